This design comes from an exercise in tuning for small area, a short achievable clock period and few clock cycles on the open sky130 flow, not from production work. RTL that was checked went through simulation tests only; none was proved equivalent to the original. The runs stand in the order in which they began. Some may have run side by side, so a run need not build on the results above it, and the first need not be the original design. The series may have gaps, and a smaller design here may also do less where the tests do not look. Function not checked in runs 1 to 5 and 8 to 11: the RTL went through the layout flow alone. Power figures rest on the tool's default switching activity, not on a simulated workload.

==> flow/design.v <==
package mapache64;
    localparam int FG_ROW_LEN = 8;
    typedef struct packed {
        logic [7:0] x;
        logic [7:0] y;
        logic [4:0] pmfa;
        logic       hflip;
        logic       vflip;
        logic [2:0] color;
        logic [5:0] rsvd;
    } obm_object_t;
    typedef struct packed {
        logic [1:0] lightness;
        logic [2:0] rgb;
    } pixel_t;
endpackage
module fg_line_buffer
#(
    parameter int N = 16
) (
    input  logic            clk,
    input  logic            rst_n,
    input  logic            start_i,
    input  logic [7:0]      start_y_i,
    input  logic            commit_i,
    input  logic [4:0]      commit_cnt_i,
    input  logic            xc_we_i,
    input  logic [3:0]      xc_slot_i,
    input  logic [7:0]      x_i,
    input  logic [2:0]      color_i,
    input  logic            l_we_i,
    input  logic [3:0]      l_slot_i,
    input  logic [15:0]     l_i,
    input  logic [7:0]      rd_x_i,
    input  logic [7:0]      rd_y_i,
    output logic            match_o,
    output logic [N-1:0]    nz_o,
    output logic [2*N-1:0]  lum_o,
    output logic [3*N-1:0]  color_o
);
    logic [7:0]  ex_q [N];
    logic [2:0]  ec_q [N];
    logic [15:0] el_q [N];
    logic [4:0]  cnt_q;
    logic        tag_valid_q;
    logic [7:0]  tag_y_q;
    always_ff @(posedge clk or negedge rst_n) begin
        if (!rst_n) begin
            tag_valid_q <= 1'b0;
        end else if (start_i) begin
            tag_valid_q <= 1'b0;
        end else if (commit_i) begin
            tag_valid_q <= 1'b1;
        end
    end
    always_ff @(posedge clk) begin
        if (start_i) tag_y_q <= start_y_i;
        if (commit_i) cnt_q <= commit_cnt_i;
    end
    for (genvar e = 0; e < N; e++) begin : g_ent
        logic       ge, in;
        logic [4:0] hi1;
        logic [1:0] lum;
        always_ff @(posedge clk) begin
            if (xc_we_i && xc_slot_i == 4'(e)) begin
                ex_q[e] <= x_i;
                ec_q[e] <= color_i;
            end
            if (l_we_i && l_slot_i == 4'(e)) el_q[e] <= l_i;
        end
        assign ge  = rd_x_i[2:0] >= ex_q[e][2:0];
        assign hi1 = ex_q[e][7:3] + 5'd1;
        assign in  = ge ? rd_x_i[7:3] == ex_q[e][7:3] : rd_x_i[7:3] == hi1;
        assign lum = el_q[e][2*rd_x_i[2:0] +: 2];
        assign nz_o[e]          = in && cnt_q > 5'(e) && lum != 2'd0;
        assign lum_o[2*e +: 2]  = lum;
        assign color_o[3*e +: 3] = ec_q[e];
    end
    assign match_o = tag_valid_q && tag_y_q == rd_y_i;
endmodule
module foreground_line_engine
#(
    parameter int NUM_OBJECTS  = 64,
    parameter int MAX_PER_LINE = 16,
    localparam int OW = $clog2(NUM_OBJECTS),
    localparam int HW = $clog2(MAX_PER_LINE + 1),
    localparam int N  = MAX_PER_LINE
) (
    input  logic          gpu_clk,
    input  logic          rst_n,
    input  logic          prefetch_start_i,
    input  logic [7:0]    prefetch_y_i,
    output logic          busy_o,
    output logic          done_o,
    output logic          miss_o,
    output logic          overflow_o,
    output logic [OW-1:0] obm_addr_o,
    input  mapache64::obm_object_t   obm_object_i,
    output logic [7:0]    pmf_addr_o,
    input  logic [15:0]   pmf_line_i,
    input  logic [7:0]    display_x_i,
    input  logic [7:0]    display_y_i,
    output mapache64::pixel_t        pixel_o,
    output logic          valid_o
);
    localparam bit EARLY_STOP = 1'b1;
    logic           busy_q, scan_q, drain_q, done_q, miss_q, ovf_q, overflow_q;
    logic           rr_q, victim_q;
    logic [OW-1:0]  idx_q;
    logic [HW-1:0]  hcnt_q;
    logic [7:0]     y_q, pmf_addr_q, dy;
    logic           hit1_q, hit2_q, hflip1_q, hflip2_q;
    logic [3:0]     slot1_q, slot2_q;
    logic [2:0]     xlo1_q, xlo2_q;
    logic           accept, on_line, full, new_hit, drop, last, stop, unused_rsvd;
    logic [15:0]    lrot;
    assign accept      = prefetch_start_i && !busy_q;
    assign dy          = y_q - obm_object_i.y;
    assign on_line     = dy[7:3] == 5'd0;
    assign full        = hcnt_q == HW'(MAX_PER_LINE);
    assign new_hit     = scan_q && on_line && !full;
    assign drop        = scan_q && on_line && full;
    assign last        = idx_q == '0;
    assign stop        = last || (EARLY_STOP && drop);
    assign unused_rsvd = ^obm_object_i.rsvd;
    always_ff @(posedge gpu_clk or negedge rst_n) begin
        if (!rst_n) begin
            busy_q     <= 1'b0;
            scan_q     <= 1'b0;
            drain_q    <= 1'b0;
            done_q     <= 1'b0;
            miss_q     <= 1'b0;
            overflow_q <= 1'b0;
            rr_q       <= 1'b0;
            idx_q      <= '0;
            hit1_q     <= 1'b0;
            hit2_q     <= 1'b0;
        end else begin
            miss_q  <= prefetch_start_i && busy_q;
            drain_q <= 1'b0;
            done_q  <= 1'b0;
            hit1_q  <= new_hit;
            hit2_q  <= hit1_q;
            if (accept) begin
                busy_q <= 1'b1;
                scan_q <= 1'b1;
                rr_q   <= !rr_q;
                idx_q  <= OW'(1);
            end
            if (scan_q) begin
                if (stop) begin
                    scan_q  <= 1'b0;
                    idx_q   <= '0;
                    drain_q <= new_hit;
                    done_q  <= !new_hit;
                end else begin
                    idx_q <= idx_q + 1'b1;
                end
            end
            if (drain_q) done_q <= 1'b1;
            if (done_q) begin
                busy_q     <= 1'b0;
                overflow_q <= ovf_q;
            end
        end
    end
    always_ff @(posedge gpu_clk) begin
        if (accept) begin
            y_q      <= prefetch_y_i;
            victim_q <= rr_q;
            hcnt_q   <= '0;
            ovf_q    <= 1'b0;
        end
        if (new_hit) hcnt_q <= hcnt_q + 1'b1;
        if (drop) ovf_q <= 1'b1;
        pmf_addr_q <= {obm_object_i.pmfa, dy[2:0] ^ {3{obm_object_i.vflip}}};
        slot1_q    <= hcnt_q[3:0];
        xlo1_q     <= obm_object_i.x[2:0];
        hflip1_q   <= obm_object_i.hflip;
        slot2_q    <= slot1_q;
        xlo2_q     <= xlo1_q;
        hflip2_q   <= hflip1_q;
    end
    always_comb begin
        for (int j = 0; j < 8; j++) begin
            logic [2:0] c;
            c = 3'(j) - xlo2_q;
            c = c ^ {3{hflip2_q}};
            lrot[2*j +: 2] = pmf_line_i[14 - 2*c +: 2];
        end
    end
    logic [1:0]     match;
    logic [N-1:0]   nz [2];
    logic [2*N-1:0] lum [2];
    logic [3*N-1:0] color [2];
    for (genvar g = 0; g < 2; g++) begin : g_buf
        fg_line_buffer #(.N(N)) u_buf (
            .clk         (gpu_clk),
            .rst_n       (rst_n),
            .start_i     (accept && rr_q == 1'(g)),
            .start_y_i   (prefetch_y_i),
            .commit_i    (done_q && victim_q == 1'(g)),
            .commit_cnt_i(hcnt_q),
            .xc_we_i     (scan_q && !full && victim_q == 1'(g)),
            .xc_slot_i   (hcnt_q[3:0]),
            .x_i         (obm_object_i.x),
            .color_i     (obm_object_i.color),
            .l_we_i      (hit2_q && victim_q == 1'(g)),
            .l_slot_i    (slot2_q),
            .l_i         (lrot),
            .rd_x_i      (display_x_i),
            .rd_y_i      (display_y_i),
            .match_o     (match[g]),
            .nz_o        (nz[g]),
            .lum_o       (lum[g]),
            .color_o     (color[g])
        );
    end
    logic           rd_a_q;
    logic [N-1:0]   rd_nz_q;
    logic [2*N-1:0] rd_lum_q;
    always_ff @(posedge gpu_clk or negedge rst_n) begin
        if (!rst_n) rd_nz_q <= '0;
        else        rd_nz_q <= match[0] ? nz[0] : match[1] ? nz[1] : '0;
    end
    always_ff @(posedge gpu_clk) begin
        rd_a_q   <= match[0];
        rd_lum_q <= match[0] ? lum[0] : lum[1];
    end
    mapache64::pixel_t disp_pix;
    logic [N-1:0]      rd_first;
    always_comb begin
        rd_first = rd_nz_q & ~(rd_nz_q - 1'b1);
        disp_pix = '0;
        for (int e = 0; e < N; e++) begin
            if (rd_first[e])
                disp_pix = disp_pix | {rd_lum_q[2*e +: 2], rd_a_q ? color[0][3*e +: 3] : color[1][3*e +: 3]};
        end
    end
    assign busy_o     = busy_q;
    assign done_o     = done_q;
    assign miss_o     = miss_q;
    assign overflow_o = overflow_q;
    assign obm_addr_o = idx_q;
    assign pmf_addr_o = pmf_addr_q;
    assign pixel_o    = disp_pix;
    assign valid_o    = |rd_nz_q;
endmodule
==> flow/run.sh <==
#!/bin/bash
# synth_recipe.tcl (not shown) runs the flow's synth.tcl, then flattens the netlist and writes it again
# the make line also repeats each setting of config.mk as NAME=value (left out here)
make -C /OpenROAD-flow-scripts/flow DESIGN_CONFIG=/design/flow/config.mk WORK_HOME=/design/flow/orfs CLKGATE_MAP_FILE= SYNTH_SCRIPT=/design/flow/synth_recipe.tcl finish
==> flow/config.mk <==
export PLATFORM = sky130hd
export DESIGN_NAME = foreground_line_engine
export DESIGN_NICKNAME = foreground_line_engine
export VERILOG_FILES = /design/flow/design.v
export SDC_FILE = /design/flow/constraint.sdc
export NUM_CORES = 4
export LEC_CHECK = 0
export CAP_MARGIN = 20
export CORE_MARGIN = 2
export CORE_UTILIZATION = 40
export SLEW_MARGIN = 20
==> flow/constraint.sdc <==
create_clock -name core_clock -period 10.0 [get_ports {gpu_clk}]
set_input_delay 2.0000 -clock core_clock [delete_from_list [all_inputs] [get_ports {gpu_clk}]]
set_output_delay 2.0000 -clock core_clock [all_outputs]
set_load 0.01 [all_outputs]
==> impl_metrics.csv, run 1 <==
group,metric,value,unit
status,status,"finished clean",
yosys,synth_fa_ha_area_frac,0.0408,
sta,finalMaxSlewViolations,0,
finish,diodes,0,
yosys,yosys_warnings,8,
yosys,synth_edf_count,904,
floorplan,ios,99,
clocking,hold_buffers,0,
drt,vias_per_cell,5.67,
pwr,p_leak,16.8,nW
clocking,cts_htree_levels,3,
yosys,synth-seq-cells,995,
setup_path,arrival,4.16,ns
drt,vias,25638,
sta,worst_pin_slew,1.17,ns
floorplan,dieWidth,337,um
clocking,cts_buffers,104,
clocking,cts_tree,"built",
drt,first_pass_iters,6,
worst_hold_path,worstHoldPathType,"flip-flop to flip-flop",
clocking,cts_resized,0,
yosys,synthesis.instances,2814,
yosys,syn_nets,3033,
yosys,synth-simple-area-share,0.0626,
yosys,async_reset_ff_frac,0.0332,
finish,drive_gt1_frac,0.149,
sta,tns,0,ns
yosys,synth.largest_area_cell,"edfxtp_1",
sta,finalHoldViolations,0,
yosys,synth_mux_area_frac,0.106,
clocking,clk_root_buffer_cell,"clkbuf_16",
pwr,peakVddDrop,0.000129,V
grt,antenna_found_initial,7,
sta,clock_skew,0.0203,ns
clocking,postCtsSetupBuffers,0,
yosys,synth_most_common_cell,"edfxtp_1",
grt,grt_max_degree,103,
yosys,ys.flop_type,"edfxtp_1",
floorplan,fp-row-count,122,
yosys,yosysSeqAreaShare,0.657,
floorplan,die_area,113000,um^2
setup_path,cp-end-kind,"primary output",
clocking,cts.clk_slew.worst_paths,0.07,ns
setup_path,path_max_fanout,18,
run,drv_cap,0,
drt,drcViolationCount,0,
yosys,synth_area,44300,um^2
place,hpwl,71100,um
finish,area_growth,13.9,%
finish,post-route-cell-area,50500,um^2
floorplan,initial_utilization,0.402,
yosys,synth_top_area_share,0.613,
sta,slew_headroom,0.217,
drt,drt_wl_total,115000,um
drt,post_drt_wl_per_cell,25.5,um
sta,fmax,0.162,GHz
sta,setup_violations,0,
place,preCtsSetupSlack,4.25,ns
sta,fin_ws,3.84,ns
pwr,powerDensity,191,nW/um^2
setup_path,start_kind,"flip-flop",
grt,grt_usage,0.203,
yosys,synth_comb_area_leader,"multiplexers",
finish,nNetsFinal,3164,
yosys,synthTopCellsByArea,"edfxtp_1, mux4_2, ha_1",
sta,fin_crit_sh,0.616,
clocking,clkSinkCount,995,
floorplan,die_h,337,um
grt,grt_remaining_overflow,0,
sta,min_period,6.16,ns
floorplan,core_area,110000,um^2
setup_path,critPathKind,"flip-flop to primary output",
clocking,clockBufferDepth,3,
setup_path,cp.required,8.00,ns
finish,fillers,9494,
sta,rsz0062_at_grt,"no",
drt,drtIter0Drc,2469,
drt,ant_nets,0,
clocking,clk-insertion-delay-late,0.69,ns
yosys,synth_cell_type_count,85,
grt,grt_pass1_wl,169000,um
place,gp_congestion,0.858,
grt,grt_pass1_vias,26241,
yosys,synth_xor_area_frac,0.0531,
place,io_buffers,92,
yosys,syn_area_per_cell,15.7,um^2
yosys,yosys-top-cells-count,"edfxtp_1, xnor2_1, nor2_1, ha_1, mux4_2",
place,placed_cell_area,46800,um^2
yosys,synth_compound_area_frac,0.0589,
layer usage:
layer / wire length (um) / up-vias / global-route usage
li1: - / 11292 / -
met1: 48100 / 13189 / 0.269
met2: 56500 / 945 / 0.343
met3: 7670 / 210 / 0.0322
met4: 3150 / 2 / 0.0668
met5: 12 / - / 0
cells by family (layout without fill, tap and decap cells):
kind of cell             after synthesis  in the layout
AO/OA/AOI/OAI                        380            380
adder cells (fa/ha/maj)              144            144
buffers and inverters                200            417
multiplexers                         273            273
XOR/XNOR                             268            268
flip-flops                           995            995
AND/OR/NAND/NOR                      554            554
metrics by stage:
stage,power [mW],util,instances,hold WS (ns)
after floorplan,5.32,-,2814,0.310
final,9.66,0.458,4519,0.334
after CTS,9.74,0.457,4518,0.338
after detailed placement,5.75,0.425,4326,0.312
after global routing,9.96,0.458,4519,0.342
after global placement,5.73,0.424,4325,0.315
final timing paths:
| path | startpoint | to | slack [ns] | cells past startpoint |
|---|---|---|---|---|
| setup reg to reg | g_buf[0].u_buf.tag_y_q[2] | rd_nz_q[6] | 6.36 | 8 |
| hold reg to reg | hflip1_q | hflip2_q | 0.33 | 0 |
| setup / recovery | rd_nz_q[0] | pixel_o[0] | 3.84 | 7 |
| hold / removal | hflip1_q | hflip2_q | 0.33 | 0 |
| max in group asynchronous | rst_n | rd_nz_q[14] | 8.12 | 2 |
| min in group asynchronous | rst_n | rd_nz_q[4] | 1.44 | 2 |
layout make-up:
class,count,area [um^2],area share
tap,1488,1860,0.0369
inverter,100,375,0.00744
clock inverter,62,691,0.0137
clock buffer,130,2880,0.0570
multi-input combinational,1619,14400,0.285
sequential,995,29100,0.577
timing repair buffer,125,1150,0.0228
registers in the layout (all words and copies together), names as in the netlist, 2 cells and up:
| register | count |
|---|---|
| g_buf.u_buf.cnt_q | 10 |
| g_buf.u_buf.ec_q | 96 |
| g_buf.u_buf.el_q | 512 |
| g_buf.u_buf.ex_q | 256 |
| g_buf.u_buf.tag_valid_q | 2 |
| g_buf.u_buf.tag_y_q | 16 |
| hcnt_q | 5 |
| idx_q | 6 |
| pmf_addr_q | 8 |
| rd_lum_q | 32 |
| rd_nz_q | 16 |
| slot1_q | 4 |
| slot2_q | 4 |
| xlo1_q | 3 |
| xlo2_q | 3 |
| y_q | 8 |
worst max-delay path: stages (launching register included):
cell,delay (ns)
dfrtp_1,0.68
nor4_4,0.76
nand2b_2,0.21
nor2_4,0.30
and3_1,0.46
a221oi_1,0.15
o21ai_1,0.31
clkdlybuf4s50_1,0.60
report_power, final:
group | total [mW] | internal [mW] | switching [mW]
sequential | 4.79 | 4.73 | 0.0537
combinational | 0.874 | 0.261 | 0.614
clock | 4.00 | 2.36 | 1.64
total | 9.66 | 7.35 | 2.31
cell usage in the layout, fill, tap and decap left out, types with 11 or more instances in the layout:
cell and n:
a211oi_1 23, a21o_1 25, a21oi_1 72, a22oi_1 15, a31oi_1 29, buf_4 32, bufinv_16 12, clkbuf_1 13
clkbuf_16 108, clkdlybuf4s50_1 77, clkinv_2 23, dfrtp_1 33, dfxtp_1 57, edfxtp_1 904, ha_1 143, inv_1 99
mux2_2 32, mux2i_1 90, mux4_1 11, mux4_2 140, nand2_1 103, nand2b_1 31, nand3_1 67, nand4_1 43
nor2_1 111, nor2_2 41, nor2b_1 39, nor3_1 51, o21ai_0 63, o22ai_1 11, o32ai_1 11, xnor2_1 167
xor2_1 100
==> run 2, diff against run 1 <==
--- a/flow/design.v
+++ b/flow/design.v
@@ -35,7 +35,5 @@
     input  logic [7:0]      rd_y_i,
     output logic            match_o,
-    output logic [N-1:0]    nz_o,
-    output logic [2*N-1:0]  lum_o,
-    output logic [3*N-1:0]  color_o
+    output logic [4:0]      rd_pix_o
 );
     logic [7:0]  ex_q [N];
@@ -44,4 +42,5 @@
     logic [4:0]  cnt_q;
     logic        tag_valid_q;
+    logic [4:0]  node [2*N-1];
     logic [7:0]  tag_y_q;
     always_ff @(posedge clk or negedge rst_n) begin
@@ -73,8 +72,10 @@
         assign in  = ge ? rd_x_i[7:3] == ex_q[e][7:3] : rd_x_i[7:3] == hi1;
         assign lum = el_q[e][2*rd_x_i[2:0] +: 2];
-        assign nz_o[e]          = in && cnt_q > 5'(e) && lum != 2'd0;
-        assign lum_o[2*e +: 2]  = lum;
-        assign color_o[3*e +: 3] = ec_q[e];
-    end
+        assign node[N-1+e] = {(in && cnt_q > 5'(e)) ? lum : 2'd0, ec_q[e]};
+    end
+    for (genvar i = N - 2; i >= 0; i--) begin : g_tree
+        assign node[i] = node[2*i+1][4:3] != 2'd0 ? node[2*i+1] : node[2*i+2];
+    end
+    assign rd_pix_o = node[0][4:3] != 2'd0 ? node[0] : 5'd0;
     assign match_o = tag_valid_q && tag_y_q == rd_y_i;
 endmodule
@@ -190,8 +191,7 @@
         end
     end
-    logic [1:0]     match;
-    logic [N-1:0]   nz [2];
-    logic [2*N-1:0] lum [2];
-    logic [3*N-1:0] color [2];
+    logic [1:0]        match;
+    logic [9:0]        rd_pix;
+    mapache64::pixel_t pixel_q;
     for (genvar g = 0; g < 2; g++) begin : g_buf
         fg_line_buffer #(.N(N)) u_buf (
@@ -212,29 +212,10 @@
             .rd_y_i      (display_y_i),
             .match_o     (match[g]),
-            .nz_o        (nz[g]),
-            .lum_o       (lum[g]),
-            .color_o     (color[g])
+            .rd_pix_o    (rd_pix[5*g +: 5])
         );
     end
-    logic           rd_a_q;
-    logic [N-1:0]   rd_nz_q;
-    logic [2*N-1:0] rd_lum_q;
     always_ff @(posedge gpu_clk or negedge rst_n) begin
-        if (!rst_n) rd_nz_q <= '0;
-        else        rd_nz_q <= match[0] ? nz[0] : match[1] ? nz[1] : '0;
-    end
-    always_ff @(posedge gpu_clk) begin
-        rd_a_q   <= match[0];
-        rd_lum_q <= match[0] ? lum[0] : lum[1];
-    end
-    mapache64::pixel_t disp_pix;
-    logic [N-1:0]      rd_first;
-    always_comb begin
-        rd_first = rd_nz_q & ~(rd_nz_q - 1'b1);
-        disp_pix = '0;
-        for (int e = 0; e < N; e++) begin
-            if (rd_first[e])
-                disp_pix = disp_pix | {rd_lum_q[2*e +: 2], rd_a_q ? color[0][3*e +: 3] : color[1][3*e +: 3]};
-        end
+        if (!rst_n) pixel_q <= '0;
+        else        pixel_q <= match[0] ? rd_pix[4:0] : match[1] ? rd_pix[9:5] : '0;
     end
     assign busy_o     = busy_q;
@@ -244,5 +225,5 @@
     assign obm_addr_o = idx_q;
     assign pmf_addr_o = pmf_addr_q;
-    assign pixel_o    = disp_pix;
-    assign valid_o    = |rd_nz_q;
+    assign pixel_o    = pixel_q;
+    assign valid_o    = pixel_q.lightness != 2'd0;
 endmodule
--- a/flow/config.mk
+++ b/flow/config.mk
@@ -6,6 +6,8 @@
 export NUM_CORES = 4
 export LEC_CHECK = 0
+export ABC_CLOCK_PERIOD_IN_PS = 3500
 export CAP_MARGIN = 20
 export CORE_MARGIN = 2
-export CORE_UTILIZATION = 40
+export CORE_UTILIZATION = 60
+export SETUP_SLACK_MARGIN = 5
 export SLEW_MARGIN = 20
==> impl_metrics.csv, run 2 <==
group,metric,value,unit
drt,dr_wl_met3,6660,um
sta,fin_hold_ws,0.326,ns
floorplan,dieWidth,275,um
finish,largest_register_ffs,512,
floorplan,die_h,275,um
finish,fillers,4842,
place,gp_congestion,0.870,
clocking,clk_root_buffer_cell,"clkbuf_16",
worst_hold_path,hp-start,"hflip1_q",
drt,drt_wl_total,110000,um
yosys,synth-simple-area-share,0.0691,
drt,vias,25925,
place,dp.cells,3872,
worst_hold_path,hold_path_depth,0,
sta,finalHoldViolations,0,
yosys,synth_cell_type_count,110,
finish,final_cells,4110,
finish,multi_input_area,15700,um^2
clocking,cts.clk_slew.worst_paths,0.06,ns
status,status,"finished clean",
setup_path,cp_top_family,"simple AND/OR/NAND/NOR gates",
setup_path,worstReg2RegEnd,"pixel_q[3]",
yosys,synth_area,44100,um^2
grt,antenna_found_initial,1,
pwr,powerDensity,188,nW/um^2
drt,first_pass_iters,5,
yosys,synth_most_common_cell,"edfxtp_1",
yosys,synth.largest_area_cell,"edfxtp_1",
yosys,yosys_warnings,6,
pwr,peakVddDrop,0.000211,V
yosys,synth_mux_area_frac,0.115,
finish,post-route-cell-area,50800,um^2
setup_path,start_kind,"input port",
clocking,cts_tree,"built",
setup_path,r2r_slack,6.43,ns
drt,vias_per_cell,6.31,
place,hpwl,65700,um
finish,final-seq-area,28200,um^2
yosys,syn_area_per_cell,15.5,um^2
finish,post-route-util,0.698,
sta,worst_pin_slew,1.09,ns
sta,tns,0,ns
setup_path,arrival,5.53,ns
yosys,synthesis.instances,2854,
drt,drtIter0Drc,2266,
finish,drive_gt1_frac,0.191,
setup_path,path_buf_inv,4,
grt,grt_pass1_vias,26002,
setup_path,path_max_fanout,9,
finish,final_common_cell,"edfxtp_1",
clocking,hold_buffers,0,
run,drv_cap,0,
place,io_buffers,92,
grt,grt_remaining_overflow,0,
finish,diodes,0,
yosys,synth_xor_area_frac,0.0485,
clocking,cts_htree_levels,3,
yosys,syn_nets,3073,
floorplan,initial_utilization,0.606,
setup_path,rr_worst_depth,14,
finish,most-common-layout-cells,"edfxtp_1, nand2_1, mux2i_1, ha_1, xnor2_1",
yosys,async_reset_ff_frac,0.0231,
sta,fin_ws,5.00,ns
yosys,synth_fa_ha_area_frac,0.0410,
drt,ant_nets,0,
setup_path,cp_slowest_cell,"or4_4",
drt,post_drt_wl_per_cell,26.8,um
grt,grt_pass1_wl,160000,um
worst_hold_path,min_to,"hflip2_q",
setup_path,reg2reg_from,"g_buf[0].u_buf.ex_q[10][0]",
setup_path,critPathKind,"input port to flip-flop",
place,placed_cell_area,46200,um^2
drt,top_layer,"met4",
yosys,synthTopCellsByArea,"edfxtp_1, mux4_2, ha_1",
yosys,synth_top_area_share,0.615,
floorplan,die_area,75700,um^2
floorplan,fp-row-count,99,
yosys,synth_edf_count,904,
sta,fmax,0.200,GHz
floorplan,core_area,72800,um^2
grt,grt_usage,0.290,
finish,top_register,"g_buf.u_buf.el_q",
setup_path,cp-end-kind,"flip-flop",
finish,nNetsFinal,3287,
yosys,yosys-top-cells-count,"edfxtp_1, nand2_1, mux2i_1, ha_1, xnor2_1",
yosys,synth-seq-cells,951,
sta,min_period,5.00,ns
pwr,power.total,9.57,mW
clocking,clk-insertion-delay-late,0.67,ns
drt,drcViolationCount,0,
drt,routedLengthMet1,45300,um
pwr,p_leak,17.9,nW
sta,clock_skew,0.0283,ns
setup_path,max_stage_delay,0.57,ns
worst_hold_path,worstHoldPathType,"flip-flop to flip-flop",
clocking,clkSinkCount,951,
setup_path,cp.required,10.53,ns
finish,reg.largest.list,"g_buf.u_buf.el_q x512, g_buf.u_buf.ex_q x256, g_buf.u_buf.ec_q x96",
sta,rsz0062_at_grt,"yes",
sta,slew_headroom,0.275,
place,preCtsSetupSlack,2.91,ns
drt,met2_length,55600,um
floorplan,ios,99,
sta,finalMaxSlewViolations,0,
grt,grt_max_degree,67,
finish,area_growth,15.2,%
sta,fin_crit_sh,0.500,
yosys,yosysSeqAreaShare,0.639,
setup_path,path_cells,"buf_16 -> clkinvlp_4 -> buf_12 -> clkbuf_16 -> ha_1 -> nand2b_1 -> a31oi_4 -> mux2i_1 -> xnor2_1 -> or4_4 -> nor2_1 -> o32a_1 -> a21oi_1 -> a211o_1 -> nand3b_1 -> nand2_2 -> o2bb2ai_1",
sta,setup_violations,0,
yosys,ys.flop_type,"edfxtp_1",
clocking,cts_buffers,97,
yosys,synth_comb_area_leader,"multiplexers",
yosys,synth_compound_area_frac,0.0641,
clocking,clockBufferDepth,3,
-- run 2: cell count changes after synthesis, moves of 18 or more --
cell,change
o211ai_1,+21
inv_1,+24
nand4_1,-18
dfxtp_1,-33
nor2_1,-40
mux2i_1,+58
xnor2_1,-28
nand2_1,+54
nand3_1,-27
-- run 2: kinds of logic after synthesis --
family	after synthesis
DFF	951
and+or+nand+nor	584
AOI/OAI and AO/OA	397
muxes	331
xor gates and xnor gates	239
buffers and inverters	208
adders and majority gates	144
-- run 2: worst max path at each step --
stage / slack, ns / cells past startpoint / from / end
floorplan: 4.68 / 17 / display_x_i[0] / pixel_q[3]
global placement: 3.00 / 17 / display_x_i[0] / pixel_q[0]
detailed placement: 2.91 / 17 / display_x_i[0] / pixel_q[1]
CTS: 5.00 / 17 / display_x_i[0] / pixel_q[3]
global route: 4.92 / 19 / display_x_i[0] / pixel_q[2]
finish: 5.00 / 17 / display_x_i[0] / pixel_q[1]
-- run 2: where the power goes --
group	switching (mW)	internal, mW	leakage, nW	total [mW]
logic	0.807	0.391	7.65	1.20
clock network	1.53	2.15	1.59	3.68
registers	0.0909	4.61	8.64	4.70
total	2.43	7.14	17.9	9.57
-- run 2: worst reg2reg max path, cell delays in order, from the launching register on --
cell	delay, ns
edfxtp_1	0.41
ha_4	0.28
nand2b_4	0.12
a31oi_4	0.09
buf_4	0.16
and4b_1	0.20
or4_1	0.53
a211oi_4	0.31
nor2b_4	0.20
o31a_1	0.20
nor3b_4	0.26
o31ai_4	0.11
a221o_1	0.32
a21boi_1	0.18
o21ai_1	0.08
-- run 2: routing by layer --
layer	vias up	global-route usage
met1	13375	0.392
li1	11559	-
met2	825	0.499
met3	166	0.0380
met4	0	0.0821
met5	-	0
-- run 2: repair_timing --
item                       4_1_cts  5_1_grt
setup endpoints to repair        5        5
gates resized for setup         95       59
cloned                           4        4
pin swaps                       20       28
setup buffers                   24       23
-- run 2: area by class of cell --
cell class / instances / area share
Inverter: 124 / 0.00923
Clock inverter: 55 / 0.0126
Multi-Input combinational cell: 1695 / 0.309
Timing Repair Buffer: 199 / 0.0393
Clock buffer: 127 / 0.0516
Tap cell: 959 / 0.0236
Sequential cell: 951 / 0.555
==> run 3, diff against run 2 <==
--- a/flow/config.mk
+++ b/flow/config.mk
@@ -6,8 +6,6 @@
 export NUM_CORES = 4
 export LEC_CHECK = 0
-export ABC_CLOCK_PERIOD_IN_PS = 3500
 export CAP_MARGIN = 20
 export CORE_MARGIN = 2
-export CORE_UTILIZATION = 60
-export SETUP_SLACK_MARGIN = 5
+export CORE_UTILIZATION = 40
 export SLEW_MARGIN = 20
==> impl_metrics.csv, run 3 <==
group,metric,value,unit
clocking,postCtsSetupBuffers,0,
worst_hold_path,worstHoldPathType,"flip-flop to flip-flop",
sta,rsz0062_at_grt,"no",
finish,most-common-layout-cells,"edfxtp_1, nand2_1, mux2i_1, ha_1, xnor2_1",
yosys,syn_area_per_cell,15.5,um^2
yosys,syn_nets,3073,
grt,antenna_found_initial,0,
place,preCtsSetupSlack,2.71,ns
pwr,peakVddDrop,0.000133,V
floorplan,die_h,336,um
clocking,clk-insertion-delay-late,0.68,ns
floorplan,fp-row-count,121,
drt,first_pass_iters,6,
yosys,yosysSeqAreaShare,0.639,
finish,drive_gt1_frac,0.155,
floorplan,dieWidth,336,um
clocking,cts_htree_levels,3,
clocking,clkSinkCount,951,
setup_path,max_stage_delay,0.79,ns
yosys,synth_cell_type_count,110,
finish,top_register,"g_buf.u_buf.el_q",
grt,grt_remaining_overflow,0,
yosys,ys.flop_type,"edfxtp_1",
sta,clock_skew,0.0346,ns
setup_path,path_max_fanout,38,
pwr,powerDensity,192,nW/um^2
finish,final_common_cell,"edfxtp_1",
yosys,synth.largest_area_cell,"edfxtp_1",
place,gp_congestion,0.876,
sta,fmax,0.149,GHz
sta,setup_violations,0,
drt,drt_wl_total,112000,um
grt,grt_pass1_vias,26301,
sta,finalHoldViolations,0,
setup_path,start_kind,"input port",
drt,drtIter0Drc,2313,
clocking,cts_tree,"built",
grt,grt_pass1_wl,166000,um
sta,fin_crit_sh,0.673,
grt,grt_usage,0.198,
place,io_buffers,92,
sta,finalMaxSlewViolations,0,
clocking,cts_buffers,99,
setup_path,cp_slowest_cell,"inv_2",
drt,drcViolationCount,0,
floorplan,core_area,109000,um^2
drt,vias_per_cell,5.63,
pwr,p_leak,17.4,nW
clocking,clockBufferDepth,3,
yosys,async_reset_ff_frac,0.0231,
setup_path,cp-end-kind,"flip-flop",
clocking,hold_buffers,0,
run,drv_cap,0,
finish,reg.largest.list,"g_buf.u_buf.el_q x512, g_buf.u_buf.ex_q x256, g_buf.u_buf.ec_q x96",
floorplan,initial_utilization,0.404,
yosys,synth_top_area_share,0.615,
yosys,synth_most_common_cell,"edfxtp_1",
finish,nNetsFinal,3229,
clocking,cts_resized,0,
yosys,synth-seq-cells,951,
drt,ant_nets,0,
finish,post-route-cell-area,50200,um^2
floorplan,ios,99,
floorplan,die_area,113000,um^2
clocking,cts.clk_slew.worst_paths,0.06,ns
yosys,synthesis.instances,2854,
setup_path,path_buf_inv,3,
drt,vias,25724,
sta,slew_headroom,0.214,
finish,fillers,9295,
yosys,yosys-top-cells-count,"edfxtp_1, nand2_1, mux2i_1, ha_1, xnor2_1",
setup_path,cp_top_family,"compound AO/OA/AOI/OAI gates",
yosys,synth_edf_count,904,
setup_path,arrival,7.27,ns
sta,fin_ws,3.27,ns
setup_path,path_cells,"buf_6 -> inv_2 -> buf_4 -> ha_1 -> nor2b_1 -> o21a_1 -> mux2_2 -> mux2i_1 -> a22oi_1 -> nor4_1 -> a21boi_1 -> mux2i_1 -> a21oi_1 -> mux2_2 -> o22ai_1 -> o2bb2ai_1",
status,status,"finished clean",
grt,grt_max_degree,85,
clocking,clk_root_buffer_cell,"clkbuf_16",
setup_path,cp.required,10.54,ns
finish,area_growth,13.8,%
pwr,power.total,9.63,mW
yosys,yosys_warnings,6,
drt,post_drt_wl_per_cell,24.6,um
sta,worst_pin_slew,1.18,ns
sta,min_period,6.73,ns
sta,tns,0,ns
finish,largest_register_ffs,512,
place,hpwl,67900,um
place,placed_cell_area,46700,um^2
finish,post-route-util,0.460,
setup_path,critPathKind,"input port to flip-flop",
yosys,synth_area,44100,um^2
yosys,synthTopCellsByArea,"edfxtp_1, mux4_2, ha_1",
-- run 3: through the flow --
stage	hold WS, ns	instances
final	0.327	4570
after global routing	0.340	4568
after CTS	0.330	4566
after detailed placement	0.312	4383
after global placement	0.318	4382
after floorplan	0.310	2854
-- run 3: area by class of cell --
cell class                      instances  area (um^2)  share of cell area
Inverter                              124          465             0.00927
Multi-Input combinational cell       1695        15000               0.300
Antenna cell                            2         5.00           0.0000997
Clock buffer                          134         2800              0.0559
Clock inverter                         49          578              0.0115
Tap cell                             1476         1850              0.0368
Timing Repair Buffer                  139         1250              0.0249
Sequential cell                       951        28200               0.562
-- run 3: layer usage --
| layer | vias to the layer above | global-route usage | routed length [um] |
|---|---|---|---|
| met3 | 204 | 0.0334 | 6870 |
| met2 | 830 | 0.344 | 56000 |
| li1 | 11440 | - | - |
| met5 | - | 0 | 0 |
| met1 | 13250 | 0.255 | 46600 |
| met4 | 0 | 0.0602 | 2850 |
-- run 3: worst reg2reg max path, cell delays in order, from the launching register on --
cell       delay [ns]
edfxtp_1         0.36
inv_1            0.07
ha_1             0.24
a21oi_1          0.35
o211ai_1         0.24
a211oi_1         0.29
a211oi_1         0.09
o2bb2ai_1        0.58
a211oi_1         0.28
o21ba_2          0.40
nor3b_2          0.35
and4bb_1         0.40
o21ai_0          0.16
o22ai_1          0.28
o2bb2ai_1        0.12
-- run 3: path summary, 6_finish.rpt --
check / startpoint / endpoint / slack, ns / cells past startpoint
max: display_x_i[0] / pixel_q[0] / 3.27 / 16
min: xlo1_q[1] / xlo2_q[1] / 0.33 / 0
max reg2reg: g_buf[0].u_buf.ex_q[0][2] / pixel_q[0] / 5.65 / 14
min reg2reg: xlo1_q[1] / xlo2_q[1] / 0.33 / 0
max in group asynchronous: rst_n / pixel_q[0] / 8.00 / 2
min in group asynchronous: rst_n / busy_q / 1.70 / 2
-- run 3: kinds of logic after synthesis --
kind of cell | share of synthesized area
XOR/XNOR | 0.0485
AND/OR/NAND/NOR | 0.0691
flip-flops | 0.639
multiplexers | 0.115
AO/OA/AOI/OAI | 0.0641
adder cells (fa/ha/maj) | 0.0410
buffers and inverters | 0.0229
-- run 3: report_power, final --
part	internal [mW]	total [mW]	switching [mW]
clock network	2.25	3.81	1.55
logic	0.346	1.12	0.777
registers	4.61	4.70	0.0956
total	7.21	9.63	2.43
==> run 4, diff against run 3 <==
--- a/flow/design.v
+++ b/flow/design.v
@@ -42,5 +42,5 @@
     logic [4:0]  cnt_q;
     logic        tag_valid_q;
-    logic [4:0]  node [2*N-1];
+    logic [4:0]  leaf [N];
     logic [7:0]  tag_y_q;
     always_ff @(posedge clk or negedge rst_n) begin
@@ -57,4 +57,10 @@
         if (commit_i) cnt_q <= commit_cnt_i;
     end
+    logic [7:0] rd_lo_oh;
+    logic [4:0] rd_hi;
+    for (genvar j = 0; j < 8; j++) begin : g_dec
+        assign rd_lo_oh[j] = rd_x_i[2:0] == 3'(j);
+    end
+    assign rd_hi    = rd_x_i[7:3];
     for (genvar e = 0; e < N; e++) begin : g_ent
         logic       ge, in;
@@ -70,12 +76,26 @@
         assign ge  = rd_x_i[2:0] >= ex_q[e][2:0];
         assign hi1 = ex_q[e][7:3] + 5'd1;
-        assign in  = ge ? rd_x_i[7:3] == ex_q[e][7:3] : rd_x_i[7:3] == hi1;
-        assign lum = el_q[e][2*rd_x_i[2:0] +: 2];
-        assign node[N-1+e] = {(in && cnt_q > 5'(e)) ? lum : 2'd0, ec_q[e]};
-    end
-    for (genvar i = N - 2; i >= 0; i--) begin : g_tree
-        assign node[i] = node[2*i+1][4:3] != 2'd0 ? node[2*i+1] : node[2*i+2];
-    end
-    assign rd_pix_o = node[0][4:3] != 2'd0 ? node[0] : 5'd0;
+        assign in  = ge ? rd_hi == ex_q[e][7:3] : rd_hi == hi1;
+        always_comb begin
+            lum = 2'd0;
+            for (int j = 0; j < 8; j++) lum = lum | ({2{rd_lo_oh[j]}} & el_q[e][2*j +: 2]);
+        end
+        assign leaf[e] = {(in && cnt_q > 5'(e)) ? lum : 2'd0, ec_q[e]};
+    end
+    function automatic logic [4:0] first4(input logic [19:0] d);
+        logic [4:0] r;
+        r = d[19:15];
+        if (d[14:13] != 2'd0) r = d[14:10];
+        if (d[9:8] != 2'd0)   r = d[9:5];
+        if (d[4:3] != 2'd0)   r = d[4:0];
+        first4 = r;
+    endfunction
+    logic [4:0] grp [N/4];
+    for (genvar q = 0; q < N/4; q++) begin : g_grp
+        assign grp[q] = first4({leaf[4*q+3], leaf[4*q+2], leaf[4*q+1], leaf[4*q]});
+    end
+    logic [4:0] root;
+    assign root     = first4({grp[3], grp[2], grp[1], grp[0]});
+    assign rd_pix_o = root[4:3] != 2'd0 ? root : 5'd0;
     assign match_o = tag_valid_q && tag_y_q == rd_y_i;
 endmodule
@@ -111,4 +131,5 @@
     logic [HW-1:0]  hcnt_q;
     logic [7:0]     y_q, pmf_addr_q, dy;
+    logic [4:0]     y_hi_m1;
     logic           hit1_q, hit2_q, hflip1_q, hflip2_q;
     logic [3:0]     slot1_q, slot2_q;
@@ -118,5 +139,7 @@
     assign accept      = prefetch_start_i && !busy_q;
     assign dy          = y_q - obm_object_i.y;
-    assign on_line     = dy[7:3] == 5'd0;
+    assign y_hi_m1     = y_q[7:3] - 5'd1;
+    assign on_line     = obm_object_i.y[7:3] == y_q[7:3] ? obm_object_i.y[2:0] <= y_q[2:0]
+                       : obm_object_i.y[7:3] == y_hi_m1 && obm_object_i.y[2:0] > y_q[2:0];
     assign full        = hcnt_q == HW'(MAX_PER_LINE);
     assign new_hit     = scan_q && on_line && !full;
--- a/flow/config.mk
+++ b/flow/config.mk
@@ -6,6 +6,8 @@
 export NUM_CORES = 4
 export LEC_CHECK = 0
+export ABC_CLOCK_PERIOD_IN_PS = 3500
 export CAP_MARGIN = 20
 export CORE_MARGIN = 2
-export CORE_UTILIZATION = 40
+export CORE_UTILIZATION = 60
+export SETUP_SLACK_MARGIN = 5
 export SLEW_MARGIN = 20
==> impl_metrics.csv, run 4 <==
group,metric,value,unit
finish,reg.largest.list,"g_buf.u_buf.el_q x512, g_buf.u_buf.ex_q x256, g_buf.u_buf.ec_q x96",
floorplan,die_area,76000,um^2
yosys,syn_nets,3332,
yosys,yosysSeqAreaShare,0.637,
clocking,hold_buffers,0,
drt,met2_length,58600,um
sta,fin_ws,4.81,ns
sta,rsz0062_at_grt,"yes",
pwr,switchingPower,2.47,mW
drt,first_pass_iters,6,
yosys,synth_mux_area_frac,0.0745,
finish,final-seq-area,28200,um^2
status,status,"finished clean",
pwr,pwr-share-comb,0.131,
yosys,syn_area_per_cell,14.2,um^2
yosys,async_reset_ff_frac,0.0231,
drt,dr_wl_met3,13000,um
sta,finalHoldViolations,0,
drt,drcViolationCount,0,
pwr,peakVddDrop,0.000181,V
clocking,clk-insertion-delay-late,0.65,ns
drt,drt_wl_total,126000,um
pwr,powerDensity,188,nW/um^2
setup_path,cp-end-kind,"flip-flop",
drt,drtIter0Drc,3444,
grt,grt_max_degree,51,
yosys,synth_fa_ha_area_frac,0.0400,
place,preCtsSetupSlack,2.83,ns
yosys,synthTopCellsByArea,"edfxtp_1, ha_1, xnor2_1",
finish,most-common-layout-cells,"edfxtp_1, nand2_1, xnor2_1, ha_1, inv_1",
yosys,synth_compound_area_frac,0.0955,
grt,antenna_found_initial,2,
sta,slew_headroom,0.202,
finish,largest_register_ffs,512,
finish,post-route-cell-area,51100,um^2
floorplan,ios,99,
run,drv_cap,0,
yosys,ys.flop_type,"edfxtp_1",
finish,multi_input_area,15800,um^2
grt,grt_pass1_vias,28491,
sta,finalMaxSlewViolations,0,
setup_path,max_stage_delay,0.51,ns
pwr,p_sw_frac,0.257,
yosys,synth_comb_area_leader,"compound AO/OA/AOI/OAI gates",
sta,tns,0,ns
yosys,yosys_warnings,7,
setup_path,cp.required,10.59,ns
finish,drive_gt1_frac,0.161,
sta,clock_skew,0.0215,ns
sta,worst_pin_slew,1.20,ns
yosys,synth.largest_area_cell,"edfxtp_1",
clocking,clkSinkCount,951,
clocking,clk_root_buffer_cell,"clkbuf_16",
floorplan,dieWidth,276,um
setup_path,path_cells,"buf_16 -> clkinv_16 -> buf_16 -> ha_4 -> and2b_2 -> o21ai_2 -> or4_1 -> and3_4 -> or3_4 -> nor3b_4 -> o21ai_1 -> nand2_1 -> or3_4 -> mux2_4 -> a2111oi_4 -> a22o_1",
yosys,synth_most_common_cell,"edfxtp_1",
yosys,synth_xor_area_frac,0.0488,
yosys,synth-seq-cells,951,
pwr,clkPwrFrac,0.381,
yosys,yosys-top-cells-count,"edfxtp_1, nand2_1, xnor2_1, ha_1, nor2_1",
place,io_buffers,92,
drt,top_layer,"met5",
place,placed_cell_area,46600,um^2
grt,grt_usage,0.330,
sta,fmax,0.193,GHz
finish,final_common_cell,"edfxtp_1",
drt,vias,29016,
pwr,internal_power,7.14,mW
yosys,synth_edf_count,904,
setup_path,start_kind,"input port",
setup_path,path_max_fanout,4,
sta,fin_crit_sh,0.519,
place,gp_congestion,0.876,
drt,ant_nets,0,
drt,post_drt_wl_per_cell,28.9,um
finish,diodes,0,
grt,grt_pass1_wl,181000,um
floorplan,fp-row-count,99,
clocking,cts.clk_slew.worst_paths,0.06,ns
finish,top_register,"g_buf.u_buf.el_q",
clocking,cts_buffers,97,
setup_path,cp_slowest_cell,"a2111oi_4",
setup_path,cp_top_family,"simple AND/OR/NAND/NOR gates",
pwr,sequentialPowerShare,0.488,
sta,setup_violations,0,
pwr,power.total,9.61,mW
finish,fillers,4834,
pwr,p_leak,17.7,nW
yosys,synth_area,44300,um^2
yosys,synth-simple-area-share,0.0796,
drt,vias_per_cell,6.69,
floorplan,die_h,276,um
yosys,synth_top_area_share,0.613,
clocking,clockBufferDepth,3,
setup_path,critPathKind,"input port to flip-flop",
finish,nNetsFinal,3517,
floorplan,core_area,73000,um^2
place,hpwl,71200,um
setup_path,arrival,5.78,ns
worst_hold_path,worstHoldPathType,"flip-flop to flip-flop",
clocking,cts_tree,"built",
yosys,synthesis.instances,3116,
yosys,synth_cell_type_count,97,
setup_path,path_buf_inv,3,
grt,grt_remaining_overflow,0,
drt,routedLengthMet1,48900,um
clocking,cts_htree_levels,3,
finish,area_growth,15.5,%
sta,min_period,5.19,ns
floorplan,initial_utilization,0.607,
run 4: kinds of logic after synthesis:
group	after synthesis
AND/OR/NAND/NOR	689
AO/OA/AOI/OAI	592
multiplexers	258
adder cells (fa/ha/maj)	141
flip-flops	951
XOR/XNOR	240
buffers and inverters	245
run 4: metrics by stage:
stage                     std cells  hold WS [ns]  utilization
after floorplan                3116         0.310            -
after global placement         4121         0.316        0.638
after detailed placement       4123         0.316        0.638
after CTS                      4330         0.333        0.695
after global routing           4338         0.342        0.701
final                          4338         0.332        0.701
run 4: worst register-to-register path, cell delays in order (launching register included):
cell and delay [ns]:
edfxtp_1 0.48, ha_1 0.32, xor3_1 0.36, or3_1 0.33
a2111oi_2 0.37, a311oi_2 0.07, or4_4 0.48, or3_4 0.37
a31oi_4 0.21, or3_4 0.19, mux2_4 0.34, a2111oi_4 0.51
a22o_1 0.21
run 4: final cells by class:
class,instances,share of cell area
sequential,951,0.552
clock buffer,121,0.0509
tap,959,0.0235
clock inverter,56,0.0121
timing repair buffer,195,0.0423
multi-input combinational,1920,0.309
timing repair inverter,2,0.000392
inverter,134,0.0105
run 4: path summary, 6_finish.rpt:
| kind | from | to | slack [ns] | cells after the start |
|---|---|---|---|---|
| min | slot1_q[1] | slot2_q[1] | 0.33 | 0 |
| max in group asynchronous | rst_n | hit2_q | 8.30 | 1 |
| min reg2reg | slot1_q[1] | slot2_q[1] | 0.33 | 0 |
| min in group asynchronous | rst_n | idx_q[5] | 1.33 | 1 |
| max | display_x_i[0] | pixel_q[1] | 4.81 | 16 |
| max reg2reg | g_buf[0].u_buf.ex_q[11][3] | pixel_q[1] | 5.72 | 12 |
run 4: per-layer routing:
layer	global-route usage	up-vias
li1	-	12490
met1	0.460	14609
met2	0.522	1633
met3	0.0559	282
met4	0.131	2
met5	0	-
run 4: repair_timing:
item	in CTS	in global routing
endpoints found under the setup margin	5	5
cloned	13	1
setup buffers	17	7
pin swaps	14	23
gates resized for setup	79	58
run 4: power groups by stage:
stage | registers (mW) | logic (mW) | clock network [mW]
CTS | 4.68 | 1.21 | 3.70
global route | 4.69 | 1.32 | 3.87
global placement | 4.76 | 1.12 | 0
finish | 4.69 | 1.26 | 3.66
floorplan | 4.72 | 0.656 | 0
detailed placement | 4.76 | 1.15 | 0
==> run 5, diff against run 4 <==
==> flow/flow/run.sh (new file) <==
#!/bin/bash
set -euo pipefail
bash standard.sh SETUP_SLACK_MARGIN=6.5 finish > standard_flow.log 2>&1
==> flow/standard.sh (new file) <==
#!/bin/bash
# synth_recipe.tcl (not shown) runs the flow's synth.tcl, then flattens the netlist and writes it again
# the make line also repeats each setting of config.mk as NAME=value (left out here)
make -C /OpenROAD-flow-scripts/flow DESIGN_CONFIG=/design/flow/config.mk WORK_HOME=/design/flow/orfs CLKGATE_MAP_FILE= SYNTH_SCRIPT=/design/flow/synth_recipe.tcl "${@:-finish}"
--- a/flow/config.mk
+++ b/flow/config.mk
@@ -10,4 +10,3 @@
 export CORE_MARGIN = 2
 export CORE_UTILIZATION = 60
-export SETUP_SLACK_MARGIN = 5
 export SLEW_MARGIN = 20
removed: flow/run.sh
==> impl_metrics.csv, run 5 <==
group,metric,value,unit
status,status,"finished clean",
drt,post_drt_wl_per_cell,29.0,um
floorplan,initial_utilization,0.607,
grt,busiest_layer,"met2",
finish,top_register,"g_buf.u_buf.el_q",
drt,drtIter0Drc,3065,
grt,grt_pass1_wl,182000,um
setup_path,r2r_slack,5.73,ns
setup_path,rr_worst_depth,12,
drt,drcViolationCount,0,
pwr,p_sw_frac,0.261,
yosys,synth-seq-cells,951,
setup_path,cp-end-kind,"flip-flop",
yosys,synth_cell_type_count,97,
drt,ant_nets,0,
setup_path,start_kind,"input port",
place,hpwl,72400,um
sta,worst_pin_slew,1.19,ns
clocking,clk-insertion-delay-late,0.66,ns
setup_path,cp.required,10.59,ns
finish,nNetsFinal,3555,
floorplan,ios,99,
yosys,ys.flop_type,"edfxtp_1",
pwr,clkPwrFrac,0.380,
setup_path,arrival,5.62,ns
setup_path,path_max_fanout,8,
floorplan,fp-row-count,99,
grt,grt_pass1_vias,28850,
sta,finalHoldViolations,0,
floorplan,die_area,76000,um^2
finish,final-seq-area,28200,um^2
worst_hold_path,hp-start,"hflip1_q",
sta,rsz0062_at_grt,"yes",
grt,antenna_found_initial,1,
finish,fillers,4750,
yosys,synth.largest_area_cell,"edfxtp_1",
drt,vias_per_cell,6.66,
yosys,synth_comb_area_leader,"compound AO/OA/AOI/OAI gates",
grt,grt.met1_usage,0.456,
pwr,sequentialPowerShare,0.484,
sta,tns,0,ns
drt,first_pass_iters,7,
clocking,cts_tree,"built",
yosys,synth_compound_area_frac,0.0955,
grt,met3_usage,0.0576,
sta,min_period,5.03,ns
floorplan,core_area,73000,um^2
floorplan,die_h,276,um
finish,largest_register_ffs,512,
yosys,syn_nets,3332,
finish,multi_input_area,16200,um^2
yosys,synth_top_area_share,0.613,
yosys,synth_most_common_cell,"edfxtp_1",
finish,most-common-layout-cells,"edfxtp_1, nand2_1, xnor2_1, ha_1, inv_1",
place,io_buffers,92,
pwr,powerDensity,187,nW/um^2
pwr,switchingPower,2.52,mW
clocking,clockBufferDepth,3,
pwr,p_leak,18.1,nW
pwr,peakVddDrop,0.000309,V
sta,finalMaxSlewViolations,0,
yosys,yosys_warnings,7,
sta,fin_ws,4.97,ns
place,gp_congestion,0.886,
finish,drive_gt1_frac,0.186,
worst_hold_path,worstHoldPathType,"flip-flop to flip-flop",
grt,grtUsageMet2,0.522,
pwr,internal_power,7.15,mW
pwr,pwr-share-comb,0.136,
setup_path,reg2reg_from,"g_buf[0].u_buf.ex_q[11][3]",
floorplan,dieWidth,276,um
yosys,async_reset_ff_frac,0.0231,
yosys,synthesis.instances,3116,
yosys,synth_fa_ha_area_frac,0.0400,
finish,area_growth,17.2,%
drt,drt_wl_total,127000,um
clocking,cts.clk_slew.worst_paths,0.06,ns
finish,final_common_cell,"edfxtp_1",
yosys,synth_edf_count,904,
yosys,synth_area,44300,um^2
grt,grt_usage,0.333,
clocking,cts_htree_levels,3,
yosys,syn_area_per_cell,14.2,um^2
yosys,synth_mux_area_frac,0.0745,
clocking,clkSinkCount,951,
sta,fin_crit_sh,0.503,
grt,grt_max_degree,50,
yosys,yosys-top-cells-count,"edfxtp_1, nand2_1, xnor2_1, ha_1, nor2_1",
sta,slew_headroom,0.208,
sta,setup_violations,0,
drt,vias,29185,
grt,grt_remaining_overflow,0,
yosys,yosysSeqAreaShare,0.637,
run,drv_cap,0,
finish,reg.largest.list,"g_buf.u_buf.el_q x512, g_buf.u_buf.ex_q x256, g_buf.u_buf.ec_q x96",
sta,fmax,0.199,GHz
clocking,cts_buffers,97,
clocking,clk_root_buffer_cell,"clkbuf_16",
worst_hold_path,hold_path_depth,0,
yosys,synth-simple-area-share,0.0796,
place,preCtsSetupSlack,3.27,ns
yosys,synthTopCellsByArea,"edfxtp_1, ha_1, xnor2_1",
setup_path,critPathLaunch,"display_x_i[2]",
yosys,synth_xor_area_frac,0.0488,
setup_path,critPathKind,"input port to flip-flop",
finish,diodes,0,
sta,clock_skew,0.0162,ns
==> run 5: cells by family (layout without fill, tap and decap cells) <==
kind of cell | count (synthesis) | count (layout)
adders and majority gates | 141 | 141
buffers and inverters | 245 | 552
AOI/OAI and AO/OA | 592 | 592
xor gates and xnor gates | 240 | 240
muxes | 258 | 258
and+or+nand+nor | 689 | 689
DFF | 951 | 951
==> run 5: path summary, 6_finish.rpt <==
path                         endpoint
max                        pixel_q[2]
min                          hflip2_q
min reg2reg                  hflip2_q
max reg2reg                pixel_q[2]
max in group asynchronous      done_q
min in group asynchronous  pixel_q[4]
==> run 5: final cells by class <==
cell class                      instances  share of cell area
Inverter                              134              0.0105
Clock buffer                          135              0.0515
Timing Repair Buffer                  232              0.0474
Clock inverter                         48              0.0110
Multi-Input combinational cell       1920               0.312
Tap cell                              959              0.0231
Timing Repair inverter                  3            0.000868
Sequential cell                       951               0.544
==> run 5: metal layers <==
metal	share of wire	routed length (um)
met3	0.098	12400
met5	0	0
met1	0.39	49400
met2	0.46	59000
met4	0.048	6120
==> run 5: power by group through the flow <==
stage	logic, mW	registers, mW	clock network, mW
floorplan	0.662	4.72	0
global placement	1.13	4.76	0
detailed placement	1.16	4.76	0
CTS	1.23	4.68	3.71
global route	1.38	4.69	3.87
finish	1.31	4.68	3.68
==> run 5: stage by stage <==
stage	instances	power, mW	cell area, um^2	hold WS (ns)	utilization
6_report	4382	9.68	51900	0.326	0.711
2_1_floorplan	3116	5.38	44600	0.310	-
3_5_place_dp	4126	5.92	46600	0.312	0.639
4_1_cts	4359	9.62	51100	0.326	0.700
3_3_place_gp	4125	5.88	46600	0.313	0.639
5_1_grt	4382	9.94	51900	0.336	0.711
==> run 5: worst max-delay path, cell delays in order <==
cell	delay [ns]
buf_16	0.15
buf_16	0.16
ha_4	0.23
a21oi_4	0.13
o21ai_2	0.08
or4_1	0.47
and3_4	0.19
or3_4	0.38
nor3b_2	0.17
o21ai_1	0.16
nand2_1	0.07
or3_4	0.43
mux2_4	0.35
a2111oi_4	0.42
a22o_1	0.22
==> run 5: repair_timing <==
| item | in CTS | in global routing |
|---|---|---|
| pin swaps | 23 | 43 |
| cloned | 13 | 1 |
| hold buffers | 0 | 0 |
| setup endpoints to repair | 50 | 233 |
| setup buffers | 37 | 22 |
| resized for setup | 159 | 107 |
==> run 6, diff against run 5 <==
--- a/flow/design.v
+++ b/flow/design.v
@@ -57,4 +57,10 @@
         if (commit_i) cnt_q <= commit_cnt_i;
     end
+    function automatic logic lt3(input logic [2:0] a, input logic [2:0] b);
+        lt3 = (!a[2] && b[2]) || (a[2] == b[2] && ((!a[1] && b[1]) || (a[1] == b[1] && !a[0] && b[0])));
+    endfunction
+    function automatic logic [4:0] inc5(input logic [4:0] a);
+        for (int i = 0; i < 5; i++) inc5[i] = a[i] ^ (&(a | ~((5'd1 << i) - 5'd1)));
+    endfunction
     logic [7:0] rd_lo_oh;
     logic [4:0] rd_hi;
@@ -74,6 +80,6 @@
             if (l_we_i && l_slot_i == 4'(e)) el_q[e] <= l_i;
         end
-        assign ge  = rd_x_i[2:0] >= ex_q[e][2:0];
-        assign hi1 = ex_q[e][7:3] + 5'd1;
+        assign ge  = !lt3(rd_x_i[2:0], ex_q[e][2:0]);
+        assign hi1 = inc5(ex_q[e][7:3]);
         assign in  = ge ? rd_hi == ex_q[e][7:3] : rd_hi == hi1;
         always_comb begin
@@ -238,8 +244,16 @@
         );
     end
+    logic       rd_a_q;
+    logic [9:0] rd_pix_q;
     always_ff @(posedge gpu_clk or negedge rst_n) begin
-        if (!rst_n) pixel_q <= '0;
-        else        pixel_q <= match[0] ? rd_pix[4:0] : match[1] ? rd_pix[9:5] : '0;
-    end
+        if (!rst_n) begin
+            rd_a_q   <= 1'b0;
+            rd_pix_q <= '0;
+        end else begin
+            rd_a_q   <= match[0];
+            rd_pix_q <= {match[1] ? rd_pix[9:5] : 5'd0, rd_pix[4:0]};
+        end
+    end
+    assign pixel_q = rd_a_q ? rd_pix_q[4:0] : rd_pix_q[9:5];
     assign busy_o     = busy_q;
     assign done_o     = done_q;
--- a/flow/config.mk
+++ b/flow/config.mk
@@ -6,5 +6,4 @@
 export NUM_CORES = 4
 export LEC_CHECK = 0
-export ABC_CLOCK_PERIOD_IN_PS = 3500
 export CAP_MARGIN = 20
 export CORE_MARGIN = 2
==> impl_metrics.csv, run 6 <==
group,metric,value,unit
worst_hold_path,hp-start,"xlo1_q[1]",
pwr,peakVddDrop,0.000236,V
worst_hold_path,min_to,"xlo2_q[1]",
grt,grt_max_degree,49,
setup_path,r2r_slack,6.37,ns
setup_path,rr_worst_depth,12,
yosys,synthesis.instances,2901,
sta,clock_skew,0.0254,ns
setup_path,start_kind,"input port",
finish,largest_register_ffs,512,
drt,drt_wl_total,126000,um
finish,reg.largest.list,"g_buf.u_buf.el_q x512, g_buf.u_buf.ex_q x256, g_buf.u_buf.ec_q x96",
yosys,synthTopCellsByArea,"edfxtp_1, ha_1, mux4_2",
setup_path,arrival,5.15,ns
place,hpwl,71400,um
yosys,synth.largest_area_cell,"edfxtp_1",
yosys,synth_edf_count,904,
sta,finalHoldViolations,0,
yosys,yosys-top-cells-count,"edfxtp_1, xnor2_1, ha_1, nand2_1",
finish,top_register,"g_buf.u_buf.el_q",
clocking,clk_root_buffer_cell,"clkbuf_16",
drt,vias,27872,
sta,tns,0,ns
worst_hold_path,hold_path_depth,0,
sta,worst_pin_slew,1.16,ns
yosys,async_reset_ff_frac,0.0293,
yosys,synth_cell_type_count,96,
setup_path,critPathKind,"input port to flip-flop",
drt,drcViolationCount,0,
setup_path,cp-end-kind,"flip-flop",
status,status,"finished clean",
sta,fin_crit_sh,0.465,
drt,post_drt_wl_per_cell,30.2,um
grt,grt_remaining_overflow,0,
clocking,cts_htree_levels,3,
sta,rsz0062_at_grt,"yes",
grt,grt_pass1_wl,178000,um
run,drv_cap,0,
drt,vias_per_cell,6.69,
yosys,syn_nets,3117,
sta,min_period,4.65,ns
sta,fin_ws,5.35,ns
grt,antenna_found_initial,0,
setup_path,path_max_fanout,7,
floorplan,ios,99,
finish,most-common-layout-cells,"edfxtp_1, xnor2_1, ha_1, nand2_1, xor2_1",
drt,ant_nets,0,
sta,finalMaxSlewViolations,0,
pwr,p_leak,17.9,nW
clocking,cts_buffers,96,
finish,drive_gt1_frac,0.199,
yosys,ys.flop_type,"edfxtp_1",
grt,grt_pass1_vias,27693,
yosys,synth_area,43800,um^2
floorplan,die_area,75200,um^2
place,io_buffers,92,
clocking,clkSinkCount,957,
drt,drtIter0Drc,3024,
clocking,clk-insertion-delay-late,0.67,ns
setup_path,worstReg2RegEnd,"rd_pix_q[5]",
drt,first_pass_iters,5,
yosys,synth_most_common_cell,"edfxtp_1",
sta,fmax,0.215,GHz
clocking,cts.clk_slew.worst_paths,0.06,ns
finish,final_common_cell,"edfxtp_1",
setup_path,cp.required,10.50,ns
floorplan,core_area,72600,um^2
sta,slew_headroom,0.227,
place,preCtsSetupSlack,3.08,ns
clocking,clockBufferDepth,3,
grt,grt_usage,0.331,
floorplan,dieWidth,274,um
sta,setup_violations,0,
finish,nNetsFinal,3347,
floorplan,initial_utilization,0.603,
finish,area_growth,17.5,%
floorplan,fp-row-count,99,
floorplan,die_h,274,um
setup_path,reg2reg_from,"g_buf[1].u_buf.ex_q[10][3]",
yosys,yosys_warnings,7,
worst_hold_path,worstHoldPathType,"flip-flop to flip-flop",
yosys,syn_area_per_cell,15.1,um^2
setup_path,critPathLaunch,"display_x_i[2]",
pwr,powerDensity,185,nW/um^2
yosys,synth_top_area_share,0.620,
place,gp_congestion,0.879,
yosys,synth-seq-cells,957,
yosys,yosysSeqAreaShare,0.647,
clocking,cts_tree,"built",
run 6: logic make-up (layout without fill, tap and decap cells):
group / after synthesis / in the layout / synth area share
other: 0 / 2 / 0
buffers and inverters: 140 / 445 / 0.0164
AO/OA/AOI/OAI: 466 / 466 / 0.0770
AND/OR/NAND/NOR: 668 / 668 / 0.0849
flip-flops: 957 / 957 / 0.647
XOR/XNOR: 264 / 264 / 0.0534
multiplexers: 265 / 265 / 0.0806
adder cells (fa/ha/maj): 141 / 141 / 0.0405
run 6: layer usage:
| metal | GRT usage | share of wire | vias to the layer above |
|---|---|---|---|
| li1 | - | - | 11939 |
| met2 | 0.532 | 0.47 | 1502 |
| met1 | 0.464 | 0.39 | 14177 |
| met3 | 0.0437 | 0.094 | 254 |
| met5 | 0 | 0 | - |
| met4 | 0.126 | 0.043 | 0 |
run 6: critical path, stage by stage:
cell	delay (ns)
buf_16	0.14
clkinv_16	0.11
ha_4	0.31
nand4b_1	0.17
a21oi_1	0.20
a2bb2oi_1	0.08
or4b_4	0.60
buf_4	0.16
a21oi_2	0.18
mux2_2	0.37
o221ai_1	0.18
mux2i_1	0.11
o211ai_1	0.39
a21boi_2	0.11
run 6: what timing repair did:
item,4_1_cts,5_1_grt
setup buffers,47,37
hold buffers,0,0
hold endpoints to repair,0,0
pin swaps,34,28
gates resized for setup,268,102
gates cloned,12,4
setup endpoints to repair,106,188
run 6: worst max path at each step:
stage,endpoint,slack (ns),depth (start not counted)
2_1_floorplan,rd_pix_q[0],4.64,17
3_3_place_gp,rd_pix_q[5],3.10,12
3_5_place_dp,rd_pix_q[5],3.08,12
4_1_cts,rd_pix_q[5],5.48,15
5_1_grt,rd_pix_q[5],5.27,14
6_report,rd_pix_q[5],5.35,14
run 6: area by class of cell:
type                            instances  area, um^2
Multi-Input combinational cell       1804       16000
Sequential cell                       957       28400
Timing Repair inverter                  3        48.8
Clock buffer                          129        2570
Inverter                               32         199
Fill cell                            4705       21100
Timing Repair Buffer                  237        2670
Tap cell                              959        1200
Clock inverter                         44         417
Antenna cell                            2        5.00
run 6: metrics by stage:
stage	util	std cells	cell area, um^2	power [mW]	hold WS, ns
3_3_place_gp	0.630	3889	45700	5.92	0.314
3_5_place_dp	0.630	3892	45800	5.95	0.313
2_1_floorplan	-	2901	44000	5.40	0.310
4_1_cts	0.695	4124	50400	9.45	0.325
6_report	0.709	4167	51500	9.50	0.324
5_1_grt	0.709	4165	51500	9.76	0.329
run 6: power by group:
group          switching (mW)  internal, mW
registers               0.107          4.63
logic                   0.878         0.422
clock network            1.50          1.96
Testbench counts for the RTL of run 6, summed over its fixed seeds: cycles 12,278.
==> run 7, diff against run 6 <==
==> flow/run.sh (new file) <==
#!/bin/bash
# synth_recipe.tcl (not shown) runs the flow's synth.tcl, then flattens the netlist and writes it again
# the make line also repeats each setting of config.mk as NAME=value (left out here)
make -C /OpenROAD-flow-scripts/flow DESIGN_CONFIG=/design/flow/config.mk WORK_HOME=/design/flow/orfs CLKGATE_MAP_FILE= SYNTH_SCRIPT=/design/flow/synth_recipe.tcl finish
--- a/flow/config.mk
+++ b/flow/config.mk
@@ -9,3 +9,4 @@
 export CORE_MARGIN = 2
 export CORE_UTILIZATION = 60
+export SETUP_SLACK_MARGIN = 5
 export SLEW_MARGIN = 20
removed: flow/flow/run.sh
removed: flow/standard.sh
==> impl_metrics.csv, run 7 <==
group,metric,value,unit
status,status,"finished clean",
finish,area_growth,13.5,%
pwr,powerDensity,196,nW/um^2
worst_hold_path,hold_path_depth,0,
setup_path,rr_worst_depth,11,
clocking,cts_buffers,98,
clocking,cts_tree,"built",
clocking,cts_htree_levels,3,
yosys,synth-seq-cells,957,
run,drv_cap,0,
setup_path,critPathKind,"input port to flip-flop",
drt,vias,26828,
pwr,peakVddDrop,0.000159,V
setup_path,start_kind,"input port",
yosys,yosys_warnings,7,
drt,post_drt_wl_per_cell,28.5,um
place,gp_congestion,0.863,
finish,nNetsFinal,3256,
setup_path,critPathLaunch,"display_x_i[0]",
sta,finalMaxSlewViolations,0,
pwr,p_leak,17.1,nW
pwr,switchingPower,2.43,mW
worst_hold_path,hp-start,"slot1_q[0]",
finish,drive_gt1_frac,0.146,
yosys,synthesis.instances,2901,
floorplan,initial_utilization,0.603,
clocking,clk-insertion-delay-late,0.66,ns
finish,largest_register_ffs,512,
drt,drcViolationCount,0,
setup_path,max_stage_delay,0.69,ns
floorplan,fp-row-count,99,
clocking,clk_root_buffer_cell,"clkbuf_16",
place,placed_cell_area,45700,um^2
floorplan,dieWidth,274,um
finish,reg.largest.list,"g_buf.u_buf.el_q x512, g_buf.u_buf.ex_q x256, g_buf.u_buf.ec_q x96",
floorplan,ios,99,
drt,ant_nets,0,
grt,grt_pass1_vias,26979,
setup_path,cp_num_cells,12,
drt,drtIter0Drc,2566,
finish,post-route-cell-area,49700,um^2
drt,vias_per_cell,6.57,
pwr,power.total,9.75,mW
yosys,synthTopCellsByArea,"edfxtp_1, ha_1, mux4_2",
pwr,p_sw_frac,0.249,
sta,fin_crit_sh,0.496,
drt,first_pass_iters,6,
sta,finalHoldViolations,0,
clocking,clockBufferDepth,3,
grt,grt_remaining_overflow,0,
sta,fin_hold_ws,0.328,ns
sta,fmax,0.202,GHz
yosys,synth_edf_count,904,
floorplan,die_h,274,um
yosys,syn_nets,3117,
finish,final_common_cell,"edfxtp_1",
place,io_buffers,92,
sta,worst_pin_slew,1.13,ns
yosys,synth_cell_type_count,96,
sta,setup_violations,0,
setup_path,path_buf_inv,3,
place,hpwl,69900,um
clocking,hold_buffers,0,
yosys,yosysSeqAreaShare,0.647,
clocking,clkSinkCount,957,
yosys,async_reset_ff_frac,0.0293,
yosys,synth_top_area_share,0.620,
setup_path,reg2reg_from,"g_buf[1].u_buf.ex_q[10][3]",
grt,grt_pass1_wl,170000,um
sta,slew_headroom,0.246,
yosys,synth_most_common_cell,"edfxtp_1",
sta,tns,0,ns
setup_path,arrival,5.49,ns
grt,grt_usage,0.312,
setup_path,cp_top_family,"compound AO/OA/AOI/OAI gates",
place,dp.cells,3887,
grt,grt_max_degree,56,
floorplan,core_area,72600,um^2
worst_hold_path,worstHoldPathType,"flip-flop to flip-flop",
pwr,pwr-share-comb,0.116,
finish,most-common-layout-cells,"edfxtp_1, xnor2_1, ha_1, nand2_1, xor2_1",
setup_path,path_max_fanout,27,
floorplan,die_area,75200,um^2
yosys,synth.largest_area_cell,"edfxtp_1",
setup_path,cp-end-kind,"flip-flop",
pwr,clkPwrFrac,0.398,
setup_path,cp_slowest_cell,"a221oi_1",
setup_path,path_cells,"buf_6 -> inv_4 -> buf_6 -> nor2_1 -> a221oi_1 -> o221ai_1 -> mux2_2 -> mux2_2 -> mux2i_1 -> mux2i_1 -> o211ai_1 -> a21boi_1",
sta,min_period,4.96,ns
yosys,yosys-top-cells-count,"edfxtp_1, xnor2_1, ha_1, nand2_1",
yosys,syn_area_per_cell,15.1,um^2
clocking,cts.clk_slew.worst_paths,0.06,ns
pwr,sequentialPowerShare,0.486,
finish,top_register,"g_buf.u_buf.el_q",
pwr,internal_power,7.32,mW
sta,clock_skew,0.0213,ns
yosys,synth_area,43800,um^2
finish,final_cells,4081,
setup_path,cp.required,10.53,ns
drt,drt_wl_total,117000,um
sta,rsz0062_at_grt,"yes",
yosys,ys.flop_type,"edfxtp_1",
grt,antenna_found_initial,6,
[run 7: power by group through the flow]
stage          Sequential, mW  Clock [mW]  Combinational, mW
2_1_floorplan            4.76           0              0.640
3_3_place_gp             4.81           0               1.07
3_5_place_dp             4.82           0               1.10
4_1_cts                  4.73        3.91               1.12
5_1_grt                  4.75        4.07               1.21
6_report                 4.74        3.87               1.13
[run 7: kinds of logic (layout without fill, tap and decap cells)]
logic type	Yosys count	after routing	synth area share
AOI/OAI and AO/OA	466	466	0.0770
other	0	1	0
DFF	957	957	0.647
adders and majority gates	141	141	0.0405
xor gates and xnor gates	264	264	0.0534
buffers and inverters	140	360	0.0164
and+or+nand+nor	668	668	0.0849
muxes	265	265	0.0806
[run 7: final cells by class]
type	count	area (um^2)
Sequential cell	957	28300
Fill cell	4989	22900
Multi-Input combinational cell	1804	15000
Clock buffer	128	2760
Timing Repair Buffer	146	1450
Tap cell	959	1200
Clock inverter	53	702
Inverter	32	170
Timing Repair inverter	1	16.3
Antenna cell	1	2.50
[run 7: metal layers]
metal / share of wire / track usage / vias up
li1: - / - / 11731
met1: 0.39 / 0.425 / 13687
met2: 0.49 / 0.520 / 1224
met3: 0.081 / 0.0391 / 186
met4: 0.031 / 0.111 / 0
met5: 0 / 0 / -
[run 7: per-stage QoR]
step            util  setup WS (ns)
6_report       0.685           5.04
2_1_floorplan      -           4.64
4_1_cts        0.681           5.01
3_5_place_dp   0.630           3.37
3_3_place_gp   0.629           3.45
5_1_grt        0.685           4.95
[run 7: repair_timing]
action	in CTS	in global routing
setup endpoints to repair	10	14
pin swaps	2	1
resized for setup	41	33
setup buffers	8	1
cloned	2	1
[run 7: final timing paths]
kind,endpoint,slack [ns]
setup / recovery,rd_pix_q[6],5.04
hold reg to reg,slot2_q[0],0.33
max in group asynchronous,rd_pix_q[8],8.06
setup reg to reg,rd_pix_q[7],6.52
hold / removal,slot2_q[0],0.33
min in group asynchronous,rr_q,1.43
==> run 8, diff against run 7 <==
--- a/flow/design.v
+++ b/flow/design.v
@@ -35,5 +35,5 @@
     input  logic [7:0]      rd_y_i,
     output logic            match_o,
-    output logic [4:0]      rd_pix_o
+    output logic [5*N/4-1:0] rd_grp_o
 );
     logic [7:0]  ex_q [N];
@@ -97,11 +97,7 @@
         first4 = r;
     endfunction
-    logic [4:0] grp [N/4];
     for (genvar q = 0; q < N/4; q++) begin : g_grp
-        assign grp[q] = first4({leaf[4*q+3], leaf[4*q+2], leaf[4*q+1], leaf[4*q]});
-    end
-    logic [4:0] root;
-    assign root     = first4({grp[3], grp[2], grp[1], grp[0]});
-    assign rd_pix_o = root[4:3] != 2'd0 ? root : 5'd0;
+        assign rd_grp_o[5*q +: 5] = first4({leaf[4*q+3], leaf[4*q+2], leaf[4*q+1], leaf[4*q]});
+    end
     assign match_o = tag_valid_q && tag_y_q == rd_y_i;
 endmodule
@@ -221,5 +217,5 @@
     end
     logic [1:0]        match;
-    logic [9:0]        rd_pix;
+    logic [5*N/2-1:0]  rd_grp;
     mapache64::pixel_t pixel_q;
     for (genvar g = 0; g < 2; g++) begin : g_buf
@@ -241,19 +237,28 @@
             .rd_y_i      (display_y_i),
             .match_o     (match[g]),
-            .rd_pix_o    (rd_pix[5*g +: 5])
+            .rd_grp_o    (rd_grp[5*N/4*g +: 5*N/4])
         );
     end
-    logic       rd_a_q;
-    logic [9:0] rd_pix_q;
+    logic                rd_a_q;
+    logic [5*N/2-1:0]    rd_grp_q;
+    logic [4:0]          rd_pix_a, rd_pix_b;
     always_ff @(posedge gpu_clk or negedge rst_n) begin
         if (!rst_n) begin
             rd_a_q   <= 1'b0;
-            rd_pix_q <= '0;
+            rd_grp_q <= '0;
         end else begin
             rd_a_q   <= match[0];
-            rd_pix_q <= {match[1] ? rd_pix[9:5] : 5'd0, rd_pix[4:0]};
-        end
-    end
-    assign pixel_q = rd_a_q ? rd_pix_q[4:0] : rd_pix_q[9:5];
+            rd_grp_q <= {match[1] ? rd_grp[5*N/2-1:5*N/4] : '0, rd_grp[5*N/4-1:0]};
+        end
+    end
+    always_comb begin
+        rd_pix_a = '0;
+        rd_pix_b = '0;
+        for (int q = N/4 - 1; q >= 0; q--) begin
+            if (rd_grp_q[5*q+3 +: 2] != 2'd0)       rd_pix_a = rd_grp_q[5*q +: 5];
+            if (rd_grp_q[5*N/4+5*q+3 +: 2] != 2'd0) rd_pix_b = rd_grp_q[5*N/4+5*q +: 5];
+        end
+    end
+    assign pixel_q = rd_a_q ? rd_pix_a : rd_pix_b;
     assign busy_o     = busy_q;
     assign done_o     = done_q;
==> impl_metrics.csv, run 8 <==
group,metric,value,unit
setup_path,path_max_fanout,4,
finish,nNetsFinal,3250,
drt,drtIter0Drc,2577,
finish,most-common-layout-cells,"edfxtp_1, xnor2_1, ha_1, nand2_1, mux2i_1",
finish,drive_gt1_frac,0.129,
drt,drt_wl_total,115000,um
sta,fin_crit_sh,0.496,
floorplan,fp-row-count,99,
grt,grt_remaining_overflow,0,
pwr,pwr-share-comb,0.115,
status,status,"finished clean",
sta,worst_pin_slew,1.21,ns
yosys,syn_area_per_cell,15.1,um^2
sta,rsz0062_at_grt,"no",
finish,reg.largest.list,"g_buf.u_buf.el_q x512, g_buf.u_buf.ex_q x256, g_buf.u_buf.ec_q x96",
setup_path,path_cells,"or2_2 -> a22oi_1 -> a211oi_1 -> a211oi_1 -> a21oi_2 -> clkdlybuf4s50_1",
pwr,peakVddDrop,0.000270,V
yosys,syn_nets,3110,
setup_path,critPathKind,"flip-flop to primary output",
drt,drcViolationCount,0,
clocking,clk_root_buffer_cell,"clkbuf_16",
sta,fmax,0.202,GHz
floorplan,ios,99,
grt,grt_pass1_vias,25962,
finish,post-route-cell-area,49100,um^2
setup_path,arrival,2.96,ns
pwr,sequentialPowerShare,0.502,
place,gp_congestion,0.864,
yosys,yosys-top-cells-count,"edfxtp_1, xnor2_1, nor2_1, ha_1, nand2_1",
pwr,power.total,9.66,mW
finish,largest_register_ffs,512,
yosys,synthesis.instances,2894,
finish,post-route-util,0.676,
yosys,synth-seq-cells,987,
yosys,yosysSeqAreaShare,0.665,
sta,slew_headroom,0.194,
grt,grtUsageMet2,0.505,
pwr,p_sw_frac,0.252,
yosys,synthTopCellsByArea,"edfxtp_1, ha_1, xnor2_1",
sta,tns,0,ns
grt,met3_usage,0.0444,
clocking,clk-insertion-delay-late,0.67,ns
yosys,synth_top_area_share,0.620,
setup_path,path_common_cell,"a211oi_1",
sta,setup_violations,0,
clocking,cts_buffers,98,
finish,final_common_cell,"edfxtp_1",
clocking,clockBufferDepth,3,
yosys,synth_most_common_cell,"edfxtp_1",
drt,ant_nets,0,
place,preCtsSetupSlack,3.87,ns
pwr,internal_power,7.22,mW
clocking,cts_tree,"built",
pwr,powerDensity,197,nW/um^2
place,placed_cell_area,45600,um^2
clocking,clkSinkCount,987,
yosys,yosys_warnings,6,
worst_hold_path,worstHoldPathType,"flip-flop to flip-flop",
setup_path,start_kind,"flip-flop",
drt,vias_per_cell,6.50,
drt,vias,26505,
yosys,synth_area,43800,um^2
finish,diodes,0,
grt,grt.met1_usage,0.438,
pwr,p_leak,16.9,nW
floorplan,die_h,274,um
floorplan,core_area,72600,um^2
sta,clock_skew,0.0237,ns
finish,final_cells,4075,
floorplan,die_area,75100,um^2
grt,grt_usage,0.310,
sta,finalMaxSlewViolations,0,
yosys,synth_edf_count,904,
floorplan,initial_utilization,0.603,
run,drv_cap,0,
yosys,async_reset_ff_frac,0.0588,
setup_path,cp_slowest_cell,"a211oi_1",
yosys,synth_cell_type_count,107,
pwr,switchingPower,2.44,mW
yosys,synth.largest_area_cell,"edfxtp_1",
clocking,cts_htree_levels,3,
setup_path,cp.required,8.00,ns
place,io_buffers,92,
clocking,cts.clk_slew.worst_paths,0.06,ns
drt,first_pass_iters,7,
setup_path,max_stage_delay,0.53,ns
drt,post_drt_wl_per_cell,28.3,um
setup_path,r2r_slack,6.83,ns
sta,fin_ws,5.04,ns
setup_path,cp-end-kind,"primary output",
sta,fin_hold_ws,0.320,ns
pwr,clkPwrFrac,0.383,
finish,area_growth,12.1,%
grt,grt_max_degree,105,
place,hpwl,69100,um
yosys,ys.flop_type,"edfxtp_1",
grt,antenna_found_initial,3,
grt,busiest_layer,"met2",
sta,finalHoldViolations,0,
sta,min_period,4.96,ns
place,dp.cells,3887,
finish,top_register,"g_buf.u_buf.el_q",
floorplan,dieWidth,274,um
grt,grt_pass1_wl,168000,um
run 8: changes by cell type in the layout (fill, tap and decap cells not counted), moves of 22 or more:
cell      before  now
inv_1         27   61
dfrtp_1       28   58
xor2_1       121   91
xnor2_1      140  169
mux2_2        82   54
nand2b_1      45   17
mux4_2        62   36
a221oi_1      44   67
nor2_1        99  122
a21oi_1       85  107
run 8: worst paths after layout:
check,start,end,cells past startpoint
max in group asynchronous,rst_n,rd_grp_q[1],2
min reg2reg,slot1_q[2],slot2_q[2],0
max,rd_grp_q[34],pixel_o[1],6
max reg2reg,hflip2_q,g_buf[0].u_buf.el_q[6][10],3
min,slot1_q[2],slot2_q[2],0
min in group asynchronous,rst_n,scan_q,2
run 8: critical path: cells and delay by family (launching register included):
| kind | cells | cell delay (ns) |
|---|---|---|
| buffers and inverters | 1 | 0.52 |
| AOI/OAI and AO/OA | 4 | 1.06 |
| and+or+nand+nor | 1 | 0.34 |
| DFF | 1 | 0.38 |
run 8: per-layer routing:
layer / part of all wire / wire length (um) / vias up
met5: 0 / 0 / -
met4: 0.025 / 2870 / 0
met3: 0.079 / 9110 / 202
met2: 0.48 / 55400 / 1229
met1: 0.42 / 48000 / 13505
li1: - / - / 11569
run 8: area by class of cell:
cell class,count,area (um^2)
multi-input combinational,1738,13900
tap,959,1200
clock inverter,62,642
timing repair buffer,145,1330
fill,5094,23500
sequential,987,29100
inverter,64,255
clock buffer,120,2610
run 8: power by group through the flow:
stage                     clock network (mW)  registers (mW)  logic (mW)
after floorplan                            0            4.88       0.609
after global placement                     0            4.93        1.07
after detailed placement                   0            4.93        1.09
after CTS                               3.74            4.85        1.10
after global routing                    3.90            4.86        1.18
final                                   3.70            4.85        1.11
run 8: what timing repair did:
action / in CTS / in global routing
gates resized for setup: 11 / 15
setup endpoints to repair: 36 / 17
hold buffers: 0 / 0
setup buffers: 0 / 3
pin swaps: 0 / 2
run 8: cell families (layout without fill, tap and decap cells):
family | after synthesis | after routing | share of synthesized area
DFF | 987 | 987 | 0.665
and+or+nand+nor | 612 | 612 | 0.0735
AOI/OAI and AO/OA | 500 | 500 | 0.0845
xor gates and xnor gates | 266 | 266 | 0.0544
muxes | 219 | 219 | 0.0620
buffers and inverters | 169 | 391 | 0.0200
adders and majority gates | 141 | 141 | 0.0405
==> run 9, diff against run 8 <==
--- a/flow/config.mk
+++ b/flow/config.mk
@@ -9,4 +9,5 @@
 export CORE_MARGIN = 2
 export CORE_UTILIZATION = 60
+export CTS_BUF_LIST = sky130_fd_sc_hd__clkbuf_4
 export SETUP_SLACK_MARGIN = 5
 export SLEW_MARGIN = 20
==> impl_metrics.csv, run 9 <==
group,metric,value,unit
pwr,peakVddDrop,0.000178,V
sta,tns,0,ns
drt,vias_per_cell,6.30,
status,status,"finished clean",
drt,post_drt_wl_per_cell,26.8,um
yosys,synth_area,43800,um^2
floorplan,fp-row-count,99,
place,preCtsSetupSlack,3.87,ns
setup_path,rr_worst_depth,9,
yosys,ys.flop_type,"edfxtp_1",
pwr,powerDensity,189,nW/um^2
setup_path,worstReg2RegEnd,"rd_grp_q[21]",
setup_path,path_max_fanout,4,
clocking,cts_htree_levels,4,
sta,rsz0062_at_grt,"yes",
clocking,cts_buffers,235,
pwr,internal_power,6.73,mW
finish,largest_register_ffs,512,
place,hpwl,69100,um
yosys,syn_area_per_cell,15.1,um^2
sta,slew_headroom,0.223,
clocking,hold_buffers,0,
sta,fin_crit_sh,0.498,
setup_path,r2r_slack,6.77,ns
run,drv_cap,0,
finish,top_register,"g_buf.u_buf.el_q",
floorplan,initial_utilization,0.603,
sta,fin_hold_ws,0.312,ns
setup_path,critPathCapture,"pixel_o[2]",
drt,drtIter0Drc,2670,
yosys,synth.largest_area_cell,"edfxtp_1",
yosys,async_reset_ff_frac,0.0588,
sta,clock_skew,0.0693,ns
finish,reg.largest.list,"g_buf.u_buf.el_q x512, g_buf.u_buf.ex_q x256, g_buf.u_buf.ec_q x96",
grt,grt_usage,0.312,
pwr,p_leak,17.1,nW
yosys,synth_most_common_cell,"edfxtp_1",
yosys,syn_nets,3110,
setup_path,cp.required,8.00,ns
setup_path,start_kind,"flip-flop",
finish,final_common_cell,"edfxtp_1",
drt,drcViolationCount,0,
setup_path,critPathKind,"flip-flop to primary output",
floorplan,die_h,274,um
sta,min_period,4.98,ns
sta,finalHoldViolations,0,
sta,setup_violations,0,
clocking,clockBufferDepth,3,
pwr,clkPwrFrac,0.354,
yosys,yosysSeqAreaShare,0.665,
clocking,cts_tree,"built",
clocking,clk-insertion-delay-late,1.08,ns
sta,fin_ws,5.02,ns
sta,fmax,0.201,GHz
yosys,synthTopCellsByArea,"edfxtp_1, ha_1, xnor2_1",
pwr,power.total,9.20,mW
floorplan,core_area,72600,um^2
yosys,yosys-top-cells-count,"edfxtp_1, xnor2_1, nor2_1, ha_1, nand2_1",
yosys,yosys_warnings,6,
pwr,switchingPower,2.47,mW
yosys,synthesis.instances,2894,
drt,first_pass_iters,7,
grt,grt_remaining_overflow,0,
yosys,synth_cell_type_count,107,
place,gp_congestion,0.864,
yosys,synth-seq-cells,987,
grt,grt_max_degree,105,
setup_path,reg2reg_from,"g_buf[1].u_buf.ex_q[2][4]",
finish,area_growth,11.5,%
place,io_buffers,92,
drt,vias,27274,
clocking,cts.clk_slew.worst_paths,0.08,ns
pwr,p_sw_frac,0.268,
clocking,clkSinkCount,987,
drt,ant_nets,0,
floorplan,dieWidth,274,um
pwr,pwr-share-comb,0.119,
place,dp.cells,3887,
pwr,sequentialPowerShare,0.527,
clocking,clk_root_buffer_cell,"clkbuf_4",
grt,antenna_found_initial,3,
floorplan,ios,99,
worst_hold_path,worstHoldPathType,"flip-flop to flip-flop",
finish,most-common-layout-cells,"edfxtp_1, clkbuf_4, xnor2_1, ha_1, nand2_1",
finish,drive_gt1_frac,0.185,
floorplan,die_area,75100,um^2
setup_path,path_cells,"or2_2 -> nor2_2 -> a22oi_1 -> o211ai_1 -> o21ai_0 -> a21oi_2 -> dlygate4sd2_1",
finish,final_cells,4326,
sta,finalMaxSlewViolations,0,
sta,worst_pin_slew,1.17,ns
grt,grt_pass1_wl,169000,um
setup_path,cp_slowest_cell,"dfrtp_1",
grt,grt_pass1_vias,27050,
setup_path,cp-end-kind,"primary output",
yosys,synth_edf_count,904,
drt,drt_wl_total,116000,um
setup_path,max_stage_delay,0.39,ns
setup_path,arrival,2.98,ns
finish,nNetsFinal,3383,
yosys,synth_top_area_share,0.620,
setup_path,critPathLaunch,"rd_grp_q[13]",
[run 9: cell counts after synthesis]
Identical to the previous run, type by type.
[run 9: logic make-up after synthesis]
family | after synthesis | synth area share
mux | 219 | 0.0620
xor+xnor | 266 | 0.0544
compound gates | 500 | 0.0845
buf+inv | 169 | 0.0200
flops | 987 | 0.665
fa+ha+maj | 141 | 0.0405
simple gates | 612 | 0.0735
[run 9: power by group through the flow]
stage                     registers, mW  logic [mW]  clock network, mW
after floorplan                    4.88       0.609                  0
after global placement             4.93        1.07                  0
after detailed placement           4.93        1.09                  0
after CTS                          4.85        1.09               3.31
after global routing               4.85        1.17               3.52
final                              4.85        1.10               3.25
[run 9: worst min path at each step]
stage                from         end  slack (ns)  cells after the start
6_report        xlo1_q[2]   xlo2_q[2]        0.31                      0
5_1_grt          hflip1_q    hflip2_q        0.33                      0
4_1_cts        slot1_q[2]  slot2_q[2]        0.31                      0
3_5_place_dp    xlo1_q[2]   xlo2_q[2]        0.31                      0
3_3_place_gp   slot1_q[0]  slot2_q[0]        0.32                      0
2_1_floorplan    hflip1_q    hflip2_q        0.31                      0
[run 9: stage by stage]
step,util,area [um^2]
after floorplan,-,43800
after global placement,0.627,45500
after detailed placement,0.628,45600
after CTS,0.671,48700
after global routing,0.672,48800
final,0.672,48800
[run 9: cell type report]
| cell class | instances | area (um^2) |
|---|---|---|
| sequential | 987 | 29100 |
| fill | 5232 | 23800 |
| multi-input combinational | 1738 | 13900 |
| clock buffer | 342 | 2570 |
| timing repair buffer | 141 | 1230 |
| tap | 959 | 1200 |
| clock inverter | 94 | 502 |
| inverter | 64 | 243 |
| antenna | 1 | 2.50 |
[run 9: worst max-delay path: cells and delay by family (launching register included)]
kind / cells / cell delay [ns]
AOI/OAI and AO/OA: 4 / 0.76
buffers and inverters: 1 / 0.31
DFF: 1 / 0.39
and+or+nand+nor: 2 / 0.50
[run 9: repair_timing]
action                     in CTS  in global routing
setup buffers                   1                  0
hold endpoints to repair        0                  0
setup endpoints to repair       5                 10
gates resized for setup        19                  5
pin swaps                       1                  2
[run 9: routing by layer]
| metal | part of all wire | up-vias | track usage |
|---|---|---|---|
| met5 | 0 | - | 0 |
| met4 | 0.027 | 0 | 0.108 |
| met3 | 0.078 | 229 | 0.0539 |
| met2 | 0.48 | 1237 | 0.502 |
| met1 | 0.42 | 13788 | 0.435 |
| li1 | - | 12020 | - |
==> run 10, diff against run 9 <==
--- a/flow/config.mk
+++ b/flow/config.mk
@@ -8,5 +8,5 @@
 export CAP_MARGIN = 20
 export CORE_MARGIN = 2
-export CORE_UTILIZATION = 60
+export CORE_UTILIZATION = 75
 export CTS_BUF_LIST = sky130_fd_sc_hd__clkbuf_4
 export SETUP_SLACK_MARGIN = 5
==> impl_metrics.csv, run 10 <==
group,metric,value,unit
status,status,"finished clean",
finish,reg.largest.list,"g_buf.u_buf.el_q x512, g_buf.u_buf.ex_q x256, g_buf.u_buf.ec_q x96",
yosys,synth_most_common_cell,"edfxtp_1",
pwr,power.total,9.20,mW
floorplan,ios,99,
clocking,cts_tree,"built",
sta,rsz0062_at_grt,"no",
setup_path,path_cells,"buf_6 -> inv_2 -> buf_4 -> ha_1 -> a21oi_1 -> nand2_1 -> a2bb2oi_1 -> a2111oi_2 -> nand3_1 -> mux2i_1 -> a211o_1 -> a21oi_1",
setup_path,start_kind,"input port",
drt,post_drt_wl_per_cell,27.5,um
drt,drtIter0Drc,3677,
sta,setup_violations,0,
sta,min_period,4.91,ns
yosys,synth_cell_type_count,107,
run,drv_cap,0,
grt,grt_remaining_overflow,0,
finish,nNetsFinal,3377,
sta,tns,0,ns
finish,most-common-layout-cells,"edfxtp_1, clkbuf_4, xnor2_1, ha_1, nand2_1",
setup_path,path_common_cell,"a21oi_1",
finish,drive_gt1_frac,0.191,
yosys,synth_area,43800,um^2
floorplan,core_area,57700,um^2
sta,fmax,0.204,GHz
setup_path,cp_slowest_cell,"buf_4",
clocking,clkSinkCount,987,
floorplan,die_area,60300,um^2
yosys,async_reset_ff_frac,0.0588,
drt,top_layer,"met4",
finish,post-route-cell-area,48500,um^2
yosys,synth_top_area_share,0.620,
yosys,syn_nets,3110,
clocking,cts_buffers,228,
yosys,yosys-top-cells-count,"edfxtp_1, xnor2_1, nor2_1, ha_1, nand2_1",
sta,clock_skew,0.0653,ns
setup_path,cp-end-kind,"flip-flop",
yosys,synthesis.instances,2894,
drt,vias,27983,
pwr,peakVddDrop,0.000209,V
pwr,sequentialPowerShare,0.528,
yosys,ys.flop_type,"edfxtp_1",
place,dp.cells,3696,
sta,fin_crit_sh,0.491,
yosys,yosys_warnings,6,
place,hpwl,68300,um
setup_path,path_max_fanout,43,
clocking,clockBufferDepth,3,
yosys,synth_edf_count,904,
drt,routedLengthMet1,39300,um
finish,post-route-util,0.841,
pwr,internal_power,6.75,mW
pwr,p_leak,17.1,nW
sta,fin_hold_ws,0.319,ns
finish,largest_register_ffs,512,
setup_path,arrival,5.90,ns
finish,final_common_cell,"edfxtp_1",
sta,fin_ws,5.09,ns
finish,area_growth,10.9,%
pwr,p_sw_frac,0.266,
sta,worst_pin_slew,1.21,ns
place,gp_congestion,0.911,
drt,dr_wl_met3,13800,um
yosys,yosysSeqAreaShare,0.665,
setup_path,path_buf_inv,3,
drt,ant_nets,0,
pwr,clkPwrFrac,0.355,
pwr,switchingPower,2.44,mW
floorplan,die_h,246,um
drt,drcViolationCount,0,
drt,drt_wl_total,113000,um
setup_path,cp.required,11.00,ns
grt,antenna_found_initial,5,
drt,met2_length,55400,um
yosys,synth.largest_area_cell,"edfxtp_1",
clocking,clk-insertion-delay-late,1.12,ns
sta,finalHoldViolations,0,
grt,grt_usage,0.384,
pwr,pwr-share-comb,0.118,
place,preCtsSetupSlack,4.05,ns
finish,top_register,"g_buf.u_buf.el_q",
floorplan,initial_utilization,0.758,
floorplan,dieWidth,246,um
grt,grt_pass1_wl,167000,um
place,io_buffers,92,
yosys,synthTopCellsByArea,"edfxtp_1, ha_1, xnor2_1",
setup_path,cp_top_family,"compound AO/OA/AOI/OAI gates",
finish,final_cells,4124,
grt,grt_pass1_vias,28509,
yosys,syn_area_per_cell,15.1,um^2
pwr,powerDensity,190,nW/um^2
clocking,cts.clk_slew.worst_paths,0.07,ns
sta,finalMaxSlewViolations,0,
setup_path,critPathKind,"input port to flip-flop",
worst_hold_path,worstHoldPathType,"flip-flop to flip-flop",
setup_path,max_stage_delay,0.63,ns
clocking,cts_htree_levels,4,
clocking,clk_root_buffer_cell,"clkbuf_4",
yosys,synth-seq-cells,987,
drt,vias_per_cell,6.79,
grt,grt_max_degree,59,
drt,first_pass_iters,5,
place,placed_cell_area,45400,um^2
sta,slew_headroom,0.194,
floorplan,fp-row-count,88,
-- run 10: cell counts after synthesis --
No cell type changed its count.
-- run 10: repair_timing --
item                       in CTS  in global routing
gates resized for setup        20                 20
hold buffers                    0                  0
setup buffers                   0                  0
gates cloned                    0                  0
setup endpoints to repair       5                  8
pin swaps                       7                  8
-- run 10: worst paths after layout --
| path | start | endpoint | slack [ns] | depth (start not counted) |
|---|---|---|---|---|
| worst min-delay path | slot1_q[3] | slot2_q[3] | 0.32 | 0 |
| worst max-delay path | display_x_i[2] | rd_grp_q[35] | 5.09 | 12 |
| worst max register to register | hflip2_q | g_buf[0].u_buf.el_q[3][4] | 6.88 | 4 |
| max in group asynchronous | rst_n | rd_grp_q[5] | 8.35 | 2 |
| worst min register to register | slot1_q[3] | slot2_q[3] | 0.32 | 0 |
| min in group asynchronous | rst_n | miss_q | 1.06 | 2 |
-- run 10: layout make-up --
cell class	instances	area [um^2]
antenna	4	10.0
clock buffer	360	2700
clock inverter	64	330
fill	2865	9170
inverter	64	243
multi-input combinational	1738	14000
sequential	987	29100
tap	765	957
timing repair buffer	142	1230
-- run 10: per-layer routing --
layer	up-vias	global-route usage
met1	13680	0.494
met5	-	0
met3	343	0.0895
met4	0	0.184
met2	1954	0.624
li1	12006	-
-- run 10: kinds of logic (layout without fill, tap and decap cells) --
| logic type | Yosys count | count (layout) | share of synthesized area |
|---|---|---|---|
| XOR/XNOR | 266 | 266 | 0.0544 |
| flip-flops | 987 | 987 | 0.665 |
| multiplexers | 219 | 219 | 0.0620 |
| AND/OR/NAND/NOR | 612 | 612 | 0.0735 |
| other | 0 | 4 | 0 |
| AO/OA/AOI/OAI | 500 | 500 | 0.0845 |
| adder cells (fa/ha/maj) | 141 | 141 | 0.0405 |
| buffers and inverters | 169 | 630 | 0.0200 |
-- run 10: power groups by stage --
stage               sequential [mW]  clock (mW)  combinational (mW)
floorplan                      4.88           0               0.609
global placement               4.93           0                1.00
detailed placement             4.93           0                1.04
CTS                            4.85        3.28                1.05
global route                   4.86        3.49                1.13
finish                         4.85        3.26                1.08
==> run 11, diff against run 10 <==
--- a/flow/config.mk
+++ b/flow/config.mk
@@ -8,6 +8,7 @@
 export CAP_MARGIN = 20
 export CORE_MARGIN = 2
-export CORE_UTILIZATION = 75
-export CTS_BUF_LIST = sky130_fd_sc_hd__clkbuf_4
+export CORE_UTILIZATION = 60
+export CTS_CLUSTER_DIAMETER = 100
+export CTS_CLUSTER_SIZE = 30
 export SETUP_SLACK_MARGIN = 5
 export SLEW_MARGIN = 20
==> impl_metrics.csv, run 11 <==
group,metric,value,unit
drt,first_pass_iters,6,
yosys,yosys-top-cells-count,"edfxtp_1, xnor2_1, nor2_1, ha_1, nand2_1",
yosys,synth_mux_area_frac,0.0620,
yosys,synth_cell_type_count,107,
place,hpwl,69100,um
finish,diodes,0,
setup_path,path_cells,"or2_2 -> a22oi_1 -> a211oi_1 -> a211oi_1 -> a21oi_2 -> clkdlybuf4s50_1",
setup_path,cp.required,8.00,ns
setup_path,reg2reg_from,"hflip2_q",
finish,most-common-layout-cells,"edfxtp_1, xnor2_1, ha_1, nand2_1, mux2i_1",
sta,rsz0062_at_grt,"no",
drt,drtIter0Drc,2676,
yosys,yosys_warnings,6,
drt,drt_wl_total,114000,um
finish,largest_register_ffs,512,
sta,finalHoldViolations,0,
finish,post-route-cell-area,47100,um^2
pwr,p_leak,16.0,nW
sta,tns,0,ns
yosys,synth.largest_area_cell,"edfxtp_1",
setup_path,cp_slowest_cell,"a211oi_1",
grt,grt_max_degree,105,
clocking,clk-insertion-delay-late,0.63,ns
yosys,synth-seq-cells,987,
finish,top_register,"g_buf.u_buf.el_q",
floorplan,dieWidth,274,um
grt,grt_pass1_vias,25333,
setup_path,arrival,2.93,ns
sta,fin_crit_sh,0.493,
drt,vias_per_cell,6.54,
setup_path,r2r_slack,6.89,ns
setup_path,path_common_cell,"a211oi_1",
clocking,clockBufferDepth,3,
clocking,hold_buffers,0,
worst_hold_path,min_to,"slot2_q[2]",
finish,area_growth,7.55,%
pwr,powerDensity,171,nW/um^2
status,status,"finished clean",
yosys,synth_compound_area_frac,0.0845,
setup_path,rr_worst_depth,4,
yosys,yosysSeqAreaShare,0.665,
sta,clock_skew,0.0247,ns
setup_path,path_max_fanout,4,
yosys,async_reset_ff_frac,0.0588,
floorplan,core_area,72600,um^2
setup_path,critPathKind,"flip-flop to primary output",
yosys,synth_edf_count,904,
worst_hold_path,worstHoldPathType,"flip-flop to flip-flop",
yosys,synth_area,43800,um^2
floorplan,initial_utilization,0.603,
grt,antenna_found_initial,1,
place,placed_cell_area,45600,um^2
clocking,cts_htree_levels,2,
drt,drcViolationCount,0,
floorplan,fp-row-count,99,
yosys,syn_area_per_cell,15.1,um^2
run,drv_cap,0,
yosys,ys.flop_type,"edfxtp_1",
drt,ant_nets,0,
yosys,synthTopCellsByArea,"edfxtp_1, ha_1, xnor2_1",
pwr,pwr-share-comb,0.138,
floorplan,die_h,274,um
floorplan,ios,99,
grt,grt_remaining_overflow,0,
place,gp_congestion,0.864,
sta,worst_pin_slew,1.17,ns
sta,setup_violations,0,
yosys,synth_most_common_cell,"edfxtp_1",
drt,vias,25931,
grt,grt_pass1_wl,165000,um
clocking,cts.clk_slew.worst_paths,0.11,ns
clocking,clk_root_buffer_cell,"clkbuf_16",
yosys,synth_xor_area_frac,0.0544,
pwr,power.total,8.04,mW
grt,grt_usage,0.303,
yosys,synth_top_area_share,0.620,
worst_hold_path,hp-start,"slot1_q[2]",
pwr,peakVddDrop,0.000174,V
drt,post_drt_wl_per_cell,28.7,um
pwr,sequentialPowerShare,0.602,
yosys,synthesis.instances,2894,
sta,fmax,0.203,GHz
finish,drive_gt1_frac,0.101,
clocking,cts_buffers,40,
worst_hold_path,hold_path_depth,0,
setup_path,worstReg2RegEnd,"g_buf[0].u_buf.el_q[11][12]",
finish,final_common_cell,"edfxtp_1",
sta,min_period,4.93,ns
yosys,synth_comb_area_leader,"compound AO/OA/AOI/OAI gates",
pwr,p_sw_frac,0.262,
finish,reg.largest.list,"g_buf.u_buf.el_q x512, g_buf.u_buf.ex_q x256, g_buf.u_buf.ec_q x96",
floorplan,die_area,75100,um^2
setup_path,start_kind,"flip-flop",
sta,finalMaxSlewViolations,0,
clocking,clkSinkCount,987,
clocking,cts_tree,"built",
yosys,synth_fa_ha_area_frac,0.0405,
pwr,internal_power,5.93,mW
finish,nNetsFinal,3190,
place,io_buffers,92,
yosys,syn_nets,3110,
sta,slew_headroom,0.219,
yosys,synth-simple-area-share,0.0735,
pwr,clkPwrFrac,0.259,
setup_path,max_stage_delay,0.53,ns
setup_path,cp-end-kind,"primary output",
pwr,switchingPower,2.11,mW
==> run 11: cell counts after synthesis <==
No cell type changed its count.
==> run 11: logic make-up after synthesis <==
group | after synthesis
flip-flops | 987
multiplexers | 219
adder cells (fa/ha/maj) | 141
buffers and inverters | 169
AND/OR/NAND/NOR | 612
XOR/XNOR | 266
AO/OA/AOI/OAI | 500
==> run 11: final cells by class <==
cell class | instances | area, um^2
Multi-Input combinational cell | 1738 | 13900
Tap cell | 959 | 1200
Clock inverter | 14 | 149
Clock buffer | 60 | 1120
Fill cell | 5273 | 25500
Timing Repair Buffer | 143 | 1300
Inverter | 64 | 255
Sequential cell | 987 | 29100
==> run 11: per-layer routing <==
layer	vias to the layer above	routed length, um	share of wire	global-route usage
li1	11386	-	-	-
met1	13332	48000	0.42	0.435
met2	1047	55000	0.48	0.498
met3	166	8440	0.074	0.0350
met4	0	2560	0.022	0.0812
met5	-	0	0	0
==> run 11: timing repair <==
item | in CTS | in global routing
endpoints found under the setup margin | 37 | 18
pin swaps | 0 | 1
gates resized for setup | 11 | 16
setup buffers | 0 | 2
cloned | 0 | 0
==> run 11: worst max path at each step <==
stage | from | end | slack, ns | depth (start not counted)
finish | rd_grp_q[34] | pixel_o[2] | 5.07 | 6
global route | display_x_i[2] | rd_grp_q[2] | 5.00 | 12
CTS | rd_grp_q[34] | pixel_o[1] | 5.02 | 7
detailed placement | display_x_i[1] | rd_grp_q[20] | 3.87 | 12
global placement | display_x_i[1] | rd_grp_q[22] | 3.98 | 12
floorplan | display_x_i[2] | rd_grp_q[34] | 5.01 | 14
==> run 11: through the flow <==
step	setup WS (ns)	utilization	std cells	hold slack, ns
3_3_place_gp	3.98	0.627	3884	0.315
3_5_place_dp	3.87	0.628	3887	0.315
5_1_grt	5.00	0.648	3965	0.352
6_report	5.07	0.648	3965	0.339
4_1_cts	5.02	0.646	3961	0.333
2_1_floorplan	5.01	-	2894	0.310
==> run 11: worst max-delay path, delay by kind of cell, from the launching register on <==
kind                   cells  cell delay, ns
flip-flops                 1            0.40
buffers and inverters      1            0.52
AND/OR/NAND/NOR            1            0.34
AO/OA/AOI/OAI              4            1.05
==> run 11: power by group through the flow <==
| stage | Sequential (mW) | Clock, mW | Combinational (mW) |
|---|---|---|---|
| after detailed placement | 4.93 | 0 | 1.09 |
| final | 4.84 | 2.08 | 1.11 |
| after floorplan | 4.88 | 0 | 0.609 |
| after CTS | 4.84 | 2.11 | 1.10 |
| after global routing | 4.85 | 2.24 | 1.18 |
| after global placement | 4.93 | 0 | 1.07 |
==> run 12, diff against run 11 <==
--- a/flow/design.v
+++ b/flow/design.v
@@ -71,5 +71,5 @@
     for (genvar e = 0; e < N; e++) begin : g_ent
         logic       ge, in;
-        logic [4:0] hi1;
+        logic [4:0] d, t;
         logic [1:0] lum;
         always_ff @(posedge clk) begin
@@ -81,6 +81,7 @@
         end
         assign ge  = !lt3(rd_x_i[2:0], ex_q[e][2:0]);
-        assign hi1 = inc5(ex_q[e][7:3]);
-        assign in  = ge ? rd_hi == ex_q[e][7:3] : rd_hi == hi1;
+        assign d   = rd_hi ^ ex_q[e][7:3];
+        assign t   = ex_q[e][7:3] ^ inc5(ex_q[e][7:3]);
+        assign in  = ge ? d == 5'd0 : d == t;
         always_comb begin
             lum = 2'd0;
==> impl_metrics.csv, run 12 <==
group,metric,value,unit
status,status,"finished clean",
pwr,powerDensity,170,nW/um^2
clocking,clockBufferDepth,3,
drt,routedLengthMet1,46600,um
yosys,ys.flop_type,"edfxtp_1",
finish,final_common_cell,"edfxtp_1",
setup_path,path_cells,"clkbuf_8 -> inv_6 -> buf_12 -> ha_1 -> a21oi_1 -> nand2_1 -> or4_4 -> a221oi_2 -> mux2_2 -> mux2_2 -> mux2i_1 -> nor2_1",
sta,finalMaxSlewViolations,0,
setup_path,max_stage_delay,0.55,ns
setup_path,r2r_slack,6.62,ns
sta,min_period,4.90,ns
yosys,yosys_warnings,6,
yosys,synthTopCellsByArea,"edfxtp_1, ha_1, xor2_1",
floorplan,core_area,71700,um^2
grt,grt_usage,0.301,
setup_path,worstReg2RegEnd,"rd_grp_q[21]",
yosys,synthesis.instances,2857,
finish,fillers,5098,
clocking,clk-insertion-delay-late,0.63,ns
worst_hold_path,hp-start,"slot1_q[2]",
setup_path,cp_slowest_cell,"or4_4",
finish,nNetsFinal,3153,
pwr,p_leak,15.9,nW
sta,fmax,0.204,GHz
drt,first_pass_iters,6,
finish,post-route-util,0.654,
setup_path,arrival,5.39,ns
place,gp_congestion,0.843,
worst_hold_path,worstHoldPathType,"flip-flop to flip-flop",
sta,setup_violations,0,
drt,drt_wl_total,112000,um
drt,vias,25654,
yosys,async_reset_ff_frac,0.0588,
finish,top_register,"g_buf.u_buf.el_q",
drt,top_layer,"met4",
sta,worst_pin_slew,1.24,ns
clocking,cts_htree_levels,2,
yosys,synth_area,43600,um^2
sta,fin_crit_sh,0.490,
drt,dr_wl_met3,8690,um
grt,grt_remaining_overflow,0,
sta,tns,0,ns
grt,grt_pass1_wl,163000,um
finish,reg.largest.list,"g_buf.u_buf.el_q x512, g_buf.u_buf.ex_q x256, g_buf.u_buf.ec_q x96",
finish,area_growth,7.56,%
finish,diodes,0,
setup_path,path_common_cell,"mux2_2",
grt,antenna_found_initial,0,
grt,grt_pass1_vias,25518,
clocking,cts_buffers,39,
setup_path,reg2reg_from,"g_buf[1].u_buf.cnt_q[2]",
clocking,clk_root_buffer_cell,"clkbuf_16",
floorplan,fp-row-count,98,
yosys,synth-seq-cells,987,
grt,grt_max_degree,59,
place,placed_cell_area,45600,um^2
clocking,cts.clk_slew.worst_paths,0.11,ns
setup_path,cp_top_family,"buffers and inverters",
setup_path,path_buf_inv,3,
finish,drive_gt1_frac,0.122,
yosys,syn_nets,3073,
setup_path,critPathKind,"input port to flip-flop",
drt,vias_per_cell,6.55,
floorplan,dieWidth,274,um
yosys,yosys-top-cells-count,"edfxtp_1, xor2_1, nor2_1, xnor2_1, ha_1",
setup_path,cp.required,10.50,ns
yosys,syn_area_per_cell,15.3,um^2
place,hpwl,68700,um
finish,most-common-layout-cells,"edfxtp_1, xor2_1, xnor2_1, ha_1, nor2_1",
sta,clock_skew,0.0365,ns
clocking,cts_tree,"built",
floorplan,initial_utilization,0.608,
worst_hold_path,min_to,"slot2_q[2]",
worst_hold_path,hold_path_depth,0,
sta,slew_headroom,0.168,
finish,post-route-cell-area,46900,um^2
floorplan,ios,99,
finish,largest_register_ffs,512,
setup_path,cp-end-kind,"flip-flop",
yosys,synth_cell_type_count,95,
sta,finalHoldViolations,0,
drt,ant_nets,0,
setup_path,path_max_fanout,50,
clocking,hold_buffers,0,
yosys,yosysSeqAreaShare,0.667,
drt,drcViolationCount,0,
run,drv_cap,0,
yosys,synth_top_area_share,0.622,
sta,rsz0062_at_grt,"no",
yosys,synth_edf_count,904,
yosys,synth.largest_area_cell,"edfxtp_1",
drt,post_drt_wl_per_cell,28.6,um
drt,met2_length,53200,um
drt,drtIter0Drc,2635,
clocking,clkSinkCount,987,
floorplan,die_h,274,um
setup_path,start_kind,"input port",
setup_path,rr_worst_depth,8,
place,io_buffers,92,
pwr,peakVddDrop,0.000183,V
yosys,synth_most_common_cell,"edfxtp_1",
floorplan,die_area,74900,um^2
-- run 12: cell count changes after synthesis, moves of 23 or more --
cell / before / now
mux2_2: 54 / 91
mux2i_1: 128 / 81
xnor2_1: 169 / 141
a31o_2: 3 / 26
a21oi_1: 111 / 86
inv_1: 63 / 39
xor2_1: 92 / 172
-- run 12: layout make-up --
cell class,instances,area [um^2],share of cell area
clock buffers,64,1090,0.0232
clock inverters,8,91.3,0.00195
inverters,42,180,0.00384
multi-input cells,1715,13900,0.296
flip-flops and latches,987,29100,0.620
well taps,950,1190,0.0253
repair buffers,152,1390,0.0296
-- run 12: logic make-up (layout without fill, tap and decap cells) --
family,after synthesis,in the layout,synth area share
flip-flops,987,987,0.667
AND/OR/NAND/NOR,553,553,0.0637
AO/OA/AOI/OAI,492,492,0.0834
XOR/XNOR,323,323,0.0668
multiplexers,206,206,0.0596
buffers and inverters,155,266,0.0188
adder cells (fa/ha/maj),141,141,0.0406
-- run 12: how the worst max path moves through the flow --
stage	from	end	cells after the start
global placement	display_x_i[1]	rd_grp_q[12]	13
detailed placement	display_x_i[1]	rd_grp_q[12]	13
global route	display_x_i[0]	rd_grp_q[1]	10
floorplan	display_x_i[1]	rd_grp_q[35]	13
CTS	display_x_i[1]	rd_grp_q[12]	13
finish	display_x_i[2]	rd_grp_q[37]	12
-- run 12: power breakdown --
part           total (mW)  leakage, nW  internal [mW]  switching, mW
Combinational        1.12         6.26          0.330          0.787
Clock                2.02        0.568          0.802           1.22
Sequential           4.84         9.10           4.75         0.0907
-- run 12: worst register-to-register path, delay by kind of cell (launching register included) --
| kind | cells | cell delay (ns) |
|---|---|---|
| AO/OA/AOI/OAI | 4 | 1.74 |
| multiplexers | 2 | 0.62 |
| AND/OR/NAND/NOR | 2 | 0.31 |
| flip-flops | 1 | 0.62 |
-- run 12: metrics by stage --
step                      setup WS, ns  std cells  total power, mW  hold slack [ns]
final                             5.10       3918             7.97            0.339
after global routing              5.02       3918             8.21            0.344
after CTS                         5.01       3915             7.98            0.337
after detailed placement          3.56       3843             6.02            0.312
after global placement            3.62       3840             5.99            0.316
after floorplan                   5.03       2857             5.50            0.310
-- run 12: what timing repair did --
| item | CTS | global route |
|---|---|---|
| setup endpoints to repair | 42 | 24 |
| setup buffers | 0 | 2 |
| pin swaps | 1 | 3 |
| endpoints found under the hold margin | 0 | 0 |
| gates resized for setup | 14 | 12 |
-- run 12: routing by layer --
layer  global-route usage  vias up
met5                    0        -
met4               0.0945        0
met3               0.0342      150
met2                0.484     1117
met1                0.434    13173
li1                     -    11214
Testbench counts for the RTL of run 12, summed over its fixed seeds: cycles 12,278.
==> run 13, diff against run 12 <==
==> flow/flow/run.sh (new file) <==
#!/bin/bash
set -euo pipefail
bash standard.sh SETUP_SLACK_MARGIN=7 finish > standard_flow.log 2>&1
==> flow/standard.sh (new file) <==
#!/bin/bash
# synth_recipe.tcl (not shown) runs the flow's synth.tcl, then flattens the netlist and writes it again
# the make line also repeats each setting of config.mk as NAME=value (left out here)
make -C /OpenROAD-flow-scripts/flow DESIGN_CONFIG=/design/flow/config.mk WORK_HOME=/design/flow/orfs CLKGATE_MAP_FILE= SYNTH_SCRIPT=/design/flow/synth_recipe.tcl "${@:-finish}"
--- a/flow/config.mk
+++ b/flow/config.mk
@@ -11,4 +11,3 @@
 export CTS_CLUSTER_DIAMETER = 100
 export CTS_CLUSTER_SIZE = 30
-export SETUP_SLACK_MARGIN = 5
 export SLEW_MARGIN = 20
removed: flow/run.sh
==> impl_metrics.csv, run 13 <==
group,metric,value,unit
clocking,cts_buffers,40,
sta,finalHoldViolations,0,
setup_path,r2r_slack,7.04,ns
grt,grt_max_degree,59,
place,io_buffers,92,
worst_hold_path,hold_path_depth,0,
worst_hold_path,worstHoldPathType,"flip-flop to flip-flop",
floorplan,ios,99,
pwr,sequentialPowerShare,0.570,
sta,setup_violations,0,
drt,vias,27624,
finish,fillers,4447,
clocking,clockBufferDepth,3,
finish,final_cells,4116,
drt,post_drt_wl_per_cell,31.4,um
yosys,ys.flop_type,"edfxtp_1",
drt,first_pass_iters,5,
floorplan,core_area,71700,um^2
floorplan,fp-row-count,98,
place,hpwl,69300,um
sta,clock_skew,0.0326,ns
setup_path,critPathKind,"flip-flop to primary output",
sta,fin_crit_sh,0.448,
pwr,internal_power,6.15,mW
grt,grtUsageMet2,0.546,
grt,grt_pass1_wl,184000,um
sta,slew_headroom,0.289,
finish,multi_input_area,16500,um^2
run,drv_cap,0,
drt,ant_nets,0,
status,status,"finished clean",
sta,worst_pin_slew,1.06,ns
setup_path,rr_worst_depth,10,
finish,drive_gt1_frac,0.272,
yosys,synthTopCellsByArea,"edfxtp_1, ha_1, xor2_1",
setup_path,arrival,2.48,ns
yosys,synth_most_common_cell,"edfxtp_1",
drt,drcViolationCount,0,
finish,most-common-layout-cells,"edfxtp_1, xor2_1, buf_4, xnor2_1, ha_1",
pwr,p_sw_frac,0.276,
place,preCtsSetupSlack,4.13,ns
clocking,clkSinkCount,987,
pwr,p_leak,18.2,nW
yosys,synth_top_area_share,0.622,
finish,post-route-util,0.730,
yosys,async_reset_ff_frac,0.0588,
yosys,synth.largest_area_cell,"edfxtp_1",
finish,reg.largest.list,"g_buf.u_buf.el_q x512, g_buf.u_buf.ex_q x256, g_buf.u_buf.ec_q x96",
sta,tns,0,ns
floorplan,die_area,74900,um^2
grt,met3_usage,0.0503,
clocking,cts_htree_levels,2,
setup_path,cp.required,8.00,ns
sta,fmax,0.223,GHz
setup_path,path_max_fanout,3,
finish,final_common_cell,"edfxtp_1",
finish,area_growth,20.0,%
floorplan,dieWidth,274,um
clocking,cts_tree,"built",
clocking,hold_buffers,0,
drt,drtIter0Drc,3075,
pwr,powerDensity,162,nW/um^2
grt,grt.met1_usage,0.492,
grt,grt_pass1_vias,27411,
place,placed_cell_area,46000,um^2
pwr,pwr-share-comb,0.184,
finish,nNetsFinal,3349,
yosys,synth-seq-cells,987,
place,gp_congestion,0.838,
pwr,clkPwrFrac,0.245,
pwr,switchingPower,2.34,mW
sta,rsz0062_at_grt,"yes",
setup_path,reg2reg_from,"g_buf[1].u_buf.ex_q[14][3]",
drt,vias_per_cell,6.71,
finish,top_register,"g_buf.u_buf.el_q",
yosys,synth_cell_type_count,95,
grt,grt_remaining_overflow,0,
setup_path,worstReg2RegEnd,"rd_grp_q[35]",
grt,antenna_found_initial,2,
yosys,synthesis.instances,2857,
place,dp.cells,3844,
yosys,synth_area,43600,um^2
yosys,syn_nets,3073,
finish,post-route-cell-area,52400,um^2
yosys,yosys_warnings,6,
sta,min_period,4.48,ns
floorplan,initial_utilization,0.608,
sta,fin_hold_ws,0.339,ns
yosys,synth_edf_count,904,
yosys,yosys-top-cells-count,"edfxtp_1, xor2_1, nor2_1, xnor2_1, ha_1",
pwr,peakVddDrop,0.000182,V
clocking,clk-insertion-delay-late,0.64,ns
yosys,syn_area_per_cell,15.3,um^2
finish,final-seq-area,29100,um^2
finish,largest_register_ffs,512,
setup_path,start_kind,"flip-flop",
setup_path,cp-end-kind,"primary output",
clocking,clk_root_buffer_cell,"clkbuf_16",
drt,drt_wl_total,129000,um
worst_hold_path,min_to,"hflip2_q",
grt,busiest_layer,"met2",
sta,finalMaxSlewViolations,0,
floorplan,die_h,274,um
grt,grt_usage,0.345,
sta,fin_ws,5.52,ns
pwr,power.total,8.49,mW
yosys,yosysSeqAreaShare,0.667,
worst_hold_path,hp-start,"hflip1_q",
clocking,cts.clk_slew.worst_paths,0.11,ns
==> run 13: cell types whose count changed in the layout (fill, tap and decap cells not counted), moves of 17 or more <==
cell,delta
clkdlybuf4s50_1,-47
a21oi_1,-43
buf_6,+40
buf_4,+79
ha_1,-23
buf_12,+40
ha_4,+23
mux2i_4,+17
mux2_2,-18
mux2i_1,-26
a21oi_4,+21
o21ai_0,-20
a21oi_2,+22
==> run 13: worst max-delay path by stage <==
| stage | start | endpoint | cells after the start |
|---|---|---|---|
| floorplan | display_x_i[2] | rd_grp_q[36] | 13 |
| global placement | display_x_i[2] | rd_grp_q[36] | 10 |
| detailed placement | display_x_i[2] | rd_grp_q[36] | 10 |
| CTS | rd_grp_q[33] | pixel_o[0] | 7 |
| global route | rd_grp_q[33] | pixel_o[1] | 8 |
| finish | rd_grp_q[33] | pixel_o[0] | 7 |
==> run 13: what timing repair did <==
| action | CTS | global route |
|---|---|---|
| pin swaps | 132 | 110 |
| setup buffers | 146 | 19 |
| endpoints found under the setup margin | 615 | 610 |
| cloned | 30 | 2 |
| gates resized for setup | 571 | 102 |
==> run 13: power by group through the flow <==
stage / clock (mW) / sequential [mW] / combinational (mW)
global placement: 0 / 4.93 / 1.09
detailed placement: 0 / 4.93 / 1.12
finish: 2.08 / 4.84 / 1.56
CTS: 2.09 / 4.83 / 1.46
global route: 2.22 / 4.85 / 1.63
floorplan: 0 / 4.89 / 0.650
==> run 13: routing by layer <==
| layer | part of all wire | wire length (um) |
|---|---|---|
| met5 | 0.00052 | 67 |
| met4 | 0.036 | 4680 |
| met3 | 0.096 | 12400 |
| met2 | 0.47 | 61100 |
| met1 | 0.39 | 51000 |
==> run 13: layout make-up <==
cell class	count	share of cell area
Multi-Input combinational cell	1724	0.316
Timing Repair Buffer	332	0.0751
Tap cell	950	0.0227
Clock inverter	9	0.00162
Inverter	42	0.00471
Sequential cell	987	0.556
Timing Repair inverter	6	0.00215
Antenna cell	1	0.0000478
Clock buffer	65	0.0219
==> run 13: cell families after synthesis <==
| group | synth area share |
|---|---|
| muxes | 0.0596 |
| and+or+nand+nor | 0.0637 |
| xor gates and xnor gates | 0.0668 |
| adders and majority gates | 0.0406 |
| DFF | 0.667 |
| AOI/OAI and AO/OA | 0.0834 |
| buffers and inverters | 0.0188 |
==> run 13: worst max-delay path: stages, from the launching register on <==
cell,delay [ns]
dfrtp_2,0.46
or2_4,0.28
nor2_4,0.11
a22oi_1,0.09
a211oi_2,0.32
a211oi_2,0.10
a21oi_4,0.31
buf_6,0.16
==> run 14, diff against run 13 <==
--- a/flow/design.v
+++ b/flow/design.v
@@ -34,4 +34,5 @@
     input  logic [7:0]      rd_x_i,
     input  logic [7:0]      rd_y_i,
+    output logic [7:0]      tag_y_o,
     output logic            match_o,
     output logic [5*N/4-1:0] rd_grp_o
@@ -101,4 +102,5 @@
         assign rd_grp_o[5*q +: 5] = first4({leaf[4*q+3], leaf[4*q+2], leaf[4*q+1], leaf[4*q]});
     end
+    assign tag_y_o = tag_y_q;
     assign match_o = tag_valid_q && tag_y_q == rd_y_i;
 endmodule
@@ -133,5 +135,5 @@
     logic [OW-1:0]  idx_q;
     logic [HW-1:0]  hcnt_q;
-    logic [7:0]     y_q, pmf_addr_q, dy;
+    logic [7:0]     line_y, pmf_addr_q, dy;
     logic [4:0]     y_hi_m1;
     logic           hit1_q, hit2_q, hflip1_q, hflip2_q;
@@ -141,8 +143,9 @@
     logic [15:0]    lrot;
     assign accept      = prefetch_start_i && !busy_q;
-    assign dy          = y_q - obm_object_i.y;
-    assign y_hi_m1     = y_q[7:3] - 5'd1;
-    assign on_line     = obm_object_i.y[7:3] == y_q[7:3] ? obm_object_i.y[2:0] <= y_q[2:0]
-                       : obm_object_i.y[7:3] == y_hi_m1 && obm_object_i.y[2:0] > y_q[2:0];
+    assign line_y      = victim_q ? tag_y[15:8] : tag_y[7:0];   
+    assign dy          = line_y - obm_object_i.y;
+    assign y_hi_m1     = line_y[7:3] - 5'd1;
+    assign on_line     = obm_object_i.y[7:3] == line_y[7:3] ? obm_object_i.y[2:0] <= line_y[2:0]
+                       : obm_object_i.y[7:3] == y_hi_m1 && obm_object_i.y[2:0] > line_y[2:0];
     assign full        = hcnt_q == HW'(MAX_PER_LINE);
     assign new_hit     = scan_q && on_line && !full;
@@ -194,5 +197,4 @@
     always_ff @(posedge gpu_clk) begin
         if (accept) begin
-            y_q      <= prefetch_y_i;
             victim_q <= rr_q;
             hcnt_q   <= '0;
@@ -209,13 +211,16 @@
         hflip2_q   <= hflip1_q;
     end
+    logic [15:0] lflip;
     always_comb begin
-        for (int j = 0; j < 8; j++) begin
-            logic [2:0] c;
-            c = 3'(j) - xlo2_q;
-            c = c ^ {3{hflip2_q}};
-            lrot[2*j +: 2] = pmf_line_i[14 - 2*c +: 2];
-        end
+        for (int k = 0; k < 8; k++) begin
+            lflip[2*k +: 2] = pmf_line_i[14 - 2*(hflip2_q ? 7 - k : k) +: 2];
+        end
+        lrot = lflip;
+        if (xlo2_q[0]) lrot = {lrot[13:0], lrot[15:14]};
+        if (xlo2_q[1]) lrot = {lrot[11:0], lrot[15:12]};
+        if (xlo2_q[2]) lrot = {lrot[7:0], lrot[15:8]};
     end
     logic [1:0]        match;
+    logic [15:0]       tag_y;
     logic [5*N/2-1:0]  rd_grp;
     mapache64::pixel_t pixel_q;
@@ -237,29 +242,29 @@
             .rd_x_i      (display_x_i),
             .rd_y_i      (display_y_i),
+            .tag_y_o     (tag_y[8*g +: 8]),
             .match_o     (match[g]),
             .rd_grp_o    (rd_grp[5*N/4*g +: 5*N/4])
         );
     end
-    logic                rd_a_q;
-    logic [5*N/2-1:0]    rd_grp_q;
-    logic [4:0]          rd_pix_a, rd_pix_b;
+    logic [5*N/4-1:0] rd_grp_sel;
+    logic [2*N/4-1:0] rd_lum_q;
+    logic [3*N/4-1:0] rd_rgb_q;
+    for (genvar q = 0; q < N/4; q++) begin : g_rd
+        assign rd_grp_sel[5*q +: 5] = match[0] ? rd_grp[5*q +: 5]
+                                    : match[1] ? rd_grp[5*N/4+5*q +: 5] : 5'd0;
+    end
     always_ff @(posedge gpu_clk or negedge rst_n) begin
-        if (!rst_n) begin
-            rd_a_q   <= 1'b0;
-            rd_grp_q <= '0;
-        end else begin
-            rd_a_q   <= match[0];
-            rd_grp_q <= {match[1] ? rd_grp[5*N/2-1:5*N/4] : '0, rd_grp[5*N/4-1:0]};
-        end
+        if (!rst_n) rd_lum_q <= '0;
+        else for (int q = 0; q < N/4; q++) rd_lum_q[2*q +: 2] <= rd_grp_sel[5*q+3 +: 2];
+    end
+    always_ff @(posedge gpu_clk) begin
+        for (int q = 0; q < N/4; q++) rd_rgb_q[3*q +: 3] <= rd_grp_sel[5*q +: 3];
     end
     always_comb begin
-        rd_pix_a = '0;
-        rd_pix_b = '0;
+        pixel_q = '0;
         for (int q = N/4 - 1; q >= 0; q--) begin
-            if (rd_grp_q[5*q+3 +: 2] != 2'd0)       rd_pix_a = rd_grp_q[5*q +: 5];
-            if (rd_grp_q[5*N/4+5*q+3 +: 2] != 2'd0) rd_pix_b = rd_grp_q[5*N/4+5*q +: 5];
-        end
-    end
-    assign pixel_q = rd_a_q ? rd_pix_a : rd_pix_b;
+            if (rd_lum_q[2*q +: 2] != 2'd0) pixel_q = {rd_lum_q[2*q +: 2], rd_rgb_q[3*q +: 3]};
+        end
+    end
     assign busy_o     = busy_q;
     assign done_o     = done_q;
@@ -269,4 +274,4 @@
     assign pmf_addr_o = pmf_addr_q;
     assign pixel_o    = pixel_q;
-    assign valid_o    = pixel_q.lightness != 2'd0;
+    assign valid_o    = |rd_lum_q;
 endmodule
==> flow/run.sh (new file) <==
#!/bin/bash
# synth_recipe.tcl (not shown) runs the flow's synth.tcl, then flattens the netlist and writes it again
# the make line also repeats each setting of config.mk as NAME=value (left out here)
make -C /OpenROAD-flow-scripts/flow DESIGN_CONFIG=/design/flow/config.mk WORK_HOME=/design/flow/orfs CLKGATE_MAP_FILE= SYNTH_SCRIPT=/design/flow/synth_recipe.tcl finish
--- a/flow/config.mk
+++ b/flow/config.mk
@@ -11,3 +11,4 @@
 export CTS_CLUSTER_DIAMETER = 100
 export CTS_CLUSTER_SIZE = 30
+export SETUP_SLACK_MARGIN = 5
 export SLEW_MARGIN = 20
removed: flow/flow/run.sh
removed: flow/standard.sh
==> impl_metrics.csv, run 14 <==
group,metric,value,unit
status,status,"finished clean",
finish,final_cells,3835,
pwr,clkPwrFrac,0.263,
pwr,powerDensity,164,nW/um^2
sta,tns,0,ns
finish,reg.largest.list,"g_buf.u_buf.el_q x512, g_buf.u_buf.ex_q x256, g_buf.u_buf.ec_q x96",
finish,nNetsFinal,3078,
sta,finalMaxSlewViolations,0,
grt,grt.met1_usage,0.424,
setup_path,cp.required,10.51,ns
drt,vias,25296,
yosys,yosysSeqAreaShare,0.661,
yosys,ys.flop_type,"edfxtp_1",
floorplan,ios,99,
clocking,hold_buffers,0,
clocking,postCtsSetupBuffers,0,
setup_path,arrival,5.45,ns
sta,min_period,4.94,ns
yosys,synth_edf_count,896,
sta,setup_violations,0,
grt,busiest_layer,"met2",
yosys,synth_most_common_cell,"edfxtp_1",
pwr,switchingPower,1.92,mW
drt,drtIter0Drc,2632,
drt,vias_per_cell,6.60,
sta,fmax,0.202,GHz
finish,top_register,"g_buf.u_buf.el_q",
sta,fin_crit_sh,0.494,
place,io_buffers,92,
place,dp.cells,3762,
drt,first_pass_iters,6,
setup_path,r2r_slack,6.45,ns
finish,drive_gt1_frac,0.114,
grt,grt_remaining_overflow,0,
setup_path,start_kind,"input port",
finish,final-seq-area,28300,um^2
sta,finalHoldViolations,0,
finish,largest_register_ffs,512,
pwr,sequentialPowerShare,0.613,
clocking,clk-insertion-delay-late,0.62,ns
floorplan,core_area,70300,um^2
grt,antenna_found_initial,1,
setup_path,critPathKind,"input port to flip-flop",
sta,worst_pin_slew,1.08,ns
yosys,synth_top_area_share,0.629,
place,hpwl,67700,um
drt,drt_wl_total,109000,um
yosys,synthesis.instances,2791,
finish,area_growth,8.10,%
grt,grtUsageMet2,0.488,
drt,post_drt_wl_per_cell,28.5,um
pwr,internal_power,5.65,mW
pwr,p_sw_frac,0.254,
clocking,cts_htree_levels,2,
finish,fillers,4949,
sta,rsz0062_at_grt,"yes",
yosys,synthTopCellsByArea,"edfxtp_1, ha_1, xor2_1",
setup_path,path_max_fanout,78,
yosys,yosys_warnings,6,
floorplan,die_area,73400,um^2
yosys,synth.largest_area_cell,"edfxtp_1",
pwr,peakVddDrop,0.000135,V
yosys,synth-seq-cells,958,
finish,most-common-layout-cells,"edfxtp_1, xor2_1, nand2_1, ha_1, xnor2_1",
grt,met3_usage,0.0406,
grt,grt_usage,0.299,
yosys,async_reset_ff_frac,0.0261,
finish,final_common_cell,"edfxtp_1",
run,drv_cap,0,
grt,grt_pass1_vias,25603,
floorplan,initial_utilization,0.609,
place,gp_congestion,0.854,
drt,ant_nets,0,
clocking,cts.clk_slew.worst_paths,0.11,ns
yosys,yosys-top-cells-count,"edfxtp_1, xor2_1, nand2_1, ha_1, xnor2_1",
yosys,syn_area_per_cell,15.3,um^2
clocking,clk_root_buffer_cell,"clkbuf_16",
floorplan,die_h,271,um
setup_path,cp-end-kind,"flip-flop",
worst_hold_path,worstHoldPathType,"flip-flop to flip-flop",
sta,slew_headroom,0.274,
sta,fin_hold_ws,0.337,ns
pwr,p_leak,15.4,nW
sta,clock_skew,0.0254,ns
grt,grt_max_degree,78,
floorplan,dieWidth,271,um
clocking,clkSinkCount,958,
yosys,synth_cell_type_count,88,
grt,grt_pass1_wl,161000,um
floorplan,fp-row-count,97,
clocking,cts_tree,"built",
pwr,pwr-share-comb,0.124,
drt,drcViolationCount,0,
finish,multi_input_area,14100,um^2
clocking,clockBufferDepth,3,
clocking,cts_buffers,39,
yosys,synth_area,42800,um^2
yosys,syn_nets,3005,
## run 14: cell count changes after synthesis, sizes merged, moves of 14 or more
cell and change:
and3b +17, nand3 -15, mux2 -15, nand2 +25, dfrtp -33, a21oi -48, a31o -18, clkbuf +21
a22oi -17, xnor2 -14, o21ai +27, nor2 -35, mux4 +29
## run 14: metal layers
| layer | vias to the layer above | wire (um) |
|---|---|---|
| met4 | 0 | 3270 |
| li1 | 11054 | - |
| met2 | 1103 | 52600 |
| met1 | 12983 | 45100 |
| met5 | - | 0 |
| met3 | 156 | 8450 |
## run 14: kinds of logic (layout without fill, tap and decap cells)
family / count (synthesis) / after routing / synth area share
flops: 958 / 958 / 0.661
simple gates: 539 / 540 / 0.0648
compound gates: 453 / 453 / 0.0784
xor+xnor: 316 / 316 / 0.0647
mux: 225 / 225 / 0.0733
buf+inv: 161 / 263 / 0.0168
fa+ha+maj: 139 / 139 / 0.0408
other cells: 0 / 1 / 0
## run 14: stage by stage
stage / setup WS, ns / instance area, um^2 / total power [mW] / utilization
2_1_floorplan: 5.03 / 42800 / 5.22 / -
5_1_grt: 4.93 / 46200 / 7.82 / 0.658
4_1_cts: 5.00 / 46100 / 7.60 / 0.656
3_3_place_gp: 4.05 / 44900 / 5.63 / 0.639
3_5_place_dp: 3.95 / 44900 / 5.66 / 0.639
6_report: 5.06 / 46200 / 7.57 / 0.658
## run 14: path summary, 6_finish.rpt
kind,start,to,depth (start not counted)
max,display_x_i[0],rd_rgb_q[3],10
min,hflip1_q,hflip2_q,0
max reg2reg,victim_q,hcnt_q[2],10
min reg2reg,hflip1_q,hflip2_q,0
max in group asynchronous,rst_n,rd_lum_q[7],2
min in group asynchronous,rst_n,busy_q,2
## run 14: critical path: stages
cell and delay, ns:
buf_4 0.41, buf_12 0.36, nor2_1 0.26, buf_4 0.31, a221o_1 0.38, a221oi_1 0.60, a21oi_1 0.18, and2_1 0.24
a22o_1 0.24, a221o_1 0.26
## run 14: power by group through the flow
stage	Sequential, mW	Clock, mW	Combinational, mW
floorplan	4.68	0	0.535
global placement	4.73	0	0.901
detailed placement	4.73	0	0.928
CTS	4.64	2.03	0.932
global route	4.65	2.16	1.01
finish	4.64	1.99	0.939
## run 14: final cells by class
type	count	area share
clock inverters	9	0.00168
clock buffers	62	0.0241
well taps	940	0.0254
diodes	1	0.0000541
repair buffers	153	0.0296
inverters	39	0.00327
multi-input cells	1673	0.304
flip-flops and latches	958	0.612
## run 14: repair_timing
item                       in CTS  in global routing
resized for setup               7                 19
setup endpoints to repair      19                 19
pin swaps                       0                  1
cloned                          0                  1
Testbench counts for the RTL of run 14, summed over its fixed seeds: cycles 12,278.
==> run 15, diff against run 14 <==
--- a/flow/config.mk
+++ b/flow/config.mk
@@ -11,4 +11,5 @@
 export CTS_CLUSTER_DIAMETER = 100
 export CTS_CLUSTER_SIZE = 30
+export PLACE_DENSITY = 0.85
 export SETUP_SLACK_MARGIN = 5
 export SLEW_MARGIN = 20
==> impl_metrics.csv, run 15 <==
group,metric,value,unit
floorplan,dieWidth,271,um
clocking,cts_htree_levels,2,
clocking,clk_root_buffer_cell,"clkbuf_16",
finish,final_common_cell,"edfxtp_1",
finish,top_register,"g_buf.u_buf.el_q",
yosys,synth_edf_count,896,
clocking,clkSinkCount,958,
sta,tns,0,ns
grt,grt_usage,0.288,
yosys,ys.flop_type,"edfxtp_1",
finish,area_growth,7.89,%
sta,slew_headroom,0.247,
floorplan,fp-row-count,97,
yosys,synthTopCellsByArea,"edfxtp_1, ha_1, xor2_1",
sta,fmax,0.201,GHz
finish,post-route-cell-area,46100,um^2
yosys,synth_area,42800,um^2
setup_path,path_max_fanout,43,
sta,fin_hold_ws,0.342,ns
setup_path,arrival,5.46,ns
yosys,yosysSeqAreaShare,0.661,
yosys,synth-seq-cells,958,
finish,drive_gt1_frac,0.111,
setup_path,critPathKind,"input port to flip-flop",
clocking,hold_buffers,0,
yosys,synth.largest_area_cell,"edfxtp_1",
place,preCtsSetupSlack,3.93,ns
finish,reg.largest.list,"g_buf.u_buf.el_q x512, g_buf.u_buf.ex_q x256, g_buf.u_buf.ec_q x96",
finish,largest_register_ffs,512,
sta,worst_pin_slew,1.13,ns
drt,ant_nets,0,
sta,rsz0062_at_grt,"yes",
grt,antenna_found_initial,0,
finish,nNetsFinal,3076,
clocking,cts_buffers,37,
grt,grt_pass1_wl,158000,um
pwr,p_leak,15.4,nW
finish,diodes,0,
drt,vias,26007,
drt,post_drt_wl_per_cell,28.0,um
run,drv_cap,0,
clocking,cts_tree,"built",
grt,grt_max_degree,58,
yosys,async_reset_ff_frac,0.0261,
clocking,postCtsSetupBuffers,0,
setup_path,cp-end-kind,"flip-flop",
place,gp_congestion,0.909,
grt,grt_remaining_overflow,0,
setup_path,max_stage_delay,0.61,ns
yosys,synth_top_area_share,0.629,
sta,finalHoldViolations,0,
setup_path,path_cells,"buf_6 -> inv_2 -> buf_8 -> ha_1 -> o21a_1 -> nand4bb_1 -> a21oi_1 -> o21ai_0 -> and3_1 -> a222oi_1 -> o221ai_1",
sta,clock_skew,0.0246,ns
floorplan,die_h,271,um
finish,most-common-layout-cells,"edfxtp_1, xor2_1, nand2_1, ha_1, xnor2_1",
yosys,syn_area_per_cell,15.3,um^2
setup_path,start_kind,"input port",
sta,finalMaxSlewViolations,0,
worst_hold_path,worstHoldPathType,"flip-flop to flip-flop",
setup_path,cp_slowest_cell,"a21oi_1",
floorplan,ios,99,
drt,vias_per_cell,6.79,
drt,first_pass_iters,5,
clocking,clk-insertion-delay-late,0.62,ns
place,hpwl,66300,um
finish,post-route-util,0.657,
drt,drt_wl_total,107000,um
yosys,yosys_warnings,6,
sta,setup_violations,0,
yosys,synthesis.instances,2791,
place,placed_cell_area,44900,um^2
clocking,clockBufferDepth,3,
grt,grt_pass1_vias,26505,
floorplan,initial_utilization,0.609,
place,io_buffers,92,
yosys,yosys-top-cells-count,"edfxtp_1, xor2_1, nand2_1, ha_1, xnor2_1",
pwr,peakVddDrop,0.000139,V
yosys,syn_nets,3005,
clocking,cts_resized,10,
sta,fin_ws,5.03,ns
pwr,powerDensity,162,nW/um^2
clocking,cts.clk_slew.worst_paths,0.11,ns
floorplan,die_area,73400,um^2
sta,min_period,4.97,ns
floorplan,core_area,70300,um^2
sta,fin_crit_sh,0.497,
yosys,synth_most_common_cell,"edfxtp_1",
drt,drcViolationCount,0,
status,status,"finished clean",
setup_path,cp.required,10.49,ns
yosys,synth_cell_type_count,88,
drt,drtIter0Drc,3481,
[run 15: final timing paths]
path | startpoint | slack, ns | end | cells after the start
max in group asynchronous | rst_n | 7.94 | rd_lum_q[6] | 2
min in group asynchronous | rst_n | 1.76 | overflow_q | 2
min | hflip1_q | 0.34 | hflip2_q | 0
max | display_x_i[2] | 5.03 | rd_rgb_q[2] | 11
min reg2reg | hflip1_q | 0.34 | hflip2_q | 0
max reg2reg | victim_q | 6.60 | hcnt_q[3] | 10
[run 15: kinds of logic (layout without fill, tap and decap cells)]
family | after synthesis | count (layout) | synth area share
buf+inv | 161 | 261 | 0.0168
simple gates | 539 | 539 | 0.0648
mux | 225 | 225 | 0.0733
compound gates | 453 | 453 | 0.0784
flops | 958 | 958 | 0.661
fa+ha+maj | 139 | 139 | 0.0408
xor+xnor | 316 | 316 | 0.0647
[run 15: critical path: cells and delay by family]
kind	cells	cell delay, ns
buffers and inverters	3	1.02
adders and majority gates	1	0.34
AOI/OAI and AO/OA	5	1.56
and+or+nand+nor	2	0.48
[run 15: report_power, final]
group | switching [mW] | total [mW] | internal, mW
Clock | 1.15 | 1.91 | 0.757
Sequential | 0.0974 | 4.64 | 4.55
Combinational | 0.624 | 0.932 | 0.308
[run 15: per-layer routing]
| layer | GRT usage | part of all wire | up-vias |
|---|---|---|---|
| li1 | - | - | 11041 |
| met1 | 0.367 | 0.35 | 12888 |
| met2 | 0.473 | 0.48 | 1720 |
| met3 | 0.0533 | 0.11 | 358 |
| met4 | 0.154 | 0.060 | 0 |
| met5 | 0 | 0 | - |
[run 15: layout make-up]
class                      count  area (um^2)
fill                        4515        24100
clock buffer                  67         1090
sequential                   958        28300
tap                          940         1180
clock inverter                 1         8.76
multi-input combinational   1672        14100
timing repair buffer         154         1380
inverter                      39          149
[run 15: per-stage QoR]
stage / std cells / power (mW)
3_5_place_dp: 3761 / 5.63
4_1_cts: 3829 / 7.46
5_1_grt: 3831 / 7.67
2_1_floorplan: 2791 / 5.22
6_report: 3831 / 7.48
3_3_place_gp: 3759 / 5.58
==> run 16, diff against run 15 <==
--- a/flow/config.mk
+++ b/flow/config.mk
@@ -6,4 +6,5 @@
 export NUM_CORES = 4
 export LEC_CHECK = 0
+export ABC_AREA = 1
 export CAP_MARGIN = 20
 export CORE_MARGIN = 2
@@ -11,5 +12,4 @@
 export CTS_CLUSTER_DIAMETER = 100
 export CTS_CLUSTER_SIZE = 30
-export PLACE_DENSITY = 0.85
 export SETUP_SLACK_MARGIN = 5
 export SLEW_MARGIN = 20
==> impl_metrics.csv, run 16 <==
group,metric,value,unit
setup_path,critPathKind,"input port to flip-flop",
grt,grt_max_degree,63,
floorplan,initial_utilization,0.608,
sta,rsz0062_at_grt,"no",
sta,setup_violations,0,
finish,reg.largest.list,"g_buf.u_buf.el_q x512, g_buf.u_buf.ex_q x256, g_buf.u_buf.ec_q x96",
worst_hold_path,worstHoldPathType,"flip-flop to flip-flop",
pwr,p_leak,17.7,nW
finish,nNetsFinal,4098,
sta,min_period,4.70,ns
floorplan,core_area,71600,um^2
drt,vias_per_cell,5.83,
setup_path,cp.required,10.52,ns
floorplan,ios,99,
sta,tns,0,ns
floorplan,die_h,273,um
sta,finalHoldViolations,0,
status,status,"finished clean",
setup_path,critPathLaunch,"display_y_i[1]",
drt,first_pass_iters,6,
yosys,yosys-top-cells-count,"nand2_1, edfxtp_1, nor2_1, inv_1, nand3_1",
grt,grt_usage,0.301,
place,preCtsSetupSlack,3.69,ns
finish,largest_register_ffs,512,
clocking,cts_buffers,38,
pwr,powerDensity,161,nW/um^2
floorplan,dieWidth,273,um
yosys,yosysSeqAreaShare,0.650,
yosys,synth-seq-cells,958,
clocking,clk_root_buffer_cell,"clkbuf_16",
pwr,switchingPower,1.95,mW
grt,antenna_found_initial,3,
run,drv_cap,0,
yosys,synth_most_common_cell,"nand2_1",
pwr,peakVddDrop,0.000191,V
yosys,synthTopCellsByArea,"edfxtp_1, nand2_1, ha_1",
place,io_buffers,92,
clocking,hold_buffers,0,
finish,drive_gt1_frac,0.0616,
yosys,yosys_warnings,6,
grt,grt_pass1_wl,166000,um
yosys,syn_area_per_cell,11.5,um^2
finish,top_register,"g_buf.u_buf.el_q",
finish,final_common_cell,"nand2_1",
grt,grt_pass1_vias,27017,
setup_path,max_stage_delay,0.54,ns
floorplan,die_area,74700,um^2
yosys,synth_cell_type_count,60,
pwr,clkPwrFrac,0.260,
finish,area_growth,7.40,%
clocking,clockBufferDepth,3,
sta,fmax,0.213,GHz
worst_hold_path,hp-start,"slot1_q[3]",
clocking,cts_tree,"built",
clocking,clkSinkCount,958,
place,hpwl,69800,um
yosys,async_reset_ff_frac,0.0261,
yosys,synth_area,43500,um^2
sta,fin_ws,5.30,ns
place,gp_congestion,0.930,
setup_path,start_kind,"input port",
yosys,synth_top_area_share,0.618,
clocking,cts.clk_slew.worst_paths,0.11,ns
setup_path,cp-end-kind,"flip-flop",
yosys,ys.flop_type,"edfxtp_1",
pwr,internal_power,5.58,mW
sta,fin_crit_sh,0.470,
setup_path,arrival,5.21,ns
floorplan,fp-row-count,98,
drt,drtIter0Drc,2780,
drt,drt_wl_total,113000,um
setup_path,cp_top_family,"simple AND/OR/NAND/NOR gates",
grt,grt_remaining_overflow,0,
pwr,sequentialPowerShare,0.610,
drt,post_drt_wl_per_cell,23.3,um
setup_path,cp_slowest_cell,"nor2_2",
finish,diodes,0,
sta,slew_headroom,0.219,
yosys,synth_edf_count,896,
setup_path,reg2reg_from,"hcnt_q[0]",
drt,vias,28371,
drt,drcViolationCount,0,
clocking,postCtsSetupBuffers,0,
place,placed_cell_area,45500,um^2
pwr,pwr-share-comb,0.130,
sta,finalMaxSlewViolations,0,
clocking,cts_htree_levels,2,
yosys,syn_nets,4014,
yosys,synth.largest_area_cell,"edfxtp_1",
sta,fin_hold_ws,0.343,ns
sta,clock_skew,0.0320,ns
yosys,synthesis.instances,3800,
finish,most-common-layout-cells,"nand2_1, edfxtp_1, nor2_1, inv_1, nand3_1",
pwr,power.total,7.53,mW
clocking,clk-insertion-delay-late,0.63,ns
setup_path,path_cells,"clkdlybuf4s50_1 -> inv_1 -> nand2_1 -> o21ai_0 -> a221oi_1 -> nand3_1 -> nor2_2 -> inv_1 -> nand2_1 -> inv_1 -> nand3_1 -> nand2_1",
sta,worst_pin_slew,1.17,ns
drt,ant_nets,0,
setup_path,path_buf_inv,4,
finish,post-route-cell-area,46700,um^2
setup_path,path_max_fanout,14,
pwr,p_sw_frac,0.259,
-- run 16: cell types whose count changed after synthesis, moves of 63 or more --
cell      change
nor2_1      +208
a221oi_1     -66
mux2_2       -72
mux4_2       -63
mux2i_1      -86
inv_1       +210
nand3_1     +204
nand2_1     +887
-- run 16: final timing paths --
kind | endpoint | slack (ns) | cells after the start
max | rd_lum_q[0] | 5.30 | 12
min | slot2_q[3] | 0.34 | 0
max reg2reg | g_buf[1].u_buf.ex_q[10][6] | 6.30 | 9
min reg2reg | slot2_q[3] | 0.34 | 0
max in group asynchronous | g_buf[1].u_buf.tag_valid_q | 7.95 | 2
min in group asynchronous | miss_q | 1.76 | 2
-- run 16: cell type report --
cell class,count,area [um^2]
sequential,958,28300
timing repair buffer,146,1300
timing repair inverter,1,8.76
tap,950,1190
inverter,267,1050
clock buffer,61,1050
clock inverter,9,98.8
fill,5409,24900
multi-input combinational,2472,13800
-- run 16: kinds of logic after synthesis --
group,Yosys count,synth area share
AND/OR/NAND/NOR,1743,0.167
flip-flops,958,0.650
buffers and inverters,370,0.0397
AO/OA/AOI/OAI,318,0.0478
XOR/XNOR,272,0.0553
adder cells (fa/ha/maj),139,0.0401
-- run 16: metal layers --
metal	vias up	global-route usage	wire length [um]	share of wire
met5	-	0	13	0.00011
met4	2	0.0766	2930	0.026
met3	171	0.0282	7350	0.065
met2	1000	0.529	56800	0.50
met1	13998	0.406	46200	0.41
li1	13200	-	-	-
-- run 16: timing repair --
item,in CTS,in global routing
cloned,0,1
resized for setup,16,10
endpoints found under the setup margin,20,20
-- run 16: power groups by stage --
stage,clock [mW],sequential [mW],combinational [mW]
2_1_floorplan,0,4.66,0.548
3_3_place_gp,0,4.68,0.935
3_5_place_dp,0,4.68,0.965
4_1_cts,1.98,4.59,0.970
5_1_grt,2.11,4.60,1.06
6_report,1.96,4.59,0.977
-- run 16: stage by stage --
| step | instances | util |
|---|---|---|
| after floorplan | 3800 | - |
| after global placement | 4785 | 0.634 |
| after detailed placement | 4792 | 0.635 |
| after CTS | 4862 | 0.652 |
| after global routing | 4864 | 0.653 |
| final | 4864 | 0.653 |
==> run 17, diff against run 16 <==
--- a/flow/config.mk
+++ b/flow/config.mk
@@ -11,5 +11,6 @@
 export CORE_UTILIZATION = 60
 export CTS_CLUSTER_DIAMETER = 100
-export CTS_CLUSTER_SIZE = 30
+export CTS_CLUSTER_SIZE = 25
+export PLACE_DENSITY = 0.75
 export SETUP_SLACK_MARGIN = 5
 export SLEW_MARGIN = 20
==> impl_metrics.csv, run 17 <==
group,metric,value,unit
yosys,ys.flop_type,"edfxtp_1",
pwr,p_leak,17.8,nW
yosys,synth_comb_area_leader,"simple AND/OR/NAND/NOR gates",
yosys,synth-seq-cells,958,
finish,largest_register_ffs,512,
yosys,synthTopCellsByArea,"edfxtp_1, nand2_1, ha_1",
floorplan,dieWidth,273,um
grt,grt_max_degree,63,
setup_path,start_kind,"input port",
finish,nNetsFinal,4106,
clocking,hold_buffers,0,
grt,busiest_layer,"met2",
drt,vias,28207,
yosys,synth_top_area_share,0.618,
grt,grt_usage,0.288,
sta,finalHoldViolations,0,
status,status,"finished clean",
floorplan,ios,99,
finish,fillers,5321,
sta,fin_hold_ws,0.333,ns
place,gp_congestion,0.923,
finish,post-route-util,0.655,
drt,drtIter0Drc,3118,
finish,area_growth,7.74,%
grt,grt_pass1_wl,160000,um
pwr,peakVddDrop,0.000128,V
setup_path,arrival,5.27,ns
sta,slew_headroom,0.211,
pwr,powerDensity,162,nW/um^2
floorplan,initial_utilization,0.608,
yosys,synthesis.instances,3800,
yosys,synth_area,43500,um^2
clocking,cts_htree_levels,2,
yosys,async_reset_ff_frac,0.0261,
clocking,clkSinkCount,958,
setup_path,cp.required,10.52,ns
finish,reg.largest.list,"g_buf.u_buf.el_q x512, g_buf.u_buf.ex_q x256, g_buf.u_buf.ec_q x96",
finish,drive_gt1_frac,0.0611,
drt,vias_per_cell,5.78,
clocking,cts_buffers,44,
yosys,synth_cell_type_count,60,
sta,finalMaxSlewViolations,0,
grt,grtUsageMet2,0.462,
grt,grt_remaining_overflow,0,
finish,most-common-layout-cells,"nand2_1, edfxtp_1, nor2_1, inv_1, nand3_1",
run,drv_cap,0,
yosys,synth_edf_count,896,
finish,top_register,"g_buf.u_buf.el_q",
grt,met3_usage,0.0396,
floorplan,die_h,273,um
sta,fmax,0.210,GHz
yosys,yosys_warnings,6,
floorplan,fp-row-count,98,
finish,diodes,0,
yosys,yosys-top-cells-count,"nand2_1, edfxtp_1, nor2_1, inv_1, nand3_1",
yosys,synth_compound_area_frac,0.0478,
clocking,clk_root_buffer_cell,"clkbuf_16",
yosys,yosysSeqAreaShare,0.650,
floorplan,core_area,71600,um^2
clocking,cts_tree,"built",
sta,tns,0,ns
drt,drcViolationCount,0,
setup_path,critPathKind,"input port to flip-flop",
yosys,synth_most_common_cell,"nand2_1",
sta,fin_crit_sh,0.475,
yosys,synth_xor_area_frac,0.0553,
place,hpwl,65500,um
sta,min_period,4.75,ns
grt,antenna_found_initial,0,
sta,clock_skew,0.0267,ns
drt,drt_wl_total,107000,um
drt,post_drt_wl_per_cell,21.9,um
setup_path,cp-end-kind,"flip-flop",
setup_path,path_max_fanout,14,
sta,rsz0062_at_grt,"no",
floorplan,die_area,74700,um^2
finish,final_common_cell,"nand2_1",
place,io_buffers,92,
clocking,clockBufferDepth,3,
yosys,synth_fa_ha_area_frac,0.0401,
grt,grt_pass1_vias,26690,
grt,grt.met1_usage,0.406,
yosys,syn_area_per_cell,11.5,um^2
worst_hold_path,worstHoldPathType,"flip-flop to flip-flop",
yosys,synth_mux_area_frac,0,
yosys,synth.largest_area_cell,"edfxtp_1",
clocking,cts.clk_slew.worst_paths,0.10,ns
yosys,synth-simple-area-share,0.167,
yosys,syn_nets,4014,
clocking,clk-insertion-delay-late,0.64,ns
pwr,power.total,7.61,mW
sta,setup_violations,0,
drt,first_pass_iters,7,
drt,ant_nets,0,
sta,worst_pin_slew,1.17,ns
[run 17: cell count changes in the layout (fill, tap and decap cells not counted), moves of 3 or more]
cell / change
clkbuf_1: +10
clkbuf_16: +7
nor2_1: +3
nor2_2: -3
o21ai_2: +5
o21ai_4: -5
[run 17: power breakdown]
part	switching, mW	leakage (nW)	internal (mW)	total (mW)
Clock	1.21	0.625	0.870	2.08
Sequential	0.0707	8.69	4.52	4.59
Combinational	0.664	8.51	0.288	0.952
[run 17: timing repair]
item	CTS	global route
setup endpoints to repair	20	18
setup buffers	0	0
gates resized for setup	16	8
[run 17: worst max-delay path, stage by stage]
cell and delay (ns):
clkdlybuf4s50_1 0.50, inv_1 0.06, nand2_1 0.06, o21ai_0 0.07, a221oi_1 0.23, nand3_1 0.14, nor2_2 0.62, inv_1 0.53
nand2_2 0.41, inv_1 0.27, nand3_1 0.26, nand2_1 0.09
[run 17: logic make-up after synthesis]
| logic type | count (synthesis) |
|---|---|
| AOI/OAI and AO/OA | 318 |
| xor gates and xnor gates | 272 |
| adders and majority gates | 139 |
| buffers and inverters | 370 |
| DFF | 958 |
| and+or+nand+nor | 1743 |
[run 17: stage by stage]
| stage | worst slack [ns] | instance area (um^2) | instances |
|---|---|---|---|
| after floorplan | 5.80 | 43500 | 3800 |
| after CTS | 5.04 | 46800 | 4878 |
| after global placement | 3.87 | 45400 | 4794 |
| final | 5.25 | 46900 | 4878 |
| after global routing | 5.11 | 46900 | 4878 |
| after detailed placement | 3.79 | 45500 | 4796 |
[run 17: worst paths after layout]
check,cells past startpoint,slack (ns),startpoint,to
hold / removal,0,0.33,xlo1_q[2],xlo2_q[2]
setup reg to reg,9,6.58,hcnt_q[0],g_buf[1].u_buf.ex_q[2][6]
min in group asynchronous,2,1.74,rst_n,rd_lum_q[2]
max in group asynchronous,2,7.98,rst_n,rd_lum_q[3]
hold reg to reg,0,0.33,xlo1_q[2],xlo2_q[2]
setup / recovery,12,5.25,display_y_i[1],rd_lum_q[7]
[run 17: final cells by class]
| cell class | count | area, um^2 | share of cell area |
|---|---|---|---|
| Sequential cell | 958 | 28300 | 0.603 |
| Multi-Input combinational cell | 2472 | 13700 | 0.293 |
| Timing Repair Buffer | 149 | 1340 | 0.0286 |
| Clock buffer | 77 | 1250 | 0.0266 |
| Tap cell | 950 | 1190 | 0.0254 |
| Inverter | 267 | 1060 | 0.0226 |
| Clock inverter | 5 | 60.1 | 0.00128 |
[run 17: routing by layer]
| layer | vias to the layer above | share of wire |
|---|---|---|
| li1 | 13211 | - |
| met1 | 13459 | 0.40 |
| met2 | 1366 | 0.47 |
| met3 | 171 | 0.099 |
| met4 | 0 | 0.037 |
| met5 | - | 0 |
==> run 18, diff against run 17 <==
--- a/flow/config.mk
+++ b/flow/config.mk
@@ -9,8 +9,7 @@
 export CAP_MARGIN = 20
 export CORE_MARGIN = 2
-export CORE_UTILIZATION = 60
+export CORE_UTILIZATION = 70
 export CTS_CLUSTER_DIAMETER = 100
-export CTS_CLUSTER_SIZE = 25
-export PLACE_DENSITY = 0.75
+export CTS_CLUSTER_SIZE = 30
 export SETUP_SLACK_MARGIN = 5
 export SLEW_MARGIN = 20
==> impl_metrics.csv, run 18 <==
group,metric,value,unit
setup_path,rr_worst_depth,9,
place,hpwl,68600,um
grt,grt_pass1_wl,161000,um
sta,rsz0062_at_grt,"no",
drt,drcViolationCount,0,
floorplan,dieWidth,253,um
sta,min_period,4.89,ns
pwr,pwr-share-comb,0.130,
yosys,yosys_warnings,6,
pwr,powerDensity,161,nW/um^2
yosys,yosys-top-cells-count,"nand2_1, edfxtp_1, nor2_1, inv_1, nand3_1",
status,status,"finished clean",
yosys,synth_area,43500,um^2
run,drv_cap,0,
yosys,synth.largest_area_cell,"edfxtp_1",
place,gp_congestion,0.973,
grt,grt_max_degree,52,
finish,post-route-cell-area,46500,um^2
sta,fin_crit_sh,0.489,
setup_path,path_buf_inv,5,
finish,area_growth,6.93,%
drt,vias_per_cell,6.11,
setup_path,cp.required,10.54,ns
pwr,internal_power,5.58,mW
finish,most-common-layout-cells,"nand2_1, edfxtp_1, nor2_1, inv_1, nand3_1",
finish,top_register,"g_buf.u_buf.el_q",
sta,clock_skew,0.0188,ns
yosys,synth_top_area_share,0.618,
clocking,clockBufferDepth,3,
clocking,clk_root_buffer_cell,"clkbuf_16",
setup_path,cp_slowest_cell,"clkdlybuf4s15_1",
floorplan,fp-row-count,91,
drt,drtIter0Drc,3221,
sta,worst_pin_slew,1.17,ns
setup_path,max_stage_delay,0.60,ns
yosys,synth-seq-cells,958,
yosys,yosysSeqAreaShare,0.650,
clocking,clk-insertion-delay-late,0.62,ns
clocking,cts_buffers,38,
sta,finalHoldViolations,0,
pwr,switchingPower,1.93,mW
setup_path,critPathKind,"input port to flip-flop",
sta,slew_headroom,0.217,
floorplan,initial_utilization,0.707,
drt,vias,28981,
finish,final_common_cell,"nand2_1",
yosys,synth_cell_type_count,60,
sta,tns,0,ns
pwr,power.total,7.51,mW
finish,largest_register_ffs,512,
drt,first_pass_iters,6,
sta,setup_violations,0,
yosys,syn_nets,4014,
setup_path,path_common_cell,"nand2_1",
setup_path,cp-end-kind,"flip-flop",
yosys,syn_area_per_cell,11.5,um^2
floorplan,die_area,64200,um^2
yosys,synthTopCellsByArea,"edfxtp_1, nand2_1, ha_1",
sta,fmax,0.204,GHz
grt,grt_pass1_vias,27864,
clocking,cts.clk_slew.worst_paths,0.11,ns
pwr,sequentialPowerShare,0.611,
worst_hold_path,worstHoldPathType,"flip-flop to flip-flop",
sta,finalMaxSlewViolations,0,
setup_path,cp_num_cells,16,
worst_hold_path,hold_path_depth,0,
place,placed_cell_area,45200,um^2
finish,reg.largest.list,"g_buf.u_buf.el_q x512, g_buf.u_buf.ex_q x256, g_buf.u_buf.ec_q x96",
setup_path,start_kind,"input port",
setup_path,path_cells,"clkdlybuf4s15_1 -> bufinv_16 -> nand2_2 -> clkinv_2 -> buf_6 -> nand2_1 -> nand3_1 -> a21oi_1 -> nand4_1 -> nand3_1 -> nand2_1 -> inv_2 -> nand2_1 -> nand2_1 -> nand2_1 -> nand2_1",
clocking,clkSinkCount,958,
pwr,peakVddDrop,0.000176,V
finish,drive_gt1_frac,0.0589,
clocking,cts_htree_levels,2,
finish,nNetsFinal,4088,
floorplan,ios,99,
place,io_buffers,92,
grt,grt_usage,0.341,
yosys,async_reset_ff_frac,0.0261,
clocking,cts_tree,"built",
drt,drt_wl_total,109000,um
pwr,p_leak,17.7,nW
grt,grt_remaining_overflow,0,
floorplan,core_area,61600,um^2
floorplan,die_h,253,um
yosys,synth_edf_count,896,
setup_path,arrival,5.44,ns
yosys,synth_most_common_cell,"nand2_1",
clocking,hold_buffers,0,
setup_path,cp_top_family,"buffers and inverters",
grt,antenna_found_initial,2,
pwr,p_sw_frac,0.257,
drt,ant_nets,0,
yosys,synthesis.instances,3800,
drt,post_drt_wl_per_cell,23.0,um
setup_path,path_max_fanout,39,
pwr,clkPwrFrac,0.259,
yosys,ys.flop_type,"edfxtp_1",
## run 18: layer usage
metal | vias to the layer above | GRT usage | wire length, um
met3 | 289 | 0.0538 | 10800
li1 | 13178 | - | -
met2 | 1594 | 0.569 | 52500
met5 | - | 0 | 16
met4 | 2 | 0.133 | 4330
met1 | 13918 | 0.456 | 41400
## run 18: path summary, 6_finish.rpt
kind | start | endpoint | slack, ns
setup / recovery | display_x_i[2] | rd_lum_q[5] | 5.11
hold / removal | hflip1_q | hflip2_q | 0.34
setup reg to reg | g_buf[0].u_buf.tag_y_q[7] | rd_lum_q[5] | 6.54
hold reg to reg | hflip1_q | hflip2_q | 0.34
max in group asynchronous | rst_n | scan_q | 7.97
min in group asynchronous | rst_n | rd_lum_q[0] | 1.75
## run 18: cell type report
class / count / area [um^2]
diodes: 1 / 2.50
clock buffers: 66 / 1100
clock inverters: 3 / 45.0
fillers: 3953 / 15100
inverters: 267 / 1090
multi-input cells: 2472 / 13700
flip-flops and latches: 958 / 28300
well taps: 837 / 1050
repair buffers: 137 / 1240
## run 18: kinds of logic (layout without fill, tap and decap cells)
logic type,after synthesis,after routing,share of synthesized area
adders and majority gates,139,139,0.0401
DFF,958,958,0.650
buffers and inverters,370,473,0.0397
and+or+nand+nor,1743,1743,0.167
AOI/OAI and AO/OA,318,318,0.0478
other,0,1,0
xor gates and xnor gates,272,272,0.0553
## run 18: power groups by stage
stage / sequential [mW] / clock (mW) / combinational [mW]
floorplan: 4.66 / 0 / 0.548
global placement: 4.67 / 0 / 0.907
detailed placement: 4.68 / 0 / 0.944
CTS: 4.59 / 1.94 / 0.952
global route: 4.60 / 2.07 / 1.05
finish: 4.59 / 1.94 / 0.972
## run 18: stage by stage
stage	worst slack [ns]	hold WS, ns	cells	utilization
6_report	5.11	0.338	4741	0.755
3_3_place_gp	3.73	0.315	4667	0.733
5_1_grt	5.03	0.339	4740	0.755
4_1_cts	5.01	0.338	4739	0.754
2_1_floorplan	5.80	0.310	3800	-
3_5_place_dp	3.67	0.314	4670	0.734
## run 18: repair_timing
action	4_1_cts	5_1_grt
setup buffers	0	0
endpoints found under the setup margin	20	14
pin swaps	0	0
resized for setup	20	9
==> run 19, diff against run 18 <==
--- a/flow/config.mk
+++ b/flow/config.mk
@@ -9,7 +9,8 @@
 export CAP_MARGIN = 20
 export CORE_MARGIN = 2
-export CORE_UTILIZATION = 70
+export CORE_UTILIZATION = 60
 export CTS_CLUSTER_DIAMETER = 100
 export CTS_CLUSTER_SIZE = 30
+export PLACE_DENSITY = 0.7
 export SETUP_SLACK_MARGIN = 5
 export SLEW_MARGIN = 20
==> impl_metrics.csv, run 19 <==
group,metric,value,unit
finish,final_cells,4874,
sta,rsz0062_at_grt,"no",
floorplan,die_area,74700,um^2
floorplan,ios,99,
yosys,syn_area_per_cell,11.5,um^2
clocking,clkSinkCount,958,
floorplan,dieWidth,273,um
clocking,cts_tree,"built",
place,gp_congestion,0.875,
grt,grt_pass1_vias,26462,
worst_hold_path,worstHoldPathType,"flip-flop to flip-flop",
worst_hold_path,hold_path_depth,0,
sta,fin_crit_sh,0.481,
setup_path,rr_worst_depth,9,
finish,final_common_cell,"nand2_1",
setup_path,cp_slowest_cell,"clkdlybuf4s15_1",
clocking,clockBufferDepth,3,
grt,antenna_found_initial,1,
yosys,synthesis.instances,3800,
finish,top_register,"g_buf.u_buf.el_q",
sta,clock_skew,0.0387,ns
floorplan,initial_utilization,0.608,
clocking,cts_htree_levels,2,
finish,fillers,5405,
setup_path,cp_top_family,"buffers and inverters",
sta,fmax,0.208,GHz
yosys,synth_area,43500,um^2
drt,vias_per_cell,5.80,
sta,finalHoldViolations,0,
sta,worst_pin_slew,1.13,ns
clocking,clk-insertion-delay-late,0.64,ns
finish,most-common-layout-cells,"nand2_1, edfxtp_1, nor2_1, inv_1, nand3_1",
yosys,ys.flop_type,"edfxtp_1",
setup_path,path_common_cell,"nand2_1",
drt,vias,28280,
sta,finalMaxSlewViolations,0,
clocking,cts_buffers,38,
pwr,p_leak,17.8,nW
clocking,hold_buffers,0,
pwr,power.total,7.53,mW
clocking,postCtsSetupBuffers,0,
floorplan,die_h,273,um
setup_path,worstReg2RegEnd,"g_buf[0].u_buf.ex_q[14][5]",
yosys,async_reset_ff_frac,0.0261,
clocking,cts.clk_slew.worst_paths,0.11,ns
status,status,"finished clean",
place,preCtsSetupSlack,3.81,ns
yosys,syn_nets,4014,
sta,setup_violations,0,
yosys,yosys-top-cells-count,"nand2_1, edfxtp_1, nor2_1, inv_1, nand3_1",
drt,drtIter0Drc,3077,
yosys,synth_cell_type_count,60,
finish,area_growth,7.50,%
place,io_buffers,92,
yosys,synth_top_area_share,0.618,
finish,multi_input_area,13700,um^2
finish,largest_register_ffs,512,
pwr,peakVddDrop,0.000144,V
grt,grt_remaining_overflow,0,
yosys,synth.largest_area_cell,"edfxtp_1",
finish,drive_gt1_frac,0.0612,
setup_path,path_buf_inv,4,
setup_path,reg2reg_from,"hcnt_q[0]",
worst_hold_path,hp-start,"xlo1_q[2]",
setup_path,r2r_slack,6.59,ns
drt,drt_wl_total,109000,um
yosys,yosysSeqAreaShare,0.650,
clocking,clk_root_buffer_cell,"clkbuf_16",
drt,post_drt_wl_per_cell,22.4,um
worst_hold_path,min_to,"xlo2_q[2]",
setup_path,critPathKind,"input port to flip-flop",
yosys,synth-seq-cells,958,
drt,ant_nets,0,
yosys,synthTopCellsByArea,"edfxtp_1, nand2_1, ha_1",
sta,slew_headroom,0.243,
run,drv_cap,0,
setup_path,cp.required,10.51,ns
yosys,synth_most_common_cell,"nand2_1",
grt,grt_usage,0.294,
setup_path,arrival,5.32,ns
place,dp.cells,4801,
finish,nNetsFinal,4107,
yosys,synth_edf_count,896,
pwr,powerDensity,161,nW/um^2
finish,final-seq-area,28300,um^2
finish,reg.largest.list,"g_buf.u_buf.el_q x512, g_buf.u_buf.ex_q x256, g_buf.u_buf.ec_q x96",
grt,grt_max_degree,55,
sta,tns,0,ns
setup_path,cp-end-kind,"flip-flop",
drt,first_pass_iters,5,
drt,drcViolationCount,0,
floorplan,fp-row-count,98,
yosys,yosys_warnings,6,
setup_path,max_stage_delay,0.58,ns
grt,grt_pass1_wl,162000,um
sta,fin_ws,5.19,ns
sta,min_period,4.81,ns
floorplan,core_area,71600,um^2
setup_path,path_max_fanout,38,
setup_path,path_cells,"clkdlybuf4s15_1 -> nor2_4 -> nand2_4 -> clkinv_2 -> buf_4 -> nand2_1 -> nand3_1 -> nor2_1 -> nand2_1 -> o211ai_2 -> inv_2 -> a21oi_1 -> nand2_1 -> nand2_1 -> nand2_1",
finish,post-route-cell-area,46800,um^2
setup_path,cp_num_cells,15,
place,placed_cell_area,45500,um^2
place,hpwl,66000,um
setup_path,start_kind,"input port",
==> run 19: cell counts after synthesis <==
No cell type changed its count.
==> run 19: kinds of logic (layout without fill, tap and decap cells) <==
family / Yosys count / count (layout) / share of synthesized area
compound gates: 318 / 318 / 0.0478
xor+xnor: 272 / 272 / 0.0553
fa+ha+maj: 139 / 139 / 0.0401
buf+inv: 370 / 493 / 0.0397
flops: 958 / 958 / 0.650
other cells: 0 / 1 / 0
simple gates: 1743 / 1743 / 0.167
==> run 19: worst reg2reg max path: stages, from the launching register on <==
cell	delay, ns
edfxtp_1	0.64
inv_1	0.13
ha_1	0.28
nand2_1	0.08
inv_1	0.08
nand2_1	0.17
nand2_1	0.11
nor2_1	0.23
inv_1	0.37
nor2_1	0.96
==> run 19: layout make-up <==
cell class,instances,share of cell area
timing repair buffer,156,0.0295
sequential,958,0.604
inverter,267,0.0221
clock inverter,6,0.00134
antenna,1,0.0000535
multi-input combinational,2472,0.293
tap,950,0.0254
clock buffer,64,0.0240
==> run 19: where the power goes <==
group | switching (mW) | internal (mW)
Clock | 1.19 | 0.793
Sequential | 0.0684 | 4.52
Combinational | 0.677 | 0.287
Total | 1.93 | 5.60
==> run 19: stage by stage <==
step | hold WS, ns | util
6_report | 0.324 | 0.653
2_1_floorplan | 0.310 | -
3_3_place_gp | 0.312 | 0.636
4_1_cts | 0.326 | 0.653
3_5_place_dp | 0.313 | 0.636
5_1_grt | 0.329 | 0.653
==> run 19: worst max path at each step <==
stage / start / endpoint / slack, ns
floorplan: pmf_line_i[15] / g_buf[0].u_buf.el_q[0][3] / 5.80
global route: display_x_i[0] / rd_rgb_q[6] / 5.02
CTS: display_x_i[1] / rd_rgb_q[10] / 5.03
detailed placement: display_x_i[1] / rd_rgb_q[10] / 3.81
global placement: display_x_i[1] / rd_rgb_q[9] / 3.87
finish: display_x_i[0] / rd_rgb_q[10] / 5.19
==> run 19: layer usage <==
metal  up-vias  routed length [um]  global-route usage
met4         0                3980              0.0988
met2      1260               50100               0.468
met1     13632               45200               0.424
met3       175                9900              0.0366
met5         -                   0                   0
li1      13213                   -                   -
==> run 19: repair_timing <==
| item | 4_1_cts | 5_1_grt |
|---|---|---|
| resized for setup | 16 | 6 |
| endpoints found under the hold margin | 0 | 0 |
| endpoints found under the setup margin | 20 | 16 |

-- separate check: timing with driven ports --
Ports are ideal in the flow. The routed layouts listed here were re-timed in OpenROAD.
Step 1 assumes that a clkbuf_16 drives the clock port and a buf_2 every other input.
Step 2, shift: input delay + t, output delay - t, t = (earliest + latest rising clock arrival at the registers) / 2. This alone moves slack from input paths to output paths.
Slacks: ideal / step 1 / step 2; pairs: ideal / step 1.
run	shift t [ns]	setup WS [ns]	hold slack, ns
run 1	0.752	3.838 / 3.765 / 4.130	0.334 / 0.334 / 0.334
run 2	0.730	5.000 / 4.883 / 4.154	0.326 / 0.326 / 0.326
run 3	0.732	3.268 / 3.305 / 2.573	0.327 / 0.327 / 0.327
run 4	0.718	4.809 / 4.657 / 3.938	0.332 / 0.332 / 0.332
run 5	0.722	4.970 / 4.849 / 4.126	0.326 / 0.326 / 0.326
run 6	0.718	5.355 / 5.254 / 4.536	0.324 / 0.324 / 0.324
run 7	0.722	5.037 / 4.997 / 4.276	0.328 / 0.328 / 0.328
run 8	0.726	5.040 / 4.970 / 4.424	0.320 / 0.320 / 0.320
run 9	1.105	5.018 / 4.958 / 3.954	0.312 / 0.312 / 0.312
run 10	1.143	5.094 / 5.043 / 3.981	0.319 / 0.319 / 0.319
run 11	0.686	5.074 / 5.006 / 4.476	0.339 / 0.339 / 0.339
run 12	0.682	5.103 / 5.130 / 4.448	0.339 / 0.339 / 0.339
run 13	0.695	5.525 / 5.456 / 5.200	0.339 / 0.339 / 0.339
run 14	0.678	5.058 / 5.092 / 4.414	0.337 / 0.337 / 0.337
run 15	0.676	5.033 / 5.058 / 4.382	0.342 / 0.342 / 0.342
run 16	0.680	5.303 / 5.332 / 4.652	0.343 / 0.343 / 0.343
run 17	0.698	5.249 / 5.277 / 4.580	0.333 / 0.333 / 0.333
run 18	0.672	5.105 / 5.128 / 4.456	0.338 / 0.338 / 0.338
run 19	0.686	5.193 / 5.231 / 4.545	0.324 / 0.324 / 0.324
After both steps setup and hold are still met in every run listed. The setup slack of run 10, which loses most, moves by -0.051 ns with the drivers and by -1.113 ns with both steps.
